This design comes from an exercise in tuning for small area, a short achievable clock period and few clock cycles per item on the open sky130 flow, not from production work. At most, simulation tests tie the RTL to the original design; equivalence was not proved. Runs are listed by start time; runs that overlapped did not see each other's results, and the first one shown may already differ from the original design. Some runs may be left out. An edit can pass the tests and still lose a function that they never use. For runs 2 and 15, only the layout was checked, not whether the RTL still works. The flow treats the clock pin as an ideal source, which a real chip does not have. Power figures rest on the tool's default switching activity, not on a simulated workload.

==> design/flow/design.v <==
package iq_corr_pkg;
    typedef logic signed [15:0] iq_t;
    typedef struct packed {
        iq_t i;
        iq_t q;
    } cplx_t;
    typedef logic signed [32:0] prod_t;
    typedef logic signed [63:0] weight_t;
    typedef struct packed {
        weight_t i;
        weight_t q;
    } wpair_t;
    typedef enum logic {
        EMPTY = 1'b0,
        FULL  = 1'b1
    } slot_state_t;
    function automatic logic signed [63:0] widen(input logic signed [32:0] p);
        widen = {{31{p[32]}}, p};
    endfunction
    function automatic logic signed [63:0] norm_mean(input logic signed [63:0] s, input int unsigned sh);
        logic signed [63:0] rnd;
        rnd = (sh == 0) ? '0 : (64'sd1 <<< (sh - 1));
        norm_mean = (s + rnd) >>> sh;
    endfunction
endpackage
module cmac_conj
(
    input  logic  clk,
    input  logic  rst_n,
    input  logic  i_en,
    input  logic  i_hold,
    input  iq_corr_pkg::cplx_t i_x,
    input  iq_corr_pkg::cplx_t i_r,
    output iq_corr_pkg::prod_t o_re,
    output iq_corr_pkg::prod_t o_im
);
    iq_corr_pkg::cplx_t r_x;
    iq_corr_pkg::cplx_t r_r;
    iq_corr_pkg::prod_t r_re;
    iq_corr_pkg::prod_t r_im;
    iq_corr_pkg::prod_t w_re;
    iq_corr_pkg::prod_t w_im;
    always_ff @(posedge clk or negedge rst_n) begin
        if (!rst_n) begin
            r_x <= '0;
            r_r <= '0;
        end else if (i_en) begin
            r_x <= i_x;
            r_r <= i_r;
        end
    end
    iq_corr_pkg::prod_t w_xi, w_xq, w_ri, w_rq;
    assign w_xi = {{17{r_x.i[15]}}, r_x.i};
    assign w_xq = {{17{r_x.q[15]}}, r_x.q};
    assign w_ri = {{17{r_r.i[15]}}, r_r.i};
    assign w_rq = {{17{r_r.q[15]}}, r_r.q};
    assign w_re = w_xi * w_ri + w_xq * w_rq;
    assign w_im = w_xq * w_ri - w_xi * w_rq;
    always_ff @(posedge clk or negedge rst_n) begin
        if (!rst_n) begin
            r_re <= '0;
            r_im <= '0;
        end else if (!i_hold) begin
            r_re <= w_re;
            r_im <= w_im;
        end
    end
    assign o_re = r_re;
    assign o_im = r_im;
endmodule
module iq_corr_accum
#(
    parameter int LOG2_N = 4
) (
    input  logic               clk,
    input  logic               rst_n,
    input  logic               clr,
    input  logic               s_valid,
    output logic               s_ready,
    input  logic signed [15:0] s_xi,
    input  logic signed [15:0] s_xq,
    input  logic signed [15:0] s_ri,
    input  logic signed [15:0] s_rq,
    output logic               m_valid,
    input  logic               m_ready,
    output logic signed [63:0] m_wi,
    output logic signed [63:0] m_wq,
    output iq_corr_pkg::slot_state_t o_dbg_slot
);
    localparam int CNT_W = (LOG2_N == 0) ? 1 : LOG2_N;
    localparam logic [CNT_W-1:0] CNT_LAST = CNT_W'((1 << LOG2_N) - 1);
    logic [CNT_W-1:0] r_cnt;
    logic             r_v0, r_f0, r_l0;
    logic             r_p_valid, r_p_first, r_p_last;
    iq_corr_pkg::wpair_t           r_acc;
    iq_corr_pkg::wpair_t           r_slot;
    iq_corr_pkg::slot_state_t      r_state;
    iq_corr_pkg::slot_state_t      w_state_nxt;
    logic   w_stall;
    logic   w_accept;
    logic   w_first;
    logic   w_last;
    logic   w_consume;
    logic   w_write;
    iq_corr_pkg::cplx_t  w_x;
    iq_corr_pkg::cplx_t  w_r;
    iq_corr_pkg::prod_t  w_p_re;
    iq_corr_pkg::prod_t  w_p_im;
    iq_corr_pkg::wpair_t w_p;
    iq_corr_pkg::wpair_t w_sum;
    iq_corr_pkg::wpair_t w_out;
    assign w_x = {s_xi, s_xq};
    assign w_r = {s_ri, s_rq};
    assign w_stall  = r_p_valid & r_p_last & (r_state == iq_corr_pkg::FULL) & ~m_ready;
    assign s_ready  = ~w_stall & ~clr;
    assign w_accept = s_valid & s_ready;
    assign w_first  = (r_cnt == '0);
    assign w_last   = (r_cnt == CNT_LAST);
    always_ff @(posedge clk or negedge rst_n) begin
        if (!rst_n) begin
            r_cnt <= '0;
        end else if (clr) begin
            r_cnt <= '0;
        end else if (w_accept) begin
            r_cnt <= w_last ? '0 : r_cnt + 1'b1;
        end
    end
    cmac_conj u_cmac (
        .clk    (clk),
        .rst_n  (rst_n),
        .i_en   (w_accept),
        .i_hold (w_stall),
        .i_x    (w_x),
        .i_r    (w_r),
        .o_re   (w_p_re),
        .o_im   (w_p_im)
    );
    always_ff @(posedge clk or negedge rst_n) begin
        if (!rst_n) begin
            r_v0      <= 1'b0;
            r_f0      <= 1'b0;
            r_l0      <= 1'b0;
            r_p_valid <= 1'b0;
            r_p_first <= 1'b0;
            r_p_last  <= 1'b0;
        end else if (clr) begin
            r_v0      <= 1'b0;
            r_p_valid <= 1'b0;
        end else if (!w_stall) begin
            r_v0      <= w_accept;
            r_f0      <= w_first;
            r_l0      <= w_last;
            r_p_valid <= r_v0;
            r_p_first <= r_f0;
            r_p_last  <= r_l0;
        end
    end
    assign w_p.i     = iq_corr_pkg::widen(w_p_re);
    assign w_p.q     = iq_corr_pkg::widen(w_p_im);
    assign w_sum.i   = r_p_first ? w_p.i : r_acc.i + w_p.i;
    assign w_sum.q   = r_p_first ? w_p.q : r_acc.q + w_p.q;
    assign w_consume = r_p_valid & ~w_stall;
    assign w_write   = w_consume & r_p_last;
    assign w_out = w_sum;
    always_ff @(posedge clk or negedge rst_n) begin
        if (!rst_n) begin
            r_acc <= '0;
        end else if (w_consume) begin
            r_acc <= w_sum;
        end
    end
    always_comb begin
        w_state_nxt = r_state;
        case (r_state)
            iq_corr_pkg::EMPTY: if (w_write) w_state_nxt = iq_corr_pkg::FULL;
            iq_corr_pkg::FULL:  if (m_ready && !w_write) w_state_nxt = iq_corr_pkg::EMPTY;
            default: w_state_nxt = iq_corr_pkg::EMPTY;
        endcase
    end
    always_ff @(posedge clk or negedge rst_n) begin
        if (!rst_n) begin
            r_state <= iq_corr_pkg::EMPTY;
            r_slot  <= '0;
        end else begin
            r_state <= w_state_nxt;
            if (w_write) begin
                r_slot <= w_out;
            end
        end
    end
    assign m_valid    = (r_state == iq_corr_pkg::FULL);
    assign m_wi       = r_slot.i;
    assign m_wq       = r_slot.q;
    assign o_dbg_slot = r_state;
endmodule
==> design/flow/run.sh <==
#!/bin/bash
# synth_recipe.tcl (not shown) runs the flow's synth.tcl, then flattens the netlist and writes it again
# the make line also repeats each setting of config.mk as NAME=value (left out here)
make -C /OpenROAD-flow-scripts/flow DESIGN_CONFIG=/design/flow/config.mk WORK_HOME=/design/flow/orfs CLKGATE_MAP_FILE= SYNTH_SCRIPT=/design/flow/synth_recipe.tcl finish
==> design/flow/config.mk <==
export PLATFORM = sky130hd
export DESIGN_NAME = iq_corr_accum
export DESIGN_NICKNAME = iq_corr_accum
export VERILOG_FILES = /design/flow/design.v
export SDC_FILE = /design/flow/constraint.sdc
export NUM_CORES = 4
export LEC_CHECK = 0
export CAP_MARGIN = 20
export CORE_MARGIN = 2
export CORE_UTILIZATION = 40
export SLEW_MARGIN = 20
==> design/flow/constraint.sdc <==
create_clock -name core_clock -period 8.5 [get_ports {clk}]
set_input_delay 1.7000 -clock core_clock [delete_from_list [all_inputs] [get_ports {clk}]]
set_output_delay 1.7000 -clock core_clock [all_outputs]
set_load 0.01 [all_outputs]
==> results of run 1 <==
-- layout by cell type (no fill, tap or decap), types with 170 or more instances in the layout --
cell type        Yosys  final
a21oi_1            375    368
and2_1             509    507
buf_4                1    170
clkdlybuf4s50_1      0    198
dfrtp_1            397    379
fa_1              1052   1051
ha_1               520    520
inv_1             1230   1230
nand2_1            979    977
nor2_1             276    275
o21ai_0            391    391
xnor2_1            198    195
-- stage by stage --
stage          setup WS, ns  instances  hold slack [ns]   TNS, ns
2_1_floorplan         0.535       7281            0.444         0
3_3_place_gp          0.248       9487            0.456         0
3_5_place_dp          0.128       9487            0.470         0
4_1_cts              0.0861       9583            0.485         0
5_1_grt            -0.00767       9584            0.505  -0.00789
6_report              0.348       9586            0.476         0
-- layout make-up --
type / count / area [um^2] / share of cell area
antenna: 2 / 5.00 / 0.0000698
tap: 2160 / 2700 / 0.0377
multi-input combinational: 5305 / 48900 / 0.682
inverter: 1231 / 4620 / 0.0644
clock buffer: 71 / 1490 / 0.0208
clock inverter: 25 / 343 / 0.00478
timing repair buffer: 395 / 3720 / 0.0518
sequential: 397 / 9960 / 0.139
-- registers in the layout (all words and copies together) (netlist names) --
register / cells
u_cmac.r_re: 33
u_cmac.r_r: 32
r_l0: 1
r_acc: 128
r_p_valid: 1
r_v0: 1
u_cmac.r_x: 32
r_p_last: 1
r_slot: 128
u_cmac.r_im: 33
r_p_first: 1
r_cnt: 4
r_f0: 1
r_state: 1
-- worst min-delay path by stage --
| stage | start | end | slack [ns] |
|---|---|---|---|
| 2_1_floorplan | r_f0 | r_p_first | 0.44 |
| 3_3_place_gp | r_f0 | r_p_first | 0.46 |
| 3_5_place_dp | r_slot[93] | r_slot[93] | 0.47 |
| 4_1_cts | r_slot[35] | r_slot[35] | 0.48 |
| 5_1_grt | r_slot[111] | r_slot[111] | 0.51 |
| 6_report | r_slot[76] | r_slot[76] | 0.48 |
-- worst max-delay path: cells and delay by family, from the launching register on --
family	cells	cell delay [ns]
buffers and inverters	3	0.37
adder cells (fa/ha/maj)	8	3.64
AO/OA/AOI/OAI	10	1.97
flip-flops	1	0.42
AND/OR/NAND/NOR	7	1.24
XOR/XNOR	2	0.36
-- per-layer routing --
metal  up-vias  part of all wire
met4         4             0.036
met3       256             0.053
met5         -           0.00012
met2      1278              0.47
li1      23200                 -
met1     25300              0.44
-- repair_timing --
action | 4_1_cts | 5_1_grt
hold buffers | 0 | 0
endpoints found under the hold margin | 0 | 0
setup buffers | 0 | 1
endpoints found under the setup margin | 0 | 16
gates resized for setup | 0 | 53
-- cells by family after synthesis --
kind of cell | share of synthesized area
XOR/XNOR | 0.0413
multiplexers | 0.0144
flip-flops | 0.154
AND/OR/NAND/NOR | 0.154
AO/OA/AOI/OAI | 0.118
adder cells (fa/ha/maj) | 0.426
buffers and inverters | 0.0930
==> run notes, run 1 <==
Worst Path Max Fanout 24; dpl hpwl 153000 um; FP Rows 147; Yosys reg bits 397; Critical Path RT 9.01 ns; layout cell share with drive strength beyond 1 0.0606; Fmax achieved 0.123 GHz; synth warn 2; Post-synth top cells inv_1 (1230), fa_1 (1052), nand2_1 (979); most used cell, CP fa_1; largest area contributor in the netlist fa_1; Seq/Total Area, Yosys 0.154; die height 406 um; critical path launch point type flip-flop; I/O Pins 200; CTS tree built; met2 GRT Util 0.380; fill cell count 15.8k; Max stage delay on crit path 0.54 ns; Final Setup Violations 0; port bufs 199; Post-Synthesis Cell Area 0.0647 mm^2; WHS Path Cells 2; final max-slew violation count 0; Synth Flop Type dfrtp_1; Final Hold Fails 0; Most Used Layer, Global Route met2; Slowest-stage cell, CP fa_1; gpl congestion 0.912; Die Span X 406 um; top cells by area, synth fa_1 (33%), dfrtp_1 (15%), ha_1 (10%); GRT Total Usage 0.231; r2r setup slk 0.35 ns; DR WL/cell 19.5 um; Avg Inst Size Synth 8.89 um^2; Via density 5.22; P&R area growth vs syn 10.9%; routed via count 50.1k; DRT Wirelength 186000 um; count of cell types in the netlist 90; post-detailed-route count of antenna-violating nets 0; worst slew pin tran 1.07 ns; CTS root buf clkbuf_16; die area 0.165 mm^2; number of global-route vias before repair 52.2k; grt ovf 0; core area 0.161 mm^2; DP Area 0.0697 mm^2; initial antenna violation count 5; Syn Inst Count 7281; global-route wire length before repair 298000 um; worst setup path start u_cmac.r_r[4]; RR Startpoint u_cmac.r_r[4]; worst rel slew slack 0.284; top cell type's share of synthesized area 0.325; largest net degree at the start of global routing 153; count of flip-flops with a built-in enable after synthesis 0; minimum clock period 8.15 ns; most numerous cell in the Yosys netlist inv_1; H-tree depth 2; final period utilization 0.959; Crit Path Category flip-flop to flip-flop; ys async rst share 1.00; max_cap viols 0; First-pass DRT Iterations 7; Arr. time, crit path 8.66 ns; Final Core Density 0.447; post-route cell area 0.0717 mm^2; TritonCTS buffer count 53; Sink Count 397; Starting Density 0.403; Clock Pin Slew Worst Setup and Hold Paths 0.06 ns; R2R cell count 30; status timing/DRC/antenna clean; Crit Reg-Reg Endpoint u_cmac.r_re[31]; Nets 9024; worst hold path class flip-flop to flip-flop; Iteration-0 DRC Markers 3182; DRC Markers 0; Critical Path End Type flip-flop; CTS Buffer Depth 3; M1 GR Usage 0.318; clk_skew 0.0493 ns; clock latency (worst-skew pair) 0.66 ns; met3 usage 0.0281; Worst Setup EP u_cmac.r_re[31]
Testbench counts, summed over its fixed seeds: cycles 3,090, items 3,072.
Power of run 1 is left out: the tool's default activity adds up to more than one toggle a clock period on the data nets, which glitch-free logic cannot reach.
==> run 2: too many edits to list; what changed since run 1 <==
design/flow/design.v: 195 -> 2430 lines; modules unchanged: 0
  csa_fa: new, 11 lines
  iq_corr_accum: edited, 125 -> 2394 lines, shown in part
  removed: cmac_conj
==> module csa_fa as of run 2 <==
module csa_fa
(
    input  logic a,
    input  logic b,
    input  logic c,
    output logic s,
    output logic co
);
    assign s  = a ^ b ^ c;
    assign co = (a & b) | (a & c) | (b & c);
endmodule
==> module iq_corr_accum, changes in run 2, first 42 of 2454 lines <==
@@ -21,30 +21,19 @@
     localparam logic [CNT_W-1:0] CNT_LAST = CNT_W'((1 << LOG2_N) - 1);
     logic [CNT_W-1:0] r_cnt;
-    logic             r_v0, r_f0, r_l0;
-    logic             r_p_valid, r_p_first, r_p_last;
-    iq_corr_pkg::wpair_t           r_acc;
-    iq_corr_pkg::wpair_t           r_slot;
-    iq_corr_pkg::slot_state_t      r_state;
-    iq_corr_pkg::slot_state_t      w_state_nxt;
-    logic   w_stall;
-    logic   w_accept;
-    logic   w_first;
-    logic   w_last;
-    logic   w_consume;
-    logic   w_write;
-    iq_corr_pkg::cplx_t  w_x;
-    iq_corr_pkg::cplx_t  w_r;
-    iq_corr_pkg::prod_t  w_p_re;
-    iq_corr_pkg::prod_t  w_p_im;
-    iq_corr_pkg::wpair_t w_p;
-    iq_corr_pkg::wpair_t w_sum;
-    iq_corr_pkg::wpair_t w_out;
-    assign w_x = {s_xi, s_xq};
-    assign w_r = {s_ri, s_rq};
-    assign w_stall  = r_p_valid & r_p_last & (r_state == iq_corr_pkg::FULL) & ~m_ready;
-    assign s_ready  = ~w_stall & ~clr;
-    assign w_accept = s_valid & s_ready;
-    assign w_first  = (r_cnt == '0);
+    logic             r_first1, r_last1;          
+    logic             r_done;                     
+    iq_corr_pkg::slot_state_t r_state;
+    logic [15:0]      r_xi, r_xq;                 
+    logic [7:0]       r_ri_one, r_ri_two, r_ri_neg;    
+    logic [7:0]       r_rq_one, r_rq_two, r_rq_neg;
+    logic [36:0]      r_ti_s, r_ti_c, r_tq_s, r_tq_c;   
+    logic [36:0]      r_wi, r_wq;                 
+    logic             w_full, w_last, w_accept, w_clear;
+    logic [7:0]       w_ri_one, w_ri_two, w_ri_neg, w_rq_one, w_rq_two, w_rq_neg;
+    assign w_full   = (r_state == iq_corr_pkg::FULL);
     assign w_last   = (r_cnt == CNT_LAST);
+    assign s_ready  = ~clr & ~(w_last & w_full & ~m_ready);
+    assign w_accept = s_valid & s_ready;
--- a/design/flow/config.mk
+++ b/design/flow/config.mk
@@ -6,6 +6,10 @@
 export NUM_CORES = 4
 export LEC_CHECK = 0
+export ABC_CLOCK_PERIOD_IN_PS = 4200
 export CAP_MARGIN = 20
 export CORE_MARGIN = 2
 export CORE_UTILIZATION = 40
+export SETUP_SLACK_MARGIN = 4.3
 export SLEW_MARGIN = 20
+export SYNTH_HIERARCHICAL = 1
+export SYNTH_MINIMUM_KEEP_SIZE = 0
==> run notes, run 2 <==
status timing/DRC/antenna clean (unchanged); Comb pwr share 0.683; Die Span X 296 um (was 406 um); final period utilization 0.494 (was 0.959); die height 296 um (was 406 um); synth warn 7 (was 2); CTS tree built (unchanged); Cell Count, Final, Fillers Out 4142 (was 9586); number of global-route vias before repair 27.1k (was 52.2k); gpl congestion 0.884 (was 0.912); count of flip-flops with a built-in enable after synthesis 74 (was 0); pre-CTS setup slack 3.56 ns (was 0.128 ns); final max-slew violation count 0 (unchanged); I/O Pins 200 (unchanged); Seq/Total Area, Yosys 0.206 (was 0.154); Nets 3780 (was 9024); Sw Ratio 0.443; Sink Count 310 (was 397); DRC Markers 0 (unchanged); CP Cell Sequence buf_12, a22oi_1, xnor2_1, fa_1, fa_1, fa_1, fa_1, fa_1, fa_1; FP Rows 106 (was 147); largest area contributor in the netlist fa_1 (unchanged); worst hold path class flip-flop to flip-flop (unchanged); Antenna diodes 0 (was 2); TritonCTS buffer count 40 (was 53); initial antenna violation count 2 (was 5); P&R area growth vs syn 14.9% (was 10.9%); DRT Wirelength 119000 um (was 186000 um); total chip power 14.8 mW; top cell type's share of synthesized area 0.373 (was 0.325); P_sw 6.56 mW; Worst Path Max Fanout 17 (was 24); Fmax achieved 0.238 GHz (was 0.123 GHz); RR Startpoint r_ri_two[3] (was u_cmac.r_r[4]); die area 0.0873 mm^2 (was 0.165 mm^2); Pleak 14.4 nW; First-pass DRT Iterations 7 (unchanged); Yosys reg bits 310 (was 397); Iteration-0 DRC Markers 2905 (was 3182); largest net degree at the start of global routing 44 (was 153); CTS Buffer Depth 3 (unchanged); most used cell, CP fa_1 (unchanged); HP Start r_last1 (was r_slot[76]); Final Setup Violations 0 (unchanged); global-route wire length before repair 169000 um (was 298000 um); PnR worst setup slack 4.30 ns (was 0.348 ns); Clock Pin Slew Worst Setup and Hold Paths 0.07 ns (was 0.06 ns); setup TNS 0 ns (unchanged); port bufs 199 (unchanged); commonest non-fill, non-tap cell in the layout fa_1 (was inv_1); grt ovf 0 (unchanged); hold buffers post-CTS 0 (unchanged); core area 0.0840 mm^2 (was 0.161 mm^2); Avg Inst Size Synth 11.4 um^2 (was 8.89 um^2); Critical Path RT 8.97 ns (was 9.01 ns); Final Hold Fails 0 (unchanged); pwr dens 379 mW/mm^2; Post-Synthesis Cell Area 0.0340 mm^2 (was 0.0647 mm^2); clock power share 0.125; critical path launch point type flip-flop (unchanged); count of cell types in the netlist 50 (was 90); clock latency (worst-skew pair) 0.60 ns (was 0.66 ns); Syn Inst Count 2986 (was 7281); max_cap viols 0 (unchanged); worst slew pin tran 0.741 ns (was 1.07 ns); Reg power frac 0.192; DR WL/cell 28.7 um (was 19.5 um); Synth Flop Type dfxtp_1 (was dfrtp_1); RSZ-0062 raised after global routing yes; worst setup path start r_ri_two[3] (was u_cmac.r_r[4]); Arr. time, crit path 4.67 ns (was 8.66 ns); ys async rst share 0.0258 (was 1.00); routed via count 25.1k (was 50.1k); Slowest-stage cell, CP dfxtp_4 (was fa_1); worst rel slew slack 0.506 (was 0.284); most numerous cell in the Yosys netlist fa_1 (was inv_1); CTS root buf clkbuf_16 (unchanged); top cells by area, synth fa_1 (37%), xnor2_1 (14%), dfxtp_1 (13%) (was fa_1 (33%), dfrtp_1 (15%), ha_1 (10%)); GRT Total Usage 0.256 (was 0.231); Via density 6.05 (was 5.22); Crit Path Category flip-flop to flip-flop (unchanged); most frequent cells in the layout fa_1 (634), xnor2_1 (532), a22oi_1 (480), clkdlybuf4s50_1 (196), dfxtp_1 (176) (was inv_1 (1230), fa_1 (1051), nand2_1 (977), ha_1 (520), and2_1 (507)); placed insts 4024 (was 9487); fill cell count 7467 (was 15.8k); Post-synth top cells fa_1 (634), xnor2_1 (540), a22oi_1 (480) (was inv_1 (1230), fa_1 (1052), nand2_1 (979)); Critical Path End Type flip-flop (unchanged); Int Power 8.23 mW; Worst VDD drop 177 uV; layout cell share with drive strength beyond 1 0.0788 (was 0.0606); post-detailed-route count of antenna-violating nets 0 (unchanged); Starting Density 0.405 (was 0.403); Max stage delay on crit path 0.58 ns (was 0.54 ns); minimum clock period 4.20 ns (was 8.15 ns); dpl hpwl 70900 um (was 153000 um); clk_skew 0.0307 ns (was 0.0493 ns); H-tree depth 2 (unchanged)
-- run 2: worst paths after layout --
path,cells past startpoint,slack [ns],end
min in group asynchronous,1,1.40,r_cnt[0]
worst min-delay path,0,0.35,r_done
worst min register to register,0,0.35,r_done
max in group asynchronous,1,6.81,r_first1
worst max register to register,9,4.30,r_ti_c[17]
worst max-delay path,9,4.30,r_ti_c[17]
-- run 2: cell type report --
class | count | area, um^2 | area share
Multi-Input combinational cell | 2239 | 25200 | 0.646
Clock buffer | 51 | 1090 | 0.0280
Timing Repair Buffer | 291 | 3480 | 0.0890
Clock inverter | 22 | 302 | 0.00772
Inverter | 95 | 382 | 0.00977
Tap cell | 1134 | 1420 | 0.0363
Sequential cell | 310 | 7160 | 0.183
-- run 2: modules after synthesis, one instance, submodules excluded --
module / cells / area [um^2] / times used / flip-flops and latches
iq_corr_accum: 2388 / 22000 / 1 / 310
csa_fa: 1 / 20.0 / 598 / 0
-- run 2: through the flow --
step	utilization	instance area [um^2]	hold WS [ns]
after floorplan	-	34000	0.331
after global placement	0.433	36300	0.332
after detailed placement	0.433	36300	0.336
after CTS	0.453	38000	0.348
after global routing	0.465	39100	0.352
final	0.465	39100	0.346
-- run 2: routing by layer --
layer	track usage	vias up	routed length, um
met4	0.0898	4	5510
met1	0.345	12800	45200
met3	0.0791	367	16600
li1	-	9933	-
met2	0.391	1941	51400
met5	0.000554	-	20
-- run 2: power groups by stage --
stage / clock network (mW) / registers, mW / logic, mW
after floorplan: 0 / 2.67 / 7.16
after global placement: 0 / 2.89 / 9.43
after detailed placement: 0 / 2.90 / 9.84
after CTS: 1.89 / 2.87 / 10.0
after global routing: 1.95 / 2.88 / 11.5
final: 1.84 / 2.84 / 10.1
-- run 2: what timing repair did --
action,4_1_cts,5_1_grt
gates cloned,1,0
endpoints found under the setup margin,52,37
pin swaps,1,2
resized for setup,91,67
setup buffers,3,41
hold endpoints to repair,0,0
-- run 2: logic make-up (layout without fill, tap and decap cells) --
family / Yosys count / count (layout) / share of synthesized area
flops: 310 / 310 / 0.206
xor+xnor: 583 / 583 / 0.150
mux: 14 / 14 / 0.00412
buf+inv: 437 / 459 / 0.0544
fa+ha+maj: 734 / 734 / 0.410
compound gates: 611 / 611 / 0.130
simple gates: 297 / 297 / 0.0457
-- run 2: worst max-delay path, delay by kind of cell (launching register included) --
family,cells,cell delay (ns)
XOR/XNOR,1,0.26
buffers and inverters,1,0.26
AO/OA/AOI/OAI,1,0.12
flip-flops,1,0.58
adder cells (fa/ha/maj),6,2.85
==> inputs of run 3 (changes only) <==
--- a/design/flow/design.v
+++ b/design/flow/design.v
@@ -69,5 +69,5 @@
     assign w_full   = (r_state == iq_corr_pkg::FULL);
     assign w_last   = (r_cnt == CNT_LAST);
-    assign s_ready  = ~clr & ~(w_last & w_full & ~m_ready);
+    assign s_ready  = ~clr & ~(w_last & ((w_full & ~m_ready) | r_last1 | r_done));
     assign w_accept = s_valid & s_ready;
     assign w_clear  = r_first1;
--- a/design/flow/config.mk
+++ b/design/flow/config.mk
@@ -9,5 +9,6 @@
 export CAP_MARGIN = 20
 export CORE_MARGIN = 2
-export CORE_UTILIZATION = 40
+export CORE_UTILIZATION = 55
+export PLACE_DENSITY = 0.68
 export SETUP_SLACK_MARGIN = 4.3
 export SLEW_MARGIN = 20
==> run notes, run 3 <==
worst rel slew slack 0.332 (was 0.506); Final Setup Violations 0 (unchanged); RSZ-0062 raised after global routing yes (unchanged); Pleak 14.4 nW (about the same); GRT Total Usage 0.338 (was 0.256); CTS root buf clkbuf_16 (unchanged); commonest non-fill, non-tap cell in the layout fa_1 (unchanged); worst slew pin tran 1.00 ns (was 0.741 ns); Nets 3782 (was 3780); Sink Count 310 (unchanged); FP Rows 91 (was 106); final max-slew violation count 0 (unchanged); setup TNS 0 ns (unchanged); Critical Path RT 8.95 ns (was 8.97 ns); DRT Wirelength 114000 um (was 119000 um); most numerous cell in the Yosys netlist fa_1 (unchanged); Seq/Total Area, Yosys 0.205 (was 0.206); critical path launch point type flip-flop (unchanged); Sw Ratio 0.448 (was 0.443); Crit Path Category flip-flop to flip-flop (unchanged); Clock Pin Slew Worst Setup and Hold Paths 0.07 ns (about the same); top cell type's share of synthesized area 0.373 (about the same); pwr dens 379 mW/mm^2 (about the same); grt ovf 0 (unchanged); Syn Inst Count 2989 (was 2986); core area 0.0615 mm^2 (was 0.0840 mm^2); P&R area growth vs syn 13.2% (was 14.9%); Iteration-0 DRC Markers 4150 (was 2905); synth warn 7 (unchanged); Arr. time, crit path 4.69 ns (was 4.67 ns); Worst Path Max Fanout 17 (unchanged); ys async rst share 0.0258 (unchanged); I/O Pins 200 (unchanged); top cells by area, synth fa_1 (37%), xnor2_1 (14%), dfxtp_1 (13%) (unchanged); most frequent cells in the layout fa_1 (634), xnor2_1 (532), a22oi_1 (480), clkdlybuf4s50_1 (196), dfxtp_1 (170) (was fa_1 (634), xnor2_1 (532), a22oi_1 (480), clkdlybuf4s50_1 (196), dfxtp_1 (176)); Synth Flop Type dfxtp_1 (unchanged); post-route cell area 0.0385 mm^2 (was 0.0391 mm^2); Yosys reg bits 310 (unchanged); dpl hpwl 66200 um (was 70900 um); total chip power 14.6 mW (was 14.8 mW); Fmax achieved 0.236 GHz (was 0.238 GHz); Comb pwr share 0.694 (was 0.683); max_cap viols 0 (unchanged); Reg power frac 0.195 (was 0.192); Via density 6.69 (was 6.05); status timing/DRC/antenna clean (unchanged); largest net degree at the start of global routing 55 (was 44); Antenna diodes 0 (unchanged); final period utilization 0.499 (was 0.494); Int Power 8.06 mW (was 8.23 mW); die height 253 um (was 296 um); die area 0.0639 mm^2 (was 0.0873 mm^2); Post-Synthesis Cell Area 0.0340 mm^2 (about the same); clk_skew 0.0392 ns (was 0.0307 ns); clock latency (worst-skew pair) 0.59 ns (was 0.60 ns); layout cell share with drive strength beyond 1 0.0814 (was 0.0788); Avg Inst Size Synth 11.4 um^2 (about the same); initial antenna violation count 1 (was 2); DP Area 0.0359 mm^2 (was 0.0363 mm^2); TritonCTS buffer count 38 (was 40); clock power share 0.111 (was 0.125); CTS Buffer Depth 3 (unchanged); DR WL/cell 30.1 um (was 28.7 um); gpl congestion 0.927 (was 0.884); hold buffers post-CTS 0 (unchanged); Final Hold Fails 0 (unchanged); worst hold path class flip-flop to flip-flop (unchanged); count of cell types in the netlist 53 (was 50); post-detailed-route count of antenna-violating nets 0 (unchanged); H-tree depth 2 (unchanged); routed via count 25.4k (was 25.1k); Starting Density 0.554 (was 0.405); Die Span X 253 um (was 296 um); CTS tree built (unchanged); Critical Path End Type flip-flop (unchanged); minimum clock period 4.24 ns (was 4.20 ns); count of flip-flops with a built-in enable after synthesis 74 (unchanged); number of global-route vias before repair 27.1k (about the same); P_sw 6.55 mW (was 6.56 mW); DRC Markers 0 (unchanged); largest area contributor in the netlist fa_1 (unchanged); First-pass DRT Iterations 9 (was 7); global-route wire length before repair 163000 um (was 169000 um); Worst VDD drop 192 uV (was 177 uV); Post-synth top cells fa_1 (634), xnor2_1 (541), a22oi_1 (480) (was fa_1 (634), xnor2_1 (540), a22oi_1 (480)); port bufs 199 (unchanged)
run 3: cell count changes after synthesis, sizes merged, moves of 2 or more:
cell    delta
nand2      -5
a21oi      -2
nor2       +3
o21ai      -3
and4       -2
a211oi     +2
a31o       -2
nor3       +2
nand3      +3
inv        +3
nand4      +2
run 3: routing by layer:
metal | wire (um) | track usage | up-vias | part of all wire
li1 | - | - | 9932 | -
met1 | 41500 | 0.449 | 12700 | 0.36
met2 | 48500 | 0.507 | 2258 | 0.42
met3 | 17700 | 0.119 | 545 | 0.15
met4 | 6740 | 0.136 | 4 | 0.059
met5 | 27 | 0 | - | 0.00024
run 3: worst paths after layout:
path                          from          to  slack (ns)  cells after the start
max                        r_xi[9]  r_ti_c[15]        4.26                      9
min                        r_last1      r_done        0.43                      0
max reg2reg                r_xi[9]  r_ti_c[15]        4.26                      9
min reg2reg                r_last1      r_done        0.43                      0
max in group asynchronous    rst_n      r_done        6.80                      1
min in group asynchronous    rst_n     r_last1        1.41                      1
run 3: through the flow:
stage / std cells / utilization / worst slack, ns / hold slack [ns]
2_1_floorplan: 2989 / - / 4.30 / 0.355
3_3_place_gp: 3678 / 0.584 / 3.29 / 0.365
3_5_place_dp: 3678 / 0.584 / 3.27 / 0.369
4_1_cts: 3754 / 0.609 / 4.28 / 0.436
5_1_grt: 3799 / 0.627 / 4.26 / 0.450
6_report: 3799 / 0.627 / 4.26 / 0.432
run 3: power groups by stage:
stage | registers [mW] | clock network [mW] | logic (mW)
2_1_floorplan | 2.67 | 0 | 7.21
3_3_place_gp | 2.91 | 0 | 9.31
3_5_place_dp | 2.91 | 0 | 9.78
4_1_cts | 2.88 | 1.66 | 9.99
5_1_grt | 2.89 | 1.71 | 11.5
6_report | 2.85 | 1.62 | 10.1
run 3: per-module statistics from Yosys, one instance, submodules excluded:
module | times used | area [um^2] | flip-flops and latches
csa_fa | 598 | 20.0 | 0
iq_corr_accum | 1 | 22100 | 310
run 3: area by class of cell:
type                            count  area [um^2]
Inverter                           98          398
Tap cell                          790          988
Multi-Input combinational cell   2240        25300
Clock buffer                       50         1050
Sequential cell                   310         7170
Fill cell                        4792        23000
Timing Repair Buffer              291         3460
Clock inverter                     20          171
run 3: what timing repair did:
item | 4_1_cts | 5_1_grt
pin swaps | 2 | 2
gates cloned | 1 | 0
setup buffers | 5 | 45
gates resized for setup | 81 | 60
endpoints found under the setup margin | 62 | 37
run 3: kinds of logic after synthesis:
logic type / count (synthesis) / synth area share
AOI/OAI and AO/OA: 610 / 0.131
xor gates and xnor gates: 583 / 0.150
adders and majority gates: 734 / 0.410
buffers and inverters: 440 / 0.0548
DFF: 310 / 0.205
muxes: 14 / 0.00412
and+or+nand+nor: 298 / 0.0458
run 3: worst max-delay path, cell delays in order (launching register included):
cell     delay [ns]
dfxtp_4        0.62
buf_12         0.27
a22oi_1        0.13
xnor2_1        0.18
fa_1           0.44
fa_1           0.42
fa_1           0.51
fa_1           0.54
fa_1           0.55
fa_1           0.43
Testbench counts for the RTL of run 3, summed over its fixed seeds: cycles 3,090, items 3,072.
==> inputs of run 4 (changes only) <==
--- a/design/flow/design.v
+++ b/design/flow/design.v
@@ -61,6 +61,7 @@
     iq_corr_pkg::slot_state_t r_state;
     logic [15:0]      r_xi, r_xq;                 
-    logic [7:0]       r_ri_one, r_ri_two, r_ri_neg;    
+    logic [7:0]       r_ri_one, r_ri_two, r_ri_neg;
     logic [7:0]       r_rq_one, r_rq_two, r_rq_neg;
+    logic [7:0]       r_rq_nneg;                  
     logic [36:0]      r_ti_s, r_ti_c, r_tq_s, r_tq_c;   
     logic [36:0]      r_wi, r_wq;                 
@@ -114,8 +115,9 @@
         r_ri_one <= w_ri_one & {8{w_accept}};
         r_ri_two <= w_ri_two & {8{w_accept}};
-        r_ri_neg <= w_ri_neg & {8{w_accept}};
+        r_ri_neg <= w_ri_neg;
         r_rq_one <= w_rq_one & {8{w_accept}};
         r_rq_two <= w_rq_two & {8{w_accept}};
-        r_rq_neg <= w_rq_neg & {8{w_accept}};
+        r_rq_neg <= w_rq_neg;
+        r_rq_nneg <= ~w_rq_neg;
     end
     always_ff @(posedge clk) begin
@@ -1179,148 +1181,148 @@
     wire tq_xqri_p7_16 = ~(((r_ri_one[7] & xqe[16]) | (r_ri_two[7] & xqe[15])) ^ r_ri_neg[7]);
     wire tq_xqri_n7 = r_ri_neg[7];
-    wire tq_xirq_p0_0 = ((r_rq_one[0] & xie[0]) | (r_rq_two[0] & 1'b0)) ^ ~r_rq_neg[0];
-    wire tq_xirq_p0_1 = ((r_rq_one[0] & xie[1]) | (r_rq_two[0] & xie[0])) ^ ~r_rq_neg[0];
-    wire tq_xirq_p0_2 = ((r_rq_one[0] & xie[2]) | (r_rq_two[0] & xie[1])) ^ ~r_rq_neg[0];
-    wire tq_xirq_p0_3 = ((r_rq_one[0] & xie[3]) | (r_rq_two[0] & xie[2])) ^ ~r_rq_neg[0];
-    wire tq_xirq_p0_4 = ((r_rq_one[0] & xie[4]) | (r_rq_two[0] & xie[3])) ^ ~r_rq_neg[0];
-    wire tq_xirq_p0_5 = ((r_rq_one[0] & xie[5]) | (r_rq_two[0] & xie[4])) ^ ~r_rq_neg[0];
-    wire tq_xirq_p0_6 = ((r_rq_one[0] & xie[6]) | (r_rq_two[0] & xie[5])) ^ ~r_rq_neg[0];
-    wire tq_xirq_p0_7 = ((r_rq_one[0] & xie[7]) | (r_rq_two[0] & xie[6])) ^ ~r_rq_neg[0];
-    wire tq_xirq_p0_8 = ((r_rq_one[0] & xie[8]) | (r_rq_two[0] & xie[7])) ^ ~r_rq_neg[0];
-    wire tq_xirq_p0_9 = ((r_rq_one[0] & xie[9]) | (r_rq_two[0] & xie[8])) ^ ~r_rq_neg[0];
-    wire tq_xirq_p0_10 = ((r_rq_one[0] & xie[10]) | (r_rq_two[0] & xie[9])) ^ ~r_rq_neg[0];
-    wire tq_xirq_p0_11 = ((r_rq_one[0] & xie[11]) | (r_rq_two[0] & xie[10])) ^ ~r_rq_neg[0];
-    wire tq_xirq_p0_12 = ((r_rq_one[0] & xie[12]) | (r_rq_two[0] & xie[11])) ^ ~r_rq_neg[0];
-    wire tq_xirq_p0_13 = ((r_rq_one[0] & xie[13]) | (r_rq_two[0] & xie[12])) ^ ~r_rq_neg[0];
-    wire tq_xirq_p0_14 = ((r_rq_one[0] & xie[14]) | (r_rq_two[0] & xie[13])) ^ ~r_rq_neg[0];
-    wire tq_xirq_p0_15 = ((r_rq_one[0] & xie[15]) | (r_rq_two[0] & xie[14])) ^ ~r_rq_neg[0];
-    wire tq_xirq_p0_16 = ~(((r_rq_one[0] & xie[16]) | (r_rq_two[0] & xie[15])) ^ ~r_rq_neg[0]);
-    wire tq_xirq_n0 = ~r_rq_neg[0];
-    wire tq_xirq_p1_0 = ((r_rq_one[1] & xie[0]) | (r_rq_two[1] & 1'b0)) ^ ~r_rq_neg[1];
-    wire tq_xirq_p1_1 = ((r_rq_one[1] & xie[1]) | (r_rq_two[1] & xie[0])) ^ ~r_rq_neg[1];
-    wire tq_xirq_p1_2 = ((r_rq_one[1] & xie[2]) | (r_rq_two[1] & xie[1])) ^ ~r_rq_neg[1];
-    wire tq_xirq_p1_3 = ((r_rq_one[1] & xie[3]) | (r_rq_two[1] & xie[2])) ^ ~r_rq_neg[1];
-    wire tq_xirq_p1_4 = ((r_rq_one[1] & xie[4]) | (r_rq_two[1] & xie[3])) ^ ~r_rq_neg[1];
-    wire tq_xirq_p1_5 = ((r_rq_one[1] & xie[5]) | (r_rq_two[1] & xie[4])) ^ ~r_rq_neg[1];
-    wire tq_xirq_p1_6 = ((r_rq_one[1] & xie[6]) | (r_rq_two[1] & xie[5])) ^ ~r_rq_neg[1];
-    wire tq_xirq_p1_7 = ((r_rq_one[1] & xie[7]) | (r_rq_two[1] & xie[6])) ^ ~r_rq_neg[1];
-    wire tq_xirq_p1_8 = ((r_rq_one[1] & xie[8]) | (r_rq_two[1] & xie[7])) ^ ~r_rq_neg[1];
-    wire tq_xirq_p1_9 = ((r_rq_one[1] & xie[9]) | (r_rq_two[1] & xie[8])) ^ ~r_rq_neg[1];
-    wire tq_xirq_p1_10 = ((r_rq_one[1] & xie[10]) | (r_rq_two[1] & xie[9])) ^ ~r_rq_neg[1];
-    wire tq_xirq_p1_11 = ((r_rq_one[1] & xie[11]) | (r_rq_two[1] & xie[10])) ^ ~r_rq_neg[1];
-    wire tq_xirq_p1_12 = ((r_rq_one[1] & xie[12]) | (r_rq_two[1] & xie[11])) ^ ~r_rq_neg[1];
-    wire tq_xirq_p1_13 = ((r_rq_one[1] & xie[13]) | (r_rq_two[1] & xie[12])) ^ ~r_rq_neg[1];
-    wire tq_xirq_p1_14 = ((r_rq_one[1] & xie[14]) | (r_rq_two[1] & xie[13])) ^ ~r_rq_neg[1];
-    wire tq_xirq_p1_15 = ((r_rq_one[1] & xie[15]) | (r_rq_two[1] & xie[14])) ^ ~r_rq_neg[1];
-    wire tq_xirq_p1_16 = ~(((r_rq_one[1] & xie[16]) | (r_rq_two[1] & xie[15])) ^ ~r_rq_neg[1]);
-    wire tq_xirq_n1 = ~r_rq_neg[1];
-    wire tq_xirq_p2_0 = ((r_rq_one[2] & xie[0]) | (r_rq_two[2] & 1'b0)) ^ ~r_rq_neg[2];
-    wire tq_xirq_p2_1 = ((r_rq_one[2] & xie[1]) | (r_rq_two[2] & xie[0])) ^ ~r_rq_neg[2];
-    wire tq_xirq_p2_2 = ((r_rq_one[2] & xie[2]) | (r_rq_two[2] & xie[1])) ^ ~r_rq_neg[2];
-    wire tq_xirq_p2_3 = ((r_rq_one[2] & xie[3]) | (r_rq_two[2] & xie[2])) ^ ~r_rq_neg[2];
-    wire tq_xirq_p2_4 = ((r_rq_one[2] & xie[4]) | (r_rq_two[2] & xie[3])) ^ ~r_rq_neg[2];
-    wire tq_xirq_p2_5 = ((r_rq_one[2] & xie[5]) | (r_rq_two[2] & xie[4])) ^ ~r_rq_neg[2];
-    wire tq_xirq_p2_6 = ((r_rq_one[2] & xie[6]) | (r_rq_two[2] & xie[5])) ^ ~r_rq_neg[2];
-    wire tq_xirq_p2_7 = ((r_rq_one[2] & xie[7]) | (r_rq_two[2] & xie[6])) ^ ~r_rq_neg[2];
-    wire tq_xirq_p2_8 = ((r_rq_one[2] & xie[8]) | (r_rq_two[2] & xie[7])) ^ ~r_rq_neg[2];
-    wire tq_xirq_p2_9 = ((r_rq_one[2] & xie[9]) | (r_rq_two[2] & xie[8])) ^ ~r_rq_neg[2];
-    wire tq_xirq_p2_10 = ((r_rq_one[2] & xie[10]) | (r_rq_two[2] & xie[9])) ^ ~r_rq_neg[2];
-    wire tq_xirq_p2_11 = ((r_rq_one[2] & xie[11]) | (r_rq_two[2] & xie[10])) ^ ~r_rq_neg[2];
-    wire tq_xirq_p2_12 = ((r_rq_one[2] & xie[12]) | (r_rq_two[2] & xie[11])) ^ ~r_rq_neg[2];
-    wire tq_xirq_p2_13 = ((r_rq_one[2] & xie[13]) | (r_rq_two[2] & xie[12])) ^ ~r_rq_neg[2];
-    wire tq_xirq_p2_14 = ((r_rq_one[2] & xie[14]) | (r_rq_two[2] & xie[13])) ^ ~r_rq_neg[2];
-    wire tq_xirq_p2_15 = ((r_rq_one[2] & xie[15]) | (r_rq_two[2] & xie[14])) ^ ~r_rq_neg[2];
-    wire tq_xirq_p2_16 = ~(((r_rq_one[2] & xie[16]) | (r_rq_two[2] & xie[15])) ^ ~r_rq_neg[2]);
-    wire tq_xirq_n2 = ~r_rq_neg[2];
-    wire tq_xirq_p3_0 = ((r_rq_one[3] & xie[0]) | (r_rq_two[3] & 1'b0)) ^ ~r_rq_neg[3];
-    wire tq_xirq_p3_1 = ((r_rq_one[3] & xie[1]) | (r_rq_two[3] & xie[0])) ^ ~r_rq_neg[3];
-    wire tq_xirq_p3_2 = ((r_rq_one[3] & xie[2]) | (r_rq_two[3] & xie[1])) ^ ~r_rq_neg[3];
-    wire tq_xirq_p3_3 = ((r_rq_one[3] & xie[3]) | (r_rq_two[3] & xie[2])) ^ ~r_rq_neg[3];
-    wire tq_xirq_p3_4 = ((r_rq_one[3] & xie[4]) | (r_rq_two[3] & xie[3])) ^ ~r_rq_neg[3];
-    wire tq_xirq_p3_5 = ((r_rq_one[3] & xie[5]) | (r_rq_two[3] & xie[4])) ^ ~r_rq_neg[3];
-    wire tq_xirq_p3_6 = ((r_rq_one[3] & xie[6]) | (r_rq_two[3] & xie[5])) ^ ~r_rq_neg[3];
-    wire tq_xirq_p3_7 = ((r_rq_one[3] & xie[7]) | (r_rq_two[3] & xie[6])) ^ ~r_rq_neg[3];
-    wire tq_xirq_p3_8 = ((r_rq_one[3] & xie[8]) | (r_rq_two[3] & xie[7])) ^ ~r_rq_neg[3];
-    wire tq_xirq_p3_9 = ((r_rq_one[3] & xie[9]) | (r_rq_two[3] & xie[8])) ^ ~r_rq_neg[3];
-    wire tq_xirq_p3_10 = ((r_rq_one[3] & xie[10]) | (r_rq_two[3] & xie[9])) ^ ~r_rq_neg[3];
-    wire tq_xirq_p3_11 = ((r_rq_one[3] & xie[11]) | (r_rq_two[3] & xie[10])) ^ ~r_rq_neg[3];
-    wire tq_xirq_p3_12 = ((r_rq_one[3] & xie[12]) | (r_rq_two[3] & xie[11])) ^ ~r_rq_neg[3];
-    wire tq_xirq_p3_13 = ((r_rq_one[3] & xie[13]) | (r_rq_two[3] & xie[12])) ^ ~r_rq_neg[3];
-    wire tq_xirq_p3_14 = ((r_rq_one[3] & xie[14]) | (r_rq_two[3] & xie[13])) ^ ~r_rq_neg[3];
-    wire tq_xirq_p3_15 = ((r_rq_one[3] & xie[15]) | (r_rq_two[3] & xie[14])) ^ ~r_rq_neg[3];
-    wire tq_xirq_p3_16 = ~(((r_rq_one[3] & xie[16]) | (r_rq_two[3] & xie[15])) ^ ~r_rq_neg[3]);
-    wire tq_xirq_n3 = ~r_rq_neg[3];
-    wire tq_xirq_p4_0 = ((r_rq_one[4] & xie[0]) | (r_rq_two[4] & 1'b0)) ^ ~r_rq_neg[4];
-    wire tq_xirq_p4_1 = ((r_rq_one[4] & xie[1]) | (r_rq_two[4] & xie[0])) ^ ~r_rq_neg[4];
-    wire tq_xirq_p4_2 = ((r_rq_one[4] & xie[2]) | (r_rq_two[4] & xie[1])) ^ ~r_rq_neg[4];
-    wire tq_xirq_p4_3 = ((r_rq_one[4] & xie[3]) | (r_rq_two[4] & xie[2])) ^ ~r_rq_neg[4];
-    wire tq_xirq_p4_4 = ((r_rq_one[4] & xie[4]) | (r_rq_two[4] & xie[3])) ^ ~r_rq_neg[4];
-    wire tq_xirq_p4_5 = ((r_rq_one[4] & xie[5]) | (r_rq_two[4] & xie[4])) ^ ~r_rq_neg[4];
-    wire tq_xirq_p4_6 = ((r_rq_one[4] & xie[6]) | (r_rq_two[4] & xie[5])) ^ ~r_rq_neg[4];
-    wire tq_xirq_p4_7 = ((r_rq_one[4] & xie[7]) | (r_rq_two[4] & xie[6])) ^ ~r_rq_neg[4];
-    wire tq_xirq_p4_8 = ((r_rq_one[4] & xie[8]) | (r_rq_two[4] & xie[7])) ^ ~r_rq_neg[4];
-    wire tq_xirq_p4_9 = ((r_rq_one[4] & xie[9]) | (r_rq_two[4] & xie[8])) ^ ~r_rq_neg[4];
-    wire tq_xirq_p4_10 = ((r_rq_one[4] & xie[10]) | (r_rq_two[4] & xie[9])) ^ ~r_rq_neg[4];
-    wire tq_xirq_p4_11 = ((r_rq_one[4] & xie[11]) | (r_rq_two[4] & xie[10])) ^ ~r_rq_neg[4];
-    wire tq_xirq_p4_12 = ((r_rq_one[4] & xie[12]) | (r_rq_two[4] & xie[11])) ^ ~r_rq_neg[4];
-    wire tq_xirq_p4_13 = ((r_rq_one[4] & xie[13]) | (r_rq_two[4] & xie[12])) ^ ~r_rq_neg[4];
-    wire tq_xirq_p4_14 = ((r_rq_one[4] & xie[14]) | (r_rq_two[4] & xie[13])) ^ ~r_rq_neg[4];
-    wire tq_xirq_p4_15 = ((r_rq_one[4] & xie[15]) | (r_rq_two[4] & xie[14])) ^ ~r_rq_neg[4];
-    wire tq_xirq_p4_16 = ~(((r_rq_one[4] & xie[16]) | (r_rq_two[4] & xie[15])) ^ ~r_rq_neg[4]);
-    wire tq_xirq_n4 = ~r_rq_neg[4];
-    wire tq_xirq_p5_0 = ((r_rq_one[5] & xie[0]) | (r_rq_two[5] & 1'b0)) ^ ~r_rq_neg[5];
-    wire tq_xirq_p5_1 = ((r_rq_one[5] & xie[1]) | (r_rq_two[5] & xie[0])) ^ ~r_rq_neg[5];
-    wire tq_xirq_p5_2 = ((r_rq_one[5] & xie[2]) | (r_rq_two[5] & xie[1])) ^ ~r_rq_neg[5];
-    wire tq_xirq_p5_3 = ((r_rq_one[5] & xie[3]) | (r_rq_two[5] & xie[2])) ^ ~r_rq_neg[5];
-    wire tq_xirq_p5_4 = ((r_rq_one[5] & xie[4]) | (r_rq_two[5] & xie[3])) ^ ~r_rq_neg[5];
-    wire tq_xirq_p5_5 = ((r_rq_one[5] & xie[5]) | (r_rq_two[5] & xie[4])) ^ ~r_rq_neg[5];
-    wire tq_xirq_p5_6 = ((r_rq_one[5] & xie[6]) | (r_rq_two[5] & xie[5])) ^ ~r_rq_neg[5];
-    wire tq_xirq_p5_7 = ((r_rq_one[5] & xie[7]) | (r_rq_two[5] & xie[6])) ^ ~r_rq_neg[5];
-    wire tq_xirq_p5_8 = ((r_rq_one[5] & xie[8]) | (r_rq_two[5] & xie[7])) ^ ~r_rq_neg[5];
-    wire tq_xirq_p5_9 = ((r_rq_one[5] & xie[9]) | (r_rq_two[5] & xie[8])) ^ ~r_rq_neg[5];
-    wire tq_xirq_p5_10 = ((r_rq_one[5] & xie[10]) | (r_rq_two[5] & xie[9])) ^ ~r_rq_neg[5];
-    wire tq_xirq_p5_11 = ((r_rq_one[5] & xie[11]) | (r_rq_two[5] & xie[10])) ^ ~r_rq_neg[5];
-    wire tq_xirq_p5_12 = ((r_rq_one[5] & xie[12]) | (r_rq_two[5] & xie[11])) ^ ~r_rq_neg[5];
-    wire tq_xirq_p5_13 = ((r_rq_one[5] & xie[13]) | (r_rq_two[5] & xie[12])) ^ ~r_rq_neg[5];
-    wire tq_xirq_p5_14 = ((r_rq_one[5] & xie[14]) | (r_rq_two[5] & xie[13])) ^ ~r_rq_neg[5];
-    wire tq_xirq_p5_15 = ((r_rq_one[5] & xie[15]) | (r_rq_two[5] & xie[14])) ^ ~r_rq_neg[5];
-    wire tq_xirq_p5_16 = ~(((r_rq_one[5] & xie[16]) | (r_rq_two[5] & xie[15])) ^ ~r_rq_neg[5]);
-    wire tq_xirq_n5 = ~r_rq_neg[5];
-    wire tq_xirq_p6_0 = ((r_rq_one[6] & xie[0]) | (r_rq_two[6] & 1'b0)) ^ ~r_rq_neg[6];
-    wire tq_xirq_p6_1 = ((r_rq_one[6] & xie[1]) | (r_rq_two[6] & xie[0])) ^ ~r_rq_neg[6];
-    wire tq_xirq_p6_2 = ((r_rq_one[6] & xie[2]) | (r_rq_two[6] & xie[1])) ^ ~r_rq_neg[6];
-    wire tq_xirq_p6_3 = ((r_rq_one[6] & xie[3]) | (r_rq_two[6] & xie[2])) ^ ~r_rq_neg[6];
-    wire tq_xirq_p6_4 = ((r_rq_one[6] & xie[4]) | (r_rq_two[6] & xie[3])) ^ ~r_rq_neg[6];
-    wire tq_xirq_p6_5 = ((r_rq_one[6] & xie[5]) | (r_rq_two[6] & xie[4])) ^ ~r_rq_neg[6];
-    wire tq_xirq_p6_6 = ((r_rq_one[6] & xie[6]) | (r_rq_two[6] & xie[5])) ^ ~r_rq_neg[6];
-    wire tq_xirq_p6_7 = ((r_rq_one[6] & xie[7]) | (r_rq_two[6] & xie[6])) ^ ~r_rq_neg[6];
-    wire tq_xirq_p6_8 = ((r_rq_one[6] & xie[8]) | (r_rq_two[6] & xie[7])) ^ ~r_rq_neg[6];
-    wire tq_xirq_p6_9 = ((r_rq_one[6] & xie[9]) | (r_rq_two[6] & xie[8])) ^ ~r_rq_neg[6];
-    wire tq_xirq_p6_10 = ((r_rq_one[6] & xie[10]) | (r_rq_two[6] & xie[9])) ^ ~r_rq_neg[6];
-    wire tq_xirq_p6_11 = ((r_rq_one[6] & xie[11]) | (r_rq_two[6] & xie[10])) ^ ~r_rq_neg[6];
-    wire tq_xirq_p6_12 = ((r_rq_one[6] & xie[12]) | (r_rq_two[6] & xie[11])) ^ ~r_rq_neg[6];
-    wire tq_xirq_p6_13 = ((r_rq_one[6] & xie[13]) | (r_rq_two[6] & xie[12])) ^ ~r_rq_neg[6];
-    wire tq_xirq_p6_14 = ((r_rq_one[6] & xie[14]) | (r_rq_two[6] & xie[13])) ^ ~r_rq_neg[6];
-    wire tq_xirq_p6_15 = ((r_rq_one[6] & xie[15]) | (r_rq_two[6] & xie[14])) ^ ~r_rq_neg[6];
-    wire tq_xirq_p6_16 = ~(((r_rq_one[6] & xie[16]) | (r_rq_two[6] & xie[15])) ^ ~r_rq_neg[6]);
-    wire tq_xirq_n6 = ~r_rq_neg[6];
-    wire tq_xirq_p7_0 = ((r_rq_one[7] & xie[0]) | (r_rq_two[7] & 1'b0)) ^ ~r_rq_neg[7];
-    wire tq_xirq_p7_1 = ((r_rq_one[7] & xie[1]) | (r_rq_two[7] & xie[0])) ^ ~r_rq_neg[7];
-    wire tq_xirq_p7_2 = ((r_rq_one[7] & xie[2]) | (r_rq_two[7] & xie[1])) ^ ~r_rq_neg[7];
-    wire tq_xirq_p7_3 = ((r_rq_one[7] & xie[3]) | (r_rq_two[7] & xie[2])) ^ ~r_rq_neg[7];
-    wire tq_xirq_p7_4 = ((r_rq_one[7] & xie[4]) | (r_rq_two[7] & xie[3])) ^ ~r_rq_neg[7];
-    wire tq_xirq_p7_5 = ((r_rq_one[7] & xie[5]) | (r_rq_two[7] & xie[4])) ^ ~r_rq_neg[7];
-    wire tq_xirq_p7_6 = ((r_rq_one[7] & xie[6]) | (r_rq_two[7] & xie[5])) ^ ~r_rq_neg[7];
-    wire tq_xirq_p7_7 = ((r_rq_one[7] & xie[7]) | (r_rq_two[7] & xie[6])) ^ ~r_rq_neg[7];
-    wire tq_xirq_p7_8 = ((r_rq_one[7] & xie[8]) | (r_rq_two[7] & xie[7])) ^ ~r_rq_neg[7];
-    wire tq_xirq_p7_9 = ((r_rq_one[7] & xie[9]) | (r_rq_two[7] & xie[8])) ^ ~r_rq_neg[7];
-    wire tq_xirq_p7_10 = ((r_rq_one[7] & xie[10]) | (r_rq_two[7] & xie[9])) ^ ~r_rq_neg[7];
-    wire tq_xirq_p7_11 = ((r_rq_one[7] & xie[11]) | (r_rq_two[7] & xie[10])) ^ ~r_rq_neg[7];
-    wire tq_xirq_p7_12 = ((r_rq_one[7] & xie[12]) | (r_rq_two[7] & xie[11])) ^ ~r_rq_neg[7];
-    wire tq_xirq_p7_13 = ((r_rq_one[7] & xie[13]) | (r_rq_two[7] & xie[12])) ^ ~r_rq_neg[7];
-    wire tq_xirq_p7_14 = ((r_rq_one[7] & xie[14]) | (r_rq_two[7] & xie[13])) ^ ~r_rq_neg[7];
-    wire tq_xirq_p7_15 = ((r_rq_one[7] & xie[15]) | (r_rq_two[7] & xie[14])) ^ ~r_rq_neg[7];
-    wire tq_xirq_p7_16 = ~(((r_rq_one[7] & xie[16]) | (r_rq_two[7] & xie[15])) ^ ~r_rq_neg[7]);
-    wire tq_xirq_n7 = ~r_rq_neg[7];
+    wire tq_xirq_p0_0 = ((r_rq_one[0] & xie[0]) | (r_rq_two[0] & 1'b0)) ^ r_rq_nneg[0];
+    wire tq_xirq_p0_1 = ((r_rq_one[0] & xie[1]) | (r_rq_two[0] & xie[0])) ^ r_rq_nneg[0];
+    wire tq_xirq_p0_2 = ((r_rq_one[0] & xie[2]) | (r_rq_two[0] & xie[1])) ^ r_rq_nneg[0];
+    wire tq_xirq_p0_3 = ((r_rq_one[0] & xie[3]) | (r_rq_two[0] & xie[2])) ^ r_rq_nneg[0];
+    wire tq_xirq_p0_4 = ((r_rq_one[0] & xie[4]) | (r_rq_two[0] & xie[3])) ^ r_rq_nneg[0];
+    wire tq_xirq_p0_5 = ((r_rq_one[0] & xie[5]) | (r_rq_two[0] & xie[4])) ^ r_rq_nneg[0];
+    wire tq_xirq_p0_6 = ((r_rq_one[0] & xie[6]) | (r_rq_two[0] & xie[5])) ^ r_rq_nneg[0];
+    wire tq_xirq_p0_7 = ((r_rq_one[0] & xie[7]) | (r_rq_two[0] & xie[6])) ^ r_rq_nneg[0];
+    wire tq_xirq_p0_8 = ((r_rq_one[0] & xie[8]) | (r_rq_two[0] & xie[7])) ^ r_rq_nneg[0];
+    wire tq_xirq_p0_9 = ((r_rq_one[0] & xie[9]) | (r_rq_two[0] & xie[8])) ^ r_rq_nneg[0];
+    wire tq_xirq_p0_10 = ((r_rq_one[0] & xie[10]) | (r_rq_two[0] & xie[9])) ^ r_rq_nneg[0];
+    wire tq_xirq_p0_11 = ((r_rq_one[0] & xie[11]) | (r_rq_two[0] & xie[10])) ^ r_rq_nneg[0];
+    wire tq_xirq_p0_12 = ((r_rq_one[0] & xie[12]) | (r_rq_two[0] & xie[11])) ^ r_rq_nneg[0];
+    wire tq_xirq_p0_13 = ((r_rq_one[0] & xie[13]) | (r_rq_two[0] & xie[12])) ^ r_rq_nneg[0];
+    wire tq_xirq_p0_14 = ((r_rq_one[0] & xie[14]) | (r_rq_two[0] & xie[13])) ^ r_rq_nneg[0];
+    wire tq_xirq_p0_15 = ((r_rq_one[0] & xie[15]) | (r_rq_two[0] & xie[14])) ^ r_rq_nneg[0];
+    wire tq_xirq_p0_16 = ~(((r_rq_one[0] & xie[16]) | (r_rq_two[0] & xie[15])) ^ r_rq_nneg[0]);
+    wire tq_xirq_n0 = r_rq_nneg[0];
+    wire tq_xirq_p1_0 = ((r_rq_one[1] & xie[0]) | (r_rq_two[1] & 1'b0)) ^ r_rq_nneg[1];
+    wire tq_xirq_p1_1 = ((r_rq_one[1] & xie[1]) | (r_rq_two[1] & xie[0])) ^ r_rq_nneg[1];
+    wire tq_xirq_p1_2 = ((r_rq_one[1] & xie[2]) | (r_rq_two[1] & xie[1])) ^ r_rq_nneg[1];
+    wire tq_xirq_p1_3 = ((r_rq_one[1] & xie[3]) | (r_rq_two[1] & xie[2])) ^ r_rq_nneg[1];
+    wire tq_xirq_p1_4 = ((r_rq_one[1] & xie[4]) | (r_rq_two[1] & xie[3])) ^ r_rq_nneg[1];
+    wire tq_xirq_p1_5 = ((r_rq_one[1] & xie[5]) | (r_rq_two[1] & xie[4])) ^ r_rq_nneg[1];
+    wire tq_xirq_p1_6 = ((r_rq_one[1] & xie[6]) | (r_rq_two[1] & xie[5])) ^ r_rq_nneg[1];
+    wire tq_xirq_p1_7 = ((r_rq_one[1] & xie[7]) | (r_rq_two[1] & xie[6])) ^ r_rq_nneg[1];
+    wire tq_xirq_p1_8 = ((r_rq_one[1] & xie[8]) | (r_rq_two[1] & xie[7])) ^ r_rq_nneg[1];
+    wire tq_xirq_p1_9 = ((r_rq_one[1] & xie[9]) | (r_rq_two[1] & xie[8])) ^ r_rq_nneg[1];
+    wire tq_xirq_p1_10 = ((r_rq_one[1] & xie[10]) | (r_rq_two[1] & xie[9])) ^ r_rq_nneg[1];
+    wire tq_xirq_p1_11 = ((r_rq_one[1] & xie[11]) | (r_rq_two[1] & xie[10])) ^ r_rq_nneg[1];
+    wire tq_xirq_p1_12 = ((r_rq_one[1] & xie[12]) | (r_rq_two[1] & xie[11])) ^ r_rq_nneg[1];
+    wire tq_xirq_p1_13 = ((r_rq_one[1] & xie[13]) | (r_rq_two[1] & xie[12])) ^ r_rq_nneg[1];
+    wire tq_xirq_p1_14 = ((r_rq_one[1] & xie[14]) | (r_rq_two[1] & xie[13])) ^ r_rq_nneg[1];
+    wire tq_xirq_p1_15 = ((r_rq_one[1] & xie[15]) | (r_rq_two[1] & xie[14])) ^ r_rq_nneg[1];
+    wire tq_xirq_p1_16 = ~(((r_rq_one[1] & xie[16]) | (r_rq_two[1] & xie[15])) ^ r_rq_nneg[1]);
+    wire tq_xirq_n1 = r_rq_nneg[1];
+    wire tq_xirq_p2_0 = ((r_rq_one[2] & xie[0]) | (r_rq_two[2] & 1'b0)) ^ r_rq_nneg[2];
+    wire tq_xirq_p2_1 = ((r_rq_one[2] & xie[1]) | (r_rq_two[2] & xie[0])) ^ r_rq_nneg[2];
+    wire tq_xirq_p2_2 = ((r_rq_one[2] & xie[2]) | (r_rq_two[2] & xie[1])) ^ r_rq_nneg[2];
+    wire tq_xirq_p2_3 = ((r_rq_one[2] & xie[3]) | (r_rq_two[2] & xie[2])) ^ r_rq_nneg[2];
+    wire tq_xirq_p2_4 = ((r_rq_one[2] & xie[4]) | (r_rq_two[2] & xie[3])) ^ r_rq_nneg[2];
+    wire tq_xirq_p2_5 = ((r_rq_one[2] & xie[5]) | (r_rq_two[2] & xie[4])) ^ r_rq_nneg[2];
+    wire tq_xirq_p2_6 = ((r_rq_one[2] & xie[6]) | (r_rq_two[2] & xie[5])) ^ r_rq_nneg[2];
+    wire tq_xirq_p2_7 = ((r_rq_one[2] & xie[7]) | (r_rq_two[2] & xie[6])) ^ r_rq_nneg[2];
+    wire tq_xirq_p2_8 = ((r_rq_one[2] & xie[8]) | (r_rq_two[2] & xie[7])) ^ r_rq_nneg[2];
+    wire tq_xirq_p2_9 = ((r_rq_one[2] & xie[9]) | (r_rq_two[2] & xie[8])) ^ r_rq_nneg[2];
+    wire tq_xirq_p2_10 = ((r_rq_one[2] & xie[10]) | (r_rq_two[2] & xie[9])) ^ r_rq_nneg[2];
+    wire tq_xirq_p2_11 = ((r_rq_one[2] & xie[11]) | (r_rq_two[2] & xie[10])) ^ r_rq_nneg[2];
+    wire tq_xirq_p2_12 = ((r_rq_one[2] & xie[12]) | (r_rq_two[2] & xie[11])) ^ r_rq_nneg[2];
+    wire tq_xirq_p2_13 = ((r_rq_one[2] & xie[13]) | (r_rq_two[2] & xie[12])) ^ r_rq_nneg[2];
+    wire tq_xirq_p2_14 = ((r_rq_one[2] & xie[14]) | (r_rq_two[2] & xie[13])) ^ r_rq_nneg[2];
+    wire tq_xirq_p2_15 = ((r_rq_one[2] & xie[15]) | (r_rq_two[2] & xie[14])) ^ r_rq_nneg[2];
+    wire tq_xirq_p2_16 = ~(((r_rq_one[2] & xie[16]) | (r_rq_two[2] & xie[15])) ^ r_rq_nneg[2]);
+    wire tq_xirq_n2 = r_rq_nneg[2];
+    wire tq_xirq_p3_0 = ((r_rq_one[3] & xie[0]) | (r_rq_two[3] & 1'b0)) ^ r_rq_nneg[3];
+    wire tq_xirq_p3_1 = ((r_rq_one[3] & xie[1]) | (r_rq_two[3] & xie[0])) ^ r_rq_nneg[3];
+    wire tq_xirq_p3_2 = ((r_rq_one[3] & xie[2]) | (r_rq_two[3] & xie[1])) ^ r_rq_nneg[3];
+    wire tq_xirq_p3_3 = ((r_rq_one[3] & xie[3]) | (r_rq_two[3] & xie[2])) ^ r_rq_nneg[3];
+    wire tq_xirq_p3_4 = ((r_rq_one[3] & xie[4]) | (r_rq_two[3] & xie[3])) ^ r_rq_nneg[3];
+    wire tq_xirq_p3_5 = ((r_rq_one[3] & xie[5]) | (r_rq_two[3] & xie[4])) ^ r_rq_nneg[3];
+    wire tq_xirq_p3_6 = ((r_rq_one[3] & xie[6]) | (r_rq_two[3] & xie[5])) ^ r_rq_nneg[3];
+    wire tq_xirq_p3_7 = ((r_rq_one[3] & xie[7]) | (r_rq_two[3] & xie[6])) ^ r_rq_nneg[3];
+    wire tq_xirq_p3_8 = ((r_rq_one[3] & xie[8]) | (r_rq_two[3] & xie[7])) ^ r_rq_nneg[3];
+    wire tq_xirq_p3_9 = ((r_rq_one[3] & xie[9]) | (r_rq_two[3] & xie[8])) ^ r_rq_nneg[3];
+    wire tq_xirq_p3_10 = ((r_rq_one[3] & xie[10]) | (r_rq_two[3] & xie[9])) ^ r_rq_nneg[3];
+    wire tq_xirq_p3_11 = ((r_rq_one[3] & xie[11]) | (r_rq_two[3] & xie[10])) ^ r_rq_nneg[3];
+    wire tq_xirq_p3_12 = ((r_rq_one[3] & xie[12]) | (r_rq_two[3] & xie[11])) ^ r_rq_nneg[3];
+    wire tq_xirq_p3_13 = ((r_rq_one[3] & xie[13]) | (r_rq_two[3] & xie[12])) ^ r_rq_nneg[3];
+    wire tq_xirq_p3_14 = ((r_rq_one[3] & xie[14]) | (r_rq_two[3] & xie[13])) ^ r_rq_nneg[3];
+    wire tq_xirq_p3_15 = ((r_rq_one[3] & xie[15]) | (r_rq_two[3] & xie[14])) ^ r_rq_nneg[3];
+    wire tq_xirq_p3_16 = ~(((r_rq_one[3] & xie[16]) | (r_rq_two[3] & xie[15])) ^ r_rq_nneg[3]);
+    wire tq_xirq_n3 = r_rq_nneg[3];
+    wire tq_xirq_p4_0 = ((r_rq_one[4] & xie[0]) | (r_rq_two[4] & 1'b0)) ^ r_rq_nneg[4];
+    wire tq_xirq_p4_1 = ((r_rq_one[4] & xie[1]) | (r_rq_two[4] & xie[0])) ^ r_rq_nneg[4];
+    wire tq_xirq_p4_2 = ((r_rq_one[4] & xie[2]) | (r_rq_two[4] & xie[1])) ^ r_rq_nneg[4];
+    wire tq_xirq_p4_3 = ((r_rq_one[4] & xie[3]) | (r_rq_two[4] & xie[2])) ^ r_rq_nneg[4];
+    wire tq_xirq_p4_4 = ((r_rq_one[4] & xie[4]) | (r_rq_two[4] & xie[3])) ^ r_rq_nneg[4];
+    wire tq_xirq_p4_5 = ((r_rq_one[4] & xie[5]) | (r_rq_two[4] & xie[4])) ^ r_rq_nneg[4];
+    wire tq_xirq_p4_6 = ((r_rq_one[4] & xie[6]) | (r_rq_two[4] & xie[5])) ^ r_rq_nneg[4];
+    wire tq_xirq_p4_7 = ((r_rq_one[4] & xie[7]) | (r_rq_two[4] & xie[6])) ^ r_rq_nneg[4];
+    wire tq_xirq_p4_8 = ((r_rq_one[4] & xie[8]) | (r_rq_two[4] & xie[7])) ^ r_rq_nneg[4];
+    wire tq_xirq_p4_9 = ((r_rq_one[4] & xie[9]) | (r_rq_two[4] & xie[8])) ^ r_rq_nneg[4];
+    wire tq_xirq_p4_10 = ((r_rq_one[4] & xie[10]) | (r_rq_two[4] & xie[9])) ^ r_rq_nneg[4];
+    wire tq_xirq_p4_11 = ((r_rq_one[4] & xie[11]) | (r_rq_two[4] & xie[10])) ^ r_rq_nneg[4];
+    wire tq_xirq_p4_12 = ((r_rq_one[4] & xie[12]) | (r_rq_two[4] & xie[11])) ^ r_rq_nneg[4];
+    wire tq_xirq_p4_13 = ((r_rq_one[4] & xie[13]) | (r_rq_two[4] & xie[12])) ^ r_rq_nneg[4];
+    wire tq_xirq_p4_14 = ((r_rq_one[4] & xie[14]) | (r_rq_two[4] & xie[13])) ^ r_rq_nneg[4];
+    wire tq_xirq_p4_15 = ((r_rq_one[4] & xie[15]) | (r_rq_two[4] & xie[14])) ^ r_rq_nneg[4];
+    wire tq_xirq_p4_16 = ~(((r_rq_one[4] & xie[16]) | (r_rq_two[4] & xie[15])) ^ r_rq_nneg[4]);
+    wire tq_xirq_n4 = r_rq_nneg[4];
+    wire tq_xirq_p5_0 = ((r_rq_one[5] & xie[0]) | (r_rq_two[5] & 1'b0)) ^ r_rq_nneg[5];
+    wire tq_xirq_p5_1 = ((r_rq_one[5] & xie[1]) | (r_rq_two[5] & xie[0])) ^ r_rq_nneg[5];
+    wire tq_xirq_p5_2 = ((r_rq_one[5] & xie[2]) | (r_rq_two[5] & xie[1])) ^ r_rq_nneg[5];
+    wire tq_xirq_p5_3 = ((r_rq_one[5] & xie[3]) | (r_rq_two[5] & xie[2])) ^ r_rq_nneg[5];
+    wire tq_xirq_p5_4 = ((r_rq_one[5] & xie[4]) | (r_rq_two[5] & xie[3])) ^ r_rq_nneg[5];
+    wire tq_xirq_p5_5 = ((r_rq_one[5] & xie[5]) | (r_rq_two[5] & xie[4])) ^ r_rq_nneg[5];
+    wire tq_xirq_p5_6 = ((r_rq_one[5] & xie[6]) | (r_rq_two[5] & xie[5])) ^ r_rq_nneg[5];
+    wire tq_xirq_p5_7 = ((r_rq_one[5] & xie[7]) | (r_rq_two[5] & xie[6])) ^ r_rq_nneg[5];
+    wire tq_xirq_p5_8 = ((r_rq_one[5] & xie[8]) | (r_rq_two[5] & xie[7])) ^ r_rq_nneg[5];
+    wire tq_xirq_p5_9 = ((r_rq_one[5] & xie[9]) | (r_rq_two[5] & xie[8])) ^ r_rq_nneg[5];
+    wire tq_xirq_p5_10 = ((r_rq_one[5] & xie[10]) | (r_rq_two[5] & xie[9])) ^ r_rq_nneg[5];
+    wire tq_xirq_p5_11 = ((r_rq_one[5] & xie[11]) | (r_rq_two[5] & xie[10])) ^ r_rq_nneg[5];
+    wire tq_xirq_p5_12 = ((r_rq_one[5] & xie[12]) | (r_rq_two[5] & xie[11])) ^ r_rq_nneg[5];
+    wire tq_xirq_p5_13 = ((r_rq_one[5] & xie[13]) | (r_rq_two[5] & xie[12])) ^ r_rq_nneg[5];
+    wire tq_xirq_p5_14 = ((r_rq_one[5] & xie[14]) | (r_rq_two[5] & xie[13])) ^ r_rq_nneg[5];
+    wire tq_xirq_p5_15 = ((r_rq_one[5] & xie[15]) | (r_rq_two[5] & xie[14])) ^ r_rq_nneg[5];
+    wire tq_xirq_p5_16 = ~(((r_rq_one[5] & xie[16]) | (r_rq_two[5] & xie[15])) ^ r_rq_nneg[5]);
+    wire tq_xirq_n5 = r_rq_nneg[5];
+    wire tq_xirq_p6_0 = ((r_rq_one[6] & xie[0]) | (r_rq_two[6] & 1'b0)) ^ r_rq_nneg[6];
+    wire tq_xirq_p6_1 = ((r_rq_one[6] & xie[1]) | (r_rq_two[6] & xie[0])) ^ r_rq_nneg[6];
+    wire tq_xirq_p6_2 = ((r_rq_one[6] & xie[2]) | (r_rq_two[6] & xie[1])) ^ r_rq_nneg[6];
+    wire tq_xirq_p6_3 = ((r_rq_one[6] & xie[3]) | (r_rq_two[6] & xie[2])) ^ r_rq_nneg[6];
+    wire tq_xirq_p6_4 = ((r_rq_one[6] & xie[4]) | (r_rq_two[6] & xie[3])) ^ r_rq_nneg[6];
+    wire tq_xirq_p6_5 = ((r_rq_one[6] & xie[5]) | (r_rq_two[6] & xie[4])) ^ r_rq_nneg[6];
+    wire tq_xirq_p6_6 = ((r_rq_one[6] & xie[6]) | (r_rq_two[6] & xie[5])) ^ r_rq_nneg[6];
+    wire tq_xirq_p6_7 = ((r_rq_one[6] & xie[7]) | (r_rq_two[6] & xie[6])) ^ r_rq_nneg[6];
+    wire tq_xirq_p6_8 = ((r_rq_one[6] & xie[8]) | (r_rq_two[6] & xie[7])) ^ r_rq_nneg[6];
+    wire tq_xirq_p6_9 = ((r_rq_one[6] & xie[9]) | (r_rq_two[6] & xie[8])) ^ r_rq_nneg[6];
+    wire tq_xirq_p6_10 = ((r_rq_one[6] & xie[10]) | (r_rq_two[6] & xie[9])) ^ r_rq_nneg[6];
+    wire tq_xirq_p6_11 = ((r_rq_one[6] & xie[11]) | (r_rq_two[6] & xie[10])) ^ r_rq_nneg[6];
+    wire tq_xirq_p6_12 = ((r_rq_one[6] & xie[12]) | (r_rq_two[6] & xie[11])) ^ r_rq_nneg[6];
+    wire tq_xirq_p6_13 = ((r_rq_one[6] & xie[13]) | (r_rq_two[6] & xie[12])) ^ r_rq_nneg[6];
+    wire tq_xirq_p6_14 = ((r_rq_one[6] & xie[14]) | (r_rq_two[6] & xie[13])) ^ r_rq_nneg[6];
+    wire tq_xirq_p6_15 = ((r_rq_one[6] & xie[15]) | (r_rq_two[6] & xie[14])) ^ r_rq_nneg[6];
+    wire tq_xirq_p6_16 = ~(((r_rq_one[6] & xie[16]) | (r_rq_two[6] & xie[15])) ^ r_rq_nneg[6]);
+    wire tq_xirq_n6 = r_rq_nneg[6];
+    wire tq_xirq_p7_0 = ((r_rq_one[7] & xie[0]) | (r_rq_two[7] & 1'b0)) ^ r_rq_nneg[7];
+    wire tq_xirq_p7_1 = ((r_rq_one[7] & xie[1]) | (r_rq_two[7] & xie[0])) ^ r_rq_nneg[7];
+    wire tq_xirq_p7_2 = ((r_rq_one[7] & xie[2]) | (r_rq_two[7] & xie[1])) ^ r_rq_nneg[7];
+    wire tq_xirq_p7_3 = ((r_rq_one[7] & xie[3]) | (r_rq_two[7] & xie[2])) ^ r_rq_nneg[7];
+    wire tq_xirq_p7_4 = ((r_rq_one[7] & xie[4]) | (r_rq_two[7] & xie[3])) ^ r_rq_nneg[7];
+    wire tq_xirq_p7_5 = ((r_rq_one[7] & xie[5]) | (r_rq_two[7] & xie[4])) ^ r_rq_nneg[7];
+    wire tq_xirq_p7_6 = ((r_rq_one[7] & xie[6]) | (r_rq_two[7] & xie[5])) ^ r_rq_nneg[7];
+    wire tq_xirq_p7_7 = ((r_rq_one[7] & xie[7]) | (r_rq_two[7] & xie[6])) ^ r_rq_nneg[7];
+    wire tq_xirq_p7_8 = ((r_rq_one[7] & xie[8]) | (r_rq_two[7] & xie[7])) ^ r_rq_nneg[7];
+    wire tq_xirq_p7_9 = ((r_rq_one[7] & xie[9]) | (r_rq_two[7] & xie[8])) ^ r_rq_nneg[7];
+    wire tq_xirq_p7_10 = ((r_rq_one[7] & xie[10]) | (r_rq_two[7] & xie[9])) ^ r_rq_nneg[7];
+    wire tq_xirq_p7_11 = ((r_rq_one[7] & xie[11]) | (r_rq_two[7] & xie[10])) ^ r_rq_nneg[7];
+    wire tq_xirq_p7_12 = ((r_rq_one[7] & xie[12]) | (r_rq_two[7] & xie[11])) ^ r_rq_nneg[7];
+    wire tq_xirq_p7_13 = ((r_rq_one[7] & xie[13]) | (r_rq_two[7] & xie[12])) ^ r_rq_nneg[7];
+    wire tq_xirq_p7_14 = ((r_rq_one[7] & xie[14]) | (r_rq_two[7] & xie[13])) ^ r_rq_nneg[7];
+    wire tq_xirq_p7_15 = ((r_rq_one[7] & xie[15]) | (r_rq_two[7] & xie[14])) ^ r_rq_nneg[7];
+    wire tq_xirq_p7_16 = ~(((r_rq_one[7] & xie[16]) | (r_rq_two[7] & xie[15])) ^ r_rq_nneg[7]);
+    wire tq_xirq_n7 = r_rq_nneg[7];
     wire [36:0] tq_as = r_tq_s & {37{~w_clear}};
     wire [36:0] tq_ac = r_tq_c & {37{~w_clear}};
--- a/design/flow/config.mk
+++ b/design/flow/config.mk
@@ -6,10 +6,9 @@
 export NUM_CORES = 4
 export LEC_CHECK = 0
-export ABC_CLOCK_PERIOD_IN_PS = 4200
+export ABC_CLOCK_PERIOD_IN_PS = 4000
 export CAP_MARGIN = 20
 export CORE_MARGIN = 2
-export CORE_UTILIZATION = 55
-export PLACE_DENSITY = 0.68
-export SETUP_SLACK_MARGIN = 4.3
+export CORE_UTILIZATION = 40
+export SETUP_SLACK_MARGIN = 4.5
 export SLEW_MARGIN = 20
 export SYNTH_HIERARCHICAL = 1
==> run notes, run 4 <==
grt ovf 0 (unchanged); Pleak 15.1 nW (was 14.4 nW); WHS Path Cells 0 (unchanged); gpl congestion 0.864 (was 0.927); GRT Total Usage 0.278 (was 0.338); largest area contributor in the netlist fa_1 (unchanged); Crit Reg-Reg Endpoint r_ti_c[20] (was r_ti_c[15]); die area 0.0879 mm^2 (was 0.0639 mm^2); RR Startpoint r_xi[3] (was r_xi[9]); Critical Path End Type output pin (was flip-flop); minimum clock period 4.00 ns (was 4.24 ns); commonest non-fill, non-tap cell in the layout fa_1 (unchanged); Synth Flop Type dfxtp_1 (unchanged); Critical Path RT 6.80 ns (was 8.95 ns); Slowest-stage cell, CP a211oi_2 (was dfxtp_4); P&R area growth vs syn 22.0% (was 13.2%); Sink Count 318 (was 310); worst slew pin tran 0.838 ns (was 1.00 ns); DRT Wirelength 125000 um (was 114000 um); pwr dens 401 mW/mm^2 (was 379 mW/mm^2); Syn Inst Count 2986 (was 2989); post-detailed-route count of antenna-violating nets 0 (unchanged); most frequent cells in the layout fa_1 (583), xnor2_1 (525), a22oi_1 (473), clkdlybuf4s50_1 (196), dfxtp_1 (164) (was fa_1 (634), xnor2_1 (532), a22oi_1 (480), clkdlybuf4s50_1 (196), dfxtp_1 (170)); setup TNS 0 ns (unchanged); count of flip-flops with a built-in enable after synthesis 74 (unchanged); final max-slew violation count 0 (unchanged); DP Area 0.0365 mm^2 (was 0.0359 mm^2); status timing/DRC/antenna clean (unchanged); r2r setup slk 4.51 ns (was 4.26 ns); Starting Density 0.402 (was 0.554); RSZ-0062 raised after global routing yes (unchanged); Avg Inst Size Synth 11.5 um^2 (was 11.4 um^2); core area 0.0850 mm^2 (was 0.0615 mm^2); initial antenna violation count 3 (was 1); Via density 6.01 (was 6.69); DRC Markers 0 (unchanged); CTS root buf clkbuf_16 (unchanged); port bufs 199 (unchanged); count of cell types in the netlist 51 (was 53); First-pass DRT Iterations 9 (unchanged); critical path launch point type input port (was flip-flop); routed via count 25.8k (was 25.4k); Final Core Density 0.491 (was 0.627); top cell type's share of synthesized area 0.371 (was 0.373); Post-Synthesis Cell Area 0.0342 mm^2 (was 0.0340 mm^2); number of global-route vias before repair 27.6k (was 27.1k); Yosys reg bits 318 (was 310); Crit Path Category input port to output pin (was flip-flop to flip-flop); H-tree depth 2 (unchanged); Iteration-0 DRC Markers 3051 (was 4150); CTS Buffer Depth 3 (unchanged); DR WL/cell 29.1 um (was 30.1 um); Max stage delay on crit path 0.20 ns (was 0.62 ns); top cells by area, synth fa_1 (37%), dfxtp_1 (14%), xnor2_1 (13%) (was fa_1 (37%), xnor2_1 (14%), dfxtp_1 (13%)); Final Hold Fails 0 (unchanged); CTS tree built (unchanged); clock latency (worst-skew pair) 0.58 ns (was 0.59 ns); layout cell share with drive strength beyond 1 0.154 (was 0.0814); max_cap viols 0 (unchanged); dpl hpwl 70400 um (was 66200 um); Worst Path Max Fanout 2 (was 17); Fmax achieved 0.250 GHz (was 0.236 GHz); post-route cell area 0.0417 mm^2 (was 0.0385 mm^2); global-route wire length before repair 180000 um (was 163000 um); largest net degree at the start of global routing 40 (was 55); ys async rst share 0.0252 (was 0.0258); most numerous cell in the Yosys netlist fa_1 (unchanged); fill cell count 7412 (was 4792); worst hold path class flip-flop to flip-flop (unchanged); R2R cell count 9 (unchanged); Worst VDD drop 239 uV (was 192 uV); worst rel slew slack 0.440 (was 0.332); synth warn 7 (unchanged); Die Span X 296 um (was 253 um); Final Setup Violations 0 (unchanged); die height 296 um (was 253 um); Post-synth top cells fa_1 (634), xnor2_1 (525), a22oi_1 (481) (was fa_1 (634), xnor2_1 (541), a22oi_1 (480)); final period utilization 0.470 (was 0.499); Hold Path Sink r_done (unchanged); HP Start r_last1 (unchanged); TritonCTS buffer count 41 (was 38); Nets 3925 (was 3782); Seq/Total Area, Yosys 0.209 (was 0.205); Arr. time, crit path 2.30 ns (was 4.69 ns); Clock Pin Slew Worst Setup and Hold Paths 0.06 ns (was 0.07 ns); I/O Pins 200 (unchanged); CP Cell Sequence buf_8, inv_4, a211oi_2, o21ba_4, buf_6 (was buf_12, a22oi_1, xnor2_1, fa_1, fa_1, fa_1, fa_1, fa_1, fa_1); FP Rows 107 (was 91); clk_skew 0.0258 ns (was 0.0392 ns)
[run 4: layout make-up]
class | count | area (um^2) | share of cell area
clock inverter | 15 | 123 | 0.00294
multi-input combinational | 2227 | 25500 | 0.611
inverter | 94 | 355 | 0.00851
sequential | 318 | 7380 | 0.177
antenna | 1 | 2.50 | 0.0000600
timing repair buffer | 440 | 5730 | 0.137
clock buffer | 60 | 1230 | 0.0295
tap | 1144 | 1430 | 0.0343
[run 4: kinds of logic after synthesis]
kind of cell	Yosys count	share of synthesized area
AOI/OAI and AO/OA	611	0.131
adders and majority gates	734	0.408
buffers and inverters	441	0.0550
xor gates and xnor gates	583	0.149
muxes	14	0.00410
and+or+nand+nor	285	0.0442
DFF	318	0.209
[run 4: stage by stage]
stage,setup WS [ns],cells,hold slack [ns],power [mW]
after floorplan,4.49,2986,0.372,11.1
final,4.50,4299,0.421,16.7
after detailed placement,3.47,4026,0.394,14.4
after global placement,3.45,4026,0.389,14.1
after CTS,4.46,4176,0.412,16.5
after global routing,4.43,4299,0.434,18.5
[run 4: worst max path at each step]
| stage | slack (ns) | to | start |
|---|---|---|---|
| finish | 4.50 | s_ready | m_ready |
| detailed placement | 3.47 | s_ready | m_ready |
| global placement | 3.45 | s_ready | m_ready |
| CTS | 4.46 | s_ready | clr |
| floorplan | 4.49 | r_ti_c[17] | r_ri_neg[2] |
| global route | 4.43 | r_ti_c[18] | r_rq_one[3] |
[run 4: critical path, delay by kind of cell]
kind                   cells  cell delay [ns]
AOI/OAI and AO/OA          2             0.40
buffers and inverters      3             0.20
[run 4: Yosys stat by module, one instance, submodules excluded]
module	times used	flip-flops and latches	cells inside	cell area, um^2
csa_fa	598	0	1	20.0
iq_corr_accum	1	318	2388	22200
[run 4: timing repair]
action	in CTS	in global routing
cloned	2	12
setup buffers	73	110
pin swaps	3	33
endpoints found under the setup margin	72	42
gates resized for setup	141	138
hold buffers	0	0
[run 4: metal layers]
metal  GRT usage  share of wire
met2       0.423           0.44
met3      0.0788           0.13
met5           0        0.00042
met1       0.362           0.37
met4       0.142          0.058
[run 4: power by group]
group	leakage, nW	total, mW	internal [mW]	switching, mW
clock	0.666	1.76	1.04	0.722
sequential	2.78	2.94	2.56	0.381
combinational	11.7	12.0	5.67	6.38
Testbench counts for the RTL of run 4, summed over its fixed seeds: cycles 3,090, items 3,072.
==> inputs of run 5 (changes only) <==
==> design/flow/flow/run.sh (new file) <==
#!/bin/bash
# The standard layout (standard.sh), except that the port buffers placed before global placement
# are plain buffers (buf_2) instead of the delay cells buffer_ports picks by default, which the
# repair steps then cannot resize. Every make step's full output goes to flow.log here.
set -euo pipefail
export BUFFER_PORTS_ARGS="-buffer_cell sky130_fd_sc_hd__buf_2"
bash standard.sh finish > flow.log 2>&1
==> design/flow/standard.sh (new file) <==
#!/bin/bash
# synth_recipe.tcl (not shown) runs the flow's synth.tcl, then flattens the netlist and writes it again
# the make line also repeats each setting of config.mk as NAME=value (left out here)
make -C /OpenROAD-flow-scripts/flow DESIGN_CONFIG=/design/flow/config.mk WORK_HOME=/design/flow/orfs CLKGATE_MAP_FILE= SYNTH_SCRIPT=/design/flow/synth_recipe.tcl "${@:-finish}"
--- a/design/flow/config.mk
+++ b/design/flow/config.mk
@@ -6,9 +6,10 @@
 export NUM_CORES = 4
 export LEC_CHECK = 0
-export ABC_CLOCK_PERIOD_IN_PS = 4000
+export ABC_CLOCK_PERIOD_IN_PS = 4200
 export CAP_MARGIN = 20
 export CORE_MARGIN = 2
 export CORE_UTILIZATION = 40
-export SETUP_SLACK_MARGIN = 4.5
+export CTS_BUF_LIST = sky130_fd_sc_hd__clkbuf_4 sky130_fd_sc_hd__clkbuf_8
+export SETUP_SLACK_MARGIN = 4.3
 export SLEW_MARGIN = 20
 export SYNTH_HIERARCHICAL = 1
removed: design/flow/run.sh
==> run notes, run 5 <==
clock power share 0.107 (was 0.105); TritonCTS buffer count 60 (was 41); Pleak 14.1 nW (was 15.1 nW); Final Setup Violations 0 (unchanged); Via density 5.81 (was 6.01); CTS Buffer Depth 3 (unchanged); Seq/Total Area, Yosys 0.209 (unchanged); H-tree depth 2 (unchanged); First-pass DRT Iterations 6 (was 9); number of global-route vias before repair 25.3k (was 27.6k); core area 0.0850 mm^2 (unchanged); layout cell share with drive strength beyond 1 0.155 (was 0.154); final max-slew violation count 0 (unchanged); setup TNS 0 ns (unchanged); worst slew pin tran 0.679 ns (was 0.838 ns); RSZ-0062 raised after global routing yes (unchanged); FP Rows 107 (unchanged); max_cap viols 0 (unchanged); critical path launch point type flip-flop (was input port); r2r setup slk 4.36 ns (was 4.51 ns); post-detailed-route count of antenna-violating nets 0 (unchanged); Sw Ratio 0.450 (was 0.447); DRC Markers 0 (unchanged); post-route cell area 0.0383 mm^2 (was 0.0417 mm^2); P&R area growth vs syn 11.9% (was 22.0%); die height 296 um (unchanged); met3 usage 0.0625 (was 0.0788); Yosys reg bits 318 (unchanged); Critical Path End Type flip-flop (was output pin); met2 GRT Util 0.376 (was 0.423); largest net degree at the start of global routing 49 (was 40); DP Area 0.0356 mm^2 (was 0.0365 mm^2); Final Core Density 0.450 (was 0.491); most frequent cells in the layout fa_1 (634), xnor2_1 (525), a22oi_1 (481), buf_2 (199), dfxtp_1 (184) (was fa_1 (583), xnor2_1 (525), a22oi_1 (473), clkdlybuf4s50_1 (196), dfxtp_1 (164)); Worst Path Max Fanout 34 (was 2); Worst VDD drop 295 uV (was 239 uV); global-route wire length before repair 161000 um (was 180000 um); PnR worst setup slack 4.36 ns (was 4.50 ns); die area 0.0879 mm^2 (unchanged); commonest non-fill, non-tap cell in the layout fa_1 (unchanged); pre-CTS setup slack 3.68 ns (was 3.47 ns); Avg Inst Size Synth 11.5 um^2 (unchanged); routed via count 24.4k (was 25.8k); Iteration-0 DRC Markers 2518 (was 3051); ys async rst share 0.0252 (unchanged); minimum clock period 4.14 ns (was 4.00 ns); CTS root buf clkbuf_8 (was clkbuf_16); DRT Wirelength 115000 um (was 125000 um); top cells by area, synth fa_1 (37%), dfxtp_1 (14%), xnor2_1 (13%) (unchanged); Arr. time, crit path 4.68 ns (was 2.30 ns); Fmax achieved 0.241 GHz (was 0.250 GHz); top cell type's share of synthesized area 0.371 (unchanged); Post-synth top cells fa_1 (634), xnor2_1 (525), a22oi_1 (481) (unchanged); most numerous cell in the Yosys netlist fa_1 (unchanged); Reg power frac 0.182 (was 0.175); grt ovf 0 (unchanged); Critical Path RT 9.04 ns (was 6.80 ns); Die Span X 296 um (unchanged); CTS tree built (unchanged); count of flip-flops with a built-in enable after synthesis 74 (unchanged); Post-Synthesis Cell Area 0.0342 mm^2 (unchanged); Comb pwr share 0.711 (was 0.719); Sink Count 318 (unchanged); final period utilization 0.488 (was 0.470); pwr dens 424 mW/mm^2 (was 401 mW/mm^2); largest area contributor in the netlist fa_1 (unchanged); Int Power 8.94 mW (was 9.27 mW); clock latency (worst-skew pair) 0.73 ns (was 0.58 ns); I/O Pins 200 (unchanged); clk_skew 0.0763 ns (was 0.0258 ns); Most Used Layer, Global Route met2 (unchanged); worst hold path class flip-flop to flip-flop (unchanged); status timing/DRC/antenna clean (unchanged); fill cell count 7876 (was 7412); Syn Inst Count 2986 (unchanged); M1 GR Usage 0.340 (was 0.362); worst rel slew slack 0.543 (was 0.440); port bufs 199 (unchanged); DR WL/cell 27.5 um (was 29.1 um); Clock Pin Slew Worst Setup and Hold Paths 0.06 ns (about the same); Crit Path Category flip-flop to flip-flop (was input port to output pin); dpl hpwl 67400 um (was 70400 um); Final Hold Fails 0 (unchanged); GRT Total Usage 0.244 (was 0.278); gpl congestion 0.837 (was 0.864); total chip power 16.2 mW (was 16.7 mW); P_sw 7.30 mW (was 7.48 mW); Starting Density 0.402 (unchanged); Nets 3801 (was 3925); Synth Flop Type dfxtp_1 (unchanged); synth warn 7 (unchanged); initial antenna violation count 3 (unchanged); count of cell types in the netlist 51 (unchanged)
## run 5: repair_timing
| item | CTS | global route |
|---|---|---|
| resized for setup | 60 | 46 |
| setup buffers | 7 | 40 |
| hold buffers | 0 | 0 |
| hold endpoints to repair | 0 | 0 |
| setup endpoints to repair | 60 | 34 |
| gates cloned | 0 | 0 |
| pin swaps | 0 | 0 |
## run 5: worst paths after layout
kind,cells past startpoint,from,end
worst max-delay path,9,r_ri_one[2],r_tq_c[19]
worst min-delay path,0,r_last1,r_done
worst max register to register,9,r_ri_one[2],r_tq_c[19]
worst min register to register,0,r_last1,r_done
max in group asynchronous,1,rst_n,r_first1
min in group asynchronous,1,rst_n,r_state
## run 5: power by group through the flow
stage	logic, mW	clock network (mW)	registers (mW)
2_1_floorplan	8.27	0	2.80
3_3_place_gp	11.2	0	3.03
3_5_place_dp	11.3	0	3.04
4_1_cts	11.5	1.79	3.00
5_1_grt	13.4	1.85	3.01
6_report	11.5	1.74	2.96
## run 5: per-module statistics from Yosys (local to each module, per instance)
| module | cells | area (um^2) |
|---|---|---|
| csa_fa | 1 | 20.0 |
| iq_corr_accum | 2388 | 22200 |
## run 5: routing by layer
layer	share of wire	wire length, um
met1	0.39	45400
met2	0.43	50000
met3	0.13	14600
met4	0.046	5270
met5	0.00020	23
## run 5: through the flow
step	instances	hold WS [ns]
after detailed placement	4033	0.376
final	4195	0.403
after floorplan	2986	0.355
after global routing	4195	0.430
after global placement	4033	0.371
after CTS	4154	0.391
## run 5: area by class of cell
type / count / area [um^2] / share of cell area
multi-input cells: 2227 / 25200 / 0.658
flip-flops and latches: 318 / 7320 / 0.191
repair buffers: 297 / 2590 / 0.0676
well taps: 1144 / 1430 / 0.0374
clock buffers: 86 / 1060 / 0.0278
inverters: 94 / 353 / 0.00922
clock inverters: 28 / 317 / 0.00827
diodes: 1 / 2.50 / 0.0000654
## run 5: cells by family (layout without fill, tap and decap cells)
| group | Yosys count | count (layout) | synth area share |
|---|---|---|---|
| muxes | 14 | 14 | 0.00410 |
| DFF | 318 | 318 | 0.209 |
| other | 0 | 1 | 0 |
| buffers and inverters | 441 | 505 | 0.0550 |
| xor gates and xnor gates | 583 | 583 | 0.149 |
| and+or+nand+nor | 285 | 285 | 0.0442 |
| adders and majority gates | 734 | 734 | 0.408 |
| AOI/OAI and AO/OA | 611 | 611 | 0.131 |
## run 5: worst max-delay path, cell delays in order, from the launching register on
cell and delay, ns:
dfxtp_1 0.32, clkbuf_8 0.35, a22oi_1 0.14, xnor2_1 0.17, fa_1 0.53, fa_1 0.51
fa_1 0.54, fa_1 0.40, fa_1 0.54, fa_1 0.42
==> inputs of run 6 (changes only) <==
--- a/design/flow/config.mk
+++ b/design/flow/config.mk
@@ -10,5 +10,4 @@
 export CORE_MARGIN = 2
 export CORE_UTILIZATION = 40
-export CTS_BUF_LIST = sky130_fd_sc_hd__clkbuf_4 sky130_fd_sc_hd__clkbuf_8
 export SETUP_SLACK_MARGIN = 4.3
 export SLEW_MARGIN = 20
==> run notes, run 6 <==
Via density 5.82 (was 5.81); final period utilization 0.489 (was 0.488); pre-CTS setup slack 3.68 ns (unchanged); PnR worst setup slack 4.34 ns (was 4.36 ns); Final Setup Violations 0 (unchanged); Arr. time, crit path 4.59 ns (was 4.68 ns); initial antenna violation count 1 (was 3); H-tree depth 2 (unchanged); count of flip-flops with a built-in enable after synthesis 74 (unchanged); Iteration-0 DRC Markers 2700 (was 2518); Worst path top cell family by delay adder cells (unchanged); P_sw 7.27 mW (was 7.30 mW); routed via count 24.1k (was 24.4k); top cell type's share of synthesized area 0.371 (unchanged); Comb pwr share 0.712 (was 0.711); Die Span X 296 um (unchanged); status timing/DRC/antenna clean (unchanged); Post-Synthesis Cell Area 0.0342 mm^2 (unchanged); FP Rows 107 (unchanged); critical path launch point type flip-flop (unchanged); CP Cell Sequence a22oi_1, xnor2_1, fa_1, fa_1, fa_1, fa_1, fa_1, fa_1 (was clkbuf_8, a22oi_1, xnor2_1, fa_1, fa_1, fa_1, fa_1, fa_1, fa_1); largest area contributor in the netlist fa_1 (unchanged); Avg Inst Size Synth 11.5 um^2 (unchanged); layout cell share with drive strength beyond 1 0.139 (was 0.155); commonest non-fill, non-tap cell in the layout fa_1 (unchanged); dpl hpwl 67400 um (unchanged); minimum clock period 4.16 ns (was 4.14 ns); hold buffers post-CTS 0 (unchanged); DRT Wirelength 114000 um (was 115000 um); die area 0.0879 mm^2 (unchanged); Crit Path Category flip-flop to flip-flop (unchanged); crit path buf inv count 0 (was 1); Final Hold Fails 0 (unchanged); CTS Buffer Depth 3 (unchanged); Critical Path End Type flip-flop (unchanged); number of global-route vias before repair 25.1k (was 25.3k); core area 0.0850 mm^2 (unchanged); Reg power frac 0.183 (was 0.182); Sw Ratio 0.449 (was 0.450); largest net degree at the start of global routing 49 (unchanged); Critical Path RT 8.94 ns (was 9.04 ns); clock latency (worst-skew pair) 0.58 ns (was 0.73 ns); I/O Pins 200 (unchanged); final max-slew violation count 0 (unchanged); clock power share 0.105 (was 0.107); synth warn 7 (unchanged); DR WL/cell 27.4 um (was 27.5 um); pwr dens 426 mW/mm^2 (was 424 mW/mm^2); CTS root buf clkbuf_16 (was clkbuf_8); met1 WL 45500 um (was 45400 um); Syn Inst Count 2986 (unchanged); worst slew pin tran 0.681 ns (was 0.679 ns); count of cell types in the netlist 51 (unchanged); Nets 3778 (was 3801); GRT Total Usage 0.243 (was 0.244); wire length on met3 13900 um (was 14600 um); CTS tree built (unchanged); worst rel slew slack 0.542 (was 0.543); gpl congestion 0.837 (unchanged); post-detailed-route count of antenna-violating nets 0 (unchanged); Worst VDD drop 304 uV (was 295 uV); Seq/Total Area, Yosys 0.209 (unchanged); Sink Count 318 (unchanged); port bufs 199 (unchanged); Worst Path Max Fanout 32 (was 34); Synth Flop Type dfxtp_1 (unchanged); setup TNS 0 ns (unchanged); P&R area growth vs syn 11.3% (was 11.9%); grt ovf 0 (unchanged); Starting Density 0.402 (unchanged); most used cell, CP fa_1 (unchanged); top cells by area, synth fa_1 (37%), dfxtp_1 (14%), xnor2_1 (13%) (unchanged); clk_skew 0.0438 ns (was 0.0763 ns); First-pass DRT Iterations 6 (unchanged); Max stage delay on crit path 0.71 ns (was 0.54 ns); RSZ-0062 raised after global routing yes (unchanged); Clock Pin Slew Worst Setup and Hold Paths 0.06 ns (about the same); TritonCTS buffer count 40 (was 60); uppermost layer routed met5 (unchanged); most frequent cells in the layout fa_1 (634), xnor2_1 (525), a22oi_1 (481), buf_2 (199), dfxtp_1 (184) (unchanged); Yosys reg bits 318 (unchanged); Pleak 13.9 nW (was 14.1 nW); DRC Markers 0 (unchanged); Int Power 8.93 mW (was 8.94 mW); die height 296 um (unchanged); max_cap viols 0 (unchanged); met2 routed WL 50100 um (was 50000 um); Post-synth top cells fa_1 (634), xnor2_1 (525), a22oi_1 (481) (unchanged); Fmax achieved 0.241 GHz (about the same); WHS 0.406 ns (was 0.403 ns); most numerous cell in the Yosys netlist fa_1 (unchanged); worst hold path class flip-flop to flip-flop (unchanged); global-route wire length before repair 161000 um (about the same); ys async rst share 0.0252 (unchanged); Slowest-stage cell, CP dfxtp_4 (was fa_1)
==> run 6: cell count changes in the layout (fill, tap and decap cells not counted), sizes merged <==
cell	change
clkinv	-10
bufinv	-4
clkbuf	-31
clkinvlp	-1
buf	-2
inv	+2
==> run 6: worst paths after layout <==
path                            startpoint    endpoint  slack, ns  cells past startpoint
worst max-delay path               r_xq[5]  r_ti_c[16]       4.34                      8
worst min-delay path               r_last1      r_done       0.41                      0
worst max register to register     r_xq[5]  r_ti_c[16]       4.34                      8
worst min register to register     r_last1      r_done       0.41                      0
max in group asynchronous            rst_n    r_first1       7.35                      1
min in group asynchronous            rst_n     r_state       0.96                      1
==> run 6: logic make-up (layout without fill, tap and decap cells) <==
logic type,after synthesis,after routing,synth area share
simple gates,285,285,0.0442
mux,14,14,0.00410
buf+inv,441,459,0.0550
xor+xnor,583,583,0.149
other cells,0,1,0
compound gates,611,611,0.131
fa+ha+maj,734,734,0.408
flops,318,318,0.209
==> run 6: final cells by class <==
class	count	area (um^2)
Antenna cell	1	2.50
Timing Repair Buffer	294	2480
Clock buffer	56	1120
Tap cell	1144	1430
Multi-Input combinational cell	2227	25200
Fill cell	7905	47000
Clock inverter	15	158
Sequential cell	318	7320
Inverter	94	353
==> run 6: power by group through the flow <==
stage	Sequential (mW)	Combinational (mW)	Clock, mW
after global routing	3.02	13.4	1.80
after CTS	3.00	11.6	1.75
after global placement	3.03	11.2	0
after floorplan	2.80	8.27	0
final	2.97	11.5	1.69
after detailed placement	3.04	11.3	0
==> run 6: modules after synthesis, one instance, submodules excluded <==
module	cell area [um^2]	copies in the design
iq_corr_accum	22200	1
csa_fa	20.0	598
==> run 6: what timing repair did <==
| item | 4_1_cts | 5_1_grt |
|---|---|---|
| gates resized for setup | 58 | 36 |
| endpoints found under the hold margin | 0 | 0 |
| setup endpoints to repair | 60 | 30 |
| setup buffers | 7 | 37 |
==> run 6: through the flow <==
stage | area, um^2 | total power, mW | util | instances
floorplan | 34200 | 11.1 | - | 2986
global placement | 35600 | 14.2 | 0.418 | 4033
detailed placement | 35600 | 14.3 | 0.418 | 4033
CTS | 37100 | 16.3 | 0.436 | 4111
global route | 38100 | 18.2 | 0.448 | 4148
finish | 38100 | 16.2 | 0.448 | 4149
==> run 6: per-layer routing <==
layer	vias up	GRT usage
met5	-	0
met2	1621	0.374
met3	270	0.0612
met1	12300	0.341
li1	9928	-
met4	2	0.0654
==> inputs of run 7 (changes only) <==
--- a/design/flow/config.mk
+++ b/design/flow/config.mk
@@ -6,9 +6,9 @@
 export NUM_CORES = 4
 export LEC_CHECK = 0
-export ABC_CLOCK_PERIOD_IN_PS = 4200
+export ABC_CLOCK_PERIOD_IN_PS = 4000
 export CAP_MARGIN = 20
 export CORE_MARGIN = 2
 export CORE_UTILIZATION = 40
-export SETUP_SLACK_MARGIN = 4.3
+export SETUP_SLACK_MARGIN = 4.45
 export SLEW_MARGIN = 20
 export SYNTH_HIERARCHICAL = 1
==> run notes, run 7 <==
status timing/DRC/antenna clean (unchanged); r2r setup slk 4.46 ns (was 4.34 ns); H-tree depth 2 (unchanged); pwr dens 410 mW/mm^2 (was 426 mW/mm^2); RR Startpoint r_ri_two[1] (was r_xq[5]); gpl congestion 0.842 (was 0.837); GRT Total Usage 0.248 (was 0.243); largest area contributor in the netlist fa_1 (unchanged); Iteration-0 DRC Markers 3052 (was 2700); Starting Density 0.402 (unchanged); WHS Path Cells 0 (unchanged); max_cap viols 0 (unchanged); most numerous cell in the Yosys netlist fa_1 (unchanged); routed via count 24.4k (was 24.1k); count of cell types in the netlist 51 (unchanged); number of global-route vias before repair 25.3k (was 25.1k); grt ovf 0 (unchanged); CTS root buf clkbuf_16 (unchanged); post-route cell area 0.0396 mm^2 (was 0.0381 mm^2); DRT Wirelength 115000 um (was 114000 um); Reg power frac 0.180 (was 0.183); Yosys reg bits 318 (unchanged); commonest non-fill, non-tap cell in the layout fa_1 (unchanged); Crit Path Category flip-flop to flip-flop (unchanged); pre-CTS setup slack 3.97 ns (was 3.68 ns); clock power share 0.109 (was 0.105); Synth Flop Type dfxtp_1 (unchanged); Final Hold Fails 0 (unchanged); Critical Path End Type flip-flop (unchanged); layout cell share with drive strength beyond 1 0.174 (was 0.139); critical path launch point type flip-flop (unchanged); Clock Pin Slew Worst Setup and Hold Paths 0.06 ns (about the same); Int Power 8.97 mW (was 8.93 mW); die area 0.0879 mm^2 (unchanged); clock latency (worst-skew pair) 0.60 ns (was 0.58 ns); Post-synth top cells fa_1 (634), xnor2_1 (525), a22oi_1 (481) (unchanged); Worst Path Max Fanout 10 (was 32); Avg Inst Size Synth 11.5 um^2 (unchanged); worst hold path class flip-flop to flip-flop (unchanged); HP Start r_last1 (unchanged); hold buffers post-CTS 0 (unchanged); Comb pwr share 0.710 (was 0.712); Pleak 14.6 nW (was 13.9 nW); I/O Pins 200 (unchanged); Hold Path Sink r_done (unchanged); total chip power 16.2 mW (about the same); Post-Synthesis Cell Area 0.0342 mm^2 (unchanged); count of flip-flops with a built-in enable after synthesis 74 (unchanged); dpl hpwl 68000 um (was 67400 um); global-route wire length before repair 164000 um (was 161000 um); top cells by area, synth fa_1 (37%), dfxtp_1 (14%), xnor2_1 (13%) (unchanged); Worst VDD drop 237 uV (was 304 uV); First-pass DRT Iterations 7 (was 6); P_sw 7.27 mW (about the same); Final Core Density 0.465 (was 0.448); placed insts 4046 (was 4033); minimum clock period 4.04 ns (was 4.16 ns); Via density 5.79 (was 5.82); DP Area 0.0356 mm^2 (about the same); Seq/Total Area, Yosys 0.209 (unchanged); Final Setup Violations 0 (unchanged); Die Span X 296 um (unchanged); top cell type's share of synthesized area 0.371 (unchanged); synth warn 7 (unchanged); Fmax achieved 0.247 GHz (was 0.241 GHz); Critical Path RT 8.95 ns (was 8.94 ns); Syn Inst Count 2986 (unchanged); ys async rst share 0.0252 (unchanged); Sw Ratio 0.448 (was 0.449); port bufs 199 (unchanged); TritonCTS buffer count 41 (was 40); worst slew pin tran 0.801 ns (was 0.681 ns); Sink Count 318 (unchanged); FP Rows 107 (unchanged); die height 296 um (unchanged); core area 0.0850 mm^2 (unchanged); final period utilization 0.476 (was 0.489); clk_skew 0.0328 ns (was 0.0438 ns); Arr. time, crit path 4.49 ns (was 4.59 ns); worst rel slew slack 0.464 (was 0.542); most frequent cells in the layout fa_1 (623), xnor2_1 (524), a22oi_1 (477), buf_2 (197), dfxtp_1 (178) (was fa_1 (634), xnor2_1 (525), a22oi_1 (481), buf_2 (199), dfxtp_1 (184)); PnR worst setup slack 4.46 ns (was 4.34 ns); DRC Markers 0 (unchanged); RSZ-0062 raised after global routing yes (unchanged); P&R area growth vs syn 15.7% (was 11.3%); initial antenna violation count 0 (was 1); final max-slew violation count 0 (unchanged); Nets 3844 (was 3778); R2R cell count 9 (was 8); WHS 0.414 ns (was 0.406 ns); CTS tree built (unchanged); post-detailed-route count of antenna-violating nets 0 (unchanged); Cell Count, Final, Fillers Out 4219 (was 4149); DR WL/cell 27.3 um (was 27.4 um); largest net degree at the start of global routing 52 (was 49); CTS Buffer Depth 3 (unchanged); Crit Reg-Reg Endpoint r_tq_c[19] (was r_ti_c[16]); setup TNS 0 ns (unchanged)
run 7: changes by cell type in the layout (fill, tap and decap cells not counted), sizes merged:
cell      before  now
clkinv         7   12
inv           98  102
buf          288  335
clkbuf        62   74
clkinvlp       2    6
bufinv         2    0
run 7: kinds of logic after synthesis:
logic type      count (synthesis)  share of synthesized area
compound gates                611                      0.131
mux                            14                    0.00410
buf+inv                       441                     0.0550
simple gates                  285                     0.0442
fa+ha+maj                     734                      0.408
flops                         318                      0.209
xor+xnor                      583                      0.149
run 7: worst max path at each step:
stage | startpoint | to
3_3_place_gp | r_ri_two[7] | r_ti_c[18]
2_1_floorplan | r_rq_nneg[3] | r_tq_c[17]
4_1_cts | r_first1 | r_tq_c[21]
5_1_grt | r_first1 | r_ti_c[17]
6_report | r_ri_two[1] | r_tq_c[19]
3_5_place_dp | r_first1 | r_tq_c[21]
run 7: worst max-delay path, cell delays in order, from the launching register on:
cell	delay (ns)
dfxtp_4	0.49
buf_6	0.23
a22oi_1	0.11
xnor2_1	0.23
fa_1	0.49
fa_2	0.45
fa_1	0.51
fa_1	0.42
fa_1	0.55
fa_1	0.40
run 7: timing repair:
action,CTS,global route
setup endpoints to repair,57,40
setup buffers,28,46
gates cloned,0,22
gates resized for setup,105,150
pin swaps,2,20
run 7: final cells by class:
class | count | area, um^2
well taps | 1144 | 1430
fillers | 7679 | 45400
clock buffers | 50 | 1170
flip-flops and latches | 318 | 7340
clock inverters | 26 | 186
inverters | 94 | 353
multi-input cells | 2227 | 25300
repair buffers | 359 | 3800
diodes | 1 | 2.50
run 7: power groups by stage:
stage / clock network [mW] / registers, mW / logic, mW
floorplan: 0 / 2.80 / 8.27
global placement: 0 / 2.98 / 10.9
detailed placement: 0 / 2.98 / 11.2
CTS: 1.82 / 2.93 / 11.5
global route: 1.88 / 2.98 / 13.3
finish: 1.77 / 2.93 / 11.5
run 7: per-module statistics from Yosys, one instance, submodules excluded:
module | cells | times used | cell area, um^2
csa_fa | 1 | 598 | 20.0
iq_corr_accum | 2388 | 1 | 22200
run 7: per-layer routing:
| layer | share of wire | up-vias | global-route usage |
|---|---|---|---|
| met2 | 0.44 | 1699 | 0.376 |
| met3 | 0.12 | 311 | 0.0658 |
| met1 | 0.40 | 12400 | 0.340 |
| li1 | - | 10100 | - |
| met4 | 0.048 | 0 | 0.0981 |
| met5 | 0 | - | 0 |
==> inputs of run 8 (changes only) <==
--- a/design/flow/design.v
+++ b/design/flow/design.v
@@ -35,4 +35,14 @@
     assign co = (a & b) | (a & c) | (b & c);
 endmodule
+module csa_ha
+(
+    input  logic a,
+    input  logic b,
+    output logic s,
+    output logic co
+);
+    assign s  = a ^ b;
+    assign co = a & b;
+endmodule
 module iq_corr_accum
 #(
@@ -1032,9 +1042,15 @@
     csa_fa u_ti_w606 (.a(ti_ac[34]), .b(ti_as[34]), .c(ti_w11), .s(ti_w606), .co(ti_w607));
     wire ti_w608, ti_w609;
-    csa_fa u_ti_w608 (.a(ti_ac[35]), .b(ti_as[35]), .c(ti_w12), .s(ti_w608), .co(ti_w609));
+    csa_ha u_ti_w608 (.a(ti_w605), .b(ti_w606), .s(ti_w608), .co(ti_w609));
     wire ti_w610, ti_w611;
-    csa_fa u_ti_w610 (.a(ti_ac[36]), .b(ti_as[36]), .c(ti_w13), .s(ti_w610), .co(ti_w611));
-    assign ti_ns = {ti_w609, ti_w607, ti_w605, ti_w603, ti_w601, ti_w597, ti_w591, ti_w583, ti_w573, ti_w561, ti_w547, ti_w531, ti_w513, ti_w493, ti_w471, ti_w447, ti_w421, ti_w393, ti_w363, ti_w333, ti_w301, ti_w269, ti_w237, ti_w209, ti_w181, ti_w157, ti_w133, ti_w113, ti_w93, ti_w77, ti_w61, ti_w58, ti_w37, ti_w29, ti_w26, ti_w18, ti_w14};
-    assign ti_nc = {ti_w610, ti_w608, ti_w606, ti_w604, ti_w602, ti_w600, ti_w596, ti_w590, ti_w582, ti_w572, ti_w560, ti_w546, ti_w530, ti_w512, ti_w492, ti_w470, ti_w446, ti_w420, ti_w392, ti_w362, ti_w332, ti_w300, ti_w268, ti_w236, ti_w208, ti_w180, ti_w156, ti_w132, ti_w112, ti_w92, ti_w76, ti_w60, ti_w48, ti_w36, ti_w28, ti_w20, ti_w16};
+    csa_fa u_ti_w610 (.a(ti_ac[35]), .b(ti_as[35]), .c(ti_w12), .s(ti_w610), .co(ti_w611));
+    wire ti_w612, ti_w613;
+    csa_fa u_ti_w612 (.a(ti_w607), .b(ti_w610), .c(ti_w609), .s(ti_w612), .co(ti_w613));
+    wire ti_w614, ti_w615;
+    csa_fa u_ti_w614 (.a(ti_ac[36]), .b(ti_as[36]), .c(ti_w13), .s(ti_w614), .co(ti_w615));
+    wire ti_w616, ti_w617;
+    csa_fa u_ti_w616 (.a(ti_w611), .b(ti_w614), .c(ti_w613), .s(ti_w616), .co(ti_w617));
+    assign ti_ns = {ti_w616, ti_w612, ti_w608, ti_w603, ti_w601, ti_w597, ti_w591, ti_w583, ti_w573, ti_w561, ti_w547, ti_w531, ti_w513, ti_w493, ti_w471, ti_w447, ti_w421, ti_w393, ti_w363, ti_w333, ti_w301, ti_w269, ti_w237, ti_w209, ti_w181, ti_w157, ti_w133, ti_w113, ti_w93, ti_w77, ti_w61, ti_w58, ti_w37, ti_w29, ti_w26, ti_w18, ti_w14};
+    assign ti_nc = {1'b0, 1'b0, 1'b0, ti_w604, ti_w602, ti_w600, ti_w596, ti_w590, ti_w582, ti_w572, ti_w560, ti_w546, ti_w530, ti_w512, ti_w492, ti_w470, ti_w446, ti_w420, ti_w392, ti_w362, ti_w332, ti_w300, ti_w268, ti_w236, ti_w208, ti_w180, ti_w156, ti_w132, ti_w112, ti_w92, ti_w76, ti_w60, ti_w48, ti_w36, ti_w28, ti_w20, ti_w16};
     wire tq_xqri_p0_0 = ((r_ri_one[0] & xqe[0]) | (r_ri_two[0] & 1'b0)) ^ r_ri_neg[0];
     wire tq_xqri_p0_1 = ((r_ri_one[0] & xqe[1]) | (r_ri_two[0] & xqe[0])) ^ r_ri_neg[0];
@@ -1935,9 +1951,15 @@
     csa_fa u_tq_w606 (.a(tq_ac[34]), .b(tq_as[34]), .c(tq_w11), .s(tq_w606), .co(tq_w607));
     wire tq_w608, tq_w609;
-    csa_fa u_tq_w608 (.a(tq_ac[35]), .b(tq_as[35]), .c(tq_w12), .s(tq_w608), .co(tq_w609));
+    csa_ha u_tq_w608 (.a(tq_w605), .b(tq_w606), .s(tq_w608), .co(tq_w609));
     wire tq_w610, tq_w611;
-    csa_fa u_tq_w610 (.a(tq_ac[36]), .b(tq_as[36]), .c(tq_w13), .s(tq_w610), .co(tq_w611));
-    assign tq_ns = {tq_w609, tq_w607, tq_w605, tq_w603, tq_w601, tq_w597, tq_w591, tq_w583, tq_w573, tq_w561, tq_w547, tq_w531, tq_w513, tq_w493, tq_w471, tq_w447, tq_w421, tq_w393, tq_w363, tq_w333, tq_w301, tq_w269, tq_w237, tq_w209, tq_w181, tq_w157, tq_w133, tq_w113, tq_w93, tq_w77, tq_w61, tq_w58, tq_w37, tq_w29, tq_w26, tq_w18, tq_w14};
-    assign tq_nc = {tq_w610, tq_w608, tq_w606, tq_w604, tq_w602, tq_w600, tq_w596, tq_w590, tq_w582, tq_w572, tq_w560, tq_w546, tq_w530, tq_w512, tq_w492, tq_w470, tq_w446, tq_w420, tq_w392, tq_w362, tq_w332, tq_w300, tq_w268, tq_w236, tq_w208, tq_w180, tq_w156, tq_w132, tq_w112, tq_w92, tq_w76, tq_w60, tq_w48, tq_w36, tq_w28, tq_w20, tq_w16};
+    csa_fa u_tq_w610 (.a(tq_ac[35]), .b(tq_as[35]), .c(tq_w12), .s(tq_w610), .co(tq_w611));
+    wire tq_w612, tq_w613;
+    csa_fa u_tq_w612 (.a(tq_w607), .b(tq_w610), .c(tq_w609), .s(tq_w612), .co(tq_w613));
+    wire tq_w614, tq_w615;
+    csa_fa u_tq_w614 (.a(tq_ac[36]), .b(tq_as[36]), .c(tq_w13), .s(tq_w614), .co(tq_w615));
+    wire tq_w616, tq_w617;
+    csa_fa u_tq_w616 (.a(tq_w611), .b(tq_w614), .c(tq_w613), .s(tq_w616), .co(tq_w617));
+    assign tq_ns = {tq_w616, tq_w612, tq_w608, tq_w603, tq_w601, tq_w597, tq_w591, tq_w583, tq_w573, tq_w561, tq_w547, tq_w531, tq_w513, tq_w493, tq_w471, tq_w447, tq_w421, tq_w393, tq_w363, tq_w333, tq_w301, tq_w269, tq_w237, tq_w209, tq_w181, tq_w157, tq_w133, tq_w113, tq_w93, tq_w77, tq_w61, tq_w58, tq_w37, tq_w29, tq_w26, tq_w18, tq_w14};
+    assign tq_nc = {1'b0, 1'b0, 1'b0, tq_w604, tq_w602, tq_w600, tq_w596, tq_w590, tq_w582, tq_w572, tq_w560, tq_w546, tq_w530, tq_w512, tq_w492, tq_w470, tq_w446, tq_w420, tq_w392, tq_w362, tq_w332, tq_w300, tq_w268, tq_w236, tq_w208, tq_w180, tq_w156, tq_w132, tq_w112, tq_w92, tq_w76, tq_w60, tq_w48, tq_w36, tq_w28, tq_w20, tq_w16};
     logic [36:0] ai_y;
     wire ai_g0_0 = r_ti_s[0] & r_ti_c[0];
==> design/flow/flow/run.sh (replaced) <==
#!/bin/bash
# The standard layout (standard.sh) with two changes:
#  - the port buffers are plain buffers (buf_2) instead of the delay cells buffer_ports picks
#    by default, which the repair steps then cannot resize;
#  - after clock tree synthesis, skew.tcl delays the clock of the accumulator and output slot
#    registers (useful skew for the register-to-register multiply-accumulate paths), and timing
#    repair aims at the shorter period only from then on.
# Each step's full output goes to a log file of its own here.
set -euo pipefail
export BUFFER_PORTS_ARGS="-buffer_cell sky130_fd_sc_hd__buf_2"
SETUP_SLACK_MARGIN=0 bash standard.sh cts > flow_to_cts.log 2>&1
R=orfs/results/$FLOW_PLATFORM/iq_corr_accum/base
printf 'read_db %s\nsource flow/skew.tcl\n' "$R/4_cts.odb" > skew_run.tcl
SKEW_DB="$R/4_cts.odb" SKEW_CELLS="sky130_fd_sc_hd__clkdlybuf4s25_1 sky130_fd_sc_hd__clkbuf_8" \
  openroad -no_init -exit skew_run.tcl > skew.log 2>&1
SETUP_SLACK_MARGIN=4.5 bash standard.sh finish > flow_finish.log 2>&1
==> design/flow/flow/skew.tcl (new file) <==
# Useful skew between registers inside the design: the clock of the carry-save accumulator
# registers (r_ti_*, r_tq_*) and of the output slot (r_wi, r_wq) arrives later than that of the
# stage-1 registers, which gives the multiply-accumulate paths (stage 1 -> accumulator) more
# time. Accumulator -> accumulator and accumulator -> slot paths keep the same clock at both
# ends. On each clock leaf net that reaches these registers, a delay cell followed by a clock
# buffer takes their clock pins. The ports are not involved: no input feeds these registers
# and the slot drives the outputs only later than before.
set cells $::env(SKEW_CELLS)
set db [ord::get_db]
set block [ord::get_db_block]
set groups [dict create]
foreach inst [$block getInsts] {
  if {[regexp {^r_(t[iq]_[sc]|w[iq])\W} [$inst getName]]} {
    set net [[$inst findITerm CLK] getNet]
    dict lappend groups [$net getName] $inst
  }
}
set i 0
dict for {netname insts} $groups {
  set net [$block findNet $netname]
  set x 0; set y 0
  foreach f $insts { set loc [$f getLocation]; incr x [lindex $loc 0]; incr y [lindex $loc 1] }
  set n [llength $insts]
  set prev $net
  set k 0
  foreach cell $cells {
    set buf [odb::dbInst_create $block [$db findMaster $cell] skew_buf_${i}_$k]
    set nn [odb::dbNet_create $block skew_clk_${i}_$k]
    $nn setSigType CLOCK
    [$buf findITerm A] connect $prev
    [$buf findITerm X] connect $nn
    $buf setLocation [expr {$x / $n}] [expr {$y / $n}]
    $buf setPlacementStatus PLACED
    set prev $nn
    incr k
  }
  foreach f $insts { set it [$f findITerm CLK]; $it disconnect; $it connect $prev }
  incr i
}
puts "skew: $i delay chains ($cells)"
global_connect
detailed_placement
check_placement -verbose
write_db $::env(SKEW_DB)
--- a/design/flow/config.mk
+++ b/design/flow/config.mk
@@ -6,9 +6,9 @@
 export NUM_CORES = 4
 export LEC_CHECK = 0
+export ABC_AREA = 1
 export ABC_CLOCK_PERIOD_IN_PS = 4000
 export CAP_MARGIN = 20
 export CORE_MARGIN = 2
 export CORE_UTILIZATION = 40
-export SETUP_SLACK_MARGIN = 4.45
 export SLEW_MARGIN = 20
 export SYNTH_HIERARCHICAL = 1
==> run notes, run 8 <==
status timing/DRC/antenna clean (unchanged); Via density 5.60 (was 5.79); max_cap viols 0 (unchanged); final period utilization 0.475 (was 0.476); Seq/Total Area, Yosys 0.206 (was 0.209); placed insts 4357 (was 4046); die height 296 um (about the same); CTS Buffer Depth 3 (unchanged); minimum clock period 4.04 ns (about the same); Final Setup Violations 0 (unchanged); Crit path depth 6 (was 9); I/O Pins 200 (unchanged); Sw Ratio 0.448 (about the same); worst hold path class flip-flop to flip-flop (unchanged); ys async rst share 0.0256 (was 0.0252); clk_skew 0.430 ns (was 0.0328 ns); Worst Setup EP s_ready (was r_tq_c[19]); clock power share 0.129 (was 0.109); top cells by area, synth fa_1 (37%), xor2_1 (14%), dfxtp_1 (14%) (was fa_1 (37%), dfxtp_1 (14%), xnor2_1 (13%)); synth warn 7 (unchanged); Nets 4177 (was 3844); worst slew pin tran 0.830 ns (was 0.801 ns); Post-Synthesis Cell Area 0.0340 mm^2 (was 0.0342 mm^2); Critical Path End Type output pin (was flip-flop); Cell Count, Final, Fillers Out 4536 (was 4219); Crit Path Category input port to output pin (was flip-flop to flip-flop); top cell type's share of synthesized area 0.374 (was 0.371); global-route wire length before repair 162000 um (was 164000 um); layout cell share with drive strength beyond 1 0.152 (was 0.174); gpl congestion 0.947 (was 0.842); Worst Path Max Fanout 2 (was 10); Worst VDD drop 308 uV (was 237 uV); routed via count 25.4k (was 24.4k); initial antenna violation count 0 (unchanged); grt ovf 0 (unchanged); Die Span X 296 um (about the same); Final Hold Fails 0 (unchanged); HP Start r_last1 (unchanged); Iteration-0 DRC Markers 3053 (was 3052); clock latency (worst-skew pair) 0.97 ns (was 0.60 ns); most numerous cell in the Yosys netlist fa_1 (unchanged); largest net degree at the start of global routing 76 (was 52); WHS 0.385 ns (was 0.414 ns); Fmax achieved 0.248 GHz (was 0.247 GHz); Syn Inst Count 3263 (was 2986); hold buffers post-CTS 0 (unchanged); DR WL/cell 23.8 um (was 27.3 um); RR Startpoint r_ri_neg[5] (was r_ri_two[1]); critical path launch point type input port (was flip-flop); Starting Density 0.405 (was 0.402); Sink Count 312 (was 318); pwr dens 429 mW/mm^2 (was 410 mW/mm^2); TritonCTS buffer count 37 (was 41); port bufs 199 (unchanged); R2R cell count 9 (unchanged); post-detailed-route count of antenna-violating nets 0 (unchanged); FP Rows 106 (was 107); number of global-route vias before repair 26.2k (was 25.3k); count of cell types in the netlist 38 (was 51); DRC Markers 0 (unchanged); worst setup path start m_ready (was r_ri_two[1]); Max stage delay on crit path 0.18 ns (was 0.55 ns); setup TNS 0 ns (unchanged); CTS root buf clkbuf_16 (unchanged); fill cell count 7891 (was 7679); CTS tree built (unchanged); P&R area growth vs syn 11.8% (was 15.7%); First-pass DRT Iterations 6 (was 7); P_sw 7.31 mW (was 7.27 mW); crit path buf inv count 3 (was 1); RSZ-0062 raised after global routing yes (unchanged); total chip power 16.3 mW (was 16.2 mW); DP Area 0.0356 mm^2 (about the same); Clock Pin Slew Worst Setup and Hold Paths 0.06 ns (about the same); DRT Wirelength 108000 um (was 115000 um); dpl hpwl 77200 um (was 68000 um); Pleak 16.8 nW (was 14.6 nW); Avg Inst Size Synth 10.4 um^2 (was 11.5 um^2); most frequent cells in the layout fa_1 (635), xor2_1 (551), o22ai_1 (480), inv_1 (315), dfxtp_1 (199) (was fa_1 (623), xnor2_1 (524), a22oi_1 (477), buf_2 (197), dfxtp_1 (178)); GRT Total Usage 0.246 (was 0.248); count of flip-flops with a built-in enable after synthesis 74 (unchanged); Critical Path RT 6.80 ns (was 8.95 ns); Yosys reg bits 312 (was 318); Crit Reg-Reg Endpoint r_ti_c[13] (was r_tq_c[19]); Comb pwr share 0.697 (was 0.710); largest area contributor in the netlist fa_1 (unchanged); r2r setup slk 4.55 ns (was 4.46 ns); Reg power frac 0.175 (was 0.180); H-tree depth 2 (unchanged); worst rel slew slack 0.444 (was 0.464); core area 0.0840 mm^2 (was 0.0850 mm^2); die area 0.0874 mm^2 (was 0.0879 mm^2); commonest non-fill, non-tap cell in the layout fa_1 (unchanged); Worst path top cell family by delay buffers and inverters (was adder cells); Slowest-stage cell, CP o31ai_1 (was fa_1); final max-slew violation count 0 (unchanged); Post-synth top cells fa_1 (636), xor2_1 (552), o22ai_1 (480) (was fa_1 (634), xnor2_1 (525), a22oi_1 (481)); post-route cell area 0.0381 mm^2 (was 0.0396 mm^2); Arr. time, crit path 2.34 ns (was 4.49 ns); Synth Flop Type dfxtp_1 (unchanged); Int Power 9.02 mW (was 8.97 mW); CP Cell Sequence buf_2, nor2_1, o31ai_1, inv_1, nor2_4, buf_6 (was buf_6, a22oi_1, xnor2_1, fa_1, fa_2, fa_1, fa_1, fa_1, fa_1)
-- run 8: final cells by class --
type | instances | area (um^2) | area share
Timing Repair inverter | 2 | 10.0 | 0.000263
Clock buffer | 55 | 1100 | 0.0288
Buffer | 52 | 618 | 0.0162
Tap cell | 1134 | 1420 | 0.0373
Inverter | 342 | 1380 | 0.0363
Clock inverter | 13 | 103 | 0.00270
Multi-Input combinational cell | 2286 | 24200 | 0.636
Sequential cell | 312 | 7090 | 0.186
Timing Repair Buffer | 339 | 2120 | 0.0557
Antenna cell | 1 | 2.50 | 0.0000658
-- run 8: worst min path at each step --
| stage | endpoint | slack, ns | depth (start not counted) |
|---|---|---|---|
| after global placement | r_done | 0.37 | 0 |
| after floorplan | r_done | 0.35 | 0 |
| after global routing | r_done | 0.40 | 0 |
| final | r_done | 0.39 | 0 |
| after CTS | r_done | 0.39 | 0 |
| after detailed placement | r_done | 0.37 | 0 |
-- run 8: modules after synthesis (local to each module, per instance) --
module / times used / cell area, um^2
iq_corr_accum: 1 / 22000
csa_fa: 602 / 20.0
csa_ha: 2 / 12.5
-- run 8: metrics by stage --
stage,util,setup slack [ns]
global route,0.453,4.40
detailed placement,0.424,3.42
floorplan,-,4.51
global placement,0.424,3.51
finish,0.453,4.46
CTS,0.438,3.37
-- run 8: repair_timing --
| item | CTS | global route |
|---|---|---|
| setup endpoints to repair | 0 | 76 |
| gates resized for setup | 0 | 67 |
| setup buffers | 0 | 56 |
-- run 8: cell families after synthesis --
kind of cell | after synthesis | synth area share
adder cells (fa/ha/maj) | 736 | 0.411
buffers and inverters | 670 | 0.0829
XOR/XNOR | 580 | 0.149
AO/OA/AOI/OAI | 555 | 0.101
AND/OR/NAND/NOR | 408 | 0.0494
flip-flops | 312 | 0.206
other | 1 | 0.000110
multiplexers | 1 | 0.000294
-- run 8: power by group through the flow --
stage          logic (mW)  registers [mW]  clock network [mW]
2_1_floorplan        8.48            2.77                   0
3_3_place_gp         11.2            2.89                   0
3_5_place_dp         11.6            2.90                   0
4_1_cts              11.7            2.87                1.63
5_1_grt              13.5            2.91                2.24
6_report             11.4            2.86                2.10
-- run 8: per-layer routing --
| layer | up-vias | wire length (um) | share of wire | track usage |
|---|---|---|---|---|
| met5 | - | 146 | 0.0014 | 0 |
| met4 | 2 | 5570 | 0.052 | 0.122 |
| met3 | 344 | 12200 | 0.11 | 0.0618 |
| met2 | 1774 | 47100 | 0.44 | 0.364 |
| met1 | 12600 | 42900 | 0.40 | 0.336 |
| li1 | 10700 | - | - | - |
Testbench counts for the RTL of run 8, summed over its fixed seeds: cycles 3,090, items 3,072.
==> inputs of run 9 (changes only) <==
--- a/design/flow/design.v
+++ b/design/flow/design.v
@@ -77,17 +77,24 @@
     logic [36:0]      r_wi, r_wq;                 
     logic             w_full, w_last, w_accept, w_clear;
+    logic             r_hold_a, r_hold_b;
+    logic [CNT_W-1:0] w_cnt_nxt;
+    logic             w_full_nxt;
     logic [7:0]       w_ri_one, w_ri_two, w_ri_neg, w_rq_one, w_rq_two, w_rq_neg;
     assign w_full   = (r_state == iq_corr_pkg::FULL);
     assign w_last   = (r_cnt == CNT_LAST);
-    assign s_ready  = ~clr & ~(w_last & ((w_full & ~m_ready) | r_last1 | r_done));
+    assign s_ready  = ~clr & ~r_hold_a & ~(r_hold_b & ~m_ready);
     assign w_accept = s_valid & s_ready;
     assign w_clear  = r_first1;
+    assign w_cnt_nxt  = clr ? '0 : w_accept ? (w_last ? '0 : r_cnt + 1'b1) : r_cnt;
+    assign w_full_nxt = r_done | (w_full & ~m_ready);
     always_ff @(posedge clk or negedge rst_n) begin
         if (!rst_n) begin
-            r_cnt <= '0;
-        end else if (clr) begin
-            r_cnt <= '0;
-        end else if (w_accept) begin
-            r_cnt <= w_last ? '0 : r_cnt + 1'b1;
+            r_cnt    <= '0;
+            r_hold_a <= 1'b0;
+            r_hold_b <= 1'b0;
+        end else begin
+            r_cnt    <= w_cnt_nxt;
+            r_hold_a <= (w_cnt_nxt == CNT_LAST) & ((w_accept & w_last) | r_last1);
+            r_hold_b <= (w_cnt_nxt == CNT_LAST) & w_full_nxt;
         end
     end
==> design/flow/flow/run.sh (replaced) <==
#!/bin/bash
# The standard layout (standard.sh) with two changes:
#  - the port buffers are plain buffers (buf_2) instead of the delay cells buffer_ports picks
#    by default, which the repair steps then cannot resize;
#  - after clock tree synthesis, skew.tcl delays the clock of the accumulator registers (useful
#    skew for the register-to-register multiply-accumulate paths), and timing repair aims at the
#    shorter period only from then on.
# Each step's full output goes to a log file of its own here.
set -euo pipefail
export BUFFER_PORTS_ARGS="-buffer_cell sky130_fd_sc_hd__buf_2"
SETUP_SLACK_MARGIN=0 bash standard.sh cts > flow_to_cts.log 2>&1
R=orfs/results/$FLOW_PLATFORM/iq_corr_accum/base
printf 'read_db %s\nsource flow/skew.tcl\n' "$R/4_cts.odb" > skew_run.tcl
SKEW_DB="$R/4_cts.odb" SKEW_CELLS="sky130_fd_sc_hd__clkdlybuf4s50_1 sky130_fd_sc_hd__clkbuf_8" \
  openroad -no_init -exit skew_run.tcl > skew.log 2>&1
SETUP_SLACK_MARGIN=4.65 bash standard.sh finish > flow_finish.log 2>&1
--- a/design/flow/flow/skew.tcl
+++ b/design/flow/flow/skew.tcl
@@ -1,9 +1,9 @@
 # Useful skew between registers inside the design: the clock of the carry-save accumulator
-# registers (r_ti_*, r_tq_*) and of the output slot (r_wi, r_wq) arrives later than that of the
-# stage-1 registers, which gives the multiply-accumulate paths (stage 1 -> accumulator) more
-# time. Accumulator -> accumulator and accumulator -> slot paths keep the same clock at both
-# ends. On each clock leaf net that reaches these registers, a delay cell followed by a clock
-# buffer takes their clock pins. The ports are not involved: no input feeds these registers
-# and the slot drives the outputs only later than before.
+# registers (r_ti_*, r_tq_*) arrives later than that of the other registers. This gives the
+# multiply-accumulate paths (stage-1 registers -> accumulator) more time and takes it from
+# the output adder paths (accumulator -> output slot), which have time to spare.
+# Accumulator -> accumulator paths keep the same clock at both ends. No port is involved:
+# the accumulator registers neither take inputs nor drive outputs. On each clock leaf net
+# that reaches them, a delay cell followed by a clock buffer takes their clock pins.
 set cells $::env(SKEW_CELLS)
 set db [ord::get_db]
@@ -11,5 +11,5 @@
 set groups [dict create]
 foreach inst [$block getInsts] {
-  if {[regexp {^r_(t[iq]_[sc]|w[iq])\W} [$inst getName]]} {
+  if {[regexp {^r_t[iq]_[sc]\W} [$inst getName]]} {
     set net [[$inst findITerm CLK] getNet]
     dict lappend groups [$net getName] $inst
==> run notes, run 9 <==
status timing/DRC/antenna clean (unchanged); pwr dens 431 mW/mm^2 (was 429 mW/mm^2); layout cell share with drive strength beyond 1 0.143 (was 0.152); CTS Buffer Depth 3 (unchanged); WHS 0.298 ns (was 0.385 ns); I/O Pins 200 (unchanged); Worst VDD drop 286 uV (was 308 uV); worst slew pin tran 0.924 ns (was 0.830 ns); count of flip-flops with a built-in enable after synthesis 74 (unchanged); Nets 4178 (was 4177); Clock Pin Slew Worst Setup and Hold Paths 0.06 ns (about the same); routed via count 25.5k (was 25.4k); final period utilization 0.454 (was 0.475); number of global-route vias before repair 26.9k (was 26.2k); Antenna diodes 0 (was 1); largest area contributor in the netlist fa_1 (unchanged); Pleak 16.9 nW (was 16.8 nW); final max-slew violation count 0 (unchanged); pre-CTS setup slack 3.72 ns (was 3.42 ns); Arr. time, crit path 2.16 ns (was 2.34 ns); worst hold path class flip-flop to flip-flop (unchanged); synth warn 7 (unchanged); post-detailed-route count of antenna-violating nets 0 (unchanged); hold buffers post-CTS 0 (unchanged); setup TNS 0 ns (unchanged); Post-Synthesis Cell Area 0.0340 mm^2 (about the same); max_cap viols 0 (unchanged); Die Span X 296 um (about the same); H-tree depth 2 (unchanged); minimum clock period 3.86 ns (was 4.04 ns); DR WL/cell 24.1 um (was 23.8 um); TritonCTS buffer count 38 (was 37); DRT Wirelength 109000 um (was 108000 um); Max stage delay on crit path 0.14 ns (was 0.18 ns); largest net degree at the start of global routing 71 (was 76); total chip power 16.4 mW (was 16.3 mW); clk_skew 0.685 ns (was 0.430 ns); Fmax achieved 0.259 GHz (was 0.248 GHz); FP Rows 106 (unchanged); Syn Inst Count 3266 (was 3263); ys async rst share 0.0318 (was 0.0256); PnR worst setup slack 4.64 ns (was 4.46 ns); global-route wire length before repair 165000 um (was 162000 um); gpl congestion 0.976 (was 0.947); Avg Inst Size Synth 10.4 um^2 (about the same); most numerous cell in the Yosys netlist fa_1 (unchanged); Slowest-stage cell, CP o21a_1 (was o31ai_1); count of cell types in the netlist 36 (was 38); multi-input logic area 0.0242 mm^2 (about the same); First-pass DRT Iterations 8 (was 6); fill cell count 7898 (was 7891); CTS root buf clkbuf_16 (unchanged); die area 0.0874 mm^2 (about the same); Critical Path RT 6.80 ns (about the same); top cell type's share of synthesized area 0.374 (about the same); Via density 5.61 (was 5.60); top cells by area, synth fa_1 (37%), xor2_1 (14%), dfxtp_1 (14%) (unchanged); Synth Flop Type dfxtp_1 (unchanged); critical path launch point type input port (unchanged); initial antenna violation count 0 (unchanged); GRT Total Usage 0.251 (was 0.246); grt ovf 0 (unchanged); worst rel slew slack 0.377 (was 0.444); CTS tree built (unchanged); P&R area growth vs syn 11.9% (was 11.8%); Iteration-0 DRC Markers 2932 (was 3053); port bufs 199 (unchanged); RSZ-0062 raised after global routing yes (unchanged); Starting Density 0.405 (about the same); CP Cell Sequence buf_8, nor2_4, o21a_1, buf_2 (was buf_2, nor2_1, o31ai_1, inv_1, nor2_4, buf_6); Sink Count 314 (was 312); Post-synth top cells fa_1 (636), xor2_1 (550), o22ai_1 (480) (was fa_1 (636), xor2_1 (552), o22ai_1 (480)); core area 0.0840 mm^2 (unchanged); Yosys reg bits 314 (was 312); Worst Path Max Fanout 2 (unchanged); flip-flop and latch area 0.00711 mm^2 (was 0.00709 mm^2); most frequent cells in the layout fa_1 (636), xor2_1 (550), o22ai_1 (480), inv_1 (314), dfxtp_1 (215) (was fa_1 (635), xor2_1 (551), o22ai_1 (480), inv_1 (315), dfxtp_1 (199)); Critical Path End Type output pin (unchanged); die height 296 um (about the same); Crit Path Category input port to output pin (unchanged); dpl hpwl 77700 um (was 77200 um); Final Setup Violations 0 (unchanged); Final Hold Fails 0 (unchanged); clock latency (worst-skew pair) 1.22 ns (was 0.97 ns); Seq/Total Area, Yosys 0.208 (was 0.206); Cell Count, Final, Fillers Out 4536 (unchanged); placed insts 4360 (was 4357); DRC Markers 0 (unchanged); commonest non-fill, non-tap cell in the layout fa_1 (unchanged)
==> run 9: changes by cell type after synthesis, moves of 2 or more <==
cell,delta
nand2_1,+4
dfrtp_1,+2
buf_6,-2
nand3_1,+2
nor2_1,+5
clkbuf_1,+7
buf_2,-4
nand2_2,-7
xor2_1,-2
nor3_2,-10
nor3_1,+10
==> run 9: critical path, delay by kind of cell <==
| kind | cells | cell delay, ns |
|---|---|---|
| buffers and inverters | 2 | 0.23 |
| AND/OR/NAND/NOR | 1 | 0.10 |
| AO/OA/AOI/OAI | 1 | 0.14 |
==> run 9: cells by family (layout without fill, tap and decap cells) <==
family / count (synthesis) / in the layout / synth area share
AOI/OAI and AO/OA: 558 / 558 / 0.102
muxes: 1 / 1 / 0.000294
DFF: 314 / 314 / 0.208
other: 1 / 6 / 0.000110
buffers and inverters: 669 / 800 / 0.0821
adders and majority gates: 736 / 736 / 0.411
xor gates and xnor gates: 579 / 579 / 0.149
and+or+nand+nor: 408 / 408 / 0.0470
==> run 9: metrics by stage <==
step / utilization / cell area [um^2]
6_report: 0.453 / 38100
3_3_place_gp: 0.424 / 35600
5_1_grt: 0.453 / 38100
3_5_place_dp: 0.424 / 35600
4_1_cts: 0.439 / 36800
2_1_floorplan: - / 34000
==> run 9: final timing paths <==
check                             start         end  slack [ns]  depth (start not counted)
max in group asynchronous         rst_n    r_first1        7.33                          1
setup / recovery                    clr     s_ready        4.64                          4
min in group asynchronous         rst_n    r_cnt[0]        0.97                          1
hold / removal             r_rq_nneg[0]   r_tq_s[0]        0.30                          2
setup reg to reg            r_rq_one[3]  r_tq_c[22]        4.69                         11
hold reg to reg            r_rq_nneg[0]   r_tq_s[0]        0.30                          2
==> run 9: where the power goes <==
part | leakage (nW) | internal (mW) | switching [mW]
clock | 0.902 | 1.41 | 0.794
sequential | 2.73 | 2.53 | 0.306
combinational | 13.2 | 5.18 | 6.20
==> run 9: area by class of cell <==
class,instances,area share
repair inverters,1,0.000197
clock buffers,53,0.0295
clock inverters,16,0.00371
flip-flops and latches,314,0.187
plain buffers,50,0.0156
repair buffers,339,0.0564
well taps,1134,0.0373
inverters,341,0.0357
multi-input cells,2288,0.635
==> run 9: modules after synthesis (local to each module, per instance) <==
module         flip-flops and latches  cell area (um^2)  times used
iq_corr_accum                     314             21900           1
csa_ha                              0              12.5           2
csa_fa                              0              20.0         602
==> run 9: what timing repair did <==
action / in CTS / in global routing
resized for setup: 0 / 43
setup buffers: 0 / 55
setup endpoints to repair: 0 / 58
==> run 9: metal layers <==
| metal | global-route usage | part of all wire |
|---|---|---|
| met4 | 0.114 | 0.052 |
| met2 | 0.380 | 0.44 |
| met5 | 0 | 0.00027 |
| met3 | 0.0721 | 0.11 |
| met1 | 0.335 | 0.40 |
Testbench counts for the RTL of run 9, summed over its fixed seeds: cycles 3,090, items 3,072.
==> inputs of run 10 (changes only) <==
--- a/design/flow/flow/run.sh
+++ b/design/flow/flow/run.sh
@@ -1,5 +1,5 @@
 #!/bin/bash
 # The standard layout (standard.sh) with two changes:
-#  - the port buffers are plain buffers (buf_2) instead of the delay cells buffer_ports picks
+#  - the port buffers are plain buffers (buf_1) instead of the delay cells buffer_ports picks
 #    by default, which the repair steps then cannot resize;
 #  - after clock tree synthesis, skew.tcl delays the clock of the accumulator registers (useful
@@ -8,5 +8,5 @@
 # Each step's full output goes to a log file of its own here.
 set -euo pipefail
-export BUFFER_PORTS_ARGS="-buffer_cell sky130_fd_sc_hd__buf_2"
+export BUFFER_PORTS_ARGS="-buffer_cell sky130_fd_sc_hd__buf_1"
 SETUP_SLACK_MARGIN=0 bash standard.sh cts > flow_to_cts.log 2>&1
 R=orfs/results/$FLOW_PLATFORM/iq_corr_accum/base
--- a/design/flow/config.mk
+++ b/design/flow/config.mk
@@ -6,5 +6,4 @@
 export NUM_CORES = 4
 export LEC_CHECK = 0
-export ABC_AREA = 1
 export ABC_CLOCK_PERIOD_IN_PS = 4000
 export CAP_MARGIN = 20
==> run notes, run 10 <==
status timing/DRC/antenna clean (unchanged); worst hold path class flip-flop to flip-flop (unchanged); gpl congestion 0.829 (was 0.976); core area 0.0849 mm^2 (was 0.0840 mm^2); top cells by area, synth fa_1 (37%), xnor2_1 (13%), dfxtp_1 (13%) (was fa_1 (37%), xor2_1 (14%), dfxtp_1 (14%)); Worst VDD drop 283 uV (was 286 uV); GRT Total Usage 0.233 (was 0.251); Critical Path RT 6.80 ns (about the same); area share of fa/ha/maj cells after synthesis 0.409 (was 0.411); HP Start r_rq_neg[0] (was r_rq_nneg[0]); CTS Buffer Depth 3 (unchanged); Crit Path Category input port to output pin (unchanged); setup TNS 0 ns (unchanged); Post-Synthesis Cell Area 0.0342 mm^2 (was 0.0340 mm^2); max_cap viols 0 (unchanged); P&R area growth vs syn 9.06% (was 11.9%); top cell type's share of synthesized area 0.373 (was 0.374); TritonCTS buffer count 38 (unchanged); Worst Path Max Fanout 2 (unchanged); Seq/Total Area, Yosys 0.207 (was 0.208); r2r setup slk 4.71 ns (was 4.69 ns); Max stage delay on crit path 0.13 ns (was 0.14 ns); FP Rows 107 (was 106); largest family of logic cells by synthesized area adder cells (unchanged); Hold Path Sink r_ti_s[0] (was r_tq_s[0]); final max-slew violation count 0 (unchanged); post-synthesis mux area share 0.00410 (was 0.000294); First-pass DRT Iterations 8 (unchanged); Critical Path End Type output pin (unchanged); Iteration-0 DRC Markers 2623 (was 2932); ys async rst share 0.0318 (unchanged); CP Cell Sequence buf_4, nor2b_4, nor3_2, buf_2 (was buf_8, nor2_4, o21a_1, buf_2); CTS root buf clkbuf_16 (unchanged); DRT Wirelength 102000 um (was 109000 um); H-tree depth 2 (unchanged); most numerous cell in the Yosys netlist fa_1 (unchanged); number of global-route vias before repair 25.1k (was 26.9k); Nets 3800 (was 4178); final period utilization 0.449 (was 0.454); Final Setup Violations 0 (unchanged); initial antenna violation count 2 (was 0); RSZ-0062 raised after global routing no (was yes); Final Hold Fails 0 (unchanged); XOR/XNOR share of the synthesized area 0.149 (about the same); Syn Inst Count 2993 (was 3266); count of flip-flops with a built-in enable after synthesis 74 (unchanged); Sink Count 314 (unchanged); Crit Reg-Reg Endpoint r_ti_c[16] (was r_tq_c[22]); die height 296 um (about the same); synth warn 7 (unchanged); Die Span X 296 um (about the same); Pleak 13.1 nW (was 16.9 nW); fill cell count 8040 (was 7898); WHS Path Cells 1 (was 2); I/O Pins 200 (unchanged); DR WL/cell 24.4 um (was 24.1 um); die area 0.0878 mm^2 (was 0.0874 mm^2); Worst path top cell family by delay buffers and inverters (unchanged); minimum clock period 3.82 ns (was 3.86 ns); dpl hpwl 66300 um (was 77700 um); Yosys reg bits 314 (unchanged); Slowest-stage cell, CP buf_2 (was o21a_1); Synth Flop Type dfxtp_1 (unchanged); Fmax achieved 0.262 GHz (was 0.259 GHz); critical path launch point type input port (unchanged); Cell Count, Final, Fillers Out 4169 (was 4536); global-route wire length before repair 154000 um (was 165000 um); port bufs 199 (unchanged); post-detailed-route count of antenna-violating nets 0 (unchanged); clock latency (worst-skew pair) 1.23 ns (was 1.22 ns); clk_skew 0.679 ns (was 0.685 ns); Simple-Gate Fraction of Synth Area 0.0447 (was 0.0470); largest area contributor in the netlist fa_1 (unchanged); commonest non-fill, non-tap cell in the layout fa_1 (unchanged); DRC Markers 0 (unchanged); Crit path depth 4 (unchanged); layout cell share with drive strength beyond 1 0.0734 (was 0.143); R2R cell count 8 (was 11); RR Startpoint r_xi[12] (was r_rq_one[3]); crit path buf inv count 2 (unchanged); pwr dens 420 mW/mm^2 (was 431 mW/mm^2); Arr. time, crit path 2.12 ns (was 2.16 ns); worst rel slew slack 0.357 (was 0.377); CTS tree built (unchanged); routed via count 23.5k (was 25.5k); worst slew pin tran 0.965 ns (was 0.924 ns); Via density 5.64 (was 5.61); Clock Pin Slew Worst Setup and Hold Paths 0.05 ns (was 0.06 ns); most frequent cells in the layout fa_1 (636), xnor2_1 (526), a22oi_1 (480), buf_1 (196), dfxtp_1 (175) (was fa_1 (636), xor2_1 (550), o22ai_1 (480), inv_1 (314), dfxtp_1 (215)); placed insts 4047 (was 4360); hold buffers post-CTS 0 (unchanged); Post-synth top cells fa_1 (636), xnor2_1 (526), a22oi_1 (480) (was fa_1 (636), xor2_1 (550), o22ai_1 (480)); largest net degree at the start of global routing 65 (was 71); Starting Density 0.403 (was 0.405); post-synthesis compound-gate area fraction 0.129 (was 0.102); grt ovf 0 (unchanged); count of cell types in the netlist 48 (was 36); Avg Inst Size Synth 11.4 um^2 (was 10.4 um^2)
==> run 10: what timing repair did <==
| action | CTS | global route |
|---|---|---|
| resized for setup | 0 | 66 |
| setup buffers | 0 | 6 |
| setup endpoints to repair | 0 | 84 |
| endpoints found under the hold margin | 0 | 0 |
==> run 10: power breakdown <==
part	leakage, nW	internal [mW]	switching (mW)
Sequential	2.76	2.51	0.451
Combinational	9.53	4.99	5.58
Clock	0.847	1.33	0.785
Total	13.1	8.83	6.82
==> run 10: stage by stage <==
step / area, um^2 / setup WS, ns / hold WS [ns] / util / total power, mW
floorplan: 34200 / 4.45 / 0.355 / - / 11.0
global placement: 35300 / 3.71 / 0.406 / 0.416 / 13.4
detailed placement: 35300 / 3.64 / 0.402 / 0.416 / 13.9
CTS: 36500 / 3.63 / 0.411 / 0.430 / 15.5
global route: 37300 / 4.64 / 0.0615 / 0.439 / 17.9
finish: 37300 / 4.68 / 0.0353 / 0.439 / 15.6
==> run 10: routing by layer <==
| metal | share of wire | track usage |
|---|---|---|
| met5 | 0.00012 | 0 |
| met2 | 0.47 | 0.365 |
| met4 | 0.030 | 0.0769 |
| met3 | 0.098 | 0.0533 |
| met1 | 0.40 | 0.320 |
==> run 10: worst max path at each step <==
stage                 start         end
2_1_floorplan  r_rq_nneg[7]  r_tq_c[19]
3_3_place_gp       r_first1  r_tq_c[21]
3_5_place_dp       r_first1  r_tq_c[21]
4_1_cts            r_first1  r_tq_c[21]
5_1_grt           r_ti_s[9]    r_wi[27]
6_report            m_ready     s_ready
==> run 10: layout make-up <==
type                       count  area, um^2  area share
clock buffer                  58        1120      0.0301
timing repair buffer         256        1220      0.0327
inverter                     100         375      0.0101
buffer                        46         547      0.0147
sequential                   314        7260       0.195
clock inverter                11        80.1     0.00215
antenna                        1        2.50   0.0000671
tap                         1144        1430      0.0384
multi-input combinational   2239       25200       0.677
==> run 10: logic make-up (layout without fill, tap and decap cells) <==
logic type | after synthesis | count (layout)
muxes | 14 | 14
xor gates and xnor gates | 581 | 581
adders and majority gates | 736 | 736
buffers and inverters | 445 | 471
and+or+nand+nor | 289 | 289
other | 1 | 7
DFF | 314 | 314
AOI/OAI and AO/OA | 613 | 613
==> run 10: modules after synthesis (local to each module, per instance) <==
module,cells inside,copies in the design,flops+latches
csa_fa,1,602,0
csa_ha,1,2,0
iq_corr_accum,2389,1,314
==> inputs of run 11 (changes only) <==
--- a/design/flow/config.mk
+++ b/design/flow/config.mk
@@ -10,4 +10,5 @@
 export CORE_MARGIN = 2
 export CORE_UTILIZATION = 40
+export HOLD_SLACK_MARGIN = 0.2
 export SLEW_MARGIN = 20
 export SYNTH_HIERARCHICAL = 1
==> run notes, run 11 <==
worst hold path class flip-flop to flip-flop (unchanged); Worst VDD drop 283 uV (about the same); post-detailed-route count of antenna-violating nets 0 (unchanged); Avg Inst Size Synth 11.4 um^2 (unchanged); TritonCTS buffer count 38 (unchanged); RSZ-0062 raised after global routing no (unchanged); number of global-route vias before repair 25.1k (unchanged); clock latency (worst-skew pair) 1.23 ns (about the same); Simple-Gate Fraction of Synth Area 0.0447 (unchanged); core area 0.0849 mm^2 (unchanged); Starting Density 0.403 (unchanged); pre-CTS setup slack 3.64 ns (unchanged); worst slew pin tran 0.964 ns (was 0.965 ns); multi-input logic area 0.0252 mm^2 (unchanged); most numerous cell in the Yosys netlist fa_1 (unchanged); ys async rst share 0.0318 (unchanged); H-tree depth 2 (unchanged); FP Rows 107 (unchanged); most frequent cells in the layout fa_1 (636), xnor2_1 (526), a22oi_1 (480), buf_1 (196), dfxtp_1 (175) (unchanged); GRT Total Usage 0.233 (unchanged); grt ovf 0 (unchanged); largest net degree at the start of global routing 65 (unchanged); Yosys reg bits 314 (unchanged); Post-synth top cells fa_1 (636), xnor2_1 (526), a22oi_1 (480) (unchanged); Syn Inst Count 2993 (unchanged); Clock Pin Slew Worst Setup and Hold Paths 0.05 ns (about the same); final max-slew violation count 0 (unchanged); XOR/XNOR share of the synthesized area 0.149 (unchanged); DR WL/cell 24.4 um (about the same); Max stage delay on crit path 0.13 ns (about the same); PnR worst setup slack 4.68 ns (about the same); Final Core Density 0.440 (was 0.439); Worst path top cell family by delay buffers and inverters (unchanged); Slowest-stage cell, CP buf_2 (unchanged); port bufs 199 (unchanged); initial antenna violation count 2 (unchanged); WHS 0.239 ns (was 0.0353 ns); fill cell count 8035 (was 8040); I/O Pins 200 (unchanged); DRC Markers 0 (unchanged); global-route wire length before repair 154000 um (unchanged); Seq/Total Area, Yosys 0.207 (unchanged); largest area contributor in the netlist fa_1 (unchanged); minimum clock period 3.82 ns (about the same); Worst Path Max Fanout 2 (unchanged); P&R area growth vs syn 9.16% (was 9.06%); top cells by area, synth fa_1 (37%), xnor2_1 (13%), dfxtp_1 (13%) (unchanged); Synth Flop Type dfxtp_1 (unchanged); count of cell types in the netlist 48 (unchanged); critical path launch point type input port (unchanged); Post-Synthesis Cell Area 0.0342 mm^2 (unchanged); pwr dens 420 mW/mm^2 (about the same); Via density 5.67 (was 5.64); Die Span X 296 um (unchanged); Sink Count 314 (unchanged); gpl congestion 0.829 (unchanged); die height 296 um (unchanged); DRT Wirelength 102000 um (about the same); largest family of logic cells by synthesized area adder cells (unchanged); layout cell share with drive strength beyond 1 0.0733 (was 0.0734); status timing/DRC/antenna clean (unchanged); Critical Path End Type output pin (unchanged); synth warn 7 (unchanged); Critical Path RT 6.80 ns (about the same); die area 0.0878 mm^2 (unchanged); worst rel slew slack 0.357 (about the same); flip-flop and latch area 0.00726 mm^2 (unchanged); dpl hpwl 66300 um (unchanged); First-pass DRT Iterations 7 (was 8); Arr. time, crit path 2.12 ns (about the same); CTS Buffer Depth 3 (unchanged); CP Cell Sequence buf_4, nor2b_4, nor3_2, buf_2 (unchanged); Fmax achieved 0.262 GHz (about the same); commonest non-fill, non-tap cell in the layout fa_1 (unchanged); post-synthesis mux area share 0.00410 (unchanged); top cell type's share of synthesized area 0.373 (unchanged); CTS tree built (unchanged); Final Setup Violations 0 (unchanged); post-synthesis compound-gate area fraction 0.129 (unchanged); Pleak 13.1 nW (about the same); setup TNS 0 ns (unchanged); Iteration-0 DRC Markers 2526 (was 2623); Final Hold Fails 0 (unchanged); max_cap viols 0 (unchanged); clk_skew 0.677 ns (was 0.679 ns); crit path buf inv count 2 (unchanged); Crit Path Category input port to output pin (unchanged); final period utilization 0.449 (about the same); CTS root buf clkbuf_16 (unchanged); routed via count 23.6k (was 23.5k); Nets 3803 (was 3800); area share of fa/ha/maj cells after synthesis 0.409 (unchanged); count of flip-flops with a built-in enable after synthesis 74 (unchanged)
==> run 11: final timing paths <==
kind / startpoint / to / slack (ns) / cells after the start
max: m_ready / s_ready / 4.68 / 4
min: r_rq_nneg[0] / r_tq_s[0] / 0.24 / 2
max reg2reg: r_xi[12] / r_ti_c[16] / 4.71 / 8
min reg2reg: r_rq_nneg[0] / r_tq_s[0] / 0.24 / 2
max in group asynchronous: rst_n / r_first1 / 6.98 / 1
min in group asynchronous: rst_n / r_cnt[1] / 1.09 / 1
==> run 11: worst min-delay path: cells and delay by family (launching register included) <==
family | cells | cell delay [ns]
adders and majority gates | 1 | 0.21
buffers and inverters | 1 | 0.31
DFF | 1 | 0.30
==> run 11: kinds of logic after synthesis <==
family                     count (synthesis)
buffers and inverters                    445
xor gates and xnor gates                 581
DFF                                      314
other                                      1
AOI/OAI and AO/OA                        613
and+or+nand+nor                          289
adders and majority gates                736
muxes                                     14
==> run 11: where the power goes <==
part           switching (mW)  total (mW)  internal [mW]
logic                    5.59        10.6           4.99
clock network           0.786        2.11           1.33
registers               0.449        2.96           2.51
==> run 11: layout make-up <==
cell class	instances	area share
diodes	2	0.000134
plain buffers	46	0.0147
clock buffers	58	0.0301
clock inverters	11	0.00215
inverters	100	0.0101
multi-input cells	2239	0.677
flip-flops and latches	314	0.194
well taps	1144	0.0384
repair buffers	259	0.0334
==> run 11: metrics by stage <==
stage / std cells / area, um^2 / power [mW]
2_1_floorplan: 2998 / 34200 / 11.0
3_3_place_gp: 4047 / 35300 / 13.4
3_5_place_dp: 4047 / 35300 / 13.9
4_1_cts: 4116 / 36500 / 15.5
5_1_grt: 4171 / 37300 / 17.9
6_report: 4173 / 37300 / 15.7
==> run 11: what timing repair did <==
action / 4_1_cts / 5_1_grt
gates resized for setup: 0 / 66
setup buffers: 0 / 6
hold buffers: 0 / 3
endpoints found under the hold margin: 0 / 4
setup endpoints to repair: 0 / 84
==> run 11: per-module statistics from Yosys, one instance, submodules excluded <==
module         copies in the design  cell area [um^2]  flops+latches
iq_corr_accum                     1             22100            314
csa_ha                            2              12.5              0
csa_fa                          602              20.0              0
==> run 11: per-layer routing <==
metal	track usage	wire length [um]
met1	0.320	40900
met2	0.365	47400
met3	0.0533	10300
met4	0.0769	3190
met5	0	12
==> inputs of run 12 (changes only) <==
--- a/design/flow/config.mk
+++ b/design/flow/config.mk
@@ -6,5 +6,4 @@
 export NUM_CORES = 4
 export LEC_CHECK = 0
-export ABC_CLOCK_PERIOD_IN_PS = 4000
 export CAP_MARGIN = 20
 export CORE_MARGIN = 2
==> run notes, run 12 <==
status timing/DRC/antenna clean (unchanged); critical path launch point type input port (unchanged); top cell type's share of synthesized area 0.373 (unchanged); largest net degree at the start of global routing 65 (unchanged); Avg Inst Size Synth 11.4 um^2 (unchanged); core area 0.0849 mm^2 (unchanged); Die Span X 296 um (unchanged); final max-slew violation count 0 (unchanged); RSZ-0062 raised after global routing no (unchanged); H-tree depth 2 (unchanged); CP Cell Sequence buf_4, nor2b_4, nor3_2, buf_2 (unchanged); initial antenna violation count 2 (unchanged); number of global-route vias before repair 25.1k (unchanged); DRC Markers 0 (unchanged); pwr dens 420 mW/mm^2 (unchanged); worst slew pin tran 0.964 ns (unchanged); Seq/Total Area, Yosys 0.207 (unchanged); Worst path top cell family by delay buffers and inverters (unchanged); commonest non-fill, non-tap cell in the layout fa_1 (unchanged); Max stage delay on crit path 0.13 ns (about the same); grt ovf 0 (unchanged); clock latency (worst-skew pair) 1.23 ns (about the same); Pleak 13.1 nW (unchanged); count of flip-flops with a built-in enable after synthesis 74 (unchanged); dpl hpwl 66300 um (unchanged); Clock Pin Slew Worst Setup and Hold Paths 0.05 ns (about the same); die height 296 um (unchanged); count of cell types in the netlist 48 (unchanged); Arr. time, crit path 2.12 ns (about the same); largest area contributor in the netlist fa_1 (unchanged); First-pass DRT Iterations 7 (unchanged); final period utilization 0.449 (unchanged); CTS tree built (unchanged); max_cap viols 0 (unchanged); Iteration-0 DRC Markers 2526 (unchanged); Final Setup Violations 0 (unchanged); Critical Path End Type output pin (unchanged); Nets 3803 (unchanged); worst hold path class flip-flop to flip-flop (unchanged); CTS Buffer Depth 3 (unchanged); most numerous cell in the Yosys netlist fa_1 (unchanged); gpl congestion 0.829 (unchanged); TritonCTS buffer count 38 (unchanged); Starting Density 0.403 (unchanged); Via density 5.67 (unchanged); P&R area growth vs syn 9.16% (unchanged); worst rel slew slack 0.357 (unchanged); Syn Inst Count 2993 (unchanged); post-detailed-route count of antenna-violating nets 0 (unchanged); global-route wire length before repair 154000 um (unchanged); Fmax achieved 0.262 GHz (unchanged); GRT Total Usage 0.233 (unchanged); crit path buf inv count 2 (unchanged); synth warn 7 (unchanged); ys async rst share 0.0318 (unchanged); CTS root buf clkbuf_16 (unchanged); Critical Path RT 6.80 ns (about the same); placed insts 4047 (unchanged); DRT Wirelength 102000 um (unchanged); Worst Path Max Fanout 2 (unchanged); Sink Count 314 (unchanged); port bufs 199 (unchanged); top cells by area, synth fa_1 (37%), xnor2_1 (13%), dfxtp_1 (13%) (unchanged); Post-Synthesis Cell Area 0.0342 mm^2 (unchanged); minimum clock period 3.82 ns (unchanged); layout cell share with drive strength beyond 1 0.0733 (unchanged); Synth Flop Type dfxtp_1 (unchanged); most frequent cells in the layout fa_1 (636), xnor2_1 (526), a22oi_1 (480), buf_1 (196), dfxtp_1 (175) (unchanged); FP Rows 107 (unchanged); die area 0.0878 mm^2 (unchanged); Post-synth top cells fa_1 (636), xnor2_1 (526), a22oi_1 (480) (unchanged); Slowest-stage cell, CP buf_2 (unchanged); Crit Path Category input port to output pin (unchanged); Yosys reg bits 314 (unchanged); routed via count 23.6k (unchanged); setup TNS 0 ns (unchanged); DR WL/cell 24.4 um (unchanged); Cell Count, Final, Fillers Out 4173 (unchanged); clk_skew 0.677 ns (unchanged); Final Hold Fails 0 (unchanged); Worst VDD drop 283 uV (unchanged); I/O Pins 200 (unchanged)
run 12: cell counts in the layout (fill, tap and decap cells not counted):
Identical to the previous run, type by type.
run 12: cell families after synthesis:
| logic type | after synthesis | share of synthesized area |
|---|---|---|
| XOR/XNOR | 581 | 0.149 |
| other | 1 | 0.000110 |
| AO/OA/AOI/OAI | 613 | 0.129 |
| buffers and inverters | 445 | 0.0566 |
| multiplexers | 14 | 0.00410 |
| adder cells (fa/ha/maj) | 736 | 0.409 |
| flip-flops | 314 | 0.207 |
| AND/OR/NAND/NOR | 289 | 0.0447 |
run 12: layer usage:
layer	share of wire	global-route usage
met5	0.00012	0
met1	0.40	0.320
met4	0.031	0.0769
met3	0.10	0.0533
met2	0.47	0.365
run 12: layout make-up:
type	instances	area [um^2]
clock inverter	11	80.1
sequential	314	7260
fill	8035	47600
multi-input combinational	2239	25200
tap	1144	1430
buffer	46	547
clock buffer	58	1120
inverter	100	375
antenna	2	5.00
timing repair buffer	259	1250
run 12: metrics by stage:
stage	instance area [um^2]	hold WS (ns)	util	worst slack [ns]	power, mW
6_report	37300	0.239	0.440	4.68	15.7
3_5_place_dp	35300	0.402	0.416	3.64	13.9
2_1_floorplan	34200	0.355	-	4.45	11.0
4_1_cts	36500	0.411	0.430	3.63	15.5
3_3_place_gp	35300	0.406	0.416	3.71	13.4
5_1_grt	37300	0.232	0.440	4.64	17.9
run 12: power breakdown:
part | switching (mW) | total, mW | leakage (nW) | internal (mW)
clock network | 0.786 | 2.11 | 0.847 | 1.33
logic | 5.59 | 10.6 | 9.55 | 4.99
registers | 0.449 | 2.96 | 2.76 | 2.51
run 12: timing repair:
item / 4_1_cts / 5_1_grt
gates resized for setup: 0 / 66
hold buffers: 0 / 3
setup buffers: 0 / 6
setup endpoints to repair: 0 / 84
endpoints found under the hold margin: 0 / 4
run 12: worst min-delay path: stages (launching register included):
cell and delay (ns):
dfxtp_1 0.30, buf_4 0.31, fa_1 0.21
run 12: worst paths after layout:
check,from,endpoint,slack [ns],cells after the start
max,m_ready,s_ready,4.68,4
min,r_rq_nneg[0],r_tq_s[0],0.24,2
min reg2reg,r_rq_nneg[0],r_tq_s[0],0.24,2
max in group asynchronous,rst_n,r_first1,6.98,1
max reg2reg,r_xi[12],r_ti_c[16],4.71,8
min in group asynchronous,rst_n,r_cnt[1],1.09,1
run 12: modules after synthesis (local to each module, per instance):
module	area, um^2	cells inside
csa_fa	20.0	1
iq_corr_accum	22100	2389
csa_ha	12.5	1
==> inputs of run 13 (changes only) <==
--- a/design/flow/config.mk
+++ b/design/flow/config.mk
@@ -6,8 +6,10 @@
 export NUM_CORES = 4
 export LEC_CHECK = 0
+export ABC_CLOCK_PERIOD_IN_PS = 4000
 export CAP_MARGIN = 20
 export CORE_MARGIN = 2
-export CORE_UTILIZATION = 40
+export CORE_UTILIZATION = 50
 export HOLD_SLACK_MARGIN = 0.2
+export PLACE_DENSITY = 0.62
 export SLEW_MARGIN = 20
 export SYNTH_HIERARCHICAL = 1
==> run notes, run 13 <==
status timing/DRC/antenna clean (unchanged); DRC Markers 0 (unchanged); Starting Density 0.507 (was 0.403); dpl hpwl 70900 um (was 66300 um); max_cap viols 0 (unchanged); largest net degree at the start of global routing 65 (unchanged); Crit Path Category flip-flop to flip-flop (was input port to output pin); Via density 6.31 (was 5.67); Arr. time, crit path 4.89 ns (was 2.12 ns); Reg power frac 0.179 (was 0.189); critical path launch point type flip-flop (was input port); Synth Flop Type dfxtp_1 (unchanged); total chip power 16.3 mW (was 15.7 mW); DR WL/cell 27.3 um (was 24.4 um); final max-slew violation count 0 (unchanged); core area 0.0674 mm^2 (was 0.0849 mm^2); Final Hold Fails 0 (unchanged); PnR worst setup slack 4.69 ns (was 4.68 ns); Seq/Total Area, Yosys 0.207 (unchanged); setup TNS 0 ns (unchanged); P&R area growth vs syn 8.36% (was 9.16%); Fmax achieved 0.262 GHz (about the same); First-pass DRT Iterations 8 (was 7); top cell type's share of synthesized area 0.373 (unchanged); P_sw 7.20 mW (was 6.82 mW); number of global-route vias before repair 27.2k (was 25.1k); clock power share 0.137 (was 0.135); CTS root buf clkbuf_16 (unchanged); DRT Wirelength 107000 um (was 102000 um); TritonCTS buffer count 37 (was 38); Critical Path RT 9.57 ns (was 6.80 ns); Worst VDD drop 328 uV (was 283 uV); RSZ-0062 raised after global routing no (unchanged); Syn Inst Count 2993 (unchanged); Sink Count 314 (unchanged); Nets 3804 (was 3803); Yosys reg bits 314 (unchanged); post-detailed-route count of antenna-violating nets 0 (unchanged); count of flip-flops with a built-in enable after synthesis 74 (unchanged); Post-synth top cells fa_1 (636), xnor2_1 (526), a22oi_1 (480) (unchanged); I/O Pins 200 (unchanged); clock latency (worst-skew pair) 1.23 ns (about the same); Worst Path Max Fanout 32 (was 2); CTS Buffer Depth 3 (unchanged); synth warn 7 (unchanged); worst slew pin tran 0.887 ns (was 0.964 ns); most frequent cells in the layout fa_1 (636), xnor2_1 (526), a22oi_1 (480), buf_1 (196), dfxtp_1 (186) (was fa_1 (636), xnor2_1 (526), a22oi_1 (480), buf_1 (196), dfxtp_1 (175)); global-route wire length before repair 164000 um (was 154000 um); layout cell share with drive strength beyond 1 0.0717 (was 0.0733); final period utilization 0.449 (about the same); H-tree depth 2 (unchanged); Pleak 13.2 nW (was 13.1 nW); die area 0.0705 mm^2 (was 0.0878 mm^2); grt ovf 0 (unchanged); initial antenna violation count 0 (was 2); Die Span X 265 um (was 296 um); Int Power 9.11 mW (was 8.83 mW); Sw Ratio 0.441 (was 0.436); Final Setup Violations 0 (unchanged); Avg Inst Size Synth 11.4 um^2 (unchanged); Comb pwr share 0.684 (was 0.676); pre-CTS setup slack 3.93 ns (was 3.64 ns); post-route cell area 0.0370 mm^2 (was 0.0373 mm^2); worst hold path class flip-flop to flip-flop (unchanged); hold buffers post-CTS 0 (unchanged); Critical Path End Type flip-flop (was output pin); worst rel slew slack 0.409 (was 0.357); port bufs 199 (unchanged); routed via count 24.6k (was 23.6k); Clock Pin Slew Worst Setup and Hold Paths 0.07 ns (was 0.05 ns); pwr dens 440 mW/mm^2 (was 420 mW/mm^2); clk_skew 0.679 ns (was 0.677 ns); FP Rows 95 (was 107); gpl congestion 0.894 (was 0.829); die height 265 um (was 296 um); minimum clock period 3.81 ns (was 3.82 ns); GRT Total Usage 0.307 (was 0.233); Post-Synthesis Cell Area 0.0342 mm^2 (unchanged); CTS tree built (unchanged); largest area contributor in the netlist fa_1 (unchanged); most numerous cell in the Yosys netlist fa_1 (unchanged); commonest non-fill, non-tap cell in the layout fa_1 (unchanged); DP Area 0.0350 mm^2 (was 0.0353 mm^2); Antenna diodes 0 (was 2); Iteration-0 DRC Markers 2982 (was 2526); ys async rst share 0.0318 (unchanged); count of cell types in the netlist 48 (unchanged); top cells by area, synth fa_1 (37%), xnor2_1 (13%), dfxtp_1 (13%) (unchanged)
-- run 13: worst max-delay path: stages, from the launching register on --
cell and delay, ns:
dfxtp_2 0.86, a22oi_1 0.24, xnor2_1 0.26, fa_1 0.47, fa_1 0.52, fa_1 0.53
fa_1 0.41, fa_1 0.55, fa_1 0.42
-- run 13: metrics by stage --
stage / std cells / hold WS [ns] / util
3_5_place_dp: 3781 / 0.375 / 0.519
2_1_floorplan: 2998 / 0.355 / -
6_report: 3900 / 0.304 / 0.550
4_1_cts: 3848 / 0.390 / 0.538
3_3_place_gp: 3781 / 0.373 / 0.519
5_1_grt: 3900 / 0.298 / 0.550
-- run 13: cell families after synthesis --
kind of cell / share of synthesized area
adder cells (fa/ha/maj): 0.409
AO/OA/AOI/OAI: 0.129
XOR/XNOR: 0.149
buffers and inverters: 0.0566
flip-flops: 0.207
AND/OR/NAND/NOR: 0.0447
multiplexers: 0.00410
other: 0.000110
-- run 13: metal layers --
layer  share of wire  up-vias  global-route usage
met4           0.064        0               0.177
met5               0        -                   0
met3           0.098      454              0.0672
met2            0.45     1673               0.469
li1                -     9913                   -
met1            0.39    12600               0.405
-- run 13: power groups by stage --
stage,Sequential [mW],Combinational [mW],Clock (mW)
global route,2.97,13.0,2.35
global placement,2.93,10.8,0
detailed placement,2.94,11.2,0
CTS,2.91,11.4,1.73
floorplan,2.75,8.21,0
finish,2.92,11.2,2.23
-- run 13: cell type report --
cell class	count	area [um^2]
fill	5742	30400
clock buffer	52	1100
inverter	100	375
multi-input combinational	2239	25200
tap	873	1090
sequential	314	7220
timing repair buffer	257	1210
buffer	50	594
clock inverter	15	210
-- run 13: timing repair --
item,4_1_cts,5_1_grt
setup buffers,0,2
resized for setup,0,62
setup endpoints to repair,0,75
-- run 13: worst paths after layout --
path                        startpoint          to  slack, ns  cells after the start
setup / recovery           r_ri_two[3]  r_tq_c[17]       4.69                      8
hold / removal             r_rq_one[0]   r_tq_c[0]       0.30                      3
setup reg to reg           r_ri_two[3]  r_tq_c[17]       4.69                      8
hold reg to reg            r_rq_one[0]   r_tq_c[0]       0.30                      3
max in group asynchronous        rst_n      r_done       7.02                      1
min in group asynchronous        rst_n     r_state       1.06                      1
-- run 13: modules after synthesis, one instance, submodules excluded --
| module | cells inside | cell area [um^2] | flip-flops and latches |
|---|---|---|---|
| csa_ha | 1 | 12.5 | 0 |
| iq_corr_accum | 2389 | 22100 | 314 |
| csa_fa | 1 | 20.0 | 0 |
==> inputs of run 14 (changes only) <==
--- a/design/flow/flow/run.sh
+++ b/design/flow/flow/run.sh
@@ -14,3 +14,3 @@
 SKEW_DB="$R/4_cts.odb" SKEW_CELLS="sky130_fd_sc_hd__clkdlybuf4s50_1 sky130_fd_sc_hd__clkbuf_8" \
   openroad -no_init -exit skew_run.tcl > skew.log 2>&1
-SETUP_SLACK_MARGIN=4.65 bash standard.sh finish > flow_finish.log 2>&1
+SETUP_SLACK_MARGIN=4.75 bash standard.sh finish > flow_finish.log 2>&1
--- a/design/flow/config.mk
+++ b/design/flow/config.mk
@@ -9,7 +9,6 @@
 export CAP_MARGIN = 20
 export CORE_MARGIN = 2
-export CORE_UTILIZATION = 50
+export CORE_UTILIZATION = 40
 export HOLD_SLACK_MARGIN = 0.2
-export PLACE_DENSITY = 0.62
 export SLEW_MARGIN = 20
 export SYNTH_HIERARCHICAL = 1
==> run notes, run 14 <==
largest area contributor in the netlist fa_1 (unchanged); CTS root buf clkbuf_16 (unchanged); Post-Synthesis Cell Area 0.0342 mm^2 (unchanged); Arr. time, crit path 2.09 ns (was 4.89 ns); count of cell types in the netlist 48 (unchanged); Critical Path End Type output pin (was flip-flop); Final Hold Fails 0 (unchanged); Post-synth top cells fa_1 (636), xnor2_1 (526), a22oi_1 (480) (unchanged); grt ovf 0 (unchanged); Fmax achieved 0.264 GHz (was 0.262 GHz); Pleak 13.2 nW (about the same); fill cell count 8043 (was 5742); Via density 5.65 (was 6.31); Max stage delay on crit path 0.13 ns (was 0.86 ns); PnR worst setup slack 4.71 ns (was 4.69 ns); Hold Path Sink r_tq_s[0] (was r_tq_c[0]); max_cap viols 0 (unchanged); ys async rst share 0.0318 (unchanged); CTS tree built (unchanged); RR Startpoint r_rq_two[0] (was r_ri_two[3]); CP Cell Sequence buf_8, nor2b_4, nor3_2, buf_2 (was a22oi_1, xnor2_1, fa_1, fa_1, fa_1, fa_1, fa_1, fa_1); routed via count 23.6k (was 24.6k); Final Core Density 0.441 (was 0.550); layout cell share with drive strength beyond 1 0.0749 (was 0.0717); pwr dens 420 mW/mm^2 (was 440 mW/mm^2); H-tree depth 2 (unchanged); number of global-route vias before repair 25.1k (was 27.2k); Worst Path Max Fanout 2 (was 32); global-route wire length before repair 154000 um (was 164000 um); Critical Path RT 6.80 ns (was 9.57 ns); setup TNS 0 ns (unchanged); Yosys reg bits 314 (unchanged); Final Setup Violations 0 (unchanged); GRT Total Usage 0.233 (was 0.307); final max-slew violation count 0 (unchanged); gpl congestion 0.829 (was 0.894); core area 0.0849 mm^2 (was 0.0674 mm^2); die area 0.0878 mm^2 (was 0.0705 mm^2); RSZ-0062 raised after global routing yes (was no); Crit Reg-Reg Endpoint r_tq_c[16] (was r_tq_c[17]); top cell type's share of synthesized area 0.373 (unchanged); synth warn 7 (unchanged); Seq/Total Area, Yosys 0.207 (unchanged); clk_skew 0.675 ns (was 0.679 ns); most frequent cells in the layout fa_1 (636), xnor2_1 (526), a22oi_1 (480), buf_1 (196), dfxtp_1 (175) (was fa_1 (636), xnor2_1 (526), a22oi_1 (480), buf_1 (196), dfxtp_1 (186)); R2R cell count 9 (was 8); Iteration-0 DRC Markers 2601 (was 2982); DRT Wirelength 102000 um (was 107000 um); Slowest-stage cell, CP buf_2 (was dfxtp_2); worst hold path class flip-flop to flip-flop (unchanged); minimum clock period 3.79 ns (was 3.81 ns); Worst path top cell family by delay buffers and inverters (was adder cells); Die Span X 296 um (was 265 um); critical path launch point type input port (was flip-flop); most numerous cell in the Yosys netlist fa_1 (unchanged); Worst VDD drop 283 uV (was 328 uV); largest net degree at the start of global routing 65 (unchanged); Synth Flop Type dfxtp_1 (unchanged); Clock Pin Slew Worst Setup and Hold Paths 0.05 ns (was 0.07 ns); WHS Path Cells 2 (was 3); total chip power 15.7 mW (was 16.3 mW); Syn Inst Count 2993 (unchanged); CTS Buffer Depth 3 (unchanged); I/O Pins 200 (unchanged); clock latency (worst-skew pair) 1.23 ns (about the same); TritonCTS buffer count 38 (was 37); DRC Markers 0 (unchanged); FP Rows 107 (was 95); DR WL/cell 24.4 um (was 27.3 um); top cells by area, synth fa_1 (37%), xnor2_1 (13%), dfxtp_1 (13%) (unchanged); status timing/DRC/antenna clean (unchanged); crit path buf inv count 2 (was 0); P&R area growth vs syn 9.39% (was 8.36%); r2r setup slk 4.86 ns (was 4.69 ns); post-detailed-route count of antenna-violating nets 0 (unchanged); First-pass DRT Iterations 6 (was 8); worst rel slew slack 0.440 (was 0.409); initial antenna violation count 2 (was 0); worst slew pin tran 0.841 ns (was 0.887 ns); pre-CTS setup slack 3.64 ns (was 3.93 ns); HP Start r_rq_nneg[0] (was r_rq_one[0]); commonest non-fill, non-tap cell in the layout fa_1 (unchanged); Starting Density 0.403 (was 0.507); count of flip-flops with a built-in enable after synthesis 74 (unchanged); dpl hpwl 66300 um (was 70900 um); Avg Inst Size Synth 11.4 um^2 (unchanged); Nets 3807 (was 3804); final period utilization 0.446 (was 0.449); Sink Count 314 (unchanged); die height 296 um (was 265 um); port bufs 199 (unchanged); Crit Path Category input port to output pin (was flip-flop to flip-flop)
-- run 14: cell families (layout without fill, tap and decap cells) --
logic type                 after synthesis  count (layout)  share of synthesized area
and+or+nand+nor                        289             289                     0.0447
muxes                                   14              14                    0.00410
other                                    1               8                   0.000110
AOI/OAI and AO/OA                      613             613                      0.129
DFF                                    314             314                      0.207
xor gates and xnor gates               581             581                      0.149
adders and majority gates              736             736                      0.409
buffers and inverters                  445             478                     0.0566
-- run 14: worst register-to-register path: cells and delay by family (launching register included) --
kind                       cells  cell delay [ns]
xor gates and xnor gates       1             0.29
buffers and inverters          1             0.34
DFF                            1             0.56
adders and majority gates      6             2.76
AOI/OAI and AO/OA              1             0.17
-- run 14: where the power goes --
group          switching, mW  internal [mW]
Sequential             0.449           2.51
Clock                  0.786           1.33
Combinational           5.60           5.01
Total                   6.83           8.85
-- run 14: per-module statistics from Yosys, one instance, submodules excluded --
module         flops+latches  cells
csa_fa                     0      1
csa_ha                     0      1
iq_corr_accum            314   2389
-- run 14: worst max path at each step --
stage	slack [ns]	endpoint	cells after the start	from
finish	4.71	s_ready	4	m_ready
global route	4.70	s_ready	4	m_ready
CTS	3.63	r_tq_c[21]	9	r_first1
detailed placement	3.64	r_tq_c[21]	9	r_first1
global placement	3.71	r_tq_c[21]	9	r_first1
floorplan	4.45	r_tq_c[19]	9	r_rq_nneg[7]
-- run 14: routing by layer --
metal / vias up / global-route usage / wire length [um]
li1: 9927 / - / -
met1: 12100 / 0.320 / 41000
met2: 1403 / 0.365 / 47200
met3: 195 / 0.0533 / 10500
met4: 2 / 0.0769 / 3270
met5: - / 0 / 12
-- run 14: layout make-up --
class,count,area (um^2),share of cell area
clock inverters,11,80.1,0.00214
flip-flops and latches,314,7270,0.194
multi-input cells,2239,25300,0.676
clock buffers,58,1120,0.0300
well taps,1144,1430,0.0383
diodes,2,5.00,0.000134
plain buffers,46,547,0.0146
repair buffers,263,1300,0.0347
inverters,100,375,0.0100
-- run 14: what timing repair did --
item | 4_1_cts | 5_1_grt
endpoints found under the hold margin | 0 | 4
setup buffers | 0 | 10
endpoints found under the setup margin | 0 | 96
gates resized for setup | 0 | 83
hold buffers | 0 | 3
-- run 14: metrics by stage --
| stage | area [um^2] | std cells | hold WS, ns |
|---|---|---|---|
| 6_report | 37400 | 4177 | 0.234 |
| 5_1_grt | 37400 | 4175 | 0.232 |
| 4_1_cts | 36500 | 4116 | 0.411 |
| 3_5_place_dp | 35300 | 4047 | 0.402 |
| 3_3_place_gp | 35300 | 4047 | 0.406 |
| 2_1_floorplan | 34200 | 2998 | 0.355 |
==> inputs of run 15 (changes only) <==
--- a/design/flow/design.v
+++ b/design/flow/design.v
@@ -77,5 +77,5 @@
     logic [36:0]      r_wi, r_wq;                 
     logic             w_full, w_last, w_accept, w_clear;
-    logic             r_hold_a, r_hold_b;
+    logic             r_go;
     logic [CNT_W-1:0] w_cnt_nxt;
     logic             w_full_nxt;
@@ -83,5 +83,5 @@
     assign w_full   = (r_state == iq_corr_pkg::FULL);
     assign w_last   = (r_cnt == CNT_LAST);
-    assign s_ready  = ~clr & ~r_hold_a & ~(r_hold_b & ~m_ready);
+    assign s_ready  = ~clr & (r_go | m_ready);
     assign w_accept = s_valid & s_ready;
     assign w_clear  = r_first1;
@@ -91,10 +91,8 @@
         if (!rst_n) begin
             r_cnt    <= '0;
-            r_hold_a <= 1'b0;
-            r_hold_b <= 1'b0;
+            r_go     <= 1'b1;
         end else begin
             r_cnt    <= w_cnt_nxt;
-            r_hold_a <= (w_cnt_nxt == CNT_LAST) & ((w_accept & w_last) | r_last1);
-            r_hold_b <= (w_cnt_nxt == CNT_LAST) & w_full_nxt;
+            r_go     <= ~((w_cnt_nxt == CNT_LAST) & w_full_nxt);
         end
     end
--- a/design/flow/flow/run.sh
+++ b/design/flow/flow/run.sh
@@ -14,3 +14,3 @@
 SKEW_DB="$R/4_cts.odb" SKEW_CELLS="sky130_fd_sc_hd__clkdlybuf4s50_1 sky130_fd_sc_hd__clkbuf_8" \
   openroad -no_init -exit skew_run.tcl > skew.log 2>&1
-SETUP_SLACK_MARGIN=4.75 bash standard.sh finish > flow_finish.log 2>&1
+SETUP_SLACK_MARGIN=4.8 bash standard.sh finish > flow_finish.log 2>&1
==> run notes, run 15 <==
status timing/DRC/antenna clean (unchanged); Critical Path End Type output pin (unchanged); worst hold path class flip-flop to flip-flop (unchanged); Nets 3831 (was 3807); First-pass DRT Iterations 8 (was 6); initial antenna violation count 2 (unchanged); grt ovf 0 (unchanged); ys async rst share 0.0288 (was 0.0318); clk_skew 0.677 ns (was 0.675 ns); largest area contributor in the netlist fa_1 (unchanged); layout cell share with drive strength beyond 1 0.0746 (was 0.0749); Iteration-0 DRC Markers 2419 (was 2601); DRT Wirelength 102000 um (about the same); critical path launch point type input port (unchanged); Crit Path Category input port to output pin (unchanged); fill cell count 7981 (was 8043); top cell type's share of synthesized area 0.373 (about the same); GRT Total Usage 0.235 (was 0.233); top cells by area, synth fa_1 (37%), xnor2_1 (13%), dfxtp_1 (13%) (unchanged); most frequent cells in the layout fa_1 (636), xnor2_1 (525), a22oi_1 (480), dfxtp_1 (200), buf_1 (196) (was fa_1 (636), xnor2_1 (526), a22oi_1 (480), buf_1 (196), dfxtp_1 (175)); global-route wire length before repair 157000 um (was 154000 um); Die Span X 296 um (about the same); TritonCTS buffer count 37 (was 38); core area 0.0849 mm^2 (unchanged); final period utilization 0.443 (was 0.446); M1 GR Usage 0.317 (was 0.320); port bufs 199 (unchanged); gpl congestion 0.874 (was 0.829); CTS tree built (unchanged); CTS root buf clkbuf_16 (unchanged); HP Start r_rq_nneg[0] (unchanged); Seq/Total Area, Yosys 0.207 (about the same); Synth Flop Type dfxtp_1 (unchanged); FP Rows 107 (unchanged); die height 296 um (about the same); most numerous cell in the Yosys netlist fa_1 (unchanged); Arr. time, crit path 2.07 ns (was 2.09 ns); P&R area growth vs syn 10.1% (was 9.39%); met2 GRT Util 0.379 (was 0.365); WHS 0.206 ns (was 0.234 ns); count of cell types in the netlist 46 (was 48); pwr dens 439 mW/mm^2 (was 420 mW/mm^2); number of global-route vias before repair 25.2k (was 25.1k); Critical Path RT 6.80 ns (about the same); Sink Count 313 (was 314); Most Used Layer, Global Route met2 (unchanged); CTS Buffer Depth 3 (unchanged); synth warn 7 (unchanged); Post-Synthesis Cell Area 0.0341 mm^2 (was 0.0342 mm^2); DRC Markers 0 (unchanged); Syn Inst Count 2991 (was 2993); Via density 5.60 (was 5.65); placed insts 4074 (was 4047); max_cap viols 0 (unchanged); RSZ-0062 raised after global routing yes (unchanged); H-tree depth 2 (unchanged); worst slew pin tran 0.826 ns (was 0.841 ns); largest net degree at the start of global routing 58 (was 65); routed via count 23.5k (was 23.6k); Final Setup Violations 0 (unchanged); DR WL/cell 24.3 um (was 24.4 um); Pleak 13.3 nW (was 13.2 nW); worst setup path start m_ready (unchanged); final max-slew violation count 0 (unchanged); Avg Inst Size Synth 11.4 um^2 (about the same); die area 0.0877 mm^2 (was 0.0878 mm^2); Clock Pin Slew Worst Setup and Hold Paths 0.05 ns (about the same); post-detailed-route count of antenna-violating nets 0 (unchanged); minimum clock period 3.77 ns (was 3.79 ns); RR Startpoint r_first1 (was r_rq_two[0]); Worst VDD drop 280 uV (was 283 uV); Yosys reg bits 313 (was 314); Final Hold Fails 0 (unchanged); setup TNS 0 ns (unchanged); clock latency (worst-skew pair) 1.22 ns (was 1.23 ns); Starting Density 0.402 (was 0.403); met3 usage 0.0495 (was 0.0533); count of flip-flops with a built-in enable after synthesis 74 (unchanged); Cell Count, Final, Fillers Out 4200 (was 4177); Fmax achieved 0.265 GHz (was 0.264 GHz); Worst Path Max Fanout 2 (unchanged); commonest non-fill, non-tap cell in the layout fa_1 (unchanged); dpl hpwl 69600 um (was 66300 um); hold buffers post-CTS 0 (unchanged); Max stage delay on crit path 0.13 ns (about the same); worst rel slew slack 0.450 (was 0.440); Slowest-stage cell, CP buf_2 (unchanged); CP Cell Sequence buf_6, nor2_4, nor2_1, buf_2 (was buf_8, nor2b_4, nor3_2, buf_2); Post-synth top cells fa_1 (636), xnor2_1 (526), a22oi_1 (480) (unchanged); I/O Pins 200 (unchanged)
==> run 15: path summary, 6_finish.rpt <==
check | endpoint | slack (ns) | depth (start not counted)
min reg2reg | r_tq_s[0] | 0.21 | 2
max in group asynchronous | r_first1 | 6.97 | 1
max | s_ready | 4.73 | 4
min in group asynchronous | r_state | 1.09 | 1
min | r_tq_s[0] | 0.21 | 2
max reg2reg | r_ti_c[21] | 4.90 | 8
==> run 15: critical path, delay by kind of cell <==
| kind | cells | cell delay (ns) |
|---|---|---|
| buffers and inverters | 2 | 0.23 |
| AND/OR/NAND/NOR | 2 | 0.14 |
==> run 15: metrics by stage <==
stage | total power [mW] | worst slack (ns) | util | instance area (um^2)
after detailed placement | 14.2 | 3.92 | 0.417 | 35400
after global routing | 18.7 | 4.72 | 0.443 | 37600
after floorplan | 11.0 | 4.43 | - | 34200
after global placement | 13.9 | 3.99 | 0.417 | 35400
after CTS | 16.0 | 3.91 | 0.432 | 36700
final | 16.5 | 4.73 | 0.443 | 37600
==> run 15: repair_timing <==
action	in CTS	in global routing
setup buffers	0	3
resized for setup	0	75
setup endpoints to repair	0	87
endpoints found under the hold margin	0	0
==> run 15: Yosys stat by module, one instance, submodules excluded <==
module	cells	cell area [um^2]	copies in the design
iq_corr_accum	2387	22100	1
csa_fa	1	20.0	602
csa_ha	1	12.5	2
==> run 15: power by group <==
| group | switching (mW) | total (mW) | internal (mW) |
|---|---|---|---|
| combinational | 6.15 | 11.4 | 5.25 |
| clock | 0.811 | 2.25 | 1.44 |
| sequential | 0.339 | 2.85 | 2.52 |
==> run 15: cell families after synthesis <==
group           count (synthesis)  synth area share
buf+inv                       446            0.0567
flops                         313             0.207
xor+xnor                      581             0.149
fa+ha+maj                     736             0.410
simple gates                  289            0.0441
other cells                     1          0.000110
compound gates                611             0.130
mux                            14           0.00410
==> run 15: final cells by class <==
type	instances	area [um^2]	share of cell area
Multi-Input combinational cell	2237	25300	0.673
Sequential cell	313	7140	0.190
Timing Repair Buffer	283	1480	0.0393
Tap cell	1144	1430	0.0381
Clock buffer	57	1090	0.0291
Buffer	54	642	0.0171
Inverter	100	375	0.00999
Clock inverter	11	134	0.00356
Antenna cell	1	2.50	0.0000666
==> run 15: layer usage <==
layer | vias to the layer above | wire, um
met5 | - | 0
met3 | 189 | 9240
met2 | 1171 | 48200
li1 | 9972 | -
met4 | 0 | 2900
met1 | 12200 | 41600
==> inputs of run 16 (changes only) <==
--- a/design/flow/design.v
+++ b/design/flow/design.v
@@ -77,5 +77,5 @@
     logic [36:0]      r_wi, r_wq;                 
     logic             w_full, w_last, w_accept, w_clear;
-    logic             r_go;
+    logic             r_hold_a, r_hold_b;
     logic [CNT_W-1:0] w_cnt_nxt;
     logic             w_full_nxt;
@@ -83,5 +83,5 @@
     assign w_full   = (r_state == iq_corr_pkg::FULL);
     assign w_last   = (r_cnt == CNT_LAST);
-    assign s_ready  = ~clr & (r_go | m_ready);
+    assign s_ready  = ~clr & ~r_hold_a & ~(r_hold_b & ~m_ready);
     assign w_accept = s_valid & s_ready;
     assign w_clear  = r_first1;
@@ -91,8 +91,10 @@
         if (!rst_n) begin
             r_cnt    <= '0;
-            r_go     <= 1'b1;
+            r_hold_a <= 1'b0;
+            r_hold_b <= 1'b0;
         end else begin
             r_cnt    <= w_cnt_nxt;
-            r_go     <= ~((w_cnt_nxt == CNT_LAST) & w_full_nxt);
+            r_hold_a <= (w_cnt_nxt == CNT_LAST) & ((w_accept & w_last) | r_last1);
+            r_hold_b <= (w_cnt_nxt == CNT_LAST) & w_full_nxt;
         end
     end
--- a/design/flow/flow/run.sh
+++ b/design/flow/flow/run.sh
@@ -14,3 +14,3 @@
 SKEW_DB="$R/4_cts.odb" SKEW_CELLS="sky130_fd_sc_hd__clkdlybuf4s50_1 sky130_fd_sc_hd__clkbuf_8" \
   openroad -no_init -exit skew_run.tcl > skew.log 2>&1
-SETUP_SLACK_MARGIN=4.8 bash standard.sh finish > flow_finish.log 2>&1
+SETUP_SLACK_MARGIN=4.75 bash standard.sh finish > flow_finish.log 2>&1
--- a/design/flow/config.mk
+++ b/design/flow/config.mk
@@ -10,4 +10,6 @@
 export CORE_MARGIN = 2
 export CORE_UTILIZATION = 40
+export CTS_CLUSTER_DIAMETER = 100
+export CTS_CLUSTER_SIZE = 30
 export HOLD_SLACK_MARGIN = 0.2
 export SLEW_MARGIN = 20
==> run notes, run 16 <==
area share of fa/ha/maj cells after synthesis 0.409 (was 0.410); grt ovf 0 (unchanged); layout cell share with drive strength beyond 1 0.0634 (was 0.0746); dpl hpwl 66300 um (was 69600 um); Fmax achieved 0.264 GHz (was 0.265 GHz); Syn Inst Count 2993 (was 2991); First-pass DRT Iterations 11 (was 8); worst rel slew slack 0.441 (was 0.450); Final Setup Violations 0 (unchanged); post-synthesis mux area share 0.00410 (about the same); GRT Total Usage 0.230 (was 0.235); Worst Path Max Fanout 2 (unchanged); count of cell types in the netlist 48 (was 46); worst hold path class flip-flop to flip-flop (unchanged); Clock Pin Slew Worst Setup and Hold Paths 0.10 ns (was 0.05 ns); die height 296 um (about the same); DRC Markers 0 (unchanged); Sink Count 314 (was 313); Simple-Gate Fraction of Synth Area 0.0447 (was 0.0441); fill cell count 8113 (was 7981); CTS root buf clkbuf_16 (unchanged); largest net degree at the start of global routing 65 (was 58); CTS tree built (unchanged); Final Core Density 0.429 (was 0.443); Post-Synthesis Cell Area 0.0342 mm^2 (was 0.0341 mm^2); port bufs 199 (unchanged); Cell Count, Final, Fillers Out 4110 (was 4200); Yosys reg bits 314 (was 313); synth warn 7 (unchanged); XOR/XNOR share of the synthesized area 0.149 (about the same); setup TNS 0 ns (unchanged); final max-slew violation count 0 (unchanged); most frequent cells in the layout fa_1 (635), xnor2_1 (526), a22oi_1 (480), buf_1 (196), dfxtp_1 (175) (was fa_1 (636), xnor2_1 (525), a22oi_1 (480), dfxtp_1 (200), buf_1 (196)); total chip power 14.8 mW (was 16.5 mW); routed via count 23.4k (was 23.5k); DRT Wirelength 101000 um (was 102000 um); Via density 5.69 (was 5.60); clock latency (worst-skew pair) 1.22 ns (about the same); TritonCTS buffer count 17 (was 37); die area 0.0878 mm^2 (was 0.0877 mm^2); initial antenna violation count 2 (unchanged); Antenna diodes 0 (was 1); ys async rst share 0.0318 (was 0.0288); P&R area growth vs syn 6.60% (was 10.1%); Seq/Total Area, Yosys 0.207 (about the same); FP Rows 107 (unchanged); CTS Buffer Depth 3 (unchanged); I/O Pins 200 (unchanged); Post-synth top cells fa_1 (636), xnor2_1 (526), a22oi_1 (480) (unchanged); H-tree depth 1 (was 2); clk_skew 0.711 ns (was 0.677 ns); global-route wire length before repair 153000 um (was 157000 um); PnR worst setup slack 4.71 ns (was 4.73 ns); status timing/DRC/antenna clean (unchanged); Nets 3761 (was 3831); post-detailed-route count of antenna-violating nets 0 (unchanged); DP Area 0.0353 mm^2 (was 0.0354 mm^2); top cells by area, synth fa_1 (37%), xnor2_1 (13%), dfxtp_1 (13%) (unchanged); Worst VDD drop 279 uV (was 280 uV); max_cap viols 0 (unchanged); pre-CTS setup slack 3.64 ns (was 3.92 ns); final period utilization 0.446 (was 0.443); Critical Path RT 6.80 ns (about the same); critical path launch point type input port (unchanged); Avg Inst Size Synth 11.4 um^2 (about the same); Arr. time, crit path 2.09 ns (was 2.07 ns); Die Span X 296 um (about the same); core area 0.0849 mm^2 (unchanged); Final Hold Fails 0 (unchanged); number of global-route vias before repair 24.7k (was 25.2k); worst slew pin tran 0.839 ns (was 0.826 ns); Synth Flop Type dfxtp_1 (unchanged); count of flip-flops with a built-in enable after synthesis 74 (unchanged); DR WL/cell 24.6 um (was 24.3 um); top cell type's share of synthesized area 0.373 (about the same); commonest non-fill, non-tap cell in the layout fa_1 (unchanged); multi-input logic area 0.0253 mm^2 (about the same); Critical Path End Type output pin (unchanged); minimum clock period 3.79 ns (was 3.77 ns); largest area contributor in the netlist fa_1 (unchanged); post-route cell area 0.0364 mm^2 (was 0.0376 mm^2); most numerous cell in the Yosys netlist fa_1 (unchanged); post-synthesis compound-gate area fraction 0.129 (was 0.130); RSZ-0062 raised after global routing yes (unchanged); Starting Density 0.403 (was 0.402); placed insts 4047 (was 4074); largest family of logic cells by synthesized area adder cells (unchanged); Crit Path Category input port to output pin (unchanged); WHS 0.227 ns (was 0.206 ns); flip-flop and latch area 0.00727 mm^2 (was 0.00714 mm^2); Pleak 12.7 nW (was 13.3 nW); pwr dens 406 mW/mm^2 (was 439 mW/mm^2); gpl congestion 0.829 (was 0.874); Iteration-0 DRC Markers 2595 (was 2419)
==> run 16: cells by family after synthesis <==
logic type,Yosys count
AO/OA/AOI/OAI,613
other,1
AND/OR/NAND/NOR,289
buffers and inverters,445
XOR/XNOR,581
adder cells (fa/ha/maj),736
flip-flops,314
multiplexers,14
==> run 16: layer usage <==
metal | routed length [um] | track usage | up-vias | share of wire
met3 | 9540 | 0.0457 | 185 | 0.094
li1 | - | - | 9808 | -
met1 | 41200 | 0.322 | 12100 | 0.41
met2 | 47000 | 0.364 | 1331 | 0.47
met5 | 13 | 0 | - | 0.00013
met4 | 3240 | 0.0658 | 2 | 0.032
==> run 16: power by group <==
part           leakage (nW)  switching [mW]  internal [mW]
registers              2.76           0.449           2.51
clock network         0.384           0.643          0.597
logic                  9.57            5.59           5.02
total                  12.7            6.68           8.12
==> run 16: critical path, stage by stage <==
cell     delay, ns
buf_8         0.10
nor2b_4       0.11
nor3_2        0.05
buf_2         0.13
==> run 16: path summary, 6_finish.rpt <==
kind	start	to	slack [ns]	cells after the start
min in group asynchronous	rst_n	r_done	1.12	1
hold / removal	r_rq_nneg[0]	r_tq_s[0]	0.23	2
max in group asynchronous	rst_n	r_first1	6.94	1
setup reg to reg	r_ri_neg[3]	r_tq_c[16]	4.82	8
hold reg to reg	r_rq_nneg[0]	r_tq_s[0]	0.23	2
setup / recovery	m_ready	s_ready	4.71	4
==> run 16: layout make-up <==
class / instances / share of cell area
Buffer: 22 / 0.00718
Clock buffer: 19 / 0.0119
Clock inverter: 10 / 0.00312
Inverter: 100 / 0.0103
Multi-Input combinational cell: 2239 / 0.694
Sequential cell: 314 / 0.200
Tap cell: 1144 / 0.0393
Timing Repair Buffer: 262 / 0.0350
==> run 16: timing repair <==
action / in CTS / in global routing
setup buffers: 0 / 10
endpoints found under the setup margin: 0 / 92
hold buffers: 0 / 2
endpoints found under the hold margin: 0 / 5
resized for setup: 0 / 84
==> run 16: modules after synthesis, one instance, submodules excluded <==
module         cells inside  copies in the design  area [um^2]
iq_corr_accum          2389                     1        22100
csa_ha                    1                     2         12.5
csa_fa                    1                   602         20.0
Testbench counts for the RTL of run 16, summed over its fixed seeds: cycles 3,090, items 3,072.
==> inputs of run 17 (changes only) <==
--- a/design/flow/flow/run.sh
+++ b/design/flow/flow/run.sh
@@ -12,5 +12,5 @@
 R=orfs/results/$FLOW_PLATFORM/iq_corr_accum/base
 printf 'read_db %s\nsource flow/skew.tcl\n' "$R/4_cts.odb" > skew_run.tcl
-SKEW_DB="$R/4_cts.odb" SKEW_CELLS="sky130_fd_sc_hd__clkdlybuf4s50_1 sky130_fd_sc_hd__clkbuf_8" \
+SKEW_DB="$R/4_cts.odb" SKEW_CELLS="sky130_fd_sc_hd__clkdlybuf4s50_1 sky130_fd_sc_hd__clkbuf_16" \
   openroad -no_init -exit skew_run.tcl > skew.log 2>&1
 SETUP_SLACK_MARGIN=4.75 bash standard.sh finish > flow_finish.log 2>&1
==> run notes, run 17 <==
routed via count 23.4k (about the same); largest area contributor in the netlist fa_1 (unchanged); setup TNS 0 ns (unchanged); H-tree depth 1 (unchanged); most numerous cell in the Yosys netlist fa_1 (unchanged); DRT Wirelength 101000 um (about the same); Nets 3761 (unchanged); worst hold path class flip-flop to flip-flop (unchanged); area share of fa/ha/maj cells after synthesis 0.409 (unchanged); most frequent cells in the layout fa_1 (635), xnor2_1 (526), a22oi_1 (480), buf_1 (196), dfxtp_1 (175) (unchanged); r2r setup slk 4.85 ns (was 4.82 ns); final period utilization 0.446 (about the same); Crit Path Category input port to output pin (unchanged); RSZ-0062 raised after global routing yes (unchanged); dpl hpwl 66300 um (unchanged); CP Cell Sequence buf_8, nor2b_4, nor3_2, buf_2 (unchanged); Seq/Total Area, Yosys 0.207 (unchanged); Crit path depth 4 (unchanged); count of cell types in the netlist 48 (unchanged); TritonCTS buffer count 17 (unchanged); clock latency (worst-skew pair) 1.23 ns (was 1.22 ns); gpl congestion 0.829 (unchanged); worst setup path start m_ready (unchanged); CTS Buffer Depth 3 (unchanged); Worst VDD drop 284 uV (was 279 uV); Worst Setup EP s_ready (unchanged); Fmax achieved 0.264 GHz (about the same); post-synthesis mux area share 0.00410 (unchanged); Syn Inst Count 2993 (unchanged); Worst Path Max Fanout 2 (unchanged); Antenna diodes 0 (unchanged); die area 0.0878 mm^2 (unchanged); Crit Reg-Reg Endpoint r_tq_c[17] (was r_tq_c[16]); worst slew pin tran 0.829 ns (was 0.839 ns); DRC Markers 0 (unchanged); number of global-route vias before repair 24.6k (was 24.7k); clk_skew 0.722 ns (was 0.711 ns); die height 296 um (unchanged); grt ovf 0 (unchanged); Worst path top cell family by delay buffers and inverters (unchanged); status timing/DRC/antenna clean (unchanged); initial antenna violation count 2 (unchanged); Pleak 12.8 nW (was 12.7 nW); largest family of logic cells by synthesized area adder cells (unchanged); post-detailed-route count of antenna-violating nets 0 (unchanged); Simple-Gate Fraction of Synth Area 0.0447 (unchanged); top cell type's share of synthesized area 0.373 (unchanged); minimum clock period 3.79 ns (about the same); I/O Pins 200 (unchanged); Post-synth top cells fa_1 (636), xnor2_1 (526), a22oi_1 (480) (unchanged); Critical Path RT 6.80 ns (about the same); First-pass DRT Iterations 6 (was 11); Via density 5.69 (about the same); post-synthesis compound-gate area fraction 0.129 (unchanged); commonest non-fill, non-tap cell in the layout fa_1 (unchanged); Sink Count 314 (unchanged); GRT Total Usage 0.230 (about the same); crit path buf inv count 2 (unchanged); P&R area growth vs syn 6.98% (was 6.60%); Starting Density 0.403 (unchanged); critical path launch point type input port (unchanged); Post-Synthesis Cell Area 0.0342 mm^2 (unchanged); port bufs 199 (unchanged); CTS root buf clkbuf_16 (unchanged); layout cell share with drive strength beyond 1 0.0634 (unchanged); Max stage delay on crit path 0.13 ns (about the same); synth warn 7 (unchanged); global-route wire length before repair 153000 um (about the same); RR Startpoint r_ri_neg[3] (unchanged); max_cap viols 0 (unchanged); FP Rows 107 (unchanged); largest net degree at the start of global routing 65 (unchanged); Clock Pin Slew Worst Setup and Hold Paths 0.10 ns (about the same); XOR/XNOR share of the synthesized area 0.149 (unchanged); Iteration-0 DRC Markers 2474 (was 2595); Final Setup Violations 0 (unchanged); pwr dens 408 mW/mm^2 (was 406 mW/mm^2); Die Span X 296 um (unchanged); DR WL/cell 24.6 um (about the same); ys async rst share 0.0318 (unchanged); count of flip-flops with a built-in enable after synthesis 74 (unchanged); Final Core Density 0.431 (was 0.429); Final Hold Fails 0 (unchanged); top cells by area, synth fa_1 (37%), xnor2_1 (13%), dfxtp_1 (13%) (unchanged); Synth Flop Type dfxtp_1 (unchanged); R2R cell count 8 (unchanged); Critical Path End Type output pin (unchanged); Avg Inst Size Synth 11.4 um^2 (unchanged); Slowest-stage cell, CP buf_2 (unchanged); Arr. time, crit path 2.09 ns (about the same); final max-slew violation count 0 (unchanged); worst rel slew slack 0.447 (was 0.441); Yosys reg bits 314 (unchanged); CTS tree built (unchanged); core area 0.0849 mm^2 (unchanged)
run 17: routing by layer:
metal | global-route usage | vias to the layer above | routed length [um]
met2 | 0.364 | 1373 | 47200
met5 | 0 | - | 13
met3 | 0.0456 | 156 | 9910
met1 | 0.322 | 12000 | 41000
li1 | - | 9816 | -
met4 | 0.0655 | 2 | 2910
run 17: worst min path at each step:
stage | startpoint | to | cells after the start
2_1_floorplan | r_last1 | r_done | 0
3_3_place_gp | r_last1 | r_done | 0
3_5_place_dp | r_last1 | r_done | 0
4_1_cts | r_last1 | r_done | 0
5_1_grt | r_rq_nneg[0] | r_tq_s[0] | 2
6_report | r_rq_nneg[0] | r_tq_s[0] | 2
run 17: Yosys stat by module (local to each module, per instance):
module         cells  flip-flops and latches  times used  cell area, um^2
csa_ha             1                       0           2             12.5
iq_corr_accum   2389                     314           1            22100
csa_fa             1                       0         602             20.0
run 17: area by class of cell:
class | instances | area (um^2)
fill | 8103 | 48300
multi-input combinational | 2239 | 25300
sequential | 314 | 7270
tap | 1144 | 1430
timing repair buffer | 262 | 1280
clock buffer | 19 | 433
buffer | 22 | 385
inverter | 100 | 375
clock inverter | 10 | 114
run 17: cell families after synthesis:
| logic type | after synthesis |
|---|---|
| simple gates | 289 |
| mux | 14 |
| buf+inv | 445 |
| flops | 314 |
| other cells | 1 |
| xor+xnor | 581 |
| fa+ha+maj | 736 |
| compound gates | 613 |
run 17: power breakdown:
| group | leakage [nW] | total, mW | switching [mW] | internal, mW |
|---|---|---|---|---|
| clock | 0.440 | 1.36 | 0.657 | 0.708 |
| combinational | 9.58 | 10.6 | 5.59 | 5.01 |
| sequential | 2.76 | 2.96 | 0.449 | 2.51 |
| total | 12.8 | 14.9 | 6.69 | 8.23 |
run 17: tightest hold or removal path, cell delays in order (launching register included):
cell,delay (ns)
dfxtp_1,0.32
buf_4,0.31
fa_1,0.21
run 17: stage by stage:
step	worst slack, ns	hold slack [ns]	instances	instance area (um^2)	total power [mW]
after global routing	4.70	0.218	4110	36600	17.2
after CTS	3.63	0.427	4076	35800	14.9
after global placement	3.71	0.406	4047	35300	13.4
after detailed placement	3.64	0.402	4047	35300	13.9
final	4.71	0.207	4110	36600	14.9
after floorplan	4.45	0.355	2998	34200	11.0
run 17: what timing repair did:
action,in CTS,in global routing
hold buffers,0,2
resized for setup,0,83
hold endpoints to repair,0,6
setup buffers,0,10
endpoints found under the setup margin,0,94
==> inputs of run 18 (changes only) <==
--- a/design/flow/config.mk
+++ b/design/flow/config.mk
@@ -10,6 +10,6 @@
 export CORE_MARGIN = 2
 export CORE_UTILIZATION = 40
-export CTS_CLUSTER_DIAMETER = 100
-export CTS_CLUSTER_SIZE = 30
+export CTS_CLUSTER_DIAMETER = 80
+export CTS_CLUSTER_SIZE = 20
 export HOLD_SLACK_MARGIN = 0.2
 export SLEW_MARGIN = 20
==> run notes, run 18 <==
status timing/DRC/antenna clean (unchanged); First-pass DRT Iterations 6 (unchanged); top cell type's share of synthesized area 0.373 (unchanged); routed via count 23.5k (was 23.4k); initial antenna violation count 1 (was 2); Worst Path Max Fanout 2 (unchanged); Arr. time, crit path 2.10 ns (was 2.09 ns); max_cap viols 0 (unchanged); DRC Markers 0 (unchanged); pre-CTS setup slack 3.64 ns (unchanged); Starting Density 0.403 (unchanged); top cells by area, synth fa_1 (37%), xnor2_1 (13%), dfxtp_1 (13%) (unchanged); Worst VDD drop 281 uV (was 284 uV); post-detailed-route count of antenna-violating nets 0 (unchanged); clk_skew 0.717 ns (was 0.722 ns); Final Hold Fails 0 (unchanged); Iteration-0 DRC Markers 2558 (was 2474); grt ovf 0 (unchanged); global-route wire length before repair 154000 um (was 153000 um); clock latency (worst-skew pair) 1.27 ns (was 1.23 ns); total chip power 15.4 mW (was 14.9 mW); P&R area growth vs syn 8.45% (was 6.98%); worst slew pin tran 0.830 ns (was 0.829 ns); Nets 3783 (was 3761); worst rel slew slack 0.446 (was 0.447); GRT Total Usage 0.231 (was 0.230); commonest non-fill, non-tap cell in the layout fa_1 (unchanged); dpl hpwl 66300 um (unchanged); Critical Path End Type output pin (unchanged); Fmax achieved 0.263 GHz (was 0.264 GHz); setup TNS 0 ns (unchanged); Synth Flop Type dfxtp_1 (unchanged); TritonCTS buffer count 25 (was 17); number of global-route vias before repair 24.9k (was 24.6k); Sink Count 314 (unchanged); FP Rows 107 (unchanged); Die Span X 296 um (unchanged); synth warn 7 (unchanged); Via density 5.68 (was 5.69); worst hold path class flip-flop to flip-flop (unchanged); Crit Path Category input port to output pin (unchanged); minimum clock period 3.80 ns (was 3.79 ns); Post-Synthesis Cell Area 0.0342 mm^2 (unchanged); CTS tree built (unchanged); DR WL/cell 24.5 um (was 24.6 um); port bufs 199 (unchanged); pwr dens 415 mW/mm^2 (was 408 mW/mm^2); count of cell types in the netlist 48 (unchanged); ys async rst share 0.0318 (unchanged); critical path launch point type input port (unchanged); final period utilization 0.447 (was 0.446); Avg Inst Size Synth 11.4 um^2 (unchanged); die height 296 um (unchanged); Critical Path RT 6.80 ns (about the same); fill cell count 8068 (was 8103); Yosys reg bits 314 (unchanged); multi-input logic area 0.0253 mm^2 (about the same); gpl congestion 0.829 (unchanged); CTS Buffer Depth 3 (unchanged); largest net degree at the start of global routing 65 (unchanged); most numerous cell in the Yosys netlist fa_1 (unchanged); flip-flop and latch area 0.00726 mm^2 (was 0.00727 mm^2); PnR worst setup slack 4.70 ns (was 4.71 ns); DRT Wirelength 101000 um (about the same); Clock Pin Slew Worst Setup and Hold Paths 0.07 ns (was 0.10 ns); Final Setup Violations 0 (unchanged); largest area contributor in the netlist fa_1 (unchanged); most frequent cells in the layout fa_1 (636), xnor2_1 (526), a22oi_1 (480), buf_1 (196), dfxtp_1 (175) (was fa_1 (635), xnor2_1 (526), a22oi_1 (480), buf_1 (196), dfxtp_1 (175)); Post-synth top cells fa_1 (636), xnor2_1 (526), a22oi_1 (480) (unchanged); count of flip-flops with a built-in enable after synthesis 74 (unchanged); core area 0.0849 mm^2 (unchanged); Syn Inst Count 2993 (unchanged); Pleak 13.0 nW (was 12.8 nW); layout cell share with drive strength beyond 1 0.0707 (was 0.0634); Seq/Total Area, Yosys 0.207 (unchanged); RSZ-0062 raised after global routing yes (unchanged); final max-slew violation count 0 (unchanged); die area 0.0878 mm^2 (unchanged); H-tree depth 1 (unchanged); I/O Pins 200 (unchanged); CTS root buf clkbuf_16 (unchanged)
[run 18: cell counts after synthesis]
No cell type changed its count.
[run 18: path summary, 6_finish.rpt]
path / start / endpoint / slack (ns) / cells after the start
min in group asynchronous: rst_n / r_done / 1.08 / 1
worst min-delay path: r_rq_nneg[0] / r_tq_s[0] / 0.21 / 2
worst min register to register: r_rq_nneg[0] / r_tq_s[0] / 0.21 / 2
max in group asynchronous: rst_n / r_first1 / 6.99 / 1
worst max-delay path: m_ready / s_ready / 4.70 / 4
worst max register to register: r_ri_neg[3] / r_tq_c[17] / 4.83 / 8
[run 18: per-module statistics from Yosys (local to each module, per instance)]
module,flops+latches,copies in the design
iq_corr_accum,314,1
csa_fa,0,602
csa_ha,0,2
[run 18: final cells by class]
cell class | count | area share
Tap cell | 1144 | 0.0386
Clock buffer | 26 | 0.0170
Buffer | 36 | 0.0170
Antenna cell | 1 | 0.0000675
Inverter | 100 | 0.0101
Multi-Input combinational cell | 2239 | 0.682
Timing Repair Buffer | 262 | 0.0346
Clock inverter | 20 | 0.00486
Sequential cell | 314 | 0.196
[run 18: routing by layer]
metal / track usage / share of wire / routed length (um)
met1: 0.321 / 0.40 / 40600
met2: 0.364 / 0.46 / 47000
met3: 0.0490 / 0.10 / 10200
met4: 0.0700 / 0.035 / 3530
met5: 0 / 0.00015 / 15
[run 18: power by group]
| part | switching, mW | internal (mW) | leakage, nW | total [mW] |
|---|---|---|---|---|
| registers | 0.449 | 2.51 | 2.76 | 2.96 |
| logic | 5.59 | 5.01 | 9.58 | 10.6 |
| clock network | 0.747 | 1.07 | 0.691 | 1.82 |
| total | 6.78 | 8.60 | 13.0 | 15.4 |
[run 18: cell families after synthesis]
kind of cell | after synthesis | share of synthesized area
adder cells (fa/ha/maj) | 736 | 0.409
AO/OA/AOI/OAI | 613 | 0.129
XOR/XNOR | 581 | 0.149
buffers and inverters | 445 | 0.0566
flip-flops | 314 | 0.207
AND/OR/NAND/NOR | 289 | 0.0447
multiplexers | 14 | 0.00410
other | 1 | 0.000110
[run 18: timing repair]
item | in CTS | in global routing
hold buffers | 0 | 2
setup endpoints to repair | 0 | 96
resized for setup | 0 | 81
setup buffers | 0 | 10
hold endpoints to repair | 0 | 6
[run 18: worst max-delay path, cell delays in order]
cell	delay, ns
buf_8	0.10
nor2b_4	0.12
nor3_2	0.05
buf_2	0.13
[run 18: per-stage QoR]
stage | utilization | hold WS, ns | instances | instance area (um^2)
2_1_floorplan | - | 0.355 | 2998 | 34200
4_1_cts | 0.425 | 0.421 | 4093 | 36100
6_report | 0.437 | 0.206 | 4142 | 37100
3_3_place_gp | 0.416 | 0.406 | 4047 | 35300
5_1_grt | 0.437 | 0.220 | 4141 | 37100
3_5_place_dp | 0.416 | 0.402 | 4047 | 35300

-- static timing again, ports no longer ideal --
How much do the figures lean on ideal ports? The routed layouts below were timed once more, with nothing changed but the port constraints.
Step 1, drivers: a clkbuf_16 drives clk and a buf_2 each remaining input, both assumed.
Step 2, shift: input delay + t, output delay - t, t = (earliest + latest rising clock arrival at the registers) / 2. This alone moves slack from input paths to output paths.
a / b / c = ideal ports / drivers / drivers and shift; a / b = the first two.
run	t, ns	setup slack, ns	hold WS [ns]	worst setup path after step 2	clock arrival spread, ns
run 1	0.721	0.348 / 0.348 / 0.348	0.476 / 0.476 / 0.476	register to register	0.050 / 0.050
run 2	0.643	4.299 / 4.299 / 4.299	0.346 / 0.346 / 0.346	register to register	0.034 / 0.033
run 3	0.633	4.257 / 4.257 / 4.257	0.432 / 0.432 / 0.432	register to register	0.040 / 0.040
run 4	0.639	4.503 / 4.453 / 4.453	0.421 / 0.421 / 0.421	input to output	0.026 / 0.026
run 5	0.754	4.356 / 4.356 / 4.356	0.403 / 0.403 / 0.403	register to register	0.080 / 0.080
run 6	0.625	4.344 / 4.344 / 4.344	0.406 / 0.406 / 0.406	register to register	0.043 / 0.044
run 7	0.647	4.457 / 4.448 / 4.448	0.414 / 0.414 / 0.414	input to output	0.033 / 0.033
run 8	0.829	4.463 / 4.443 / 4.443	0.385 / 0.385 / 0.385	input to output	0.430 / 0.430
run 9	0.948	4.639 / 4.601 / 4.601	0.298 / 0.298 / 0.298	input to output	0.685 / 0.686
run 10	0.959	4.683 / 4.661 / 4.661	0.035 / 0.035 / 0.035	input to output	0.687 / 0.687
run 11	0.958	4.684 / 4.661 / 4.661	0.239 / 0.239 / 0.239	input to output	0.685 / 0.685
run 12	0.958	4.684 / 4.661 / 4.661	0.239 / 0.239 / 0.239	input to output	0.685 / 0.685
run 13	0.953	4.686 / 4.650 / 4.650	0.304 / 0.304 / 0.304	input to output	0.684 / 0.684
run 14	0.955	4.708 / 4.669 / 4.669	0.234 / 0.234 / 0.234	input to output	0.683 / 0.683
run 15	0.946	4.730 / 4.697 / 4.697	0.206 / 0.206 / 0.206	input to output	0.680 / 0.681
run 16	0.934	4.709 / 4.670 / 4.670	0.227 / 0.227 / 0.227	input to output	0.719 / 0.719
run 17	0.940	4.708 / 4.669 / 4.669	0.207 / 0.207 / 0.207	input to output	0.731 / 0.730
run 18	0.974	4.700 / 4.661 / 4.661	0.206 / 0.206 / 0.206	input to output	0.717 / 0.718
Clock arrivals are far apart in 11 of these runs, so t is only a midpoint there and step 2 fits no single register. The setup slack of run 4, which loses most, moves by -0.050 ns with the drivers and by -0.050 ns with both steps.
